Context: an optimization exercise on an open-source flow, tuned for small area, a short achievable clock period and few clock cycles per item. The choices shown serve that exercise and are no tape-out recipe. At most, simulation tests tie the RTL to the original design; equivalence was not proved. The runs stand in the order in which they began. Some may have run side by side, so a run need not build on the results above it, and the first need not be the original design. Some runs may be left out. An edit can pass the tests and still lose a function that they never use. The RTL of runs 1 to 8, 11, 15, 16 and 22 was laid out without a check of its function.

## design/flow/run.sh

```bash
#!/bin/bash
# synth_recipe.tcl (not shown) runs the flow's synth.tcl, then flattens the netlist and writes it again
# the make line also repeats each setting of config.mk as NAME=value (left out here)
make -C /OpenROAD-flow-scripts/flow DESIGN_CONFIG=/design/flow/config.mk WORK_HOME=/design/flow/orfs CLKGATE_MAP_FILE= SYNTH_SCRIPT=/design/flow/synth_recipe.tcl finish
```

## design/flow/config.mk

```make
export PLATFORM = sky130hd
export DESIGN_NAME = cycling_speed_cadence_packet_top
export DESIGN_NICKNAME = cycling_speed_cadence_packet_top
export VERILOG_FILES = /design/flow/design.v
export SDC_FILE = /design/flow/constraint.sdc
export NUM_CORES = 4
export LEC_CHECK = 0
export CAP_MARGIN = 20
export CORE_MARGIN = 2
export CORE_UTILIZATION = 40
export SLEW_MARGIN = 20
```

## design/flow/constraint.sdc

```tcl
create_clock -name core_clock -period 10.0 [get_ports {i_clk}]
set_input_delay 2.0000 -clock core_clock [delete_from_list [all_inputs] [get_ports {i_clk}]]
set_output_delay 2.0000 -clock core_clock [all_outputs]
set_load 0.01 [all_outputs]
```

## design/flow/design.v

```verilog
`timescale 1ns / 1ps
`default_nettype none
package cscp_pkg;
    localparam int unsigned PACKET_LENGTH = 11;
    localparam int unsigned APB_DATA_W = 32;
    localparam int unsigned APB_ADDR_W = 3;
    localparam logic [0:0]  REG_CIRC       = 1'b0;
    localparam logic [11:0] CIRC_RESET     = 12'd2170;
    localparam logic [3:0]  BYTE_CNT_MAX   = 4'd15;
    localparam logic [3:0]  BYTE_CNT_LAST  = 4'(PACKET_LENGTH - 1);
    localparam logic [3:0]  WHEEL_FIRST    = 4'd1;
    localparam logic [3:0]  WHEEL_LAST     = 4'd4;
    localparam logic [3:0]  CRANK_AFTER_WH = 4'd7;
    localparam logic [3:0]  CRANK_NO_WH    = 4'd1;
    localparam logic [15:0] CAD_SCALE      = 16'd60000;
    localparam logic [7:0]  SPEED_MAX      = 8'hFF;
    localparam logic [15:0] CAD_MAX        = 16'hFFFF;
    localparam int unsigned DIV_W          = 64;
    localparam int unsigned STEP_W         = 6;
    localparam int unsigned PROD_W         = 48;
    typedef enum logic [4:0] {
        S_IDLE = 5'b00001,
        S_MUL  = 5'b00010,
        S_LOAD = 5'b00100,
        S_DIV  = 5'b01000,
        S_OUT  = 5'b10000
    } t_state;
endpackage
`default_nettype wire
`timescale 1ns / 1ps
`default_nettype none
import cscp_pkg::*;
module cycling_speed_cadence_packet_top (
    input  wire                                  i_clk,
    input  wire                                  i_rst_n,
    input  wire                                  i_in_valid,
    output logic                                 o_in_stall,
    input  wire  [7:0]                           i_data_byte,
    input  wire                                  i_last_byte,
    input  wire  [31:0]                          i_now_ms,
    output logic                                 o_out_valid,
    input  wire                                  i_out_stall,
    output logic [7:0]                           o_speed_kmh,
    output logic [15:0]                          o_cadence_rpm,
    output logic                                 o_zero_interval,
    input  wire                                  psel,
    input  wire                                  penable,
    input  wire                                  pwrite,
    input  wire  [cscp_pkg::APB_ADDR_W-1:0]      paddr,
    input  wire  [cscp_pkg::APB_DATA_W-1:0]      pwdata,
    output logic [cscp_pkg::APB_DATA_W-1:0]      prdata,
    output logic                                 pready
);
    cscp_pkg::t_state      r_state;
    logic [11:0]           r_circ;
    logic [3:0]            r_byte_cnt, n_byte_cnt;
    logic [1:0]            r_flags,    n_flags;
    logic [31:0]           r_wheel,    n_wheel;
    logic [15:0]           r_crank,    n_crank;
    logic [31:0]           r_prev_wheel;
    logic [15:0]           r_prev_crank;
    logic [31:0]           r_prev_time;
    logic [31:0]           r_wdiff;
    logic [15:0]           r_cdiff;
    logic [31:0]           r_delta;
    logic                  r_phase;
    logic [PROD_W-1:0]     r_prod;
    logic [DIV_W-1:0]      r_quo;
    logic [DIV_W-1:0]      r_rem;
    logic [DIV_W-1:0]      r_den;
    logic [STEP_W-1:0]     r_step;
    logic [7:0]            r_speed;
    logic [15:0]           r_cad;
    logic                  r_zero;
    logic                  r_out_valid;
    logic [7:0]            r_out_speed;
    logic [15:0]           r_out_cad;
    logic                  r_out_zero;
    logic                  in_acc;
    logic                  pkt_match;
    logic                  cfg_wr;
    logic [3:0]            cnt_m1;
    logic [3:0]            crank_start;
    logic [31:0]           wdiff;
    logic [15:0]           cdiff;
    logic [31:0]           delta;
    logic [31:0]           mul_a;
    logic [15:0]           mul_b;
    logic [DIV_W-1:0]      rem_sh;
    logic [DIV_W:0]        rem_sub;
    logic                  rem_ge;
    logic [DIV_W-1:0]      quo_nxt;
    logic                  out_free;
    assign o_in_stall   = (r_state != S_IDLE);
    assign in_acc       = i_in_valid && !o_in_stall;
    assign pkt_match    = (r_byte_cnt != BYTE_CNT_MAX) && (r_byte_cnt == BYTE_CNT_LAST);
    assign cfg_wr       = psel && penable && pwrite && pready;
    assign pready       = 1'b1;
    assign prdata       = (paddr[2] == REG_CIRC) ? {20'd0, r_circ} : '0;
    assign o_out_valid     = r_out_valid;
    assign o_speed_kmh     = r_out_speed;
    assign o_cadence_rpm   = r_out_cad;
    assign o_zero_interval = r_out_zero;
    assign out_free        = !r_out_valid || !i_out_stall;
    assign cnt_m1      = r_byte_cnt - 4'd1;
    assign crank_start = r_flags[0] ? CRANK_AFTER_WH : CRANK_NO_WH;
    always_comb begin
        n_byte_cnt = r_byte_cnt;
        n_flags    = r_flags;
        n_wheel    = r_wheel;
        n_crank    = r_crank;
        if (r_byte_cnt == 4'd0) begin
            n_flags = i_data_byte[1:0];
            n_wheel = '0;
            n_crank = '0;
        end else begin
            if (r_flags[0] && r_byte_cnt >= WHEEL_FIRST && r_byte_cnt <= WHEEL_LAST) begin
                n_wheel = r_wheel | ({24'd0, i_data_byte} << {cnt_m1[1:0], 3'b000});
            end
            if (r_flags[1] && r_byte_cnt == crank_start) begin
                n_crank[7:0] = r_crank[7:0] | i_data_byte;
            end
            if (r_flags[1] && r_byte_cnt == crank_start + 4'd1) begin
                n_crank[15:8] = r_crank[15:8] | i_data_byte;
            end
        end
        if (r_byte_cnt != BYTE_CNT_MAX) begin
            n_byte_cnt = r_byte_cnt + 4'd1;
        end
    end
    assign wdiff = n_wheel - r_prev_wheel;
    assign cdiff = n_crank - r_prev_crank;
    assign delta = i_now_ms - r_prev_time;
    assign mul_a   = r_phase ? {16'd0, r_cdiff} : r_wdiff;
    assign mul_b   = r_phase ? CAD_SCALE : {4'd0, r_circ};
    assign rem_sh  = {r_rem[DIV_W-2:0], r_quo[DIV_W-1]};
    assign rem_sub = {1'b0, rem_sh} - {1'b0, r_den};
    assign rem_ge  = !rem_sub[DIV_W];
    assign quo_nxt = {r_quo[DIV_W-2:0], rem_ge};
    always_ff @(posedge i_clk) begin
        if (!i_rst_n) begin
            r_circ <= CIRC_RESET;
        end else if (cfg_wr && paddr[2] == REG_CIRC) begin
            r_circ <= pwdata[11:0];
        end
    end
    always_ff @(posedge i_clk) begin
        if (!i_rst_n) begin
            r_byte_cnt   <= '0;
            r_flags      <= '0;
            r_wheel      <= '0;
            r_crank      <= '0;
            r_prev_wheel <= '0;
            r_prev_crank <= '0;
            r_prev_time  <= '0;
        end else if (in_acc) begin
            if (i_last_byte) begin
                r_byte_cnt <= '0;
                r_flags    <= '0;
                r_wheel    <= '0;
                r_crank    <= '0;
                if (pkt_match) begin
                    r_prev_wheel <= n_wheel;
                    r_prev_crank <= n_crank;
                    r_prev_time  <= i_now_ms;
                end
            end else begin
                r_byte_cnt <= n_byte_cnt;
                r_flags    <= n_flags;
                r_wheel    <= n_wheel;
                r_crank    <= n_crank;
            end
        end
    end
    always_ff @(posedge i_clk) begin
        if (!i_rst_n) begin
            r_state     <= S_IDLE;
            r_phase     <= 1'b0;
            r_step      <= '0;
            r_out_valid <= 1'b0;
        end else begin
            if (r_state == S_OUT && out_free) begin
                r_out_valid <= 1'b1;
            end else if (r_out_valid && !i_out_stall) begin
                r_out_valid <= 1'b0;
            end
            case (r_state)
                S_IDLE: begin
                    if (in_acc && i_last_byte && pkt_match) begin
                        r_phase <= 1'b0;
                        if (delta == 32'd0) begin
                            r_state <= S_OUT;
                        end else begin
                            r_state <= S_MUL;
                        end
                    end
                end
                S_MUL: begin
                    r_state <= S_LOAD;
                end
                S_LOAD: begin
                    r_step  <= '0;
                    r_state <= S_DIV;
                end
                S_DIV: begin
                    r_step <= r_step + 1'b1;
                    if (r_step == '1) begin
                        r_phase <= 1'b1;
                        r_state <= r_phase ? S_OUT : S_MUL;
                    end
                end
                S_OUT: begin
                    if (out_free) begin
                        r_state <= S_IDLE;
                    end
                end
                default: begin
                    r_state <= S_IDLE;
                end
            endcase
        end
    end
    always_ff @(posedge i_clk) begin
        case (r_state)
            S_IDLE: begin
                if (in_acc && i_last_byte && pkt_match) begin
                    r_wdiff <= wdiff;
                    r_cdiff <= cdiff;
                    r_delta <= delta;
                    r_zero  <= (delta == 32'd0);
                    r_speed <= SPEED_MAX;
                    r_cad   <= CAD_MAX;
                end
            end
            S_MUL: begin
                r_prod <= PROD_W'(mul_a) * PROD_W'(mul_b);
            end
            S_LOAD: begin
                r_rem <= '0;
                if (r_phase) begin
                    r_quo <= {16'd0, r_prod};
                    r_den <= {32'd0, r_delta};
                end else begin
                    r_quo <= ({16'd0, r_prod} << 5) + ({16'd0, r_prod} << 2);
                    r_den <= ({32'd0, r_delta} << 3) + ({32'd0, r_delta} << 1);
                end
            end
            S_DIV: begin
                r_rem <= rem_ge ? rem_sub[DIV_W-1:0] : rem_sh;
                r_quo <= quo_nxt;
                if (r_step == '1) begin
                    if (r_phase) begin
                        r_cad <= (quo_nxt > DIV_W'(CAD_MAX)) ? CAD_MAX : quo_nxt[15:0];
                    end else begin
                        r_speed <= (quo_nxt > DIV_W'(SPEED_MAX)) ? SPEED_MAX : quo_nxt[7:0];
                    end
                end
            end
            S_OUT: begin
                if (out_free) begin
                    r_out_speed <= r_speed;
                    r_out_cad   <= r_cad;
                    r_out_zero  <= r_zero;
                end
            end
            default: begin
            end
        endcase
    end
endmodule
`default_nettype wire
```

==> impl_results.md, run 1 <==
- Status: timing/DRC/antenna clean
- Cts repair resizes: 0
- Max FO, Critical Path: approximately 140
- TritonCTS Sinks: 500
- Clock Root Buffer: clkbuf_16
- Ys Warns: 1
- IO buf count: 99
- Finished Core Util: 0.4441
- Vias in the first global route: between 30000 and 40000
- Die Y: between 300 and 400 µm
- Startpoint types: flip-flop
- Yosys top cell by area: edfxtp_1
- CTS Hold Buffers Added: 0
- Synth cell types: 95
- Setup-failing EPs final: 0
- Worst slew margin: 0.2941
- Fin. Hold Viols: 0
- Slew at the pin closest to its max-slew limit: ~1.0 ns
- Num CTS Buffers: 59
- Nets: approximately 5800
- Max clock buf depth: 3
- Total die area: about 120000 µm²
- Global-route wire length before repair: between 150000 and 200000 µm
- Residual DRC: 0
- Initial antenna violation count: 3
- Register-to-Register Setup Slack: around 1.7 ns
- Storage cell area: ~13000 µm²
- # IOs: 143
- Fmax: 0.1212 GHz
- Syn avg cell area: 9.091 µm²
- Post-synthesis sequential area ratio: 0.2949
- Skew final: approximately 0.042 ns
- Top-area cell type share of the netlist area: 0.2250
- Share of synthesized flip-flops with an asynchronous set or reset: 0
- Gp weighted congestion: 0.8744
- Top cells by area, synth: edfxtp_1 22%, fa_1 17%, ha_1 9.6%
- Post-synth EDFFs: approximately 340
- Vias: between 30000 and 40000
- Post-route minimum period: between 8 and 9 ns
- TritonCTS clock tree: done
- Clk Latency, worst-skew pair: 0.68 ns
- Post-route clock period utilization: 0.8250
- Critical path required time: about 10 ns
- CTS H-tree lvls: 2
- CP Data Arrival Time: about 8.7 ns
- DRT Pass-1 Iters: 6
- Drt wl/cell: between 15 and 20 µm
- Final Instance Area: about 50000 µm²
- RSZ-0062 raised after global routing: false
- Hold_ws: around 0.42 ns
- Multi-input gate area: 29070 µm²
- Fraction of layout cells with a size suffix above 1: 0.04178
- Starting density of the core: 0.4040
- Path type of the worst min-delay path: flip-flop to flip-flop
- GRT overflow: 0
- Syn Inst Count: 5006
- Largest net degree at the start of global routing: 145
- Setup_tns: 0 ns
- Critical path capture point type: flip-flop
- Max-slew violations: 0
- Cell Area, Synth: ~46000 µm²
- Dpl hpwl: 83350 µm
- Crit Path Category: flip-flop to flip-flop
- Core Footprint: ~110000 µm²
- Total Routing Usage GR: 0.1937
- Maxcap violations: 0
- Vias per inst: around 5.2
- Main synth FF type: edfxtp_1
- Post-DRT Antenna Nets: 0
- Yosys reg bits: 500
- DIE WIDTH: around 340 µm
- Dpl cell area: approximately 48000 µm²
- # Post-CTS Setup Buffers: 0
- Worst-path clk slew: 0.06 ns
- # fillers: ~11000
- Cell Rows: 123
- Detailed Route WL: between 100000 and 150000 µm
- Drt first-iter violations: 2093
- Area Overhead vs Synth: 9.936%
[kinds of logic after synthesis]
group,count (synthesis),synth area share
fa+ha+maj,725,0.2613
simple gates,1560,0.1626
buf+inv,867,0.07423
xor+xnor,226,0.04349
flops,500,0.2949
compound gates,1111,0.1598
mux,15,0.003437
other cells,2,0.0001650
[cells in the final DEF (no fill, tap or decap), types with 18 or more instances in the layout]
master           instances
a211oi_1                26
a21boi_0                99
a21o_1                  97
a21oi_1                346
a22o_1                  47
a22oi_1                 65
a31oi_1                 27
and2_1                 154
and3_1                  31
buf_4                   35
clkbuf_16               59
clkdlybuf4s50_1         98
conb_1                  72
dfxtp_1                158
edfxtp_1               341
fa_1                   376
ha_1                   349
inv_1                  614
nand2_1                624
nand2b_1                45
nand3_1                 74
nand4_1                 29
nor2_1                 295
nor2b_1                106
nor3_1                  60
nor4_1                  27
o211ai_1                18
o21a_1                  49
o21ai_0                172
o21bai_1                25
o31ai_1                 22
or3_1                   38
xnor2_1                142
xor2_1                  84
[stage by stage]
step | cells | worst slack, ns
after floorplan | 5076 | 2.378
after global placement | 6462 | 1.779
after detailed placement | 6462 | 1.766
after CTS | 6574 | 1.732
after global routing | 6575 | 1.289
final | 6575 | 1.750
[layer usage]
metal / track usage / vias up / wire length [µm]
li1: - / 16890 / -
met1: 0.2654 / 16570 / 51960
met2: 0.3205 / 773 / 52230
met3: 0.02439 / 145 / 5172
met4: 0.05690 / 2 / 3042
met5: 0 / - / 13
[worst paths after layout]
check / end / startpoint / cells after the start
worst max-delay path: r_prod[45] / r_phase / 24
worst min register to register: r_out_speed[7] / r_speed[7] / 0
worst max register to register: r_prod[45] / r_phase / 24
worst min-delay path: r_out_speed[7] / r_speed[7] / 0
[area by class of cell]
cell class	count	area share
multi-input combinational	3709	0.5810
sequential	500	0.2684
inverter	618	0.04654
tap	1500	0.03751
clock buffer	76	0.03258
timing repair buffer	135	0.02566
clock inverter	36	0.008302
antenna	1	0.00005001
[registers in the layout, summed over array words and instances, names as in the netlist, 16 cells and up]
register      flops
r_prev_crank     16
r_rem            63
r_prod           48
r_prev_wheel     32
r_crank          16
r_cdiff          16
r_wheel          32
r_den            36
r_quo            64
r_wdiff          32
r_delta          32
r_out_cad        16
r_prev_time      32
r_cad            16
[critical path, cell delays in order (launching register included)]
cell and delay, ns:
dfxtp_4 0.85, buf_12 0.54, and2_1 0.44, a21oi_1 0.12, fa_1 0.57, inv_1 0.05
fa_1 0.52, fa_1 0.46, fa_1 0.53, fa_1 0.54, inv_1 0.05, fa_1 0.58
inv_1 0.06, ha_1 0.39, a21o_1 0.20, a21o_1 0.17, a21oi_1 0.24, o311ai_0 0.21
a311o_1 0.36, a21bo_2 0.23, nand3_1 0.09, nand2_1 0.05, a21oi_1 0.30, o41ai_1 0.14
xor2_1 0.15
[Yosys cell counts, types with 29 or more instances]
cell type and n:
a21boi_0 99, a21o_1 97, a21oi_1 348, a22o_1 47
a22oi_1 65, and2_1 154, and3_1 32, clkbuf_1 205
dfxtp_1 159, edfxtp_1 341, fa_1 376, ha_1 349
inv_1 617, nand2_1 625, nand2b_1 45, nand3_1 75
nand4_1 29, nor2_1 296, nor2b_1 118, nor3_1 61
o21a_1 49, o21ai_0 172, or3_1 39, xnor2_1 142
xor2_1 84
Power of run 1 is not shown: the default activity estimate is doubtful for this run.
==> run 2, diff against run 1 <==
==> design/flow/design.v (replaced) <==
`timescale 1ns / 1ps
`default_nettype none
package cscp_pkg;
    localparam logic [11:0] CIRC_RESET = 12'd2170;
    localparam logic [15:0] CAD_SCALE  = 16'd60000;
endpackage
`default_nettype wire
`timescale 1ns / 1ps
`default_nettype none
import cscp_pkg::*;
module cycling_speed_cadence_packet_top (
    input  wire                                  i_clk,
    input  wire                                  i_rst_n,
    input  wire                                  i_in_valid,
    output logic                                 o_in_stall,
    input  wire  [7:0]                           i_data_byte,
    input  wire                                  i_last_byte,
    input  wire  [31:0]                          i_now_ms,
    output logic                                 o_out_valid,
    input  wire                                  i_out_stall,
    output logic [7:0]                           o_speed_kmh,
    output logic [15:0]                          o_cadence_rpm,
    output logic                                 o_zero_interval,
    input  wire                                  psel,
    input  wire                                  penable,
    input  wire                                  pwrite,
    input  wire  [2:0]                           paddr,
    input  wire  [31:0]                          pwdata,
    output logic [31:0]                          prdata,
    output logic                                 pready
);
    logic [11:0] r_circ;
    logic [3:0]  r_cnt;
    logic [1:0]  r_flags;
    logic [31:0] r_wheel;
    logic [15:0] r_crank;
    logic [31:0] r_prev_wheel;
    logic [15:0] r_prev_crank;
    logic [31:0] r_prev_time;
    logic [31:0] r_dt;           
    logic [43:0] r_sp;           
    logic        r_sp_hi;        
    logic [49:0] r_cd;           
    logic        r_fast;         
    logic        r_mul;          
    logic [2:0]  r_idx;          
    logic        r_tdp;          
    logic [3:0]  r_div;          
    logic        r_out_valid;
    logic        in_acc, commit, can_commit;
    logic [3:0]  cs;
    logic [31:0] dw;
    logic [15:0] dc;
    logic [16:0] k_circ;
    logic [3:0]  nib_w, nib_c;
    logic [20:0] x_w;
    logic [19:0] x_c;
    logic        mstep, mfirst, mlast;
    assign pready = 1'b1;
    assign prdata = {20'd0, r_circ & {12{~paddr[2]}}};
    assign can_commit = !r_tdp && (r_div == 4'd0) && !(r_out_valid && i_out_stall);
    assign o_in_stall = r_mul || ((r_cnt == 4'd10) && !can_commit);
    assign in_acc     = i_in_valid && !o_in_stall;
    assign commit     = in_acc && i_last_byte && (r_cnt == 4'd10);
    always_ff @(posedge i_clk) begin
        if (!i_rst_n) begin
            r_circ <= CIRC_RESET;
        end else if (psel && penable && pwrite && !paddr[2]) begin
            r_circ <= pwdata[11:0];
        end
    end
    assign cs = r_flags[0] ? 4'd7 : 4'd1;
    always_ff @(posedge i_clk) begin
        if (!i_rst_n) begin
            r_cnt <= 4'd0;
        end else if (in_acc) begin
            if (i_last_byte)              r_cnt <= 4'd0;
            else if (r_cnt != 4'd15)      r_cnt <= r_cnt + 4'd1;
        end
    end
    always_ff @(posedge i_clk) begin
        if (in_acc) begin
            if (r_cnt == 4'd0) begin
                r_flags <= i_data_byte[1:0];
                r_wheel <= '0;
                r_crank <= '0;
            end else begin
                if (r_flags[0] && r_cnt == 4'd1) r_wheel[7:0]   <= i_data_byte;
                if (r_flags[0] && r_cnt == 4'd2) r_wheel[15:8]  <= i_data_byte;
                if (r_flags[0] && r_cnt == 4'd3) r_wheel[23:16] <= i_data_byte;
                if (r_flags[0] && r_cnt == 4'd4) r_wheel[31:24] <= i_data_byte;
                if (r_flags[1] && r_cnt == cs)          r_crank[7:0]  <= i_data_byte;
                if (r_flags[1] && r_cnt == cs + 4'd1)   r_crank[15:8] <= i_data_byte;
            end
        end
    end
    assign dw     = r_wheel - r_prev_wheel;
    assign dc     = r_crank - r_prev_crank;
    assign k_circ = {r_circ, 4'd0} + {4'd0, r_circ, 1'b0};
    always_ff @(posedge i_clk) begin
        r_fast <= (dw[31:4] == 28'd0) && (dc[15:4] == 12'd0);
    end
    assign mfirst = commit;
    assign mstep  = commit || r_mul;
    assign mlast  = commit ? r_fast : (r_idx == 3'd1);
    always_comb begin
        if (commit) begin
            nib_w = r_fast ? dw[3:0] : dw[31:28];
            nib_c = r_fast ? dc[3:0] : 4'd0;
        end else begin
            nib_w = dw[{r_idx - 3'd1, 2'b00} +: 4];
            nib_c = (r_idx <= 3'd4) ? dc[{r_idx[1:0] - 2'd1, 2'b00} +: 4] : 4'd0;
        end
    end
    assign x_w = 21'(nib_w) * 21'(k_circ);
    assign x_c = 20'(nib_c) * 20'(CAD_SCALE);
    always_ff @(posedge i_clk) begin
        if (!i_rst_n) begin
            r_mul <= 1'b0;
            r_idx <= 3'd0;
        end else if (commit) begin
            r_mul <= !r_fast;
            r_idx <= 3'd7;
        end else if (r_mul) begin
            r_idx <= r_idx - 3'd1;
            if (r_idx == 3'd1) r_mul <= 1'b0;
        end
    end
    always_ff @(posedge i_clk) begin
        if (!i_rst_n) begin
            r_prev_wheel <= '0;
            r_prev_crank <= '0;
            r_prev_time  <= '0;
        end else begin
            if (mstep && mlast) begin
                r_prev_wheel <= r_wheel;
                r_prev_crank <= r_crank;
            end
            if (commit) r_prev_time <= i_now_ms;
        end
    end
    logic [34:0] d5;
    logic [35:0] sr;
    logic [36:0] sd;
    logic        sge;
    logic [32:0] cr1, cr2;
    logic [33:0] cd1, cd2;
    logic        cge1, cge2;
    logic [31:0] crem1, crem2;
    logic [44:0] sp_acc;
    logic [32:0] cd_acc;
    assign d5  = {r_dt, 2'b00} + {3'd0, r_dt};
    assign sr  = {r_sp[43:9], r_sp[8]};
    assign sd  = {1'b0, sr} - {2'b0, d5};
    assign sge = !sd[36];
    assign cr1   = {r_cd[49:18], r_cd[17]};
    assign cd1   = {1'b0, cr1} - {2'b0, r_dt};
    assign cge1  = !cd1[33];
    assign crem1 = cge1 ? cd1[31:0] : cr1[31:0];
    assign cr2   = {crem1, r_cd[16]};
    assign cd2   = {1'b0, cr2} - {2'b0, r_dt};
    assign cge2  = !cd2[33];
    assign crem2 = cge2 ? cd2[31:0] : cr2[31:0];
    assign sp_acc = (mfirst ? 45'd0 : {1'b0, r_sp[39:0], 4'd0}) + 45'(x_w);
    assign cd_acc = (mfirst ? 33'd0 : {1'b0, r_cd[27:0], 4'd0}) + 33'(x_c);
    always_ff @(posedge i_clk) begin
        if (!i_rst_n) begin
            r_tdp       <= 1'b0;
            r_div       <= 4'd0;
            r_out_valid <= 1'b0;
        end else begin
            r_tdp <= commit;
            if ((r_tdp && !r_mul) || (r_mul && r_idx == 3'd1)) begin
                r_div <= 4'd9;
            end else if (r_div != 4'd0) begin
                r_div <= r_div - 4'd1;
            end
            if (r_div == 4'd1) begin
                r_out_valid <= 1'b1;
            end else if (r_out_valid && !i_out_stall) begin
                r_out_valid <= 1'b0;
            end
        end
    end
    always_ff @(posedge i_clk) begin
        if (commit)      r_dt <= r_prev_time;
        else if (r_tdp)  r_dt <= r_prev_time - r_dt;
        if (mstep) begin
            r_sp    <= sp_acc[43:0];
            r_sp_hi <= (mfirst ? 1'b0 : (r_sp_hi || (r_sp[43:40] != 4'd0))) || sp_acc[44];
            r_cd    <= {18'd0, cd_acc[31:0]};
        end else if (r_div != 4'd0) begin
            r_sp <= {sge ? sd[34:0] : sr[34:0], r_sp[7:0], sge};
            r_cd <= {crem2, r_cd[15:0], cge1, cge2};
        end
    end
    assign o_out_valid     = r_out_valid;
    assign o_speed_kmh     = (r_sp_hi || r_sp[8]) ? 8'hFF : r_sp[7:0];
    assign o_cadence_rpm   = (r_cd[17] || r_cd[16]) ? 16'hFFFF : r_cd[15:0];
    assign o_zero_interval = (r_dt == 32'd0);
endmodule
`default_nettype wire
==> run 2 against run 1 <==
  * Sequential share of layout area fell by 2.8 points
  * Critical endpoint is now r_sp[39]
  * Critical path depth rose by 7
  * Highest routed layer is now met4
  * Count of clock-buffer cells in the layout fell by 31
  * Non-clock buffer count fell by 9
  * Wire length fell by 34%
  * Fmax fell by 11%
  * Still clean
==> impl_results.md, run 2 <==
- Num CTS Buffers: 38 (-36%)
- Residual DRC: 0 (unchanged)
- Syn Inst Count: 3291 (-34%)
- Vias: 23430 (-32%)
- Startpoint types: flip-flop
- Crit Path Category: flip-flop to flip-flop
- # Post-CTS Setup Buffers: 0 (unchanged)
- Cell Rows: 95 (-23%)
- Post-route minimum period: 9.296 ns (+1.046 ns)
- CP max stage delay: 0.57 ns (-0.28 ns)
- Fraction of layout cells with a size suffix above 1: 0.04070 (-0.001081)
- Post-route clock period utilization: 0.9296 (+0.1046)
- Share of synthesized flip-flops with an asynchronous set or reset: 0 (unchanged)
- Yosys top cell by area: edfxtp_1
- DRT Pass-1 Iters: 5 (-1)
- Area Overhead vs Synth: 11.34%
- Reg with most FFs: r_cd
- Skew final: 0.01497 ns (-0.02668 ns)
- Max FO, Critical Path: 15 (-90%)
- Fmax: 0.1076 GHz (-11%)
- # IOs: 143 (unchanged)
- CTS Hold Buffers Added: 0 (unchanged)
- Vias in the first global route: 22620 (-33%)
- Slowest CP cell: a211oi_1
- GRT overflow: 0 (unchanged)
- Syn avg cell area: 8.270 µm² (-9.0%)
- Status: timing/DRC/antenna clean
- Slew at the pin closest to its max-slew limit: 1.112 ns (+0.06201 ns)
- Dpl hpwl: 56630 µm (-32%)
- Setup_tns: 0 ns (unchanged)
- Most frequent cells in the layout: 453 x nand2_1, 261 x ha_1, 259 x nor2_1, 238 x inv_1, 234 x a21oi_1
- Yosys reg bits: 284 (-43%)
- Setup-failing EPs final: 0 (unchanged)
- Drt first-iter violations: 1409 (-33%)
- Gp weighted congestion: 0.9183 (+5.0%)
- IO buf count: 99 (unchanged)
- Critical path capture point type: flip-flop
- Top cells by count, synth: 454 x nand2_1, 261 x ha_1, 261 x nor2_1
- Ys Warns: 1 (unchanged)
- Top-area cell type share of the netlist area: 0.1754 (-0.04956)
- Hold_ws: 0.4599 ns (+0.03963 ns)
- Clk Latency, worst-skew pair: 0.57 ns (-0.11 ns)
- Diodes inserted: 0 (-1)
- Top cells by area, synth: edfxtp_1 18%, ha_1 12%, dfxtp_1 9.2%
- Main synth FF type: edfxtp_1
- CTS H-tree lvls: 2 (unchanged)
- Vias per inst: 5.527 (+5.7%)
- Synth cell types: 83 (-13%)
- Total Routing Usage GR: 0.2123 (+0.01864)
- Cell Area, Synth: 27220 µm² (-40%)
- Detailed Route WL: 74600 µm (-34%)
- Initial antenna violation count: 0 (-3)
- Drt wl/cell: 17.60 µm (+2.9%)
- CP Data Arrival Time: 9.62 ns (+0.97 ns)
- Core Footprint: 67280 µm² (-40%)
- Commonest non-fill, non-tap cell in the layout: nand2_1
- Cts repair resizes: 0 (unchanged)
- Path type of the worst min-delay path: flip-flop to flip-flop
- RSZ-0062 raised after global routing: false
- DIE WIDTH: 264.8 µm (-22%)
- Largest net degree at the start of global routing: 78 (-46%)
- Post-synth EDFFs: 159 (-53%)
- Starting density of the core: 0.4045 (+0.0005439)
- Nets: 3766 (-35%)
- TritonCTS clock tree: done
- Post-DRT Antenna Nets: 0 (unchanged)
- TritonCTS Sinks: 284 (-43%)
- Worst slew margin: 0.2561 (-0.03798)
- Global-route wire length before repair: 121100 µm (-34%)
- Max clock buf depth: 3 (unchanged)
- Max-slew violations: 0 (unchanged)
- Total die area: 70140 µm² (-40%)
- Maxcap violations: 0 (unchanged)
- Die Y: 264.8 µm (-22%)
- Critical path required time: 10.32 ns (-0.08 ns)
- Post-synthesis sequential area ratio: 0.2674 (-0.02756)
- Fin. Hold Viols: 0 (unchanged)
- Max reg flops: 50 (-22%)
- Top Registers: r_cd: 50 flops, r_sp: 44 flops
- Most common cell in the netlist: nand2_1
- Finished Core Util: 0.4504 (+0.006267)
- Worst-path clk slew: 0.06 ns (about the same)
- Clock Root Buffer: clkbuf_16
[run 2: per-stage QoR]
step                setup slack, ns  cell area [µm²]  std cells
floorplan                     1.903            27290       3310
global placement             0.7869            28990       4168
detailed placement           0.6294            28990       4168
CTS                          0.8091            30290       4238
global route                 0.1639            30300       4239
finish                       0.7038            30300       4239
[run 2: path summary, 6_finish.rpt]
kind | startpoint | endpoint | slack (ns) | cells past startpoint
hold reg to reg | r_prev_crank[12] | r_prev_crank[12] | 0.46 | 2
setup reg to reg | r_wheel[0] | r_sp[39] | 0.70 | 31
hold / removal | r_prev_crank[12] | r_prev_crank[12] | 0.46 | 2
setup / recovery | r_wheel[0] | r_sp[39] | 0.70 | 31
[run 2: cell families (layout without fill, tap and decap cells)]
logic type / Yosys count / count (layout) / share of synthesized area
XOR/XNOR: 223 / 223 / 0.07176
AO/OA/AOI/OAI: 895 / 895 / 0.2139
flip-flops: 284 / 284 / 0.2674
buffers and inverters: 382 / 438 / 0.05595
other: 2 / 21 / 0.0002759
multiplexers: 55 / 55 / 0.02197
adder cells (fa/ha/maj): 347 / 347 / 0.1832
AND/OR/NAND/NOR: 1103 / 1103 / 0.1855
[run 2: per-layer routing]
layer / part of all wire / vias up / track usage
met5: 0 / - / 0
li1: - / 11710 / -
met4: 0.023 / 0 / 0.05833
met1: 0.47 / 11200 / 0.2885
met3: 0.034 / 107 / 0.01895
met2: 0.47 / 414 / 0.3610
[run 2: area by class of cell]
class                   instances  area (µm²)
multi-input cells            2644       18530
inverters                     242       909.6
clock inverters                25       294.0
well taps                     873        1092
repair buffers                126        1189
flip-flops and latches        284        7277
clock buffers                  45        1008
fillers                      6738       36980
[run 2: worst max-delay path, delay by kind of cell (launching register included)]
kind	cells	cell delay, ns
simple gates	4	0.92
fa+ha+maj	6	2.41
xor+xnor	2	0.31
compound gates	15	4.76
flops	1	0.39
buf+inv	4	0.26
Power of run 2 is not shown: the default activity estimate is doubtful for this run.
==> run 3, diff against run 2 <==
--- a/design/flow/design.v
+++ b/design/flow/design.v
@@ -10,2 +10,43 @@
 import cscp_pkg::*;
+module cscp_bk_add #(parameter int W = 32) (
+    input  wire  [W-1:0] a,
+    input  wire  [W-1:0] b,
+    input  wire          ci,
+    output logic [W-1:0] s,
+    output logic         co
+);
+    localparam int L = (W <= 1) ? 1 : $clog2(W);
+    logic [W-1:0] g [0:2*L];
+    logic [W-1:0] p [0:2*L];
+    logic [W-1:0] p0;
+    assign p0 = a ^ b;
+    always_comb begin
+        g[0] = a & b;
+        p[0] = p0;
+        g[0][0] = (a[0] & b[0]) | (p0[0] & ci);
+        p[0][0] = 1'b0;
+        for (int l = 0; l < L; l++) begin
+            g[l+1] = g[l];
+            p[l+1] = p[l];
+            for (int i = 0; i < W; i++) begin
+                if ((i % (2 << l)) == ((2 << l) - 1)) begin
+                    g[l+1][i] = g[l][i] | (p[l][i] & g[l][i - (1 << l)]);
+                    p[l+1][i] = p[l][i] & p[l][i - (1 << l)];
+                end
+            end
+        end
+        for (int l = L; l < 2*L; l++) begin
+            g[l+1] = g[l];
+            p[l+1] = p[l];
+            for (int i = 0; i < W; i++) begin
+                if (i >= (3 << (2*L-1-l)) - 1 && ((i + 1 - (3 << (2*L-1-l)) + 3 * 0) % (2 << (2*L-1-l))) == 0) begin
+                    g[l+1][i] = g[l][i] | (p[l][i] & g[l][i - (1 << (2*L-1-l))]);
+                    p[l+1][i] = p[l][i] & p[l][i - (1 << (2*L-1-l))];
+                end
+            end
+        end
+    end
+    assign s  = p0 ^ {g[2*L][W-2:0], ci};
+    assign co = g[2*L][W-1];
+endmodule
 module cycling_speed_cadence_packet_top (
@@ -45,7 +86,13 @@
     logic        r_mul;          
-    logic [2:0]  r_idx;          
-    logic        r_tdp;          
-    logic [3:0]  r_div;          
+    logic        r_acc;          
+    logic [4:0]  r_bidx;         
+    logic        r_bw, r_bc;     
+    logic        r_chk;          
+    logic [3:0]  r_sdiv;         
+    logic [4:0]  r_cdiv;         
+    logic        r_busy;         
+    logic        r_pend;         
+    logic        r_zero;         
     logic        r_out_valid;
-    logic        in_acc, commit, can_commit;
+    logic        in_acc, commit, out_free, start, start_fast;
     logic [3:0]  cs;
@@ -57,9 +104,10 @@
     logic [19:0] x_c;
-    logic        mstep, mfirst, mlast;
     assign pready = 1'b1;
     assign prdata = {20'd0, r_circ & {12{~paddr[2]}}};
-    assign can_commit = !r_tdp && (r_div == 4'd0) && !(r_out_valid && i_out_stall);
-    assign o_in_stall = r_mul || ((r_cnt == 4'd10) && !can_commit);
+    assign o_in_stall = r_mul || r_acc || r_pend || ((r_cnt == 4'd10) && r_busy);
     assign in_acc     = i_in_valid && !o_in_stall;
     assign commit     = in_acc && i_last_byte && (r_cnt == 4'd10);
+    assign out_free   = !(r_out_valid && i_out_stall);
+    assign start      = (commit || r_pend) && out_free;
+    assign start_fast = start && r_fast;
     always_ff @(posedge i_clk) begin
@@ -96,5 +144,9 @@
     end
-    assign dw     = r_wheel - r_prev_wheel;
-    assign dc     = r_crank - r_prev_crank;
+    cscp_bk_add #(32) u_dw (.a(r_wheel), .b(~r_prev_wheel), .ci(1'b1), .s(dw), .co());
+    cscp_bk_add #(16) u_dc (.a(r_crank), .b(~r_prev_crank), .ci(1'b1), .s(dc), .co());
     assign k_circ = {r_circ, 4'd0} + {4'd0, r_circ, 1'b0};
+    assign nib_w  = r_wheel[3:0] - r_prev_wheel[3:0];
+    assign nib_c  = r_crank[3:0] - r_prev_crank[3:0];
+    assign x_w    = 21'(nib_w) * 21'(k_circ);
+    assign x_c    = 20'(nib_c) * 20'(CAD_SCALE);
     always_ff @(posedge i_clk) begin
@@ -102,28 +154,23 @@
     end
-    assign mfirst = commit;
-    assign mstep  = commit || r_mul;
-    assign mlast  = commit ? r_fast : (r_idx == 3'd1);
-    always_comb begin
-        if (commit) begin
-            nib_w = r_fast ? dw[3:0] : dw[31:28];
-            nib_c = r_fast ? dc[3:0] : 4'd0;
+    always_ff @(posedge i_clk) begin
+        if (!i_rst_n) begin
+            r_mul <= 1'b0;
+            r_acc <= 1'b0;
         end else begin
-            nib_w = dw[{r_idx - 3'd1, 2'b00} +: 4];
-            nib_c = (r_idx <= 3'd4) ? dc[{r_idx[1:0] - 2'd1, 2'b00} +: 4] : 4'd0;
-        end
-    end
-    assign x_w = 21'(nib_w) * 21'(k_circ);
-    assign x_c = 20'(nib_c) * 20'(CAD_SCALE);
-    always_ff @(posedge i_clk) begin
-        if (!i_rst_n) begin
-            r_mul <= 1'b0;
-            r_idx <= 3'd0;
-        end else if (commit) begin
-            r_mul <= !r_fast;
-            r_idx <= 3'd7;
-        end else if (r_mul) begin
-            r_idx <= r_idx - 3'd1;
-            if (r_idx == 3'd1) r_mul <= 1'b0;
-        end
-    end
+            if (start && !r_fast) begin
+                r_mul <= 1'b1;
+            end else if (r_mul && r_bidx == 5'd0) begin
+                r_mul <= 1'b0;
+            end
+            r_acc <= r_mul;
+        end
+    end
+    always_ff @(posedge i_clk) begin
+        if (start)      r_bidx <= 5'd31;
+        else if (r_mul) r_bidx <= r_bidx - 5'd1;
+        r_bw <= dw[r_bidx];
+        r_bc <= !r_bidx[4] && dc[r_bidx[3:0]];
+    end
+    logic cad_small;
+    assign cad_small = (r_dt[31:10] != 22'd0) || (r_cd[27:18] < r_dt[9:0]);
     always_ff @(posedge i_clk) begin
@@ -134,10 +181,7 @@
         end else begin
-            if (mstep && mlast) begin
-                r_prev_wheel <= r_wheel;
-                r_prev_crank <= r_crank;
-            end
-            if (commit) r_prev_time <= i_now_ms;
-        end
-    end
-    logic [34:0] d5;
+            if (start_fast || (r_acc && !r_mul))        r_prev_wheel <= r_wheel;
+            if (r_chk || (r_acc && !r_mul))              r_prev_crank <= r_crank;
+            if (commit)                                  r_prev_time  <= i_now_ms;
+        end
+    end
     logic [35:0] sr;
@@ -145,35 +189,53 @@
     logic        sge;
-    logic [32:0] cr1, cr2;
-    logic [33:0] cd1, cd2;
-    logic        cge1, cge2;
-    logic [31:0] crem1, crem2;
+    logic [32:0] cr;
+    logic [32:0] cdf;
+    logic        cge;
+    logic [36:0] sa, sb, sc, cs_s, cs_c;
     logic [44:0] sp_acc;
     logic [32:0] cd_acc;
-    assign d5  = {r_dt, 2'b00} + {3'd0, r_dt};
     assign sr  = {r_sp[43:9], r_sp[8]};
-    assign sd  = {1'b0, sr} - {2'b0, d5};
+    assign sa   = {1'b0, sr};
+    assign sb   = ~{3'b0, r_dt, 2'b00};
+    assign sc   = ~{5'b0, r_dt};
+    assign cs_s = sa ^ sb ^ sc;
+    assign cs_c = (sa & sb) | (sa & sc) | (sb & sc);
+    logic sco;
+    cscp_bk_add #(37) u_sd (.a(cs_s), .b({cs_c[35:0], 1'b1}), .ci(1'b1), .s(sd), .co(sco));
     assign sge = !sd[36];
-    assign cr1   = {r_cd[49:18], r_cd[17]};
-    assign cd1   = {1'b0, cr1} - {2'b0, r_dt};
-    assign cge1  = !cd1[33];
-    assign crem1 = cge1 ? cd1[31:0] : cr1[31:0];
-    assign cr2   = {crem1, r_cd[16]};
-    assign cd2   = {1'b0, cr2} - {2'b0, r_dt};
-    assign cge2  = !cd2[33];
-    assign crem2 = cge2 ? cd2[31:0] : cr2[31:0];
-    assign sp_acc = (mfirst ? 45'd0 : {1'b0, r_sp[39:0], 4'd0}) + 45'(x_w);
-    assign cd_acc = (mfirst ? 33'd0 : {1'b0, r_cd[27:0], 4'd0}) + 33'(x_c);
-    always_ff @(posedge i_clk) begin
-        if (!i_rst_n) begin
-            r_tdp       <= 1'b0;
-            r_div       <= 4'd0;
+    assign cr  = {r_cd[49:18], r_cd[17]};
+    logic cco;
+    cscp_bk_add #(33) u_cd (.a(cr), .b(~{1'b0, r_dt}), .ci(1'b1), .s(cdf), .co(cco));
+    assign cge = cco;
+    assign sp_acc = {r_sp, 1'b0} + {28'd0, k_circ & {17{r_bw}}};
+    assign cd_acc = {r_cd[31:0], 1'b0} + {13'd0, CAD_SCALE & {16{r_bc}}};
+    logic s_run, c_run, div_done;
+    assign s_run    = (r_sdiv != 4'd0);
+    assign c_run    = (r_cdiv != 5'd0);
+    assign div_done = !r_chk && (r_sdiv <= 4'd1) && (r_cdiv <= 5'd1) && (s_run || c_run);
+    always_ff @(posedge i_clk) begin
+        if (!i_rst_n) begin
+            r_chk       <= 1'b0;
+            r_sdiv      <= 4'd0;
+            r_cdiv      <= 5'd0;
+            r_busy      <= 1'b0;
+            r_pend      <= 1'b0;
             r_out_valid <= 1'b0;
         end else begin
-            r_tdp <= commit;
-            if ((r_tdp && !r_mul) || (r_mul && r_idx == 3'd1)) begin
-                r_div <= 4'd9;
-            end else if (r_div != 4'd0) begin
-                r_div <= r_div - 4'd1;
-            end
-            if (r_div == 4'd1) begin
+            r_chk <= start_fast;
+            if (commit)     r_busy <= 1'b1;
+            if (commit && !out_free) r_pend <= 1'b1;
+            else if (out_free)       r_pend <= 1'b0;
+            if (start_fast) begin
+                r_sdiv <= 4'd9;
+                r_cdiv <= 5'd10;
+            end else if (r_acc && !r_mul) begin
+                r_sdiv <= 4'd9;
+                r_cdiv <= 5'd18;
+            end else begin
+                if (s_run) r_sdiv <= r_sdiv - 4'd1;
+                if (r_chk && !cad_small) r_cdiv <= 5'd18;
+                else if (c_run)          r_cdiv <= r_cdiv - 5'd1;
+            end
+            if (div_done) begin
+                r_busy      <= 1'b0;
                 r_out_valid <= 1'b1;
@@ -185,11 +247,23 @@
     always_ff @(posedge i_clk) begin
-        if (commit)      r_dt <= r_prev_time;
-        else if (r_tdp)  r_dt <= r_prev_time - r_dt;
-        if (mstep) begin
+        if (div_done) r_zero <= (r_dt == 32'd0);
+    end
+    always_ff @(posedge i_clk) begin
+        if (commit) r_dt <= i_now_ms - r_prev_time;
+        if (start) begin
+            r_sp    <= r_fast ? 44'(x_w) : 44'd0;
+            r_sp_hi <= 1'b0;
+        end else if (r_acc) begin
             r_sp    <= sp_acc[43:0];
-            r_sp_hi <= (mfirst ? 1'b0 : (r_sp_hi || (r_sp[43:40] != 4'd0))) || sp_acc[44];
-            r_cd    <= {18'd0, cd_acc[31:0]};
-        end else if (r_div != 4'd0) begin
-            r_sp <= {sge ? sd[34:0] : sr[34:0], r_sp[7:0], sge};
-            r_cd <= {crem2, r_cd[15:0], cge1, cge2};
+            r_sp_hi <= r_sp_hi || sp_acc[44];
+        end else if (s_run) begin
+            r_sp    <= {sge ? sd[34:0] : sr[34:0], r_sp[7:0], sge};
+        end
+        if (start) begin
+            r_cd <= r_fast ? {22'd0, x_c, 8'd0} : 50'd0;
+        end else if (r_acc) begin
+            r_cd <= {18'd0, cd_acc[31:0]};
+        end else if (r_chk && !cad_small) begin
+            r_cd <= {30'd0, x_c};
+        end else if (c_run) begin
+            r_cd <= {cge ? cdf[31:0] : cr[31:0], r_cd[16:0], cge};
         end
@@ -199,3 +273,3 @@
     assign o_cadence_rpm   = (r_cd[17] || r_cd[16]) ? 16'hFFFF : r_cd[15:0];
-    assign o_zero_interval = (r_dt == 32'd0);
+    assign o_zero_interval = r_zero;
 endmodule
==> run 3 against run 2 <==
  * Largest cell class unchanged
  * Global-route usage is 0.21 points lower
  * Design area is 4.1% lower
  * Synthesized cell count decreased by 11%
  * Critical path type unchanged
  * Still clean
  * Via count is 8.2% lower
==> impl_results.md, run 3 <==
- Clk Latency, worst-skew pair: 0.58 ns (about the same)
- Post-route clock period utilization: 0.6089 (-0.3207)
- Max FO, Critical Path: 8 (-7)
- Vias per inst: 5.564 (+0.67%)
- IO buf count: 99 (unchanged)
- Yosys top cell by area: edfxtp_1
- Max clock buf depth: 3 (unchanged)
- # IOs: 143 (unchanged)
- Storage cell area: 7717 µm² (+6.1%)
- Cts repair resizes: 0 (unchanged)
- Max reg flops: 50 (unchanged)
- GRT overflow: 0 (unchanged)
- Syn avg cell area: 8.881 µm² (+7.4%)
- Critical path capture point type: flip-flop
- Share of synthesized flip-flops with an asynchronous set or reset: 0 (unchanged)
- Fraction of layout cells with a size suffix above 1: 0.04816 (+0.007456)
- Worst slew margin: 0.2631 (+0.007024)
- Setup_tns: 0 ns (unchanged)
- CP Data Arrival Time: 6.39 ns (-3.23 ns)
- Slew at the pin closest to its max-slew limit: 1.105 ns (-0.006599 ns)
- Drt wl/cell: 18.43 µm (+4.7%)
- Total die area: 66750 µm² (-4.8%)
- Total Routing Usage GR: 0.2102 (-0.002141)
- Top cells by area, synth: edfxtp_1 21%, ha_1 12%, fa_1 9.4%
- Top-area cell type share of the netlist area: 0.2054 (+0.02995)
- Cell Area, Synth: 25880 µm² (-4.9%)
- Cell Rows: 93 (-2.1%)
- TritonCTS Sinks: 297 (+4.6%)
- Status: timing/DRC/antenna clean
- Post-synthesis sequential area ratio: 0.2982 (+0.03084)
- Critical path required time: 10.30 ns (-0.02 ns)
- Die Y: 258.4 µm (-2.5%)
- Skew final: 0.03913 ns (+0.02415 ns)
- Finished Core Util: 0.4526 (+0.002226)
- Clock Root Buffer: clkbuf_16
- Most common cell in the netlist: nand2_1
- DIE WIDTH: 258.4 µm (-2.5%)
- R2r endpoint: r_sp[20]
- Reg with most FFs: r_cd
- Delay-heaviest family, CP: compound AO/OA/AOI/OAI gates
- Dpl ws: 3.946 ns (+3.316 ns)
- Crit Path Category: flip-flop to flip-flop
- Setup-failing EPs final: 0 (unchanged)
- Detailed Route WL: 71270 µm (-4.5%)
- Top Registers: r_cd: 50 flops, r_sp: 44 flops
- Register-to-Register Setup Slack: 3.91 ns (+3.21 ns)
- Worst-path clk slew: 0.06 ns (about the same)
- Setup ws final: 3.911 ns (+3.207 ns)
- Global-route wire length before repair: 113300 µm (-6.4%)
- Worst setup path startpoint: r_circ[0]
- # fillers: 6201 (-8.0%)
- Synth cell types: 90 (+8.4%)
- Post-DRT Antenna Nets: 0 (unchanged)
- Multi-input gate area: 16620 µm² (-10%)
- Commonest non-fill, non-tap cell in the layout: nand2_1
- Main synth FF type: edfxtp_1
- Maxcap violations: 0 (unchanged)
- Drt first-iter violations: 1498 (+6.3%)
- Crit path to: r_sp[20]
- Num CTS Buffers: 40 (+5.3%)
- Max-slew violations: 0 (unchanged)
- Initial antenna violation count: 2 (+2)
- Slowest CP cell: fa_1
- R2R depth: 23 (-26%)
- Ys Warns: 13 (+12)
- DRT Pass-1 Iters: 5 (unchanged)
- Yosys reg bits: 297 (+4.6%)
- Top cells by count, synth: 361 x nand2_1, 295 x inv_1, 251 x a21oi_1
- CP bufs+invs: 3 (-1)
- Vias: 21510 (-8.2%)
- Post-synth EDFFs: 177 (+11%)
- TritonCTS clock tree: done
- Syn Inst Count: 2914 (-11%)
- CTS Hold Buffers Added: 0 (unchanged)
- Dpl hpwl: 52970 µm (-6.5%)
- Residual DRC: 0 (unchanged)
- CP Depth: 23 (-26%)
- RSZ-0062 raised after global routing: false
- Core Footprint: 64230 µm² (-4.5%)
- Worst r2r src: r_circ[0]
- Vias in the first global route: 21360 (-5.6%)
- Post-route minimum period: 6.089 ns (-3.207 ns)
- Startpoint types: flip-flop
- Path type of the worst min-delay path: flip-flop to flip-flop
- CP max stage delay: 0.53 ns (-0.04 ns)
- Nets: 3426 (-9.0%)
- Most frequent cells in the layout: 360 x nand2_1, 295 x inv_1, 250 x a21oi_1, 242 x ha_1, 177 x edfxtp_1
- Starting density of the core: 0.4029 (-0.001643)
- Diodes inserted: 0 (unchanged)
- Fmax: 0.1642 GHz (+53%)
- Fin. Hold Viols: 0 (unchanged)
- Area Overhead vs Synth: 12.34%
- CP Cell Sequence: ha_1 > inv_1 > fa_1 > nor2b_1 > o21ai_0 > a21boi_0 > o21ai_0 > a21boi_0 > o21a_1 > o21a_1 > nor3b_1 > fa_1 > inv_1 > fa_1 > inv_1 > ha_1 > a21oi_1 > o21a_1 > a21boi_0 > a311o_1 > a41oi_1 > mux2i_1 > o211ai_1
- # Post-CTS Setup Buffers: 0 (unchanged)
- CTS H-tree lvls: 2 (unchanged)
- Gp weighted congestion: 0.8843 (-3.7%)
- Largest net degree at the start of global routing: 62 (-21%)
run 3: per-stage QoR:
step	hold slack (ns)	instances	area, µm²
2_1_floorplan	0.4319	2933	25950
3_3_place_gp	0.4385	3792	27670
3_5_place_dp	0.4435	3792	27670
4_1_cts	0.4522	3866	29070
5_1_grt	0.4743	3866	29070
6_report	0.4495	3866	29070
run 3: worst min-delay path by stage:
stage / start / to / slack, ns / depth (start not counted)
after floorplan: r_prev_time[10] / r_prev_time[10] / 0.43 / 2
after global placement: r_prev_crank[5] / r_prev_crank[5] / 0.44 / 2
after detailed placement: r_prev_time[6] / r_prev_time[6] / 0.44 / 2
after CTS: r_prev_wheel[23] / r_prev_wheel[23] / 0.45 / 2
after global routing: r_prev_time[8] / r_prev_time[8] / 0.47 / 2
final: r_prev_wheel[23] / r_prev_wheel[23] / 0.45 / 2
run 3: logic make-up after synthesis:
group,synth area share
flops,0.2982
fa+ha+maj,0.2114
compound gates,0.1737
mux,0.03370
xor+xnor,0.05280
simple gates,0.1657
other cells,0.0002902
buf+inv,0.06416
run 3: metal layers:
metal / vias to the layer above / share of wire / track usage
li1: 10380 / - / -
met1: 10440 / 0.44 / 0.2796
met2: 574 / 0.47 / 0.3533
met3: 120 / 0.056 / 0.02797
met4: 0 / 0.030 / 0.06936
met5: - / 0 / 0
run 3: layout make-up:
type                       count  area share
inverter                     297     0.03839
clock buffer                  54     0.03972
sequential                   297      0.2654
clock inverter                20    0.008349
timing repair buffer         121     0.03977
multi-input combinational   2222      0.5715
tap                          855     0.03680
run 3: worst register-to-register path: stages, from the launching register on:
cell	delay (ns)
dfxtp_1	0.48
ha_1	0.23
inv_1	0.05
fa_1	0.41
nor2b_1	0.12
o21ai_0	0.10
a21boi_0	0.31
o21ai_0	0.15
a21boi_0	0.35
o21a_1	0.18
o21a_1	0.21
nor3b_1	0.10
fa_1	0.53
inv_1	0.06
fa_1	0.52
inv_1	0.05
ha_1	0.33
a21oi_1	0.14
o21a_1	0.18
a21boi_0	0.12
a311o_1	0.38
a41oi_1	0.26
mux2i_1	0.41
o211ai_1	0.15
Power of run 3 is not shown: the default activity estimate is doubtful for this run.
==> run 4, diff against run 3 <==
--- a/design/flow/config.mk
+++ b/design/flow/config.mk
@@ -10,2 +10,3 @@
 export CORE_UTILIZATION = 40
+export SETUP_SLACK_MARGIN = 5
 export SLEW_MARGIN = 20
==> run 4 against run 3 <==
  * Global-route usage up 0.46 points
  * Flip-flop and latch count unchanged
  * Non-clock buffer count rose by 36
  * First-iteration DRC count is 7.8% higher
  * Utilization up 1.1 points
  * Design area rose by 2.5%
  * Critical path type unchanged
  * Critical endpoint unchanged
  * Largest cell class unchanged
==> impl_results.md, run 4 <==
- Status: timing/DRC/antenna clean
- CTS Hold Buffers Added: 0 (unchanged)
- Drt first-iter violations: 1615 (+7.8%)
- Clk Latency, worst-skew pair: 0.59 ns (about the same)
- Syn Inst Count: 2914 (unchanged)
- Worst r2r src: r_wheel[0]
- Residual DRC: 0 (unchanged)
- Yosys top cell by area: edfxtp_1
- Worst-path clk slew: 0.06 ns (about the same)
- Complex-gate fraction of the synthesized area: 0.1737 (unchanged)
- Max clock buf depth: 3 (unchanged)
- Post-synthesis sequential area ratio: 0.2982 (unchanged)
- Path type of the worst min-delay path: flip-flop to flip-flop
- Max FO, Critical Path: 3 (-5)
- Maxcap violations: 0 (unchanged)
- IO buf count: 99 (unchanged)
- Startpoint types: flip-flop
- Vias per inst: 5.551 (-0.23%)
- DIE WIDTH: 258.4 µm (unchanged)
- Vias: 21670 (+0.73%)
- Worst slew margin: 0.2544 (-0.008733)
- Reg with most FFs: r_cd
- Largest family of logic cells by synthesized area: adder cells
- CTS H-tree lvls: 2 (unchanged)
- Fin. Hold Viols: 0 (unchanged)
- Skew final: 0.03824 ns (-0.0008926 ns)
- RSZ-0062 raised after global routing: true
- TritonCTS clock tree: done
- Slew at the pin closest to its max-slew limit: 1.118 ns (+0.01310 ns)
- Drt wl/cell: 18.71 µm (+1.5%)
- Share of synthesized flip-flops with an asynchronous set or reset: 0 (unchanged)
- Die Y: 258.4 µm (unchanged)
- Post-synthesis xor/xnor area fraction: 0.05280 (unchanged)
- Top Registers: r_cd: 50 flops, r_sp: 44 flops
- Simple-gate share of the synthesized area: 0.1657 (unchanged)
- R2R depth: 19 (-17%)
- Critical path capture point type: flip-flop
- # fillers: 6146 (-0.89%)
- Top-area cell type share of the netlist area: 0.2054 (unchanged)
- Fraction of layout cells with a size suffix above 1: 0.08563 (+0.03747)
- TritonCTS Sinks: 297 (unchanged)
- Top cells by count, synth: 361 x nand2_1, 295 x inv_1, 251 x a21oi_1
- Post-route minimum period: 5.142 ns (-0.9472 ns)
- Max reg flops: 50 (unchanged)
- Cell Rows: 93 (unchanged)
- Setup_tns: 0 ns (unchanged)
- Most frequent cells in the layout: 356 x nand2_1, 291 x inv_1, 242 x a21oi_1, 230 x ha_1, 177 x edfxtp_1
- Synth cell types: 90 (unchanged)
- Yosys reg bits: 297 (unchanged)
- Starting density of the core: 0.4029 (unchanged)
- Commonest non-fill, non-tap cell in the layout: nand2_1
- Ys Warns: 13 (unchanged)
- Crit Path Category: flip-flop to flip-flop
- Worst setup path startpoint: r_wheel[0]
- Largest net degree at the start of global routing: 80 (+29%)
- Hold path depth: 2 (unchanged)
- Critical path required time: 10.29 ns (about the same)
- Dpl hpwl: 53250 µm (+0.52%)
- Total Routing Usage GR: 0.2149 (+0.004647)
- Detailed Route WL: 73020 µm (+2.5%)
- DRT Pass-1 Iters: 6 (+1)
- R2r endpoint: r_sp[20]
- Post-DRT Antenna Nets: 0 (unchanged)
- CP Data Arrival Time: 5.43 ns (-0.96 ns)
- # IOs: 143 (unchanged)
- Max-slew violations: 0 (unchanged)
- Hold Startpoint: r_prev_time[30]
- Vias in the first global route: 21620 (+1.2%)
- Post-synth EDFFs: 177 (unchanged)
- GRT overflow: 0 (unchanged)
- Most common cell in the netlist: nand2_1
- Initial antenna violation count: 0 (-2)
- Diodes inserted: 0 (unchanged)
- Post-route clock period utilization: 0.5142 (-0.09472)
- Nets: 3463 (+1.1%)
- Main synth FF type: edfxtp_1
- Gp weighted congestion: 0.9062 (+2.5%)
- Global-route wire length before repair: 115800 µm (+2.2%)
- Num CTS Buffers: 40 (unchanged)
- Post-synthesis adder-cell area fraction: 0.2114 (unchanged)
- Setup-failing EPs final: 0 (unchanged)
- Multiplexer share of the synthesized area: 0.03370 (unchanged)
- Register-to-Register Setup Slack: 4.86 ns (+0.95 ns)
- Area Overhead vs Synth: 15.12%
- Core Footprint: 64230 µm² (unchanged)
- Fmax: 0.1945 GHz (+18%)
- Hold endpoint: r_prev_time[30]
- Clock Root Buffer: clkbuf_16
- Cell Area, Synth: 25880 µm² (unchanged)
- Top cells by area, synth: edfxtp_1 21%, ha_1 12%, fa_1 9.4%
- Syn avg cell area: 8.881 µm² (unchanged)
- Total die area: 66750 µm² (unchanged)
==> run 4: changes by cell type in the layout (fill, tap and decap cells not counted), sizes merged <==
cell           previous run  this run
buf                      22        59
bufinv                    4         3
clkbuf                   54        53
clkdlybuf4s50            99        98
clkinv                    9        15
inv                     303       299
o21a                     27        28
==> run 4: kinds of logic (layout without fill, tap and decap cells) <==
kind of cell    after synthesis  count (layout)
simple gates                897             897
compound gates              706             707
xor+xnor                    156             156
other cells                   2              21
flops                       297             297
fa+ha+maj                   364             364
buf+inv                     414             528
mux                          78              78
==> run 4: area by class of cell <==
class	instances	area [µm²]	share of cell area
clock inverters	21	234.0	0.007854
inverters	297	1116	0.03746
flip-flops and latches	297	7730	0.2595
clock buffers	53	1122	0.03767
well taps	855	1070	0.03591
repair buffers	157	1444	0.04847
multi-input cells	2223	17080	0.5732
==> run 4: per-layer routing <==
metal  GRT usage  vias to the layer above  share of wire
li1            -                    10420              -
met1      0.2770                    10440           0.43
met2      0.3691                      677           0.48
met3     0.03189                      135          0.060
met4     0.07113                        0          0.032
met5           0                        -              0
==> run 4: repair_timing <==
| action | 4_1_cts | 5_1_grt |
|---|---|---|
| setup endpoints to repair | 84 | 55 |
| setup buffers | 21 | 15 |
| resized for setup | 71 | 45 |
| pin swaps | 29 | 40 |
| cloned | 0 | 1 |
==> run 4: worst max path at each step <==
stage / end / slack [ns] / cells past startpoint
floorplan: r_sp[20] / 5.01 / 23
global placement: r_cd[31] / 4.13 / 9
detailed placement: r_cd[31] / 4.06 / 9
CTS: r_sp[19] / 4.82 / 19
global route: r_sp[20] / 4.73 / 24
finish: r_sp[20] / 4.86 / 19
==> run 4: per-stage QoR <==
step	util	instances	hold slack [ns]	cell area [µm²]	setup WS, ns
finish	0.4638	3903	0.4494	29790	4.858
global route	0.4638	3903	0.4668	29790	4.730
CTS	0.4591	3887	0.4518	29490	4.817
detailed placement	0.4311	3792	0.4434	27690	4.055
global placement	0.4310	3792	0.4381	27690	4.133
floorplan	-	2933	0.4319	25980	5.012
==> run 4: worst max-delay path: stages (launching register included) <==
cell      delay (ns)
edfxtp_1        0.38
inv_1           0.07
ha_2            0.16
inv_2           0.04
fa_2            0.36
fa_2            0.62
buf_6           0.13
nand2_2         0.05
fa_1            0.46
fa_1            0.54
inv_1           0.05
ha_1            0.26
a21o_1          0.19
a41oi_2         0.18
nand3_2         0.10
and3_4          0.20
a311o_1         0.34
a41oi_2         0.23
mux2i_2         0.35
o211ai_1        0.13
Power of run 4 is not shown: the default activity estimate is doubtful for this run.
==> run 5, diff against run 4 <==
--- a/design/flow/design.v
+++ b/design/flow/design.v
@@ -73,2 +73,3 @@
     logic [11:0] r_circ;
+    logic [16:0] r_k;            
     logic [3:0]  r_cnt;
@@ -81,4 +82,3 @@
     logic [31:0] r_dt;           
-    logic [43:0] r_sp;           
-    logic        r_sp_hi;        
+    logic [48:0] r_sp;           
     logic [49:0] r_cd;           
@@ -86,3 +86,2 @@
     logic        r_mul;          
-    logic        r_acc;          
     logic [4:0]  r_bidx;         
@@ -96,7 +95,4 @@
     logic        r_out_valid;
-    logic        in_acc, commit, out_free, start, start_fast;
+    logic        in_acc, commit, out_free, start, start_fast, mul_end;
     logic [3:0]  cs;
-    logic [31:0] dw;
-    logic [15:0] dc;
-    logic [16:0] k_circ;
     logic [3:0]  nib_w, nib_c;
@@ -106,3 +102,3 @@
     assign prdata = {20'd0, r_circ & {12{~paddr[2]}}};
-    assign o_in_stall = r_mul || r_acc || r_pend || ((r_cnt == 4'd10) && r_busy);
+    assign o_in_stall = r_mul || r_pend || ((r_cnt == 4'd10) && r_busy);
     assign in_acc     = i_in_valid && !o_in_stall;
@@ -112,2 +108,3 @@
     assign start_fast = start && r_fast;
+    assign mul_end    = r_mul && (r_bidx == 5'd31);
     always_ff @(posedge i_clk) begin
@@ -115,4 +112,6 @@
             r_circ <= CIRC_RESET;
+            r_k    <= 17'(CIRC_RESET) * 17'd18;
         end else if (psel && penable && pwrite && !paddr[2]) begin
             r_circ <= pwdata[11:0];
+            r_k    <= {1'b0, pwdata[11:0], 4'd0} + {4'd0, pwdata[11:0], 1'b0};
         end
@@ -144,12 +143,31 @@
     end
-    cscp_bk_add #(32) u_dw (.a(r_wheel), .b(~r_prev_wheel), .ci(1'b1), .s(dw), .co());
-    cscp_bk_add #(16) u_dc (.a(r_crank), .b(~r_prev_crank), .ci(1'b1), .s(dc), .co());
-    assign k_circ = {r_circ, 4'd0} + {4'd0, r_circ, 1'b0};
-    assign nib_w  = r_wheel[3:0] - r_prev_wheel[3:0];
-    assign nib_c  = r_crank[3:0] - r_prev_crank[3:0];
-    assign x_w    = 21'(nib_w) * 21'(k_circ);
-    assign x_c    = 20'(nib_c) * 20'(CAD_SCALE);
-    always_ff @(posedge i_clk) begin
-        r_fast <= (dw[31:4] == 28'd0) && (dc[15:4] == 12'd0);
-    end
+    function automatic logic below16_32(input logic [31:0] a, input logic [31:0] b);
+        logic [27:0] x, y;
+        logic        ok;
+        x  = a[31:4];
+        y  = ~b[31:4];
+        ok = ((x[0] ^ y[0]) == (a[3:0] >= b[3:0]));
+        for (int i = 1; i < 28; i++) ok = ok && ((x[i] ^ y[i]) == (x[i-1] | y[i-1]));
+        below16_32 = ok;
+    endfunction
+    function automatic logic below16_16(input logic [15:0] a, input logic [15:0] b);
+        logic [11:0] x, y;
+        logic        ok;
+        x  = a[15:4];
+        y  = ~b[15:4];
+        ok = ((x[0] ^ y[0]) == (a[3:0] >= b[3:0]));
+        for (int i = 1; i < 12; i++) ok = ok && ((x[i] ^ y[i]) == (x[i-1] | y[i-1]));
+        below16_16 = ok;
+    endfunction
+    always_ff @(posedge i_clk) begin
+        r_fast <= below16_32(r_wheel, r_prev_wheel) && below16_16(r_crank, r_prev_crank);
+    end
+    assign nib_w = r_wheel[3:0] - r_prev_wheel[3:0];
+    assign nib_c = r_crank[3:0] - r_prev_crank[3:0];
+    assign x_w   = 21'(nib_w) * 21'(r_k);
+    assign x_c   = 20'(nib_c) * 20'(CAD_SCALE);
+    logic dwb, dcb, c_mul;
+    assign dwb   = r_wheel[r_bidx] ^ r_prev_wheel[r_bidx] ^ r_bw;
+    assign dcb   = r_crank[r_bidx[3:0]] ^ r_prev_crank[r_bidx[3:0]] ^ r_bc;
+    assign c_mul = r_mul && !r_bidx[4];
     always_ff @(posedge i_clk) begin
@@ -157,17 +175,19 @@
             r_mul <= 1'b0;
-            r_acc <= 1'b0;
         end else begin
-            if (start && !r_fast) begin
-                r_mul <= 1'b1;
-            end else if (r_mul && r_bidx == 5'd0) begin
-                r_mul <= 1'b0;
-            end
-            r_acc <= r_mul;
-        end
-    end
-    always_ff @(posedge i_clk) begin
-        if (start)      r_bidx <= 5'd31;
-        else if (r_mul) r_bidx <= r_bidx - 5'd1;
-        r_bw <= dw[r_bidx];
-        r_bc <= !r_bidx[4] && dc[r_bidx[3:0]];
+            if (start && !r_fast) r_mul <= 1'b1;
+            else if (mul_end)     r_mul <= 1'b0;
+        end
+    end
+    always_ff @(posedge i_clk) begin
+        if (start) begin
+            r_bidx <= 5'd0;
+            r_bw   <= 1'b0;
+            r_bc   <= 1'b0;
+        end else if (r_mul) begin
+            r_bidx <= r_bidx + 5'd1;
+            r_bw   <= (!r_wheel[r_bidx] && (r_prev_wheel[r_bidx] || r_bw)) ||
+                      (r_prev_wheel[r_bidx] && r_bw);
+            r_bc   <= (!r_crank[r_bidx[3:0]] && (r_prev_crank[r_bidx[3:0]] || r_bc)) ||
+                      (r_prev_crank[r_bidx[3:0]] && r_bc);
+        end
     end
@@ -181,5 +201,5 @@
         end else begin
-            if (start_fast || (r_acc && !r_mul))        r_prev_wheel <= r_wheel;
-            if (r_chk || (r_acc && !r_mul))              r_prev_crank <= r_crank;
-            if (commit)                                  r_prev_time  <= i_now_ms;
+            if (start_fast || mul_end) r_prev_wheel <= r_wheel;
+            if (r_chk || mul_end)      r_prev_crank <= r_crank;
+            if (commit)                r_prev_time  <= i_now_ms;
         end
@@ -188,3 +208,3 @@
     logic [36:0] sd;
-    logic        sge;
+    logic        sge, sco;
     logic [32:0] cr;
@@ -193,5 +213,5 @@
     logic [36:0] sa, sb, sc, cs_s, cs_c;
-    logic [44:0] sp_acc;
-    logic [32:0] cd_acc;
-    assign sr  = {r_sp[43:9], r_sp[8]};
+    logic [17:0] sp_acc;
+    logic [16:0] cd_acc;
+    assign sr   = {r_sp[43:9], r_sp[8]};
     assign sa   = {1'b0, sr};
@@ -201,3 +221,2 @@
     assign cs_c = (sa & sb) | (sa & sc) | (sb & sc);
-    logic sco;
     cscp_bk_add #(37) u_sd (.a(cs_s), .b({cs_c[35:0], 1'b1}), .ci(1'b1), .s(sd), .co(sco));
@@ -205,7 +224,7 @@
     assign cr  = {r_cd[49:18], r_cd[17]};
-    logic cco;
-    cscp_bk_add #(33) u_cd (.a(cr), .b(~{1'b0, r_dt}), .ci(1'b1), .s(cdf), .co(cco));
-    assign cge = cco;
-    assign sp_acc = {r_sp, 1'b0} + {28'd0, k_circ & {17{r_bw}}};
-    assign cd_acc = {r_cd[31:0], 1'b0} + {13'd0, CAD_SCALE & {16{r_bc}}};
+    cscp_bk_add #(33) u_cd (.a(cr), .b(~{1'b0, r_dt}), .ci(1'b1), .s(cdf), .co(cge));
+    cscp_bk_add #(17) u_sa (.a(r_sp[48:32]), .b(r_k & {17{dwb}}), .ci(1'b0),
+                            .s(sp_acc[16:0]), .co(sp_acc[17]));
+    cscp_bk_add #(16) u_ca (.a(r_cd[31:16]), .b(CAD_SCALE & {16{dcb}}), .ci(1'b0),
+                            .s(cd_acc[15:0]), .co(cd_acc[16]));
     logic s_run, c_run, div_done;
@@ -224,3 +243,3 @@
             r_chk <= start_fast;
-            if (commit)     r_busy <= 1'b1;
+            if (commit)              r_busy <= 1'b1;
             if (commit && !out_free) r_pend <= 1'b1;
@@ -230,3 +249,3 @@
                 r_cdiv <= 5'd10;
-            end else if (r_acc && !r_mul) begin
+            end else if (mul_end) begin
                 r_sdiv <= 4'd9;
@@ -252,9 +271,7 @@
         if (start) begin
-            r_sp    <= r_fast ? 44'(x_w) : 44'd0;
-            r_sp_hi <= 1'b0;
-        end else if (r_acc) begin
-            r_sp    <= sp_acc[43:0];
-            r_sp_hi <= r_sp_hi || sp_acc[44];
+            r_sp <= r_fast ? 49'(x_w) : 49'd0;
+        end else if (r_mul) begin
+            r_sp <= {sp_acc, r_sp[31:1]};
         end else if (s_run) begin
-            r_sp    <= {sge ? sd[34:0] : sr[34:0], r_sp[7:0], sge};
+            r_sp <= {r_sp[48:44], sge ? sd[34:0] : sr[34:0], r_sp[7:0], sge};
         end
@@ -262,4 +279,4 @@
             r_cd <= r_fast ? {22'd0, x_c, 8'd0} : 50'd0;
-        end else if (r_acc) begin
-            r_cd <= {18'd0, cd_acc[31:0]};
+        end else if (c_mul) begin
+            r_cd <= {18'd0, cd_acc, r_cd[15:1]};
         end else if (r_chk && !cad_small) begin
@@ -271,3 +288,3 @@
     assign o_out_valid     = r_out_valid;
-    assign o_speed_kmh     = (r_sp_hi || r_sp[8]) ? 8'hFF : r_sp[7:0];
+    assign o_speed_kmh     = ((r_sp[48:44] != 5'd0) || r_sp[8]) ? 8'hFF : r_sp[7:0];
     assign o_cadence_rpm   = (r_cd[17] || r_cd[16]) ? 16'hFFFF : r_cd[15:0];
==> run 5 against run 4 <==
  * Fmax shrank 1.8%
  * Non-clock buffer count down 11
  * Critical endpoint is now r_sp[47]
  * Synthesized cell count down 11%
  * Largest cell class unchanged
  * Final cell count down 10%
==> impl_results.md, run 5 <==
- Status: timing/DRC/antenna clean
- Post-synthesis adder-cell area fraction: 0.2127 (+0.001331)
- R2r endpoint: r_sp[47]
- Delay-heaviest family, CP: multiplexers
- Simple-gate share of the synthesized area: 0.1508 (-0.01492)
- Most common cell in the netlist: nand2_1
- Area Overhead vs Synth: 15.10% (about the same)
- Vias: 19180 (-11%)
- Critical path capture point type: flip-flop
- DRT Pass-1 Iters: 5 (-1)
- CTS Hold Buffers Added: 0 (unchanged)
- Most frequent cells in the layout: 327 x nand2_1, 246 x inv_1, 236 x ha_1, 182 x edfxtp_1, 128 x dfxtp_1
- R2R depth: 20 (+1)
- Worst-path clk slew: 0.06 ns (about the same)
- Top cells by area, synth: edfxtp_1 22%, ha_1 12%, dfxtp_1 11%
- CP bufs+invs: 2 (-2)
- Worst r2r src: r_bidx[0]
- Ys Warns: 13 (unchanged)
- Residual DRC: 0 (unchanged)
- Synth cell types: 83 (-7.8%)
- Hold Startpoint: r_prev_time[8]
- Post-DRT Antenna Nets: 0 (unchanged)
- GRT overflow: 0 (unchanged)
- Initial antenna violation count: 1 (+1)
- Post-route minimum period: 5.236 ns (+0.09423 ns)
- Drt wl/cell: 18.78 µm (+0.39%)
- CP Cell Sequence: buf_12 > mux4_2 > mux4_2 > mux2_4 > fa_2 > nand2_4 > inv_2 > ha_4 > a21o_1 > a21o_1 > a2111oi_4 > nor4_2 > nor2_1 > a211o_1 > nor2_2 > a211oi_2 > o21bai_1 > a21oi_2 > fa_2 > nor2_1
- Startpoint types: flip-flop
- Starting density of the core: 0.4028 (about the same)
- Fraction of layout cells with a size suffix above 1: 0.09306 (+0.007428)
- Total die area: 63920 µm² (-4.2%)
- Multiplexer share of the synthesized area: 0.04512 (+0.01142)
- Clk Latency, worst-skew pair: 0.61 ns (+0.02 ns)
- Dpl hpwl: 46770 µm (-12%)
- CTS H-tree lvls: 2 (unchanged)
- TritonCTS clock tree: done
- Fin. Hold Viols: 0 (unchanged)
- Main synth FF type: edfxtp_1
- Cell Rows: 91 (-2.2%)
- Post-synth EDFFs: 182 (+2.8%)
- Crit Path Category: flip-flop to flip-flop
- Diodes inserted: 0 (unchanged)
- Core Footprint: 61480 µm² (-4.3%)
- Yosys top cell by area: edfxtp_1
- Complex-gate fraction of the synthesized area: 0.1500 (-0.02376)
- Max reg flops: 50 (unchanged)
- Max FO, Critical Path: 8 (+5)
- # IOs: 143 (unchanged)
- Routed met3 length: 2886 µm (-34%)
- Setup_tns: 0 ns (unchanged)
- Post-synthesis sequential area ratio: 0.3266 (+0.02838)
- Met1 WL: 28690 µm (-8.7%)
- Global-route wire length before repair: 103900 µm (-10%)
- CP max stage delay: 0.68 ns (+0.06 ns)
- Vias in the first global route: 19400 (-10%)
- Slew at the pin closest to its max-slew limit: 1.065 ns (-0.05346 ns)
- Reg with most FFs: r_cd
- Top-area cell type share of the netlist area: 0.2207 (+0.01531)
- Top Metal Used: met4
- Max-slew violations: 0 (unchanged)
- Fmax: 0.1910 GHz (-1.8%)
- Syn avg cell area: 9.580 µm² (+7.9%)
- Clock Root Buffer: clkbuf_16
- Post-route clock period utilization: 0.5236 (+0.009423)
- CP Data Arrival Time: 5.65 ns (+0.22 ns)
- Top cells by count, synth: 329 x nand2_1, 247 x inv_1, 245 x ha_1
- Critical path required time: 10.41 ns (+0.12 ns)
- Register-to-Register Setup Slack: 4.76 ns (-0.09 ns)
- Drt first-iter violations: 985 (-39%)
- # fillers: 5737 (-6.7%)
- Cell Area, Synth: 24760 µm² (-4.3%)
- DIE WIDTH: 252.8 µm (-2.1%)
- Hold endpoint: r_prev_time[8]
- Setup-failing EPs final: 0 (unchanged)
- Die Y: 252.8 µm (-2.1%)
- Num CTS Buffers: 40 (unchanged)
- Skew final: 0.05729 ns (+0.01905 ns)
- TritonCTS Sinks: 313 (+5.4%)
- RSZ-0062 raised after global routing: true
- Commonest non-fill, non-tap cell in the layout: nand2_1
- Largest net degree at the start of global routing: 90 (+13%)
- Maxcap violations: 0 (unchanged)
- Met2 WL: 32680 µm (-6.2%)
- Syn Inst Count: 2585 (-11%)
- Nets: 3115 (-10%)
- Yosys reg bits: 313 (+5.4%)
- Largest family of logic cells by synthesized area: adder cells
- Setup ws final: 4.764 ns (-0.09423 ns)
- Path type of the worst min-delay path: flip-flop to flip-flop
- Dpl ws: 3.402 ns (-0.6535 ns)
- IO buf count: 99 (unchanged)
- Share of synthesized flip-flops with an asynchronous set or reset: 0 (unchanged)
- Vias per inst: 5.483 (-1.2%)
- Max clock buf depth: 3 (unchanged)
- Total Routing Usage GR: 0.2033 (-0.01160)
- Hold path depth: 2 (unchanged)
- Detailed Route WL: 65700 µm (-10%)
- Worst slew margin: 0.2900 (+0.03564)
- Top Registers: r_cd: 50 flops, r_sp: 49 flops
- Post-synthesis xor/xnor area fraction: 0.05411 (+0.001316)
- Gp weighted congestion: 0.8810 (-2.8%)
- Slowest CP cell: fa_2
## run 5: changes by cell type in the layout (fill, tap and decap cells not counted), moves of 22 or more
cell,change
a21boi_0,+86
a21o_1,-35
a21oi_1,-150
and2_1,-28
inv_1,-45
mux4_2,+22
nand2_1,-29
nor2_1,-44
o21ai_0,-40
## run 5: worst max-delay path by stage
stage / from / end / slack (ns) / depth (start not counted)
6_report: r_bidx[0] / r_sp[47] / 4.76 / 20
3_3_place_gp: i_in_valid / r_sdiv[1] / 3.49 / 11
2_1_floorplan: r_bidx[0] / r_sp[47] / 5.00 / 22
5_1_grt: r_bidx[0] / r_sp[47] / 4.58 / 20
4_1_cts: r_bidx[0] / r_sp[47] / 4.70 / 20
3_5_place_dp: i_in_valid / r_sdiv[1] / 3.40 / 11
## run 5: kinds of logic (layout without fill, tap and decap cells)
logic type	after synthesis	count (layout)
DFF	313	313
other	2	21
muxes	76	76
adders and majority gates	355	355
and+or+nand+nor	786	787
buffers and inverters	368	469
AOI/OAI and AO/OA	532	534
xor gates and xnor gates	153	153
## run 5: what timing repair did
item | 4_1_cts | 5_1_grt
endpoints found under the setup margin | 225 | 122
pin swaps | 12 | 27
gates cloned | 4 | 1
gates resized for setup | 47 | 44
setup buffers | 15 | 10
## run 5: worst min-delay path, stage by stage, from the launching register on
cell and delay, ns:
dfxtp_1 0.31, nand2_1 0.04, a21boi_0 0.06
## run 5: per-layer routing
layer  vias up  global-route usage
met5         -                   0
met4         0             0.04903
met3        83             0.02704
met2       395              0.3588
met1      9455              0.2629
li1       9247                   -
## run 5: final cells by class
| cell class | count | area [µm²] | share of cell area |
|---|---|---|---|
| inverter | 250 | 940.9 | 0.03301 |
| multi-input combinational | 1926 | 15660 | 0.5493 |
| clock inverter | 21 | 285.3 | 0.01001 |
| clock buffer | 52 | 1106 | 0.03881 |
| timing repair buffer | 146 | 1431 | 0.05022 |
| sequential | 313 | 8094 | 0.2840 |
| tap | 790 | 988.4 | 0.03468 |
## run 5: per-stage QoR
step                instance area [µm²]    util  cells  hold WS (ns)
finish                            28500  0.4636   3498        0.4599
detailed placement                26490  0.4308   3395        0.4564
floorplan                         24920       -   2604        0.4326
CTS                               28210  0.4589   3487        0.4647
global route                      28500  0.4636   3498        0.4886
global placement                  26490  0.4308   3395        0.4480
Power of run 5 is not shown: the default activity estimate is doubtful for this run.
==> run 6, diff against run 5 <==
--- a/design/flow/design.v
+++ b/design/flow/design.v
@@ -86,4 +86,7 @@
     logic        r_mul;          
+    logic        r_acc;          
+    logic        r_acc_c;        
     logic [4:0]  r_bidx;         
     logic        r_bw, r_bc;     
+    logic        r_dwb, r_dcb;   
     logic        r_chk;          
@@ -102,3 +105,3 @@
     assign prdata = {20'd0, r_circ & {12{~paddr[2]}}};
-    assign o_in_stall = r_mul || r_pend || ((r_cnt == 4'd10) && r_busy);
+    assign o_in_stall = r_mul || r_acc || r_pend || ((r_cnt == 4'd10) && r_busy);
     assign in_acc     = i_in_valid && !o_in_stall;
@@ -168,9 +171,11 @@
     assign x_c   = 20'(nib_c) * 20'(CAD_SCALE);
-    logic dwb, dcb, c_mul;
-    assign dwb   = r_wheel[r_bidx] ^ r_prev_wheel[r_bidx] ^ r_bw;
-    assign dcb   = r_crank[r_bidx[3:0]] ^ r_prev_crank[r_bidx[3:0]] ^ r_bc;
-    assign c_mul = r_mul && !r_bidx[4];
-    always_ff @(posedge i_clk) begin
-        if (!i_rst_n) begin
-            r_mul <= 1'b0;
+    logic dwb, dcb, acc_end;
+    assign dwb     = r_wheel[r_bidx] ^ r_prev_wheel[r_bidx] ^ r_bw;
+    assign dcb     = r_crank[r_bidx[3:0]] ^ r_prev_crank[r_bidx[3:0]] ^ r_bc;
+    assign acc_end = r_acc && !r_mul;
+    always_ff @(posedge i_clk) begin
+        if (!i_rst_n) begin
+            r_mul   <= 1'b0;
+            r_acc   <= 1'b0;
+            r_acc_c <= 1'b0;
         end else begin
@@ -178,2 +183,4 @@
             else if (mul_end)     r_mul <= 1'b0;
+            r_acc   <= r_mul;
+            r_acc_c <= r_mul && !r_bidx[4];
         end
@@ -187,2 +194,4 @@
             r_bidx <= r_bidx + 5'd1;
+            r_dwb  <= dwb;
+            r_dcb  <= dcb;
             r_bw   <= (!r_wheel[r_bidx] && (r_prev_wheel[r_bidx] || r_bw)) ||
@@ -225,5 +234,5 @@
     cscp_bk_add #(33) u_cd (.a(cr), .b(~{1'b0, r_dt}), .ci(1'b1), .s(cdf), .co(cge));
-    cscp_bk_add #(17) u_sa (.a(r_sp[48:32]), .b(r_k & {17{dwb}}), .ci(1'b0),
+    cscp_bk_add #(17) u_sa (.a(r_sp[48:32]), .b(r_k & {17{r_dwb}}), .ci(1'b0),
                             .s(sp_acc[16:0]), .co(sp_acc[17]));
-    cscp_bk_add #(16) u_ca (.a(r_cd[31:16]), .b(CAD_SCALE & {16{dcb}}), .ci(1'b0),
+    cscp_bk_add #(16) u_ca (.a(r_cd[31:16]), .b(CAD_SCALE & {16{r_dcb}}), .ci(1'b0),
                             .s(cd_acc[15:0]), .co(cd_acc[16]));
@@ -249,3 +258,3 @@
                 r_cdiv <= 5'd10;
-            end else if (mul_end) begin
+            end else if (acc_end) begin
                 r_sdiv <= 4'd9;
@@ -272,3 +281,3 @@
             r_sp <= r_fast ? 49'(x_w) : 49'd0;
-        end else if (r_mul) begin
+        end else if (r_acc) begin
             r_sp <= {sp_acc, r_sp[31:1]};
@@ -279,3 +288,3 @@
             r_cd <= r_fast ? {22'd0, x_c, 8'd0} : 50'd0;
-        end else if (c_mul) begin
+        end else if (r_acc_c) begin
             r_cd <= {18'd0, cd_acc, r_cd[15:1]};
==> design/flow/flow/run.sh (new file) <==
#!/bin/bash
set -euo pipefail
bash standard.sh SETUP_SLACK_MARGIN=5.6 finish > standard_flow.log 2>&1
==> design/flow/standard.sh (new file) <==
#!/bin/bash
# synth_recipe.tcl (not shown) runs the flow's synth.tcl, then flattens the netlist and writes it again
# the make line also repeats each setting of config.mk as NAME=value (left out here)
make -C /OpenROAD-flow-scripts/flow DESIGN_CONFIG=/design/flow/config.mk WORK_HOME=/design/flow/orfs CLKGATE_MAP_FILE= SYNTH_SCRIPT=/design/flow/synth_recipe.tcl "${@:-finish}"
--- a/design/flow/config.mk
+++ b/design/flow/config.mk
@@ -10,3 +10,2 @@
 export CORE_UTILIZATION = 40
-export SETUP_SLACK_MARGIN = 5
 export SLEW_MARGIN = 20
removed: design/flow/run.sh
==> run 6 against run 5 <==
  * Clock skew shrank 0.031 ns
  * Setup slack improved by 0.32 ns
  * Final cell count shrank 2.0%
  * Critical path type unchanged
  * Largest cell class unchanged
==> impl_results.md, run 6 <==
- Status: timing/DRC/antenna clean
- Max-slew violations: 0 (unchanged)
- Hold Startpoint: r_prev_time[9]
- Largest net degree at the start of global routing: 83 (-7.8%)
- Fmax: 0.2035 GHz (+6.5%)
- Total Routing Usage GR: 0.1944 (-0.008902)
- Residual DRC: 0 (unchanged)
- CP Cell Sequence: inv_1 > ha_2 > fa_2 > nand2b_1 > fa_1 > inv_1 > fa_1 > ha_4 > and3_1 > a221o_1 > o41ai_4 > o21ai_2 > o41ai_2 > o21ai_1 > xor2_1 > a22oi_1 > o21ai_1
- Top cells by area, synth: edfxtp_1 23%, ha_1 13%, dfxtp_1 11%
- Crit Path Category: flip-flop to flip-flop
- Worst-path clk slew: 0.06 ns (about the same)
- Top Registers: r_cd: 50 flops, r_sp: 49 flops
- Critical path required time: 10.29 ns (-0.12 ns)
- Cell Area, Synth: 24310 µm² (-1.8%)
- DIE WIDTH: 250.5 µm (-0.90%)
- Num CTS Buffers: 38 (-5.0%)
- CP Data Arrival Time: 5.20 ns (-0.45 ns)
- Worst setup path startpoint: r_wheel[0]
- Global-route wire length before repair: 98990 µm (-4.7%)
- Total die area: 62770 µm² (-1.8%)
- Top-area cell type share of the netlist area: 0.2273 (+0.006582)
- Slowest CP cell: fa_1
- Nets: 3055 (-1.9%)
- Reg with most FFs: r_cd
- Clk Latency, worst-skew pair: 0.57 ns (-0.04 ns)
- Setup_tns: 0 ns (unchanged)
- DRT Pass-1 Iters: 5 (unchanged)
- Worst r2r src: r_wheel[0]
- Vias per inst: 5.417 (-1.2%)
- TritonCTS clock tree: done
- Most frequent cells in the layout: 295 x nand2_1, 229 x ha_1, 224 x inv_1, 199 x a21oi_1, 184 x edfxtp_1
- Clock Root Buffer: clkbuf_16
- Path type of the worst min-delay path: flip-flop to flip-flop
- RSZ-0062 raised after global routing: true
- Drt first-iter violations: 1077 (+9.3%)
- Syn avg cell area: 9.728 µm² (+1.5%)
- Vias: 18570 (-3.2%)
- Core Footprint: 60250 µm² (-2.0%)
- Max FO, Critical Path: 6 (-2)
- Max reg flops: 50 (unchanged)
- IO buf count: 99 (unchanged)
- Main synth FF type: edfxtp_1
- Fin. Hold Viols: 0 (unchanged)
- CP bufs+invs: 2 (unchanged)
- CP max stage delay: 0.55 ns (-0.13 ns)
- Drt wl/cell: 18.01 µm (-4.1%)
- Post-synthesis sequential area ratio: 0.3368 (+0.01020)
- # IOs: 143 (unchanged)
- Skew final: 0.02617 ns (-0.03112 ns)
- Startpoint types: flip-flop
- Diodes inserted: 0 (unchanged)
- Post-DRT Antenna Nets: 0 (unchanged)
- Commonest non-fill, non-tap cell in the layout: nand2_1
- Hold_ws: 0.4512 ns (-0.008703 ns)
- Initial antenna violation count: 1 (unchanged)
- Fraction of layout cells with a size suffix above 1: 0.1194 (+0.02637)
- Cell Rows: 90 (-1.1%)
- Top cells by count, synth: 306 x nand2_1, 245 x ha_1, 239 x inv_1
- Max clock buf depth: 3 (unchanged)
- Yosys top cell by area: edfxtp_1
- Gp weighted congestion: 0.8743 (-0.76%)
- Vias in the first global route: 19010 (-2.0%)
- Most common cell in the netlist: nand2_1
- Share of synthesized flip-flops with an asynchronous set or reset: 0 (unchanged)
- Worst slew margin: 0.2967 (+0.006634)
- GRT overflow: 0 (unchanged)
- Die Y: 250.5 µm (-0.90%)
- Slew at the pin closest to its max-slew limit: 1.045 ns (-0.01959 ns)
- Maxcap violations: 0 (unchanged)
- Dpl hpwl: 43530 µm (-6.9%)
- CTS H-tree lvls: 2 (unchanged)
- Critical path capture point type: flip-flop
- Post-synth EDFFs: 184 (+1.1%)
- TritonCTS Sinks: 317 (+1.3%)
- Area Overhead vs Synth: 16.29%
- Post-route minimum period: 4.915 ns (-0.3212 ns)
- Detailed Route WL: 61740 µm (-6.0%)
- Ys Warns: 13 (unchanged)
- Post-route clock period utilization: 0.4915 (-0.03212)
- Yosys reg bits: 317 (+1.3%)
- Starting density of the core: 0.4035 (+0.0007630)
- Syn Inst Count: 2499 (-3.3%)
- # fillers: 5555 (-3.2%)
- Setup-failing EPs final: 0 (unchanged)
- Synth cell types: 75 (-9.6%)
- Delay-heaviest family, CP: adder cells
run 6: worst reg2reg max path: cells and delay by family (launching register included):
kind | cells | cell delay, ns
and+or+nand+nor | 2 | 0.37
xor gates and xnor gates | 1 | 0.15
buffers and inverters | 2 | 0.14
adders and majority gates | 5 | 2.00
AOI/OAI and AO/OA | 7 | 1.56
DFF | 1 | 0.41
run 6: cell type report:
cell class,count,area (µm²),area share
clock buffer,55,1129,0.03992
multi-input combinational,1855,15440,0.5462
tap,782,978.4,0.03461
clock inverter,14,87.58,0.003098
inverter,242,932.1,0.03297
sequential,317,8193,0.2898
timing repair inverter,2,17.52,0.0006196
timing repair buffer,161,1494,0.05284
run 6: path summary, 6_finish.rpt:
check                                      end  slack, ns  cells past startpoint
worst max-delay path                  r_sp[20]       5.08                     17
worst min register to register  r_prev_time[9]       0.45                      2
worst max register to register        r_sp[20]       5.08                     17
worst min-delay path            r_prev_time[9]       0.45                      2
run 6: per-stage QoR:
stage	std cells	worst slack, ns	instance area (µm²)	utilization
floorplan	2518	5.358	24540	-
global placement	3308	3.305	26130	0.4337
detailed placement	3308	3.515	26140	0.4338
CTS	3409	5.068	27860	0.4625
global route	3428	4.820	28270	0.4693
finish	3428	5.085	28270	0.4693
run 6: layer usage:
layer	wire [µm]	up-vias	track usage
li1	-	8954	-
met1	26650	9137	0.2444
met2	30880	375	0.3428
met3	2314	101	0.02577
met4	1886	2	0.06604
met5	13	-	0
run 6: what timing repair did:
| action | CTS | global route |
|---|---|---|
| setup buffers | 26 | 18 |
| gates resized for setup | 133 | 62 |
| cloned | 6 | 1 |
| endpoints found under the setup margin | 278 | 71 |
| hold buffers | 0 | 0 |
| pin swaps | 25 | 34 |
run 6: logic make-up (layout without fill, tap and decap cells):
group                    after synthesis  after routing  synth area share
XOR/XNOR                             157            157           0.05656
adder cells (fa/ha/maj)              355            355            0.2167
buffers and inverters                349            474           0.05841
AO/OA/AOI/OAI                        518            518            0.1323
other                                  2             21         0.0003089
AND/OR/NAND/NOR                      682            685            0.1338
multiplexers                         119            119           0.06516
flip-flops                           317            317            0.3368
Power of run 6 is not shown: the default activity estimate is doubtful for this run.
==> run 7, diff against run 6 <==
==> design/flow/run.sh (new file) <==
#!/bin/bash
# synth_recipe.tcl (not shown) runs the flow's synth.tcl, then flattens the netlist and writes it again
# the make line also repeats each setting of config.mk as NAME=value (left out here)
make -C /OpenROAD-flow-scripts/flow DESIGN_CONFIG=/design/flow/config.mk WORK_HOME=/design/flow/orfs CLKGATE_MAP_FILE= SYNTH_SCRIPT=/design/flow/synth_recipe.tcl finish
--- a/design/flow/config.mk
+++ b/design/flow/config.mk
@@ -10,2 +10,3 @@
 export CORE_UTILIZATION = 40
+export SETUP_SLACK_MARGIN = 5
 export SLEW_MARGIN = 20
removed: design/flow/flow/run.sh
removed: design/flow/standard.sh
==> run 7 against run 6 <==
  * Still clean
  * Global-route usage shrank 0.77 points
  * Register-to-register slack got worse by 0.07 ns
  * Fmax down 1.3%
  * Hold slack lost 0.0011 ns
  * Area after synthesis did not move
  * Die area is the same
  * Clock skew increased by 0.0017 ns
  * Non-clock buffer count fell by 18
  * Utilization fell by 0.78 points
  * Sequential share of layout area rose by 0.48 points
  * Critical path type unchanged
  * Critical endpoint unchanged
  * Highest routed layer unchanged
==> impl_results.md, run 7 <==
- Vias in the first global route: 18460 (-2.9%)
- Top cells by area, synth: edfxtp_1 23%, ha_1 13%, dfxtp_1 11%
- Drt wl/cell: 17.38 µm (-3.5%)
- Core Footprint: 60250 µm² (unchanged)
- Cell Area, Synth: 24310 µm² (unchanged)
- Area Overhead vs Synth: 14.36%
- # fillers: 5600 (+0.81%)
- Max clock buf depth: 3 (unchanged)
- # IOs: 143 (unchanged)
- RSZ-0062 raised after global routing: true
- Clk Latency, worst-skew pair: 0.57 ns (about the same)
- Max FO, Critical Path: 5 (-1)
- Share of synthesized flip-flops with an asynchronous set or reset: 0 (unchanged)
- Post-DRT Antenna Nets: 0 (unchanged)
- Fin. Hold Viols: 0 (unchanged)
- Largest net degree at the start of global routing: 68 (-18%)
- Most common cell in the netlist: nand2_1
- Storage cell area: 8189 µm² (about the same)
- Skew final: 0.02788 ns (+0.001709 ns)
- Post-synthesis sequential area ratio: 0.3368 (unchanged)
- Maxcap violations: 0 (unchanged)
- CP Data Arrival Time: 5.28 ns (+0.08 ns)
- Critical path required time: 10.30 ns (about the same)
- Commonest non-fill, non-tap cell in the layout: nand2_1
- Gp weighted congestion: 0.8634 (-1.2%)
- Setup-failing EPs final: 0 (unchanged)
- Vias per inst: 5.382 (-0.65%)
- Path type of the worst min-delay path: flip-flop to flip-flop
- Global-route wire length before repair: 95740 µm (-3.3%)
- Residual DRC: 0 (unchanged)
- Yosys top cell by area: edfxtp_1
- Max-slew violations: 0 (unchanged)
- Startpoint types: flip-flop
- Reg with most FFs: r_cd
- Top Registers: r_cd: 50 flops, r_sp: 49 flops
- Nets: 3035 (-0.65%)
- Dpl ws: 3.704 ns (+0.1891 ns)
- Multi-input gate area: 15090 µm² (-2.3%)
- Worst-path clk slew: 0.06 ns (about the same)
- Cell Rows: 90 (unchanged)
- Ys Warns: 13 (unchanged)
- GRT overflow: 0 (unchanged)
- TritonCTS Sinks: 317 (unchanged)
- Syn Inst Count: 2499 (unchanged)
- Post-route clock period utilization: 0.4982 (+0.006666)
- Crit Path Category: flip-flop to flip-flop
- Top-area cell type share of the netlist area: 0.2273 (unchanged)
- Yosys reg bits: 317 (unchanged)
- DRT Pass-1 Iters: 5 (unchanged)
- Main synth FF type: edfxtp_1
- Post-route minimum period: 4.982 ns (+0.06666 ns)
- Total die area: 62770 µm² (unchanged)
- Status: timing/DRC/antenna clean
- IO buf count: 99 (unchanged)
- Slew at the pin closest to its max-slew limit: 1.021 ns (-0.02391 ns)
- Max reg flops: 50 (unchanged)
- CTS Hold Buffers Added: 0 (unchanged)
- Die Y: 250.5 µm (unchanged)
- Total Routing Usage GR: 0.1866 (-0.007746)
- Worst slew margin: 0.3128 (+0.01609)
- Starting density of the core: 0.4035 (unchanged)
- CTS H-tree lvls: 2 (unchanged)
- Top cells by count, synth: 306 x nand2_1, 245 x ha_1, 239 x inv_1
- Diodes inserted: 0 (unchanged)
- Critical path capture point type: flip-flop
- TritonCTS clock tree: done
- Most frequent cells in the layout: 300 x nand2_1, 238 x ha_1, 236 x inv_1, 203 x a21oi_1, 184 x edfxtp_1
- Syn avg cell area: 9.728 µm² (unchanged)
- Post-synth EDFFs: 184 (unchanged)
- DIE WIDTH: 250.5 µm (unchanged)
- Detailed Route WL: 59260 µm (-4.0%)
- Drt first-iter violations: 1018 (-5.5%)
- Setup_tns: 0 ns (unchanged)
- Vias: 18350 (-1.2%)
- Clock Root Buffer: clkbuf_16
- Fraction of layout cells with a size suffix above 1: 0.08409 (-0.03533)
- Num CTS Buffers: 40 (+5.3%)
- Dpl hpwl: 43640 µm (+0.25%)
- Fmax: 0.2007 GHz (-1.3%)
- Setup ws final: 5.018 ns (-0.06666 ns)
- Initial antenna violation count: 1 (unchanged)
- Synth cell types: 75 (unchanged)
==> run 7: cell type report <==
cell class                 instances  area share
clock buffer                      61     0.04140
sequential                       317      0.2946
timing repair buffer             143     0.04883
multi-input combinational       1853      0.5427
clock inverter                    12    0.004590
tap                              782     0.03519
inverter                         242     0.03272
==> run 7: kinds of logic after synthesis <==
family	after synthesis	share of synthesized area
and+or+nand+nor	682	0.1338
buffers and inverters	349	0.05841
other	2	0.0003089
DFF	317	0.3368
AOI/OAI and AO/OA	518	0.1323
xor gates and xnor gates	157	0.05656
adders and majority gates	355	0.2167
muxes	119	0.06516
==> run 7: metal layers <==
layer,global-route usage,vias to the layer above,share of wire
met5,0,-,0.00022
met4,0.06416,2,0.033
met3,0.02463,111,0.035
met2,0.3252,342,0.49
met1,0.2377,8995,0.44
li1,-,8902,-
==> run 7: timing repair <==
action,in CTS,in global routing
pin swaps,5,34
gates cloned,0,1
setup buffers,7,16
setup endpoints to repair,156,94
resized for setup,19,45
==> run 7: critical path, stage by stage (launching register included) <==
cell	delay, ns
edfxtp_1	0.37
inv_1	0.06
ha_2	0.20
fa_2	0.44
xnor2_4	0.29
buf_6	0.15
nand2_4	0.05
fa_1	0.50
fa_1	0.55
inv_2	0.06
ha_4	0.21
a21o_1	0.16
a221o_1	0.36
o41ai_4	0.33
o21ai_4	0.12
o41ai_4	0.33
o21ai_1	0.12
xor2_1	0.17
a22oi_1	0.16
o21ai_1	0.08
==> run 7: path summary, 6_finish.rpt <==
kind | from | endpoint | slack (ns) | cells past startpoint
setup / recovery | r_wheel[0] | r_sp[20] | 5.02 | 19
setup reg to reg | r_wheel[0] | r_sp[20] | 5.02 | 19
hold reg to reg | r_prev_time[18] | r_prev_time[18] | 0.45 | 2
hold / removal | r_prev_time[18] | r_prev_time[18] | 0.45 | 2
==> run 7: per-stage QoR <==
stage	instances	hold slack [ns]	util	instance area, µm²
after floorplan	2518	0.4318	-	24400
after global placement	3312	0.4403	0.4323	26040
after detailed placement	3313	0.4463	0.4325	26060
after CTS	3393	0.4544	0.4556	27450
after global routing	3410	0.4712	0.4615	27800
final	3410	0.4501	0.4615	27800
Power of run 7 is not shown: the default activity estimate is doubtful for this run.
==> run 8, diff against run 7 <==
--- a/design/flow/design.v
+++ b/design/flow/design.v
@@ -85,2 +85,3 @@
     logic        r_fast;         
+    logic [3:0]  r_nw, r_nc;     
     logic        r_mul;          
@@ -100,3 +101,2 @@
     logic [3:0]  cs;
-    logic [3:0]  nib_w, nib_c;
     logic [20:0] x_w;
@@ -166,7 +166,16 @@
         r_fast <= below16_32(r_wheel, r_prev_wheel) && below16_16(r_crank, r_prev_crank);
+        r_nw   <= r_wheel[3:0] - r_prev_wheel[3:0];
+        r_nc   <= r_crank[3:0] - r_prev_crank[3:0];
     end
-    assign nib_w = r_wheel[3:0] - r_prev_wheel[3:0];
-    assign nib_c = r_crank[3:0] - r_prev_crank[3:0];
-    assign x_w   = 21'(nib_w) * 21'(r_k);
-    assign x_c   = 20'(nib_c) * 20'(CAD_SCALE);
+    logic [20:0] pp0, pp1, pp2, pp3, m1s, m1c, m2s, m2c;
+    assign pp0 = {4'd0, r_k & {17{r_nw[0]}}};
+    assign pp1 = {3'd0, r_k & {17{r_nw[1]}}, 1'b0};
+    assign pp2 = {2'd0, r_k & {17{r_nw[2]}}, 2'b0};
+    assign pp3 = {1'd0, r_k & {17{r_nw[3]}}, 3'b0};
+    assign m1s = pp0 ^ pp1 ^ pp2;
+    assign m1c = {(pp0[19:0] & pp1[19:0]) | (pp0[19:0] & pp2[19:0]) | (pp1[19:0] & pp2[19:0]), 1'b0};
+    assign m2s = m1s ^ m1c ^ pp3;
+    assign m2c = {(m1s[19:0] & m1c[19:0]) | (m1s[19:0] & pp3[19:0]) | (m1c[19:0] & pp3[19:0]), 1'b0};
+    cscp_bk_add #(21) u_xw (.a(m2s), .b(m2c), .ci(1'b0), .s(x_w), .co());
+    assign x_c = 20'(r_nc) * 20'(CAD_SCALE);
     logic dwb, dcb, acc_end;
==> run 8 against run 7 <==
  * Synthesized cell count is essentially flat
  * Final cell count shrank 1.1%
  * Non-clock buffer count down 27
  * Fmax rose by 1.9%
  * Register-to-register slack better by 0.28 ns
  * Area after synthesis rose by 0.61%
  * Wire length rose by 2.3%
  * Sequential share of layout area up 0.95 points
  * Via count grew 0.22%
  * Count of clock-buffer cells in the layout decreased by 1
  * First-iteration DRC count decreased by 8.6%
  * Largest cell class unchanged
==> impl_results.md, run 8 <==
- Critical path capture point type: output pin
- Most frequent cells in the layout: 273 x nand2_1, 239 x ha_1, 224 x a21oi_1, 214 x inv_1, 184 x edfxtp_1
- Setup_tns: 0 ns (unchanged)
- TritonCTS Sinks: 325 (+2.5%)
- Fin. Hold Viols: 0 (unchanged)
- GRT overflow: 0 (unchanged)
- Drt first-iter violations: 930 (-8.6%)
- RSZ-0062 raised after global routing: true
- CTS Hold Buffers Added: 0 (unchanged)
- Top-area cell type share of the netlist area: 0.2259 (-0.001372)
- Diodes inserted: 0 (unchanged)
- CP Data Arrival Time: 2.89 ns (-2.39 ns)
- CP max stage delay: 0.55 ns (about the same)
- Most common cell in the netlist: nand2_1
- Clock Root Buffer: clkbuf_16
- Maxcap violations: 0 (unchanged)
- Hold Startpoint: r_prev_time[9]
- Post-synth EDFFs: 184 (unchanged)
- Max reg flops: 50 (unchanged)
- Gp weighted congestion: 0.8482 (-1.8%)
- Top cells by count, synth: 274 x nand2_1, 239 x ha_1, 225 x a21oi_1
- Status: timing/DRC/antenna clean
- Setup-failing EPs final: 0 (unchanged)
- Syn avg cell area: 9.791 µm² (+0.65%)
- Max clock buf depth: 3 (unchanged)
- Crit Path Category: primary input to output pin
- Commonest non-fill, non-tap cell in the layout: nand2_1
- Yosys reg bits: 325 (+2.5%)
- Vias per inst: 5.456 (+1.4%)
- R2R depth: 15 (-4)
- Core Footprint: 60360 µm² (+0.19%)
- Critical path required time: 8.00 ns (-2.30 ns)
- Top cells by area, synth: edfxtp_1 23%, ha_1 12%, dfxtp_1 12%
- Cell Area, Synth: 24460 µm² (+0.61%)
- Slew at the pin closest to its max-slew limit: 1.153 ns (+0.1320 ns)
- Cell Rows: 90 (unchanged)
- Starting density of the core: 0.4052 (+0.001693)
- R2r endpoint: r_sp[17]
- Detailed Route WL: 60640 µm (+2.3%)
- Post-route clock period utilization: 0.4888 (-0.009320)
- Max-slew violations: 0 (unchanged)
- Reg with most FFs: r_cd
- Initial antenna violation count: 0 (-1)
- Fmax: 0.2046 GHz (+1.9%)
- Fraction of layout cells with a size suffix above 1: 0.06180 (-0.02229)
- Synth cell types: 80 (+6.7%)
- Drt wl/cell: 17.99 µm (+3.5%)
- CP Cell Sequence: buf_2 > nor2b_1 > clkdlybuf4s50_1
- Die Y: 251.3 µm (+0.30%)
- Num CTS Buffers: 41 (+2.5%)
- DIE WIDTH: 251.3 µm (+0.30%)
- Ys Warns: 16 (+3)
- Vias in the first global route: 19060 (+3.3%)
- Yosys top cell by area: edfxtp_1
- Residual DRC: 0 (unchanged)
- Worst r2r src: r_nw[2]
- Startpoint types: primary input
- # IOs: 143 (unchanged)
- Global-route wire length before repair: 99590 µm (+4.0%)
- TritonCTS clock tree: done
- Total die area: 63140 µm² (+0.60%)
- # Post-CTS Setup Buffers: 0 (-7)
- Hold endpoint: r_prev_time[9]
- DRT Pass-1 Iters: 5 (unchanged)
- Post-DRT Antenna Nets: 0 (unchanged)
- Path type of the worst min-delay path: flip-flop to flip-flop
- Area Overhead vs Synth: 12.35%
- Share of synthesized flip-flops with an asynchronous set or reset: 0 (unchanged)
- Post-route minimum period: 4.888 ns (-0.09320 ns)
- Worst slew margin: 0.2239 (-0.08881)
- Worst setup path startpoint: paddr[2]
- Slowest CP cell: clkdlybuf4s50_1
- Hold path depth: 2 (unchanged)
- Syn Inst Count: 2498 (-0.040%)
- Largest net degree at the start of global routing: 67 (-1.5%)
- Worst-path clk slew: 0.05 ns (about the same)
- IO buf count: 99 (unchanged)
- Clk Latency, worst-skew pair: 0.60 ns (+0.03 ns)
- Main synth FF type: edfxtp_1
- Max FO, Critical Path: 14 (+9)
- Dpl hpwl: 44730 µm (+2.5%)
- CTS H-tree lvls: 2 (unchanged)
- Skew final: 0.04784 ns (+0.01996 ns)
- Top Registers: r_cd: 50 flops, r_sp: 49 flops
- Post-synthesis sequential area ratio: 0.3413 (+0.004515)
- Total Routing Usage GR: 0.1939 (+0.007333)
- Vias: 18390 (+0.22%)
- Nets: 2997 (-1.3%)
- Register-to-Register Setup Slack: 5.30 ns (+0.28 ns)
run 8: per-layer routing:
layer | routed length, µm | vias to the layer above | GRT usage
met5 | 0 | - | 0
met4 | 2156 | 0 | 0.07211
met3 | 2348 | 116 | 0.02526
met2 | 30260 | 336 | 0.3419
met1 | 25870 | 9060 | 0.2420
li1 | - | 8880 | -
run 8: area by class of cell:
cell class	instances	area (µm²)
tap	782	978.4
clock buffer	60	1201
clock inverter	16	166.4
timing repair buffer	116	1121
multi-input combinational	1855	14840
fill	5732	32880
inverter	217	819.5
sequential	325	8354
run 8: worst max-delay path: cells and delay by family:
family	cells	cell delay (ns)
buffers and inverters	2	0.74
AND/OR/NAND/NOR	1	0.15
run 8: what timing repair did:
action	CTS	global route
endpoints found under the setup margin	182	108
cloned	1	0
gates resized for setup	12	7
pin swaps	0	1
run 8: cell families after synthesis:
group,after synthesis,synth area share
AO/OA/AOI/OAI,559,0.1445
XOR/XNOR,151,0.05407
adder cells (fa/ha/maj),358,0.2197
buffers and inverters,338,0.05842
flip-flops,325,0.3413
multiplexers,79,0.04788
other,2,0.0003071
AND/OR/NAND/NOR,686,0.1338
run 8: through the flow:
stage	hold WS, ns	instance area (µm²)	util	setup WS, ns	instances
2_1_floorplan	0.4318	24530	-	5.321	2517
3_3_place_gp	0.4400	26050	0.4316	3.889	3294
3_5_place_dp	0.4448	26050	0.4316	3.812	3294
4_1_cts	0.4527	27440	0.4546	5.037	3371
5_1_grt	0.4682	27480	0.4553	4.980	3371
6_report	0.4520	27480	0.4553	5.112	3371
run 8: worst max path at each step:
stage	slack, ns	depth (start not counted)	to
after CTS	5.04	10	r_sp[36]
final	5.11	3	prdata[8]
after global routing	4.98	11	r_prev_wheel[6]
after floorplan	5.32	9	r_sp[0]
after detailed placement	3.81	11	r_prev_wheel[6]
after global placement	3.89	11	r_prev_wheel[31]
Power of run 8 is not shown: the default activity estimate is doubtful for this run.
==> run 9, diff against run 8 <==
--- a/design/flow/design.v
+++ b/design/flow/design.v
@@ -17,3 +17,4 @@
 );
-    localparam int L = (W <= 1) ? 1 : $clog2(W);
+    localparam int L = (W <= 2) ? 1 : (W <= 4) ? 2 : (W <= 8) ? 3 : (W <= 16) ? 4 :
+                       (W <= 32) ? 5 : (W <= 64) ? 6 : 7;
     logic [W-1:0] g [0:2*L];
--- a/design/flow/config.mk
+++ b/design/flow/config.mk
@@ -9,3 +9,3 @@
 export CORE_MARGIN = 2
-export CORE_UTILIZATION = 40
+export CORE_UTILIZATION = 60
 export SETUP_SLACK_MARGIN = 5
==> run 9 against run 8 <==
  * Still clean
  * Fmax increased by 0.15%
  * Via count is essentially flat
  * Wire length decreased by 1.6%
  * Design area shrank 1.3%
  * Largest cell class unchanged
==> impl_results.md, run 9 <==
- Die Y: 205.9 µm (-18%)
- Post-route minimum period: 4.881 ns (-0.007120 ns)
- Area Overhead vs Synth: 10.85%
- Initial antenna violation count: 0 (unchanged)
- IO buf count: 99 (unchanged)
- Post-route clock period utilization: 0.4881 (-0.0007120)
- Detailed Route WL: 59660 µm (-1.6%)
- Core Footprint: 40010 µm² (-34%)
- Storage cell area: 8356 µm² (about the same)
- Skew final: 0.01600 ns (-0.03184 ns)
- Worst slew margin: 0.2453 (+0.02135)
- Num CTS Buffers: 39 (-4.9%)
- Total die area: 42390 µm² (-33%)
- TritonCTS Sinks: 325 (unchanged)
- # fillers: 3170 (-45%)
- Main synth FF type: edfxtp_1
- Largest net degree at the start of global routing: 93 (+39%)
- Top Registers: r_cd: 50 flops, r_sp: 49 flops
- Commonest non-fill, non-tap cell in the layout: nand2_1
- Global-route wire length before repair: 96610 µm (-3.0%)
- Multi-input gate area: 14830 µm² (about the same)
- Worst-path clk slew: 0.06 ns (about the same)
- Diodes inserted: 0 (unchanged)
- Post-synth EDFFs: 184 (unchanged)
- Syn avg cell area: 9.791 µm² (unchanged)
- Clock Root Buffer: clkbuf_16
- Top cells by area, synth: edfxtp_1 23%, ha_1 12%, dfxtp_1 12%
- Fraction of layout cells with a size suffix above 1: 0.06037 (-0.001428)
- Nets: 2995 (-0.067%)
- Slowest CP cell: clkdlybuf4s50_1
- DIE WIDTH: 205.9 µm (-18%)
- GRT overflow: 0 (unchanged)
- Yosys top cell by area: edfxtp_1
- Max FO, Critical Path: 14 (unchanged)
- Max-slew violations: 0 (unchanged)
- Cell Area, Synth: 24460 µm² (unchanged)
- # IOs: 143 (unchanged)
- Max reg flops: 50 (unchanged)
- Top-area cell type share of the netlist area: 0.2259 (unchanged)
- Top cells by count, synth: 274 x nand2_1, 239 x ha_1, 225 x a21oi_1
- Fin. Hold Viols: 0 (unchanged)
- Slew at the pin closest to its max-slew limit: 1.129 ns (-0.02424 ns)
- CP Data Arrival Time: 2.88 ns (about the same)
- Fmax: 0.2049 GHz (+0.15%)
- Post-DRT Antenna Nets: 0 (unchanged)
- Yosys reg bits: 325 (unchanged)
- Reg with most FFs: r_cd
- RSZ-0062 raised after global routing: false
- CTS H-tree lvls: 2 (unchanged)
- Vias: 18410 (+0.087%)
- Residual DRC: 0 (unchanged)
- Share of synthesized flip-flops with an asynchronous set or reset: 0 (unchanged)
- CP Cell Sequence: buf_2 > nor2b_1 > clkdlybuf4s50_1
- Path type of the worst min-delay path: flip-flop to flip-flop
- Critical path capture point type: output pin
- Ys Warns: 16 (unchanged)
- Vias in the first global route: 18600 (-2.4%)
- Dpl hpwl: 43620 µm (-2.5%)
- Max clock buf depth: 3 (unchanged)
- Post-synthesis sequential area ratio: 0.3413 (unchanged)
- Drt wl/cell: 19.19 µm (+6.7%)
- Status: timing/DRC/antenna clean
- Critical path required time: 8.00 ns (about the same)
- TritonCTS clock tree: done
- Vias per inst: 5.921 (+8.5%)
- Setup ws final: 5.119 ns (+0.007120 ns)
- Most common cell in the netlist: nand2_1
- Total Routing Usage GR: 0.2886 (+0.09464)
- Most frequent cells in the layout: 272 x nand2_1, 239 x ha_1, 224 x a21oi_1, 214 x inv_1, 184 x edfxtp_1
- Drt first-iter violations: 1180 (+27%)
- Setup-failing EPs final: 0 (unchanged)
- Maxcap violations: 0 (unchanged)
- Setup_tns: 0 ns (unchanged)
- Syn Inst Count: 2498 (unchanged)
- Synth cell types: 80 (unchanged)
- Starting density of the core: 0.6114 (+0.2061)
- Finished Core Util: 0.6777 (+0.2224)
- Crit Path Category: primary input to output pin
- Clk Latency, worst-skew pair: 0.57 ns (-0.03 ns)
- DRT Pass-1 Iters: 5 (unchanged)
- CP max stage delay: 0.55 ns (about the same)
- Gp weighted congestion: 0.9206 (+8.5%)
- Dpl ws: 4.027 ns (+0.2157 ns)
- Startpoint types: primary input
- Cell Rows: 73 (-19%)
-- run 9: changes by cell type in the layout (fill, tap and decap cells not counted), moves of 2 or more --
cell       previous run  this run
bufinv_16             1         5
clkbuf_16            44        41
clkinv_1              4         2
inv_4                 2         0
clkinv_16             2         0
dfxtp_2               5         3
buf_4                15        17
clkinv_2              9         7
-- run 9: repair_timing --
action | CTS | global route
gates resized for setup | 10 | 7
setup endpoints to repair | 65 | 41
setup buffers | 0 | 0
pin swaps | 0 | 1
hold buffers | 0 | 0
-- run 9: critical path, delay by kind of cell --
kind	cells	cell delay, ns
AND/OR/NAND/NOR	1	0.15
buffers and inverters	2	0.73
-- run 9: final timing paths --
check	cells after the start	slack (ns)	to	start
worst max register to register	15	5.26	r_sp[17]	r_nw[2]
worst min-delay path	2	0.45	r_prev_time[21]	r_prev_time[21]
worst min register to register	2	0.45	r_prev_time[21]	r_prev_time[21]
worst max-delay path	3	5.12	prdata[7]	paddr[2]
-- run 9: cells by family (layout without fill, tap and decap cells) --
kind of cell	after synthesis	after routing	share of synthesized area
buffers and inverters	338	405	0.05842
DFF	325	325	0.3413
other	2	21	0.0003071
xor gates and xnor gates	151	151	0.05407
and+or+nand+nor	686	686	0.1338
muxes	79	79	0.04788
adders and majority gates	358	358	0.2197
AOI/OAI and AO/OA	559	559	0.1445
-- run 9: metal layers --
| layer | track usage | wire length [µm] | vias up |
|---|---|---|---|
| met5 | 0 | 0 | - |
| li1 | - | - | 8880 |
| met3 | 0.03516 | 2790 | 91 |
| met4 | 0.08214 | 1426 | 0 |
| met2 | 0.5165 | 30470 | 426 |
| met1 | 0.3676 | 24980 | 9011 |
-- run 9: final cells by class --
cell class / count / share of cell area
Multi-Input combinational cell: 1854 / 0.5468
Sequential cell: 325 / 0.3082
Timing Repair Buffer: 117 / 0.04149
Clock buffer: 55 / 0.04089
Inverter: 217 / 0.03014
Tap cell: 525 / 0.02423
Clock inverter: 16 / 0.008261
-- run 9: through the flow --
stage	hold slack, ns	instances	area [µm²]
2_1_floorplan	0.4318	2517	24530
3_3_place_gp	0.4416	3038	25740
3_5_place_dp	0.4467	3038	25740
4_1_cts	0.4548	3109	27080
5_1_grt	0.4697	3109	27110
6_report	0.4528	3109	27110
Testbench counts for the RTL of run 9, summed over its fixed seeds: cycles 18,016, items 1,600.
Power of run 9 is not shown: the default activity estimate is doubtful for this run.
==> run 10, diff against run 9 <==
==> design/flow/flow/run.sh (new file) <==
#!/bin/bash
set -euo pipefail
bash standard.sh SETUP_SLACK_MARGIN=5.6 finish > standard_flow.log 2>&1
==> design/flow/standard.sh (new file) <==
#!/bin/bash
# synth_recipe.tcl (not shown) runs the flow's synth.tcl, then flattens the netlist and writes it again
# the make line also repeats each setting of config.mk as NAME=value (left out here)
make -C /OpenROAD-flow-scripts/flow DESIGN_CONFIG=/design/flow/config.mk WORK_HOME=/design/flow/orfs CLKGATE_MAP_FILE= SYNTH_SCRIPT=/design/flow/synth_recipe.tcl "${@:-finish}"
--- a/design/flow/config.mk
+++ b/design/flow/config.mk
@@ -9,4 +9,3 @@
 export CORE_MARGIN = 2
-export CORE_UTILIZATION = 60
-export SETUP_SLACK_MARGIN = 5
+export CORE_UTILIZATION = 40
 export SLEW_MARGIN = 20
removed: design/flow/run.sh
==> run 10 against run 9 <==
  * Die area is 49% higher
  * Hold slack worse by 0.00059 ns
  * Fmax is 11% higher
  * First-iteration DRC count is 15% lower
  * Non-clock buffer count is 39 higher
  * Utilization is 21 points lower
  * Largest cell class unchanged
==> impl_results.md, run 10 <==
- Main synth FF type: edfxtp_1
- Top cells by area, synth: edfxtp_1 23%, ha_1 12%, dfxtp_1 12%
- Crit Path Category: primary input to output pin
- Delay-heaviest family, CP: buffers and inverters
- Vias: 18610 (+1.1%)
- Critical path capture point type: output pin
- Commonest non-fill, non-tap cell in the layout: nand2_1
- # IOs: 143 (unchanged)
- Initial antenna violation count: 0 (unchanged)
- Ys Warns: 16 (unchanged)
- Vias per inst: 5.451 (-7.9%)
- Vias in the first global route: 19000 (+2.1%)
- Top Registers: r_cd: 50 flops, r_sp: 49 flops
- Maxcap violations: 0 (unchanged)
- Synth cell types: 80 (unchanged)
- Clk Latency, worst-skew pair: 0.58 ns (about the same)
- Slew at the pin closest to its max-slew limit: 1.172 ns (+0.04239 ns)
- Critical path required time: 8.00 ns (about the same)
- Nets: 3039 (+1.5%)
- Setup_tns: 0 ns (unchanged)
- CP Cell Sequence: buf_8 > nor2b_1 > buf_2
- Core Footprint: 60360 µm² (+51%)
- Total die area: 63140 µm² (+49%)
- Starting density of the core: 0.4052 (-0.2061)
- Drt wl/cell: 18.25 µm (-4.9%)
- Most frequent cells in the layout: 271 x nand2_1, 235 x ha_1, 218 x a21oi_1, 206 x inv_1, 184 x edfxtp_1
- Gp weighted congestion: 0.8333 (-9.5%)
- TritonCTS Sinks: 325 (unchanged)
- Max FO, Critical Path: 14 (unchanged)
- Post-route minimum period: 4.405 ns (-0.4759 ns)
- Finished Core Util: 0.4672 (-0.2105)
- Drt first-iter violations: 1001 (-15%)
- Syn Inst Count: 2498 (unchanged)
- Top Metal Used: met4
- Worst r2r src: r_nw[0]
- Residual DRC: 0 (unchanged)
- Routed met3 length: 2598 µm (-6.9%)
- Hold Startpoint: r_prev_time[9]
- Worst slew margin: 0.2117 (-0.03356)
- Post-synth EDFFs: 184 (unchanged)
- Area Overhead vs Synth: 15.30%
- Max-slew violations: 0 (unchanged)
- DRT Pass-1 Iters: 5 (unchanged)
- Status: timing/DRC/antenna clean
- Post-DRT Antenna Nets: 0 (unchanged)
- Diodes inserted: 0 (unchanged)
- Top cells by count, synth: 274 x nand2_1, 239 x ha_1, 225 x a21oi_1
- Yosys reg bits: 325 (unchanged)
- Path type of the worst min-delay path: flip-flop to flip-flop
- Fmax: 0.2270 GHz (+11%)
- Slowest CP cell: buf_8
- Max reg flops: 50 (unchanged)
- Share of synthesized flip-flops with an asynchronous set or reset: 0 (unchanged)
- Syn avg cell area: 9.791 µm² (unchanged)
- Worst-path clk slew: 0.05 ns (about the same)
- Die Y: 251.3 µm (+22%)
- Reg with most FFs: r_cd
- DIE WIDTH: 251.3 µm (+22%)
- TritonCTS clock tree: done
- Global-route wire length before repair: 100900 µm (+4.4%)
- Worst setup path startpoint: paddr[2]
- Skew final: 0.03149 ns (+0.01549 ns)
- Num CTS Buffers: 41 (+5.1%)
- Detailed Route WL: 62300 µm (+4.4%)
- Fin. Hold Viols: 0 (unchanged)
- Startpoint types: primary input
- CP max stage delay: 0.14 ns (-0.41 ns)
- CP bufs+invs: 2 (unchanged)
- Total Routing Usage GR: 0.1970 (-0.09158)
- IO buf count: 99 (unchanged)
- Yosys top cell by area: edfxtp_1
- Placed Instances: 3294 (+8.4%)
- Fraction of layout cells with a size suffix above 1: 0.1041 (+0.04377)
- Clock Root Buffer: clkbuf_16
- Post-synthesis sequential area ratio: 0.3413 (unchanged)
- Fin cells: 3413 (+9.8%)
- Met2 WL: 30700 µm (+0.75%)
- RSZ-0062 raised after global routing: true
- Setup-failing EPs final: 0 (unchanged)
- Dpl hpwl: 44860 µm (+2.9%)
- GRT overflow: 0 (unchanged)
- Cell Rows: 90 (+23%)
- Post-route clock period utilization: 0.4405 (-0.04759)
- Met1 WL: 26770 µm (+7.2%)
- CP Data Arrival Time: 2.41 ns (-0.47 ns)
- Top-area cell type share of the netlist area: 0.2259 (unchanged)
- Largest net degree at the start of global routing: 93 (unchanged)
- Cell Area, Synth: 24460 µm² (unchanged)
- CTS H-tree lvls: 2 (unchanged)
- Max clock buf depth: 3 (unchanged)
- Most common cell in the netlist: nand2_1
## run 10: cell counts after synthesis
Identical to the previous run, type by type.
## run 10: metal layers
layer,vias up,track usage
met5,-,0
met4,0,0.07058
li1,8978,-
met2,368,0.3436
met1,9136,0.2489
met3,123,0.02733
## run 10: layout make-up
| class | count | area (µm²) |
|---|---|---|
| Multi-Input combinational cell | 1857 | 15210 |
| Clock inverter | 17 | 216.5 |
| Tap cell | 782 | 978.4 |
| Clock buffer | 59 | 1164 |
| Inverter | 217 | 840.8 |
| Timing Repair Buffer | 156 | 1419 |
| Fill cell | 5610 | 32160 |
| Sequential cell | 325 | 8373 |
## run 10: kinds of logic after synthesis
kind of cell | count (synthesis) | share of synthesized area
simple gates | 686 | 0.1338
compound gates | 559 | 0.1445
fa+ha+maj | 358 | 0.2197
buf+inv | 338 | 0.05842
flops | 325 | 0.3413
xor+xnor | 151 | 0.05407
mux | 79 | 0.04788
other cells | 2 | 0.0003071
## run 10: tightest hold or removal path, stage by stage, from the launching register on
cell and delay [ns]:
dfxtp_1 0.30, nand2_1 0.05, a21oi_1 0.05
## run 10: what timing repair did
item	4_1_cts	5_1_grt
cloned	3	0
setup buffers	15	24
hold endpoints to repair	0	0
setup endpoints to repair	246	211
resized for setup	111	68
pin swaps	21	34
hold buffers	0	0
## run 10: path summary, 6_finish.rpt
kind / cells past startpoint / end / slack (ns)
min reg2reg: 2 / r_prev_time[9] / 0.45
max: 3 / prdata[4] / 5.59
min: 2 / r_prev_time[9] / 0.45
max reg2reg: 16 / r_sp[18] / 5.68
## run 10: per-stage QoR
stage / hold WS [ns] / cell area, µm² / setup slack [ns]
after floorplan: 0.4318 / 24550 / 5.616
after global placement: 0.4416 / 26050 / 4.104
after detailed placement: 0.4465 / 26050 / 3.925
after CTS: 0.4543 / 27680 / 5.478
after global routing: 0.4671 / 28200 / 5.521
final: 0.4522 / 28200 / 5.595
Power of run 10 is not shown: the default activity estimate is doubtful for this run.
==> run 11, diff against run 10 <==
--- a/design/flow/design.v
+++ b/design/flow/design.v
@@ -90,5 +90,4 @@
     logic        r_acc_c;        
-    logic [4:0]  r_bidx;         
+    logic [2:0]  r_nidx;         
     logic        r_bw, r_bc;     
-    logic        r_dwb, r_dcb;   
     logic        r_chk;          
@@ -112,3 +111,3 @@
     assign start_fast = start && r_fast;
-    assign mul_end    = r_mul && (r_bidx == 5'd31);
+    assign mul_end    = r_mul && (r_nidx == 3'd7);
     always_ff @(posedge i_clk) begin
@@ -165,8 +164,13 @@
     endfunction
+    logic [4:0] nw_d, nc_d;
+    assign nw_d = {1'b0, r_wheel[{r_nidx, 2'b00} +: 4]} - {1'b0, r_prev_wheel[{r_nidx, 2'b00} +: 4]}
+                  - {4'd0, r_mul && r_bw};
+    assign nc_d = {1'b0, r_crank[{r_nidx[1:0], 2'b00} +: 4]} - {1'b0, r_prev_crank[{r_nidx[1:0], 2'b00} +: 4]}
+                  - {4'd0, r_mul && r_bc};
     always_ff @(posedge i_clk) begin
         r_fast <= below16_32(r_wheel, r_prev_wheel) && below16_16(r_crank, r_prev_crank);
-        r_nw   <= r_wheel[3:0] - r_prev_wheel[3:0];
-        r_nc   <= r_crank[3:0] - r_prev_crank[3:0];
+        r_nw   <= nw_d[3:0];
+        r_nc   <= nc_d[3:0];
     end
-    logic [20:0] pp0, pp1, pp2, pp3, m1s, m1c, m2s, m2c;
+    logic [20:0] pp0, pp1, pp2, pp3, pa, m1s, m1c, m2s, m2c, m3s, m3c;
     assign pp0 = {4'd0, r_k & {17{r_nw[0]}}};
@@ -175,2 +179,3 @@
     assign pp3 = {1'd0, r_k & {17{r_nw[3]}}, 3'b0};
+    assign pa  = {4'd0, r_sp[48:32] & {17{r_acc}}};
     assign m1s = pp0 ^ pp1 ^ pp2;
@@ -179,7 +184,7 @@
     assign m2c = {(m1s[19:0] & m1c[19:0]) | (m1s[19:0] & pp3[19:0]) | (m1c[19:0] & pp3[19:0]), 1'b0};
-    cscp_bk_add #(21) u_xw (.a(m2s), .b(m2c), .ci(1'b0), .s(x_w), .co());
+    assign m3s = m2s ^ m2c ^ pa;
+    assign m3c = {(m2s[19:0] & m2c[19:0]) | (m2s[19:0] & pa[19:0]) | (m2c[19:0] & pa[19:0]), 1'b0};
+    cscp_bk_add #(21) u_xw (.a(m3s), .b(m3c), .ci(1'b0), .s(x_w), .co());
     assign x_c = 20'(r_nc) * 20'(CAD_SCALE);
-    logic dwb, dcb, acc_end;
-    assign dwb     = r_wheel[r_bidx] ^ r_prev_wheel[r_bidx] ^ r_bw;
-    assign dcb     = r_crank[r_bidx[3:0]] ^ r_prev_crank[r_bidx[3:0]] ^ r_bc;
+    logic acc_end;
     assign acc_end = r_acc && !r_mul;
@@ -194,3 +199,3 @@
             r_acc   <= r_mul;
-            r_acc_c <= r_mul && !r_bidx[4];
+            r_acc_c <= r_mul && !r_nidx[2];
         end
@@ -198,4 +203,8 @@
     always_ff @(posedge i_clk) begin
+        if (!i_rst_n) begin
+            r_nidx <= 3'd0;
+        end else if (r_mul) begin
+            r_nidx <= r_nidx + 3'd1;
+        end
         if (start) begin
-            r_bidx <= 5'd0;
             r_bw   <= 1'b0;
@@ -203,9 +212,4 @@
         end else if (r_mul) begin
-            r_bidx <= r_bidx + 5'd1;
-            r_dwb  <= dwb;
-            r_dcb  <= dcb;
-            r_bw   <= (!r_wheel[r_bidx] && (r_prev_wheel[r_bidx] || r_bw)) ||
-                      (r_prev_wheel[r_bidx] && r_bw);
-            r_bc   <= (!r_crank[r_bidx[3:0]] && (r_prev_crank[r_bidx[3:0]] || r_bc)) ||
-                      (r_prev_crank[r_bidx[3:0]] && r_bc);
+            r_bw   <= nw_d[4];
+            r_bc   <= nc_d[4];
         end
@@ -232,4 +236,3 @@
     logic [36:0] sa, sb, sc, cs_s, cs_c;
-    logic [17:0] sp_acc;
-    logic [16:0] cd_acc;
+    logic [19:0] cd_acc;
     assign sr   = {r_sp[43:9], r_sp[8]};
@@ -244,6 +247,3 @@
     cscp_bk_add #(33) u_cd (.a(cr), .b(~{1'b0, r_dt}), .ci(1'b1), .s(cdf), .co(cge));
-    cscp_bk_add #(17) u_sa (.a(r_sp[48:32]), .b(r_k & {17{r_dwb}}), .ci(1'b0),
-                            .s(sp_acc[16:0]), .co(sp_acc[17]));
-    cscp_bk_add #(16) u_ca (.a(r_cd[31:16]), .b(CAD_SCALE & {16{r_dcb}}), .ci(1'b0),
-                            .s(cd_acc[15:0]), .co(cd_acc[16]));
+    cscp_bk_add #(20) u_ca (.a({4'd0, r_cd[31:16]}), .b(x_c), .ci(1'b0), .s(cd_acc), .co());
     logic s_run, c_run, div_done;
@@ -292,3 +292,3 @@
         end else if (r_acc) begin
-            r_sp <= {sp_acc, r_sp[31:1]};
+            r_sp <= {x_w, r_sp[31:4]};
         end else if (s_run) begin
@@ -299,3 +299,3 @@
         end else if (r_acc_c) begin
-            r_cd <= {18'd0, cd_acc, r_cd[15:1]};
+            r_cd <= {18'd0, cd_acc, r_cd[15:4]};
         end else if (r_chk && !cad_small) begin
--- a/design/flow/config.mk
+++ b/design/flow/config.mk
@@ -9,3 +9,3 @@
 export CORE_MARGIN = 2
-export CORE_UTILIZATION = 40
+export CORE_UTILIZATION = 60
 export SLEW_MARGIN = 20
==> run 11 against run 10 <==
  * Synthesized cell count grew 2.4%
  * Final cell count shrank 5.1%
  * Flip-flop and latch count fell by 4
  * Fmax fell by 14%
  * Utilization is 23 points higher
  * Critical path type is now flip-flop to flip-flop
  * Largest cell class unchanged
==> impl_results.md, run 11 <==
- Status: timing/DRC/antenna clean
- IO buf count: 99 (unchanged)
- Clk Latency, worst-skew pair: 0.57 ns (about the same)
- TritonCTS clock tree: done
- GRT overflow: 0 (unchanged)
- Fmax: 0.1951 GHz (-14%)
- Gp weighted congestion: 0.8820 (+5.8%)
- Fin. Hold Viols: 0 (unchanged)
- Initial antenna violation count: 1 (+1)
- RSZ-0062 raised after global routing: true
- Residual DRC: 0 (unchanged)
- Max reg flops: 50 (unchanged)
- Syn Inst Count: 2559 (+2.4%)
- Fraction of layout cells with a size suffix above 1: 0.1124 (+0.008242)
- Top cells by count, synth: 293 x nand2_1, 278 x inv_1, 242 x ha_1
- Reg with most FFs: r_cd
- Drt first-iter violations: 1451 (+45%)
- CTS H-tree lvls: 2 (unchanged)
- Starting density of the core: 0.6082 (+0.2029)
- Core Footprint: 40830 µm² (-32%)
- Syn avg cell area: 9.704 µm² (-0.89%)
- Critical path capture point type: flip-flop
- Top Registers: r_cd: 50 flops, r_sp: 49 flops
- Post-synth EDFFs: 182 (-1.1%)
- Yosys top cell by area: edfxtp_1
- Max-slew violations: 0 (unchanged)
- CP Cell Sequence: buf_6 > and2_4 > fa_1 > inv_1 > fa_1 > inv_1 > fa_1 > ha_2 > or3_1 > o211ai_1 > o22ai_2 > o41ai_4 > o21ai_2 > or2_4 > fa_2 > a22o_1 > a221o_1
- Vias per inst: 5.870 (+7.7%)
- TritonCTS Sinks: 321 (-1.2%)
- Largest net degree at the start of global routing: 93 (unchanged)
- Cell Rows: 74 (-18%)
- # fillers: 3151 (-44%)
- Main synth FF type: edfxtp_1
- Worst-path clk slew: 0.06 ns (about the same)
- Post-route minimum period: 5.126 ns (+0.7207 ns)
- Nets: 3128 (+2.9%)
- Skew final: 0.02518 ns (-0.006303 ns)
- Post-synthesis sequential area ratio: 0.3321 (-0.009173)
- Cell mode on critical path: fa_1
- CP max stage delay: 0.55 ns (+0.41 ns)
- Setup-failing EPs final: 0 (unchanged)
- Clock Root Buffer: clkbuf_16
- Num CTS Buffers: 38 (-7.3%)
- Maxcap violations: 0 (unchanged)
- Post-DRT Antenna Nets: 0 (unchanged)
- Synth cell types: 78 (-2.5%)
- DIE WIDTH: 207.4 µm (-17%)
- Cell Area, Synth: 24830 µm² (+1.5%)
- Total Routing Usage GR: 0.2817 (+0.08472)
- Drt wl/cell: 19.18 µm (+5.1%)
- Share of synthesized flip-flops with an asynchronous set or reset: 0 (unchanged)
- Final Instance Area: 28570 µm² (+1.3%)
- Detailed Route WL: 62110 µm (-0.31%)
- CTS Hold Buffers Added: 0 (unchanged)
- Dpl hpwl: 45300 µm (+0.98%)
- Slew at the pin closest to its max-slew limit: 1.162 ns (-0.009191 ns)
- Ys Warns: 13 (-3)
- Max FO, Critical Path: 7 (-7)
- Startpoint types: flip-flop
- Crit Path Category: flip-flop to flip-flop
- Top cells by area, synth: edfxtp_1 22%, ha_1 12%, dfxtp_1 11%
- Setup_tns: 0 ns (unchanged)
- Most common cell in the netlist: nand2_1
- Commonest non-fill, non-tap cell in the layout: nand2_1
- Top-area cell type share of the netlist area: 0.2201 (-0.005822)
- Yosys reg bits: 321 (-1.2%)
- # IOs: 143 (unchanged)
- Path type of the worst min-delay path: flip-flop to flip-flop
- Dpl cell area: 26250 µm² (+0.75%)
- Total die area: 43030 µm² (-32%)
- Post-route clock period utilization: 0.5126 (+0.07207)
- CP Data Arrival Time: 5.42 ns (+3.01 ns)
- Slowest CP cell: fa_1
- Critical path required time: 10.30 ns (+2.30 ns)
- DRT Pass-1 Iters: 5 (unchanged)
- Vias in the first global route: 18630 (-2.0%)
- Worst slew margin: 0.2222 (+0.01047)
- Global-route wire length before repair: 98210 µm (-2.6%)
- Die Y: 207.4 µm (-17%)
- Most frequent cells in the layout: 290 x nand2_1, 272 x inv_1, 226 x ha_1, 182 x edfxtp_1, 132 x dfxtp_1
- Vias: 19010 (+2.2%)
- Max clock buf depth: 3 (unchanged)
- Area Overhead vs Synth: 15.06%
## run 11: cell count changes after synthesis, moves of 14 or more
cell      change
xor2_1       -23
a21boi_0     +88
a21oi_1     -136
a21o_1       -22
a22oi_1      -14
inv_1        +64
nand2_1      +19
a221o_1      +17
nor3_1       +19
o21ai_0      +26
## run 11: critical path, delay by kind of cell (launching register included)
family | cells | cell delay, ns
fa+ha+maj | 5 | 2.16
flops | 1 | 0.37
simple gates | 3 | 0.71
buf+inv | 3 | 0.23
compound gates | 6 | 1.39
## run 11: path summary, 6_finish.rpt
check | start | to | slack [ns] | cells past startpoint
worst max-delay path | r_nw[2] | r_sp[18] | 4.87 | 17
worst min-delay path | r_circ[3] | r_circ[3] | 0.46 | 2
worst max register to register | r_nw[2] | r_sp[18] | 4.87 | 17
worst min register to register | r_circ[3] | r_circ[3] | 0.46 | 2
## run 11: what timing repair did
item,in CTS,in global routing
setup buffers,29,22
resized for setup,129,70
gates cloned,0,2
pin swaps,28,35
setup endpoints to repair,171,144
## run 11: through the flow
stage,utilization,hold WS (ns),worst slack [ns],std cells
after floorplan,-,0.4326,5.252,2578
after global placement,0.6429,0.4436,4.373,3114
after detailed placement,0.6429,0.4479,4.236,3114
after CTS,0.6854,0.4610,4.995,3213
after global routing,0.6997,0.4800,4.771,3237
final,0.6997,0.4616,4.874,3238
## run 11: cells by family (layout without fill, tap and decap cells)
logic type,after synthesis,in the layout,synth area share
simple gates,756,757,0.1469
compound gates,503,504,0.1390
buf+inv,391,516,0.06369
fa+ha+maj,370,370,0.2251
flops,321,321,0.3321
xor+xnor,140,140,0.04938
mux,76,76,0.04348
other cells,2,22,0.0003024
## run 11: per-layer routing
layer  global-route usage  up-vias  wire length, µm
met5                    0        -                0
met4              0.08374        0             1463
met3              0.04766       93             4242
met2               0.4384      593            28450
met1               0.4054     9261            27950
li1                     -     9061                -
## run 11: final cells by class
cell class                      count  area [µm²]  area share
Clock buffer                       53        1072     0.03753
Multi-Input combinational cell   1868       15760      0.5517
Tap cell                          532       665.6     0.02330
Clock inverter                     17       239.0    0.008364
Sequential cell                   321        8267      0.2893
Antenna cell                        1       2.502  0.00008758
Inverter                          279        1060     0.03709
Timing Repair Buffer              167        1503     0.05259
Power of run 11 is not shown: the default activity estimate is doubtful for this run.
==> run 12, diff against run 11 <==
==> design/flow/design.v: back to that of run 9 <==
==> design/flow/flow/run.sh (replaced) <==
#!/bin/bash
set -euo pipefail
bash standard.sh SETUP_SLACK_MARGIN=5.7 "BUFFER_PORTS_ARGS=-buffer_cell sky130_fd_sc_hd__buf_2" finish > standard_flow.log 2>&1
--- a/design/flow/config.mk
+++ b/design/flow/config.mk
@@ -9,3 +9,3 @@
 export CORE_MARGIN = 2
-export CORE_UTILIZATION = 60
+export CORE_UTILIZATION = 40
 export SLEW_MARGIN = 20
==> run 12 against run 11 <==
  * Setup slack improved by 0.76 ns
  * Hold slack got worse by 0.0079 ns
  * Synthesized cell count decreased by 2.4%
  * Final cell count increased by 5.3%
  * Wire length decreased by 1.6%
  * Design area decreased by 3.5%
  * Largest cell class unchanged
  * Sequential share of layout area increased by 1.4 points
  * Die area increased by 47%
  * Utilization decreased by 24 points
  * The layout now fails its checks (capacitance limit, slew limit)
  * Flip-flop and latch count increased by 4
  * Critical path type is now primary input to output pin
  * First-iteration DRC count decreased by 23%
  * Critical path depth decreased by 14
==> impl_results.md, run 12 <==
- Cell Rows: 90 (+22%)
- Vias in the first global route: 18890 (+1.4%)
- Fraction of layout cells with a size suffix above 1: 0.1290 (+0.01661)
- Finished Core Util: 0.4569 (-0.2428)
- Largest net degree at the start of global routing: 67 (-28%)
- # fillers: 5693 (+81%)
- Share of synthesized flip-flops with an asynchronous set or reset: 0 (unchanged)
- Max FO, Critical Path: 7 (unchanged)
- Die Y: 251.3 µm (+21%)
- Main synth FF type: edfxtp_1
- Global-route wire length before repair: 98920 µm (+0.72%)
- Max clock buf depth: 3 (unchanged)
- CTS H-tree lvls: 2 (unchanged)
- DIE WIDTH: 251.3 µm (+21%)
- Crit Path Category: primary input to output pin
- R2r endpoint: r_sp[18]
- Dpl hpwl: 44500 µm (-1.8%)
- Syn avg cell area: 9.791 µm² (+0.90%)
- Ys Warns: 16 (+3)
- CP Data Arrival Time: 2.37 ns (-3.05 ns)
- Hold Startpoint: r_prev_time[5]
- Max-slew violations: 7 (+7)
- Hold endpoint: r_prev_time[5]
- # IOs: 143 (unchanged)
- Top cells by count, synth: 274 x nand2_1, 239 x ha_1, 225 x a21oi_1
- Critical path capture point type: output pin
- Most common cell in the netlist: nand2_1
- Setup_tns: 0 ns (unchanged)
- Most frequent cells in the layout: 273 x nand2_1, 236 x ha_1, 220 x a21oi_1, 201 x inv_1, 184 x edfxtp_1
- Worst r2r src: r_nw[0]
- Hold path depth: 2 (unchanged)
- SO Viols: capacitance limit, slew limit
- Gp weighted congestion: 0.8351 (-5.3%)
- Nets: 3037 (-2.9%)
- Slew at the pin closest to its max-slew limit: 1.530 ns (+0.3677 ns)
- Total Routing Usage GR: 0.1932 (-0.08848)
- Commonest non-fill, non-tap cell in the layout: nand2_1
- Yosys top cell by area: edfxtp_1
- TritonCTS clock tree: done
- Drt first-iter violations: 1114 (-23%)
- TritonCTS Sinks: 325 (+1.2%)
- Vias: 18610 (-2.1%)
- Worst-path clk slew: 0.05 ns (about the same)
- Critical path required time: 8.00 ns (-2.30 ns)
- Initial antenna violation count: 0 (-1)
- Area Overhead vs Synth: 12.76%
- Top-area cell type share of the netlist area: 0.2259 (+0.005822)
- Top Registers: r_cd: 50 flops, r_sp: 49 flops
- RSZ-0062 raised after global routing: true
- Fmax: 0.2288 GHz (+17%)
- Drt wl/cell: 17.92 µm (-6.6%)
- GRT overflow: 0 (unchanged)
- Clk Latency, worst-skew pair: 0.60 ns (+0.03 ns)
- DRT Pass-1 Iters: 7 (+2)
- Residual DRC: 0 (unchanged)
- Detailed Route WL: 61100 µm (-1.6%)
- Num CTS Buffers: 40 (+5.3%)
- Register-to-Register Setup Slack: 5.76 ns (+0.89 ns)
- Starting density of the core: 0.4052 (-0.2029)
- Diodes inserted: 0 (-1)
- Post-synth EDFFs: 184 (+1.1%)
- Worst slew margin: -0.02796 (-0.2502)
- Skew final: 0.05627 ns (+0.03109 ns)
- Fin. Hold Viols: 0 (unchanged)
- Synth cell types: 80 (+2.6%)
- Core Footprint: 60360 µm² (+48%)
- Post-synthesis sequential area ratio: 0.3413 (+0.009173)
- Maxcap violations: 1 (+1)
- Startpoint types: primary input
- Status: failed layout checks
- Reg with most FFs: r_cd
- Vias per inst: 5.457 (-7.0%)
- R2R depth: 16 (-1)
- Setup-failing EPs final: 0 (unchanged)
- Hold_ws: 0.4537 ns (-0.007861 ns)
- Yosys reg bits: 325 (+1.2%)
- Clock Root Buffer: clkbuf_16
- Max reg flops: 50 (unchanged)
- Syn Inst Count: 2498 (-2.4%)
- Post-DRT Antenna Nets: 0 (unchanged)
- Top cells by area, synth: edfxtp_1 23%, ha_1 12%, dfxtp_1 12%
- Post-route clock period utilization: 0.4371 (-0.07551)
- Path type of the worst min-delay path: flip-flop to flip-flop
- Total die area: 63140 µm² (+47%)
- Cell Area, Synth: 24460 µm² (-1.5%)
- IO buf count: 99 (unchanged)
- Post-route minimum period: 4.371 ns (-0.7551 ns)
- CTS Hold Buffers Added: 0 (unchanged)
[run 12: changes by cell type in the layout (fill, tap and decap cells not counted), sizes merged, moves of 23 or more]
cell and change:
xor2 +23, clkdlybuf4s50 -81, a21oi +135, buf +74, o21ai -24, a21boi -88, inv -58
[run 12: worst max path at each step]
| stage | end | slack [ns] | depth (start not counted) | start |
|---|---|---|---|---|
| after floorplan | prdata[1] | 5.65 | 2 | paddr[2] |
| after global placement | r_cd[49] | 4.48 | 10 | i_in_valid |
| after detailed placement | r_cd[48] | 4.36 | 10 | i_in_valid |
| after CTS | prdata[0] | 5.63 | 3 | paddr[2] |
| after global routing | r_sp[18] | 5.58 | 16 | r_nw[0] |
| final | prdata[0] | 5.63 | 3 | paddr[2] |
[run 12: cell type report]
| cell class | count | area [µm²] | area share |
|---|---|---|---|
| clock buffers | 52 | 1097 | 0.03979 |
| clock inverters | 22 | 261.5 | 0.009481 |
| inverters | 217 | 829.5 | 0.03008 |
| multi-input cells | 1857 | 15050 | 0.5458 |
| flip-flops and latches | 325 | 8369 | 0.3035 |
| well taps | 782 | 978.4 | 0.03548 |
| repair buffers | 155 | 992.2 | 0.03598 |
[run 12: cell families (layout without fill, tap and decap cells)]
family | after synthesis | after routing | share of synthesized area
xor+xnor | 151 | 151 | 0.05407
mux | 79 | 79 | 0.04788
buf+inv | 338 | 446 | 0.05842
flops | 325 | 325 | 0.3413
compound gates | 559 | 559 | 0.1445
other cells | 2 | 21 | 0.0003071
simple gates | 686 | 689 | 0.1338
fa+ha+maj | 358 | 358 | 0.2197
[run 12: worst max-delay path, stage by stage]
cell and delay, ns:
buf_12 0.12, nor2b_1 0.11, buf_2 0.14
[run 12: repair_timing]
action | in CTS | in global routing
setup buffers | 18 | 21
setup endpoints to repair | 175 | 119
gates resized for setup | 47 | 32
pin swaps | 22 | 12
gates cloned | 2 | 2
endpoints found under the hold margin | 0 | 0
[run 12: metal layers]
| metal | global-route usage | part of all wire | up-vias | wire length, µm |
|---|---|---|---|---|
| li1 | - | - | 8969 | - |
| met1 | 0.2446 | 0.43 | 9140 | 26330 |
| met2 | 0.3393 | 0.50 | 383 | 30300 |
| met3 | 0.02827 | 0.043 | 115 | 2654 |
| met4 | 0.06105 | 0.030 | 0 | 1813 |
| met5 | 0 | 0 | - | 0 |
[run 12: metrics by stage]
step	worst slack [ns]	instance area, µm²	instances
after floorplan	5.649	24570	2517
after global placement	4.476	25580	3293
after detailed placement	4.362	25580	3293
after CTS	5.634	27260	3387
after global routing	5.584	27580	3410
final	5.629	27580	3410
Testbench counts for the RTL of run 12, summed over its fixed seeds: cycles 18,016, items 1,600.
Power of run 12 is not shown: the default activity estimate is doubtful for this run.
==> run 13, diff against run 12 <==
--- a/design/flow/config.mk
+++ b/design/flow/config.mk
@@ -10,2 +10,3 @@
 export CORE_UTILIZATION = 40
+export CTS_BUF_LIST = sky130_fd_sc_hd__clkbuf_4 sky130_fd_sc_hd__clkbuf_8
 export SLEW_MARGIN = 20
==> run 13 against run 12 <==
  * Now clean on timing, DRC and antenna
  * Register-to-register slack got worse by 0.09 ns
  * First-iteration DRC count rose by 1.7%
  * Setup slack improved by 0.0010 ns
  * Area after synthesis did not move
  * Largest cell class unchanged
  * Highest routed layer unchanged
==> impl_results.md, run 13 <==
- Setup_tns: 0 ns (unchanged)
- Most frequent cells in the layout: 273 x nand2_1, 236 x ha_1, 221 x a21oi_1, 201 x inv_1, 184 x edfxtp_1
- Yosys top cell by area: edfxtp_1
- Syn avg cell area: 9.791 µm² (unchanged)
- Largest family of logic cells by synthesized area: adder cells
- DRT Pass-1 Iters: 6 (-1)
- Post-synth EDFFs: 184 (unchanged)
- Clock Root Buffer: clkbuf_8
- Max-slew violations: 0 (-7)
- Total Routing Usage GR: 0.1948 (+0.001579)
- R2R depth: 17 (+1)
- DIE WIDTH: 251.3 µm (unchanged)
- Post-route clock period utilization: 0.4370 (about the same)
- Post-synthesis sequential area ratio: 0.3413 (unchanged)
- CP Depth: 3 (unchanged)
- Detailed Route WL: 61790 µm (+1.1%)
- Critical path required time: 8.00 ns (about the same)
- Top Registers: r_cd: 50 flops, r_sp: 49 flops
- Post-synthesis xor/xnor area fraction: 0.05407 (unchanged)
- Largest net degree at the start of global routing: 67 (unchanged)
- Main synth FF type: edfxtp_1
- Fin. Hold Viols: 0 (unchanged)
- Critical path capture point type: output pin
- Area Overhead vs Synth: 12.99%
- Share of synthesized flip-flops with an asynchronous set or reset: 0 (unchanged)
- Top cells by area, synth: edfxtp_1 23%, ha_1 12%, dfxtp_1 12%
- Ys Warns: 16 (unchanged)
- Vias: 18790 (+0.98%)
- Delay-heaviest family, CP: buffers and inverters
- Status: timing/DRC/antenna clean
- Top cells by count, synth: 274 x nand2_1, 239 x ha_1, 225 x a21oi_1
- TritonCTS clock tree: done
- Worst-path clk slew: 0.06 ns (about the same)
- Drt wl/cell: 17.90 µm (-0.10%)
- Cell Rows: 90 (unchanged)
- Initial antenna violation count: 0 (unchanged)
- # fillers: 5723 (+0.53%)
- Finished Core Util: 0.4579 (+0.0009330)
- Clk Latency, worst-skew pair: 0.71 ns (+0.11 ns)
- Total die area: 63140 µm² (unchanged)
- Syn Inst Count: 2498 (unchanged)
- Num CTS Buffers: 61 (+53%)
- CP Cell Sequence: buf_12 > nor2b_1 > buf_2
- CP bufs+invs: 2 (unchanged)
- Hold path depth: 2 (unchanged)
- CTS H-tree lvls: 2 (unchanged)
- Post-synthesis adder-cell area fraction: 0.2197 (unchanged)
- Commonest non-fill, non-tap cell in the layout: nand2_1
- Drt first-iter violations: 1133 (+1.7%)
- Gp weighted congestion: 0.8351 (unchanged)
- Fin cells: 3452 (+1.2%)
- Synth cell types: 80 (unchanged)
- Cell Area, Synth: 24460 µm² (unchanged)
- Hold_ws: 0.4541 ns (+0.0004440 ns)
- Post-DRT Antenna Nets: 0 (unchanged)
- Max reg flops: 50 (unchanged)
- Worst slew margin: 0.2936 (+0.3216)
- RSZ-0062 raised after global routing: true
- Residual DRC: 0 (unchanged)
- Reg with most FFs: r_cd
- IO buf count: 99 (unchanged)
- Max clock buf depth: 3 (unchanged)
- Nets: 3058 (+0.69%)
- Multiplexer share of the synthesized area: 0.04788 (unchanged)
- # IOs: 143 (unchanged)
- Maxcap violations: 0 (-1)
- CP Data Arrival Time: 2.37 ns (about the same)
- Skew final: 0.06119 ns (+0.004921 ns)
- Path type of the worst min-delay path: flip-flop to flip-flop
- Fraction of layout cells with a size suffix above 1: 0.1509 (+0.02194)
- Crit Path Category: primary input to output pin
- Dpl hpwl: 44500 µm (unchanged)
- Placed Instances: 3293 (unchanged)
- Fmax: 0.2288 GHz (about the same)
- Global-route wire length before repair: 99820 µm (+0.91%)
- Yosys reg bits: 325 (unchanged)
- Vias in the first global route: 19110 (+1.1%)
- Max FO, Critical Path: 7 (unchanged)
- Slew at the pin closest to its max-slew limit: 1.057 ns (-0.4733 ns)
- Slowest CP cell: buf_2
- Complex-gate fraction of the synthesized area: 0.1445 (unchanged)
- GRT overflow: 0 (unchanged)
- Post-route minimum period: 4.370 ns (-0.001010 ns)
- Setup-failing EPs final: 0 (unchanged)
- Top-area cell type share of the netlist area: 0.2259 (unchanged)
- CP max stage delay: 0.14 ns (about the same)
- TritonCTS Sinks: 325 (unchanged)
- Startpoint types: primary input
- Most common cell in the netlist: nand2_1
- Diodes inserted: 0 (unchanged)
- Simple-gate share of the synthesized area: 0.1338 (unchanged)
- Die Y: 251.3 µm (unchanged)
- Starting density of the core: 0.4052 (unchanged)
- Vias per inst: 5.443 (-0.25%)
- Core Footprint: 60360 µm² (unchanged)
## run 13: what timing repair did
item,in CTS,in global routing
pin swaps,19,16
setup buffers,19,21
gates resized for setup,53,40
hold buffers,0,0
cloned,3,0
setup endpoints to repair,183,91
## run 13: cells by family after synthesis
family	Yosys count
flip-flops	325
AO/OA/AOI/OAI	559
XOR/XNOR	151
buffers and inverters	338
multiplexers	79
AND/OR/NAND/NOR	686
adder cells (fa/ha/maj)	358
other	2
## run 13: path summary, 6_finish.rpt
kind	start	to	slack, ns
min	r_prev_time[9]	r_prev_time[9]	0.45
max	paddr[2]	prdata[0]	5.63
max reg2reg	r_nw[0]	r_sp[18]	5.67
min reg2reg	r_prev_time[9]	r_prev_time[9]	0.45
## run 13: cell type report
cell class	count	area, µm²	area share
multi-input combinational	1856	15120	0.5471
sequential	325	8369	0.3028
clock buffer	99	1194	0.04319
timing repair buffer	156	998.5	0.03613
tap	782	978.4	0.03540
inverter	217	829.5	0.03002
clock inverter	17	147.6	0.005342
## run 13: layer usage
metal | vias to the layer above | routed length, µm | global-route usage
li1 | 9003 | - | -
met1 | 9234 | 26580 | 0.2461
met2 | 441 | 30640 | 0.3414
met3 | 112 | 2838 | 0.02775
met4 | 0 | 1725 | 0.06531
met5 | - | 0 | 0
## run 13: metrics by stage
step                      setup WS, ns  cell area, µm²
after detailed placement         4.362           25580
after global placement           4.476           25580
after floorplan                  5.649           24570
after CTS                        5.623           27280
after global routing             5.500           27640
final                            5.630           27640
## run 13: worst reg2reg max path: cells and delay by family, from the launching register on
family	cells	cell delay [ns]
DFF	1	0.36
AOI/OAI and AO/OA	9	1.51
buffers and inverters	2	0.28
adders and majority gates	4	1.68
and+or+nand+nor	2	0.30
Power of run 13 is not shown: the default activity estimate is doubtful for this run.
==> run 14, diff against run 13 <==
--- a/design/flow/config.mk
+++ b/design/flow/config.mk
@@ -10,3 +10,4 @@
 export CORE_UTILIZATION = 40
-export CTS_BUF_LIST = sky130_fd_sc_hd__clkbuf_4 sky130_fd_sc_hd__clkbuf_8
+export CTS_BUF_LIST = sky130_fd_sc_hd__clkbuf_2 sky130_fd_sc_hd__clkbuf_4
+export CTS_CLUSTER_SIZE = 20
 export SLEW_MARGIN = 20
==> run 14 against run 13 <==
  * Wire length shrank 0.74%
  * Die area unchanged
  * Area after synthesis unchanged
  * First-iteration DRC count grew 2.1%
  * Critical endpoint unchanged
  * Highest routed layer unchanged
==> impl_results.md, run 14 <==
- Syn Inst Count: 2498 (unchanged)
- Top cells by count, synth: 274 x nand2_1, 239 x ha_1, 225 x a21oi_1
- Clk Latency, worst-skew pair: 0.90 ns (+0.19 ns)
- Register-to-Register Setup Slack: 5.63 ns (-0.04 ns)
- Setup-failing EPs final: 0 (unchanged)
- GR peak layer: met2
- Max-slew violations: 0 (unchanged)
- CTS H-tree lvls: 3 (+1)
- Crit path to: prdata[0]
- Setup ws final: 5.630 ns (+0.0002200 ns)
- Most frequent cells in the layout: 273 x nand2_1, 238 x ha_1, 222 x a21oi_1, 209 x inv_1, 184 x edfxtp_1
- Most common cell in the netlist: nand2_1
- Fin. Hold Viols: 0 (unchanged)
- Critical path capture point type: output pin
- Dpl ws: 4.362 ns (unchanged)
- Share of synthesized flip-flops with an asynchronous set or reset: 0 (unchanged)
- Status: timing/DRC/antenna clean
- TritonCTS Sinks: 325 (unchanged)
- Top Registers: r_cd: 50 flops, r_sp: 49 flops
- Vias per inst: 5.375 (-1.2%)
- Hold Startpoint: r_prev_time[9]
- Ys Warns: 16 (unchanged)
- # IOs: 143 (unchanged)
- Worst setup path startpoint: paddr[2]
- DRT Pass-1 Iters: 7 (+1)
- GRT overflow: 0 (unchanged)
- Detailed Route WL: 61330 µm (-0.74%)
- Max FO, Critical Path: 7 (unchanged)
- Initial antenna violation count: 3 (+3)
- Met2 usage: 0.3461 (+0.004670)
- # fillers: 5775 (+0.91%)
- Slew at the pin closest to its max-slew limit: 1.101 ns (+0.04371 ns)
- Die Y: 251.3 µm (unchanged)
- Largest net degree at the start of global routing: 67 (unchanged)
- Drt first-iter violations: 1157 (+2.1%)
- Commonest non-fill, non-tap cell in the layout: nand2_1
- Post-synth EDFFs: 184 (unchanged)
- Worst slew margin: 0.2606 (-0.03301)
- Dpl hpwl: 44500 µm (unchanged)
- DIE WIDTH: 251.3 µm (unchanged)
- Setup_tns: 0 ns (unchanged)
- Max clock buf depth: 3 (unchanged)
- Clock Root Buffer: clkbuf_4
- Path type of the worst min-delay path: flip-flop to flip-flop
- Starting density of the core: 0.4052 (unchanged)
- Total Routing Usage GR: 0.1961 (+0.001296)
- Vias in the first global route: 19390 (+1.4%)
- Startpoint types: primary input
- Met3 usage in global routing: 0.03127 (+0.003520)
- Residual DRC: 0 (unchanged)
- Cell Area, Synth: 24460 µm² (unchanged)
- CP Data Arrival Time: 2.37 ns (about the same)
- Synth cell types: 80 (unchanged)
- Main synth FF type: edfxtp_1
- R2R depth: 17 (unchanged)
- Max reg flops: 50 (unchanged)
- Nets: 3082 (+0.78%)
- IO buf count: 99 (unchanged)
- Fmax: 0.2288 GHz (about the same)
- Crit Path Category: primary input to output pin
- TritonCTS clock tree: done
- Post-synthesis sequential area ratio: 0.3413 (unchanged)
- Top cells by area, synth: edfxtp_1 23%, ha_1 12%, dfxtp_1 12%
- Worst-path clk slew: 0.05 ns (about the same)
- Drt wl/cell: 17.51 µm (-2.2%)
- Num CTS Buffers: 96 (+57%)
- Skew final: 0.1094 ns (+0.04825 ns)
- Post-route minimum period: 4.370 ns (-0.0002200 ns)
- Cell Rows: 90 (unchanged)
- Worst r2r src: r_nw[0]
- Maxcap violations: 0 (unchanged)
- Post-DRT Antenna Nets: 0 (unchanged)
- Vias: 18830 (+0.19%)
- Post-route clock period utilization: 0.4370 (about the same)
- Fraction of layout cells with a size suffix above 1: 0.1524 (+0.001438)
- Critical path required time: 8.00 ns (about the same)
- Top-area cell type share of the netlist area: 0.2259 (unchanged)
- Area Overhead vs Synth: 12.08%
- Total die area: 63140 µm² (unchanged)
- GRT met1 Usage: 0.2423 (-0.003773)
- Yosys top cell by area: edfxtp_1
- Global-route wire length before repair: 100200 µm (+0.41%)
- RSZ-0062 raised after global routing: true
- Gp weighted congestion: 0.8351 (unchanged)
- R2r endpoint: r_sp[18]
- Yosys reg bits: 325 (unchanged)
- Core Footprint: 60360 µm² (unchanged)
- Reg with most FFs: r_cd
- Syn avg cell area: 9.791 µm² (unchanged)
## run 14: cell types whose count changed in the layout (fill, tap and decap cells not counted), moves of 8 or more
cell / previous run / this run
buf_4: 52 / 41
clkinv_2: 12 / 2
clkinv_1: 2 / 23
clkbuf_4: 27 / 145
inv_1: 201 / 209
clkbuf_8: 73 / 0
## run 14: layout make-up
type,instances,area (µm²),area share
clock buffer,145,1089,0.03971
antenna,3,7.507,0.0002738
clock inverter,29,157.7,0.005751
multi-input combinational,1855,15060,0.5493
timing repair buffer,146,930.9,0.03396
tap,782,978.4,0.03569
inverter,217,819.5,0.02990
sequential,325,8373,0.3054
## run 14: metrics by stage
step	utilization	std cells	hold WS [ns]	cell area (µm²)
after detailed placement	0.4238	3293	0.4465	25580
after CTS	0.4501	3487	0.4539	27170
after floorplan	-	2517	0.4316	24570
after global placement	0.4238	3293	0.4417	25580
final	0.4542	3502	0.4531	27410
after global routing	0.4542	3502	0.4682	27410
## run 14: worst min path at each step
stage | endpoint | slack, ns | depth (start not counted)
3_5_place_dp | r_prev_time[16] | 0.45 | 2
4_1_cts | r_prev_time[9] | 0.45 | 2
6_report | r_prev_time[9] | 0.45 | 2
5_1_grt | r_prev_time[9] | 0.47 | 2
3_3_place_gp | r_prev_time[9] | 0.44 | 2
2_1_floorplan | r_circ[10] | 0.43 | 2
## run 14: what timing repair did
item                                    in CTS  in global routing
pin swaps                                   19                 12
gates resized for setup                     55                 28
hold endpoints to repair                     0                  0
endpoints found under the setup margin     173                 99
hold buffers                                 0                  0
gates cloned                                 2                  0
setup buffers                               18                 12
## run 14: cells by family after synthesis
family                     count (synthesis)  share of synthesized area
other                                      2                  0.0003071
DFF                                      325                     0.3413
muxes                                     79                    0.04788
and+or+nand+nor                          686                     0.1338
buffers and inverters                    338                    0.05842
xor gates and xnor gates                 151                    0.05407
AOI/OAI and AO/OA                        559                     0.1445
adders and majority gates                358                     0.2197
## run 14: worst max-delay path: stages
cell,delay (ns)
buf_12,0.12
nor2b_1,0.11
buf_2,0.14
## run 14: metal layers
| metal | routed length [µm] | up-vias |
|---|---|---|
| li1 | - | 9098 |
| met2 | 30750 | 437 |
| met4 | 1476 | 0 |
| met3 | 2762 | 119 |
| met1 | 26340 | 9171 |
| met5 | 0 | - |
Power of run 14 is not shown: the default activity estimate is doubtful for this run.
==> run 15, diff against run 14 <==
--- a/design/flow/design.v
+++ b/design/flow/design.v
@@ -84,5 +84,5 @@
     logic [48:0] r_sp;           
-    logic [49:0] r_cd;           
+    logic [48:0] r_cd;           
     logic        r_fast;         
-    logic [3:0]  r_nw, r_nc;     
+    logic [3:0]  r_nw;           
     logic        r_mul;          
@@ -168,3 +168,2 @@
         r_nw   <= r_wheel[3:0] - r_prev_wheel[3:0];
-        r_nc   <= r_crank[3:0] - r_prev_crank[3:0];
     end
@@ -180,3 +179,5 @@
     cscp_bk_add #(21) u_xw (.a(m2s), .b(m2c), .ci(1'b0), .s(x_w), .co());
-    assign x_c = 20'(r_nc) * 20'(CAD_SCALE);
+    logic [3:0] nib_c;
+    assign nib_c = r_crank[3:0] - r_prev_crank[3:0];
+    assign x_c   = 20'(nib_c) * 20'(CAD_SCALE);
     logic dwb, dcb, acc_end;
@@ -213,3 +214,3 @@
     logic cad_small;
-    assign cad_small = (r_dt[31:10] != 22'd0) || (r_cd[27:18] < r_dt[9:0]);
+    assign cad_small = (r_dt[31:10] != 22'd0) || (r_cd[26:17] < r_dt[9:0]);
     always_ff @(posedge i_clk) begin
@@ -242,3 +243,3 @@
     assign sge = !sd[36];
-    assign cr  = {r_cd[49:18], r_cd[17]};
+    assign cr  = {r_cd[48:17], r_cd[16]};
     cscp_bk_add #(33) u_cd (.a(cr), .b(~{1'b0, r_dt}), .ci(1'b1), .s(cdf), .co(cge));
@@ -270,6 +271,6 @@
                 r_sdiv <= 4'd9;
-                r_cdiv <= 5'd18;
+                r_cdiv <= 5'd17;
             end else begin
                 if (s_run) r_sdiv <= r_sdiv - 4'd1;
-                if (r_chk && !cad_small) r_cdiv <= 5'd18;
+                if (r_chk && !cad_small) r_cdiv <= 5'd17;
                 else if (c_run)          r_cdiv <= r_cdiv - 5'd1;
@@ -297,9 +298,9 @@
         if (start) begin
-            r_cd <= r_fast ? {22'd0, x_c, 8'd0} : 50'd0;
+            r_cd <= r_fast ? {22'd0, x_c, 7'd0} : 49'd0;
         end else if (r_acc_c) begin
-            r_cd <= {18'd0, cd_acc, r_cd[15:1]};
+            r_cd <= {17'd0, cd_acc, r_cd[15:1]};
         end else if (r_chk && !cad_small) begin
-            r_cd <= {30'd0, x_c};
+            r_cd <= {29'd0, x_c};
         end else if (c_run) begin
-            r_cd <= {cge ? cdf[31:0] : cr[31:0], r_cd[16:0], cge};
+            r_cd <= {cge ? cdf[31:0] : cr[31:0], r_cd[15:0], cge};
         end
@@ -308,3 +309,3 @@
     assign o_speed_kmh     = ((r_sp[48:44] != 5'd0) || r_sp[8]) ? 8'hFF : r_sp[7:0];
-    assign o_cadence_rpm   = (r_cd[17] || r_cd[16]) ? 16'hFFFF : r_cd[15:0];
+    assign o_cadence_rpm   = r_cd[16] ? 16'hFFFF : r_cd[15:0];
     assign o_zero_interval = r_zero;
--- a/design/flow/config.mk
+++ b/design/flow/config.mk
@@ -9,5 +9,4 @@
 export CORE_MARGIN = 2
-export CORE_UTILIZATION = 40
-export CTS_BUF_LIST = sky130_fd_sc_hd__clkbuf_2 sky130_fd_sc_hd__clkbuf_4
-export CTS_CLUSTER_SIZE = 20
+export CORE_UTILIZATION = 55
+export CTS_BUF_LIST = sky130_fd_sc_hd__clkbuf_4
 export SLEW_MARGIN = 20
==> run 15 against run 14 <==
  * Clock skew fell by 0.032 ns
  * Non-clock buffer count up 16
  * Count of clock-buffer cells in the layout shrank 3
  * Flip-flop and latch count decreased by 5
  * Sequential share of layout area fell by 0.77 points
  * Critical endpoint unchanged
==> impl_results.md, run 15 <==
- Status: timing/DRC/antenna clean
- Clock Root Buffer: clkbuf_4
- Post-synthesis sequential area ratio: 0.3357 (-0.005567)
- Dpl ws: 4.659 ns (+0.2969 ns)
- Starting density of the core: 0.5561 (+0.1508)
- Critical path capture point type: output pin
- Total die area: 46320 µm² (-27%)
- Setup ws final: 5.608 ns (-0.02179 ns)
- GRT overflow: 0 (unchanged)
- Yosys reg bits: 320 (-1.5%)
- Max-slew violations: 0 (unchanged)
- Top cells by area, synth: edfxtp_1 22%, ha_1 12%, dfxtp_1 11%
- Dpl hpwl: 44000 µm (-1.1%)
- Cell Rows: 77 (-14%)
- Skew final: 0.07708 ns (-0.03237 ns)
- Syn Inst Count: 2469 (-1.2%)
- Synth cell types: 80 (unchanged)
- Worst slew margin: 0.2241 (-0.03651)
- TritonCTS Sinks: 320 (-1.5%)
- Vias in the first global route: 19170 (-1.1%)
- TritonCTS clock tree: done
- Share of synthesized flip-flops with an asynchronous set or reset: 0 (unchanged)
- Maxcap violations: 0 (unchanged)
- Post-route clock period utilization: 0.4392 (+0.002179)
- Post-synth EDFFs: 183 (-0.54%)
- Area Overhead vs Synth: 13.15%
- Slew at the pin closest to its max-slew limit: 1.160 ns (+0.05895 ns)
- Critical path required time: 8.00 ns (about the same)
- CP Data Arrival Time: 2.39 ns (+0.02 ns)
- IO buf count: 99 (unchanged)
- Fmax: 0.2277 GHz (-0.50%)
- Core Footprint: 44120 µm² (-27%)
- DIE WIDTH: 215.2 µm (-14%)
- Total Routing Usage GR: 0.2681 (+0.07197)
- DRT Pass-1 Iters: 5 (-2)
- Residual DRC: 0 (unchanged)
- Main synth FF type: edfxtp_1
- Setup-failing EPs final: 0 (unchanged)
- Fin. Hold Viols: 0 (unchanged)
- Max FO, Critical Path: 7 (unchanged)
- Syn avg cell area: 9.938 µm² (+1.5%)
- Crit Path Category: primary input to output pin
- Detailed Route WL: 61550 µm (+0.35%)
- Startpoint types: primary input
- Largest net degree at the start of global routing: 90 (+34%)
- Most frequent cells in the layout: 272 x nand2_1, 236 x ha_1, 208 x inv_1, 183 x edfxtp_1, 142 x clkbuf_4
- RSZ-0062 raised after global routing: true
- Ys Warns: 16 (unchanged)
- Initial antenna violation count: 3 (unchanged)
- Path type of the worst min-delay path: flip-flop to flip-flop
- Yosys top cell by area: edfxtp_1
- Worst-path clk slew: 0.06 ns (about the same)
- # IOs: 143 (unchanged)
- Gp weighted congestion: 0.9269 (+11%)
- Num CTS Buffers: 92 (-4.2%)
- Vias per inst: 5.657 (+5.2%)
- Nets: 3077 (-0.16%)
- Commonest non-fill, non-tap cell in the layout: nand2_1
- Max clock buf depth: 3 (unchanged)
- Global-route wire length before repair: 99210 µm (-1.0%)
- Drt first-iter violations: 1059 (-8.5%)
- Most common cell in the netlist: nand2_1
- Die Y: 215.2 µm (-14%)
- Top-area cell type share of the netlist area: 0.2240 (-0.001938)
- Top Registers: r_cd: 49 flops, r_sp: 49 flops
- Post-DRT Antenna Nets: 0 (unchanged)
- Post-route minimum period: 4.392 ns (+0.02179 ns)
- Fraction of layout cells with a size suffix above 1: 0.1796 (+0.02720)
- CTS H-tree lvls: 3 (unchanged)
- Drt wl/cell: 18.62 µm (+6.3%)
- Clk Latency, worst-skew pair: 0.87 ns (-0.03 ns)
- Setup_tns: 0 ns (unchanged)
- Vias: 18700 (-0.66%)
- Cell Area, Synth: 24540 µm² (+0.32%)
- Top cells by count, synth: 274 x nand2_1, 240 x ha_1, 213 x inv_1
run 15: final cells by class:
cell class | instances | area, µm²
clock buffer | 142 | 1066
sequential | 320 | 8267
fill | 3828 | 16360
antenna | 2 | 5.005
timing repair buffer | 162 | 1117
clock inverter | 29 | 162.7
inverter | 214 | 809.5
tap | 592 | 740.7
multi-input combinational | 1845 | 15600
run 15: critical path, cell delays in order:
cell     delay [ns]
buf_16         0.13
nor2b_1        0.11
buf_2          0.15
run 15: logic make-up (layout without fill, tap and decap cells):
group,Yosys count,count (layout),synth area share
fa+ha+maj,359,359,0.2195
mux,100,100,0.05625
compound gates,524,524,0.1441
buf+inv,325,547,0.05492
other cells,2,23,0.0003061
xor+xnor,147,147,0.05247
flops,320,320,0.3357
simple gates,692,694,0.1367
run 15: timing repair:
| item | 4_1_cts | 5_1_grt |
|---|---|---|
| pin swaps | 26 | 37 |
| gates resized for setup | 80 | 46 |
| hold buffers | 0 | 0 |
| endpoints found under the setup margin | 151 | 94 |
| setup buffers | 17 | 26 |
| gates cloned | 3 | 0 |
run 15: metrics by stage:
stage | area (µm²) | hold WS [ns] | cells | utilization
5_1_grt | 27760 | 0.4909 | 3306 | 0.6292
4_1_cts | 27340 | 0.4636 | 3278 | 0.6197
3_3_place_gp | 25580 | 0.4474 | 3086 | 0.5798
2_1_floorplan | 24780 | 0.4326 | 2488 | -
6_report | 27760 | 0.4604 | 3306 | 0.6292
3_5_place_dp | 25590 | 0.4547 | 3087 | 0.5800
run 15: worst paths after layout:
check	slack, ns	cells after the start	end	start
max reg2reg	5.79	14	r_sp[9]	r_dt[0]
max	5.61	3	prdata[0]	paddr[2]
min	0.46	2	r_prev_time[7]	r_prev_time[7]
min reg2reg	0.46	2	r_prev_time[7]	r_prev_time[7]
run 15: metal layers:
metal  vias to the layer above  part of all wire  track usage
li1                       9004                 -            -
met1                      9153              0.44       0.3474
met2                       417              0.48       0.4501
met3                       127             0.048      0.05053
met4                         0             0.027      0.09356
met5                         -                 0            0
Power of run 15 is not shown: the default activity estimate is doubtful for this run.
==> run 16, diff against run 15 <==
--- a/design/flow/config.mk
+++ b/design/flow/config.mk
@@ -9,3 +9,3 @@
 export CORE_MARGIN = 2
-export CORE_UTILIZATION = 55
+export CORE_UTILIZATION = 40
 export CTS_BUF_LIST = sky130_fd_sc_hd__clkbuf_4
==> run 16 against run 15 <==
  * Wire length grew 0.85%
  * Global-route usage shrank 7.3 points
  * Non-clock buffer count shrank 5
  * Clock skew shrank 0.012 ns
  * Hold slack gained 0.0012 ns
  * Fmax grew 0.44%
  * Area after synthesis is the same
  * Via count shrank 0.24%
  * Setup slack gained 0.019 ns
  * Synthesized cell count is the same
  * Critical path type unchanged
==> impl_results.md, run 16 <==
- Status: timing/DRC/antenna clean
- Post-route minimum period: 4.373 ns (-0.01915 ns)
- Worst slew margin: 0.1474 (-0.07669)
- Critical path required time: 8.00 ns (about the same)
- CP Depth: 3 (unchanged)
- Vias in the first global route: 19170 (-0.016%)
- Slowest CP cell: buf_16
- CP Cell Sequence: buf_16 > nor2b_1 > buf_2
- Post-synth EDFFs: 183 (unchanged)
- Multiplexer share of the synthesized area: 0.05625 (unchanged)
- Max clock buf depth: 3 (unchanged)
- TritonCTS Sinks: 320 (unchanged)
- Largest family of logic cells by synthesized area: adder cells
- Fraction of layout cells with a size suffix above 1: 0.1785 (-0.001040)
- Starting density of the core: 0.4058 (-0.1503)
- Post-synthesis sequential area ratio: 0.3357 (unchanged)
- Startpoint types: primary input
- Max-slew violations: 0 (unchanged)
- Main synth FF type: edfxtp_1
- Dpl hpwl: 45030 µm (+2.3%)
- Die Y: 251.7 µm (+17%)
- Share of synthesized flip-flops with an asynchronous set or reset: 0 (unchanged)
- Vias: 18660 (-0.24%)
- # fillers: 5657 (+48%)
- Total die area: 63340 µm² (+37%)
- Post-DRT Antenna Nets: 0 (unchanged)
- CP max stage delay: 0.13 ns (-0.02 ns)
- # IOs: 143 (unchanged)
- Drt wl/cell: 17.77 µm (-4.6%)
- R2r endpoint: r_cd[19]
- Complex-gate fraction of the synthesized area: 0.1441 (unchanged)
- Skew final: 0.06500 ns (-0.01208 ns)
- Top Registers: r_cd: 49 flops, r_sp: 49 flops
- Fmax: 0.2287 GHz (+0.44%)
- Detailed Route WL: 62070 µm (+0.85%)
- Slew at the pin closest to its max-slew limit: 1.269 ns (+0.1095 ns)
- TritonCTS clock tree: done
- CTS Hold Buffers Added: 0 (unchanged)
- Syn Inst Count: 2469 (unchanged)
- Gp weighted congestion: 0.8684 (-6.3%)
- Hold path depth: 2 (unchanged)
- Crit Path Category: primary input to output pin
- Hold endpoint: r_prev_time[30]
- Total Routing Usage GR: 0.1949 (-0.07319)
- R2R depth: 20 (+6)
- Setup_tns: 0 ns (unchanged)
- Worst r2r src: r_crank[0]
- Worst-path clk slew: 0.06 ns (about the same)
- Commonest non-fill, non-tap cell in the layout: nand2_1
- Critical path capture point type: output pin
- GRT overflow: 0 (unchanged)
- Core Footprint: 60470 µm² (+37%)
- Drt first-iter violations: 796 (-25%)
- Ys Warns: 16 (unchanged)
- Path type of the worst min-delay path: flip-flop to flip-flop
- Fin. Hold Viols: 0 (unchanged)
- RSZ-0062 raised after global routing: true
- Syn avg cell area: 9.938 µm² (unchanged)
- Register-to-Register Setup Slack: 5.73 ns (-0.06 ns)
- Most common cell in the netlist: nand2_1
- Top-area cell type share of the netlist area: 0.2240 (unchanged)
- Initial antenna violation count: 1 (-2)
- Nets: 3073 (-0.13%)
- Cell Rows: 90 (+17%)
- Most frequent cells in the layout: 272 x nand2_1, 235 x ha_1, 201 x inv_1, 183 x edfxtp_1, 140 x clkbuf_4
- DIE WIDTH: 251.7 µm (+17%)
- Global-route wire length before repair: 99600 µm (+0.40%)
- Yosys reg bits: 320 (unchanged)
- Top cells by count, synth: 274 x nand2_1, 240 x ha_1, 213 x inv_1
- Residual DRC: 0 (unchanged)
- Max FO, Critical Path: 7 (unchanged)
- Multi-input gate area: 15550 µm² (-0.27%)
- Post-synthesis xor/xnor area fraction: 0.05247 (unchanged)
- Simple-gate share of the synthesized area: 0.1367 (unchanged)
- Synth cell types: 80 (unchanged)
- Largest net degree at the start of global routing: 98 (+8.9%)
- Num CTS Buffers: 93 (+1.1%)
- Clk Latency, worst-skew pair: 0.87 ns (about the same)
- Post-route clock period utilization: 0.4373 (-0.001915)
- Setup-failing EPs final: 0 (unchanged)
- Cell Area, Synth: 24540 µm² (unchanged)
- Vias per inst: 5.339 (-5.6%)
- Delay-heaviest family, CP: buffers and inverters
- IO buf count: 99 (unchanged)
- CTS H-tree lvls: 3 (unchanged)
- Post-synthesis adder-cell area fraction: 0.2195 (unchanged)
- Area Overhead vs Synth: 13.91%
- CP Data Arrival Time: 2.37 ns (-0.02 ns)
- CP bufs+invs: 2 (unchanged)
- Storage cell area: 8257 µm² (-0.12%)
- Clock Root Buffer: clkbuf_4
- Yosys top cell by area: edfxtp_1
- Hold Startpoint: r_prev_time[30]
- DRT Pass-1 Iters: 5 (unchanged)
- Maxcap violations: 0 (unchanged)
- Top cells by area, synth: edfxtp_1 22%, ha_1 12%, dfxtp_1 11%
[run 16: through the flow]
step	std cells	hold WS, ns	area, µm²	setup WS (ns)	utilization
finish	3494	0.4617	27950	5.627	0.4622
detailed placement	3273	0.4556	25810	4.725	0.4269
global route	3494	0.4793	27950	5.592	0.4622
global placement	3273	0.4485	25810	4.490	0.4268
floorplan	2488	0.4326	24780	5.643	-
CTS	3470	0.4643	27600	5.626	0.4564
[run 16: worst min-delay path: stages (launching register included)]
cell and delay [ns]:
dfxtp_1 0.31, nand2_1 0.05, a21boi_0 0.06
[run 16: worst max path at each step]
stage | start | endpoint | slack, ns
5_1_grt | r_crank[0] | r_cd[19] | 5.59
4_1_cts | paddr[2] | prdata[11] | 5.63
2_1_floorplan | i_last_byte | r_sp[0] | 5.64
3_3_place_gp | i_last_byte | r_prev_wheel[12] | 4.49
6_report | paddr[2] | prdata[0] | 5.63
3_5_place_dp | i_last_byte | r_prev_wheel[25] | 4.72
[run 16: cell type report]
class	count	share of cell area
Antenna cell	1	0.00008953
Clock inverter	35	0.006625
Multi-Input combinational cell	1845	0.5565
Clock buffer	140	0.03760
Timing Repair Buffer	157	0.03984
Tap cell	782	0.03501
Sequential cell	320	0.2954
Inverter	214	0.02896
[run 16: routing by layer]
metal	up-vias	global-route usage	share of wire
li1	8990	-	-
met1	9110	0.2386	0.42
met2	424	0.3428	0.50
met3	132	0.03312	0.046
met4	0	0.07330	0.030
met5	-	0	0
[run 16: repair_timing]
action                                  4_1_cts  5_1_grt
pin swaps                                    23       32
gates resized for setup                      98       33
endpoints found under the setup margin      107      135
setup buffers                                21       21
cloned                                        1        2
[run 16: cell families (layout without fill, tap and decap cells)]
| logic type | Yosys count | in the layout |
|---|---|---|
| simple gates | 692 | 693 |
| buf+inv | 325 | 546 |
| mux | 100 | 100 |
| compound gates | 524 | 525 |
| fa+ha+maj | 359 | 359 |
| other cells | 2 | 22 |
| flops | 320 | 320 |
| xor+xnor | 147 | 147 |
Power of run 16 is not shown: the default activity estimate is doubtful for this run.
==> run 17, diff against run 16 <==
--- a/design/flow/design.v
+++ b/design/flow/design.v
@@ -84,5 +84,5 @@
     logic [48:0] r_sp;           
-    logic [48:0] r_cd;           
+    logic [49:0] r_cd;           
     logic        r_fast;         
-    logic [3:0]  r_nw;           
+    logic [3:0]  r_nw, r_nc;     
     logic        r_mul;          
@@ -168,2 +168,3 @@
         r_nw   <= r_wheel[3:0] - r_prev_wheel[3:0];
+        r_nc   <= r_crank[3:0] - r_prev_crank[3:0];
     end
@@ -179,5 +180,3 @@
     cscp_bk_add #(21) u_xw (.a(m2s), .b(m2c), .ci(1'b0), .s(x_w), .co());
-    logic [3:0] nib_c;
-    assign nib_c = r_crank[3:0] - r_prev_crank[3:0];
-    assign x_c   = 20'(nib_c) * 20'(CAD_SCALE);
+    assign x_c = 20'(r_nc) * 20'(CAD_SCALE);
     logic dwb, dcb, acc_end;
@@ -214,3 +213,3 @@
     logic cad_small;
-    assign cad_small = (r_dt[31:10] != 22'd0) || (r_cd[26:17] < r_dt[9:0]);
+    assign cad_small = (r_dt[31:10] != 22'd0) || (r_cd[27:18] < r_dt[9:0]);
     always_ff @(posedge i_clk) begin
@@ -243,3 +242,3 @@
     assign sge = !sd[36];
-    assign cr  = {r_cd[48:17], r_cd[16]};
+    assign cr  = {r_cd[49:18], r_cd[17]};
     cscp_bk_add #(33) u_cd (.a(cr), .b(~{1'b0, r_dt}), .ci(1'b1), .s(cdf), .co(cge));
@@ -271,6 +270,6 @@
                 r_sdiv <= 4'd9;
-                r_cdiv <= 5'd17;
+                r_cdiv <= 5'd18;
             end else begin
                 if (s_run) r_sdiv <= r_sdiv - 4'd1;
-                if (r_chk && !cad_small) r_cdiv <= 5'd17;
+                if (r_chk && !cad_small) r_cdiv <= 5'd18;
                 else if (c_run)          r_cdiv <= r_cdiv - 5'd1;
@@ -298,9 +297,9 @@
         if (start) begin
-            r_cd <= r_fast ? {22'd0, x_c, 7'd0} : 49'd0;
+            r_cd <= r_fast ? {22'd0, x_c, 8'd0} : 50'd0;
         end else if (r_acc_c) begin
-            r_cd <= {17'd0, cd_acc, r_cd[15:1]};
+            r_cd <= {18'd0, cd_acc, r_cd[15:1]};
         end else if (r_chk && !cad_small) begin
-            r_cd <= {29'd0, x_c};
+            r_cd <= {30'd0, x_c};
         end else if (c_run) begin
-            r_cd <= {cge ? cdf[31:0] : cr[31:0], r_cd[15:0], cge};
+            r_cd <= {cge ? cdf[31:0] : cr[31:0], r_cd[16:0], cge};
         end
@@ -309,3 +308,3 @@
     assign o_speed_kmh     = ((r_sp[48:44] != 5'd0) || r_sp[8]) ? 8'hFF : r_sp[7:0];
-    assign o_cadence_rpm   = r_cd[16] ? 16'hFFFF : r_cd[15:0];
+    assign o_cadence_rpm   = (r_cd[17] || r_cd[16]) ? 16'hFFFF : r_cd[15:0];
     assign o_zero_interval = r_zero;
==> run 17 against run 16 <==
  * Die area fell by 0.31%
  * Hold slack got worse by 0.0086 ns
  * Synthesized cell count rose by 1.2%
  * Highest routed layer unchanged
  * Final cell count rose by 0.23%
==> impl_results.md, run 17 <==
- Fmax: 0.2288 GHz (about the same)
- Syn Inst Count: 2498 (+1.2%)
- Main synth FF type: edfxtp_1
- Startpoint types: primary input
- Top cells by area, synth: edfxtp_1 23%, ha_1 12%, dfxtp_1 12%
- TritonCTS Sinks: 325 (+1.6%)
- Vias per inst: 5.375 (+0.68%)
- Global-route wire length before repair: 100200 µm (+0.64%)
- Starting density of the core: 0.4052 (-0.0005282)
- Commonest non-fill, non-tap cell in the layout: nand2_1
- Dpl hpwl: 44500 µm (-1.2%)
- Detailed Route WL: 61330 µm (-1.2%)
- Total die area: 63140 µm² (-0.31%)
- Synth cell types: 80 (unchanged)
- Most common cell in the netlist: nand2_1
- Residual DRC: 0 (unchanged)
- Fraction of layout cells with a size suffix above 1: 0.1524 (-0.02616)
- Die Y: 251.3 µm (-0.16%)
- Register-to-Register Setup Slack: 5.63 ns (-0.10 ns)
- Ys Warns: 16 (unchanged)
- DIE WIDTH: 251.3 µm (-0.16%)
- Path type of the worst min-delay path: flip-flop to flip-flop
- Setup_tns: 0 ns (unchanged)
- Post-DRT Antenna Nets: 0 (unchanged)
- Worst-path clk slew: 0.05 ns (about the same)
- Reg with most FFs: r_cd
- Clock Root Buffer: clkbuf_4
- Vias: 18830 (+0.91%)
- Top Registers: r_cd: 50 flops, r_sp: 49 flops
- CP Data Arrival Time: 2.37 ns (about the same)
- IO buf count: 99 (unchanged)
- Post-route minimum period: 4.370 ns (-0.002640 ns)
- Most frequent cells in the layout: 273 x nand2_1, 238 x ha_1, 222 x a21oi_1, 209 x inv_1, 184 x edfxtp_1
- Nets: 3082 (+0.29%)
- Syn avg cell area: 9.791 µm² (-1.5%)
- RSZ-0062 raised after global routing: true
- Skew final: 0.1094 ns (+0.04444 ns)
- Cell Area, Synth: 24460 µm² (-0.32%)
- Drt first-iter violations: 1157 (+45%)
- Yosys reg bits: 325 (+1.6%)
- Post-route clock period utilization: 0.4370 (about the same)
- Top-area cell type share of the netlist area: 0.2259 (+0.001938)
- Maxcap violations: 0 (unchanged)
- Vias in the first global route: 19390 (+1.2%)
- GRT overflow: 0 (unchanged)
- Top cells by count, synth: 274 x nand2_1, 239 x ha_1, 225 x a21oi_1
- Post-synthesis sequential area ratio: 0.3413 (+0.005567)
- Initial antenna violation count: 3 (+2)
- Cell Rows: 90 (unchanged)
- Critical path required time: 8.00 ns (about the same)
- Area Overhead vs Synth: 12.08%
- Share of synthesized flip-flops with an asynchronous set or reset: 0 (unchanged)
- Post-synth EDFFs: 184 (+0.55%)
- TritonCTS clock tree: done
- Max FO, Critical Path: 7 (unchanged)
- CTS H-tree lvls: 3 (unchanged)
- Total Routing Usage GR: 0.1961 (+0.001214)
- Core Footprint: 60360 µm² (-0.19%)
- Yosys top cell by area: edfxtp_1
- Fin. Hold Viols: 0 (unchanged)
- Largest net degree at the start of global routing: 67 (-32%)
- Critical path capture point type: output pin
- Max clock buf depth: 3 (unchanged)
- Slew at the pin closest to its max-slew limit: 1.101 ns (-0.1685 ns)
- Worst slew margin: 0.2606 (+0.1132)
- Num CTS Buffers: 96 (+3.2%)
- Gp weighted congestion: 0.8351 (-3.8%)
- Crit Path Category: primary input to output pin
- Clk Latency, worst-skew pair: 0.90 ns (+0.03 ns)
- # IOs: 143 (unchanged)
- Status: timing/DRC/antenna clean
- Drt wl/cell: 17.51 µm (-1.4%)
- Setup-failing EPs final: 0 (unchanged)
- Max reg flops: 50
- Max-slew violations: 0 (unchanged)
- DRT Pass-1 Iters: 7 (+2)
run 17: cell families after synthesis:
family / count (synthesis) / share of synthesized area
and+or+nand+nor: 686 / 0.1338
AOI/OAI and AO/OA: 559 / 0.1445
adders and majority gates: 358 / 0.2197
buffers and inverters: 338 / 0.05842
DFF: 325 / 0.3413
xor gates and xnor gates: 151 / 0.05407
muxes: 79 / 0.04788
other: 2 / 0.0003071
run 17: routing by layer:
layer / global-route usage / vias to the layer above / routed length (µm)
met4: 0.06905 / 0 / 1476
met5: 0 / - / 0
li1: - / 9098 / -
met1: 0.2423 / 9171 / 26340
met2: 0.3461 / 437 / 30750
met3: 0.03127 / 119 / 2762
run 17: worst max-delay path, stage by stage:
cell and delay [ns]:
buf_12 0.12, nor2b_1 0.11, buf_2 0.14
run 17: worst paths after layout:
check	to	depth (start not counted)	start
hold / removal	r_prev_time[9]	2	r_prev_time[9]
setup reg to reg	r_sp[18]	17	r_nw[0]
hold reg to reg	r_prev_time[9]	2	r_prev_time[9]
setup / recovery	prdata[0]	3	paddr[2]
run 17: final cells by class:
cell class | instances | area (µm²)
Sequential cell | 325 | 8373
Clock inverter | 29 | 157.7
Tap cell | 782 | 978.4
Inverter | 217 | 819.5
Antenna cell | 3 | 7.507
Fill cell | 5775 | 32940
Clock buffer | 145 | 1089
Timing Repair Buffer | 146 | 930.9
Multi-Input combinational cell | 1855 | 15060
run 17: stage by stage:
step / hold WS (ns) / setup WS [ns] / util / std cells / instance area (µm²)
floorplan: 0.4316 / 5.649 / - / 2517 / 24570
global placement: 0.4417 / 4.476 / 0.4238 / 3293 / 25580
detailed placement: 0.4465 / 4.362 / 0.4238 / 3293 / 25580
CTS: 0.4539 / 5.612 / 0.4501 / 3487 / 27170
global route: 0.4682 / 5.476 / 0.4542 / 3502 / 27410
finish: 0.4531 / 5.630 / 0.4542 / 3502 / 27410
run 17: what timing repair did:
item	in CTS	in global routing
hold buffers	0	0
setup endpoints to repair	173	99
pin swaps	19	12
setup buffers	18	12
resized for setup	55	28
cloned	2	0
Testbench counts for the RTL of run 17, summed over its fixed seeds: cycles 18,016, items 1,600.
Power of run 17 is not shown: the default activity estimate is doubtful for this run.
==> run 18, diff against run 17 <==
--- a/design/flow/design.v
+++ b/design/flow/design.v
@@ -82,3 +82,3 @@
     logic [31:0] r_prev_time;
-    logic [31:0] r_dt;           
+    logic [31:0] r_ndt;          
     logic [48:0] r_sp;           
@@ -213,3 +213,3 @@
     logic cad_small;
-    assign cad_small = (r_dt[31:10] != 22'd0) || (r_cd[27:18] < r_dt[9:0]);
+    assign cad_small = (r_ndt[31:10] != {22{1'b1}}) || (r_cd[27:18] < ~r_ndt[9:0]);
     always_ff @(posedge i_clk) begin
@@ -236,4 +236,4 @@
     assign sa   = {1'b0, sr};
-    assign sb   = ~{3'b0, r_dt, 2'b00};
-    assign sc   = ~{5'b0, r_dt};
+    assign sb   = {3'b111, r_ndt, 2'b11};
+    assign sc   = {5'b11111, r_ndt};
     assign cs_s = sa ^ sb ^ sc;
@@ -243,3 +243,3 @@
     assign cr  = {r_cd[49:18], r_cd[17]};
-    cscp_bk_add #(33) u_cd (.a(cr), .b(~{1'b0, r_dt}), .ci(1'b1), .s(cdf), .co(cge));
+    cscp_bk_add #(33) u_cd (.a(cr), .b({1'b1, r_ndt}), .ci(1'b1), .s(cdf), .co(cge));
     cscp_bk_add #(17) u_sa (.a(r_sp[48:32]), .b(r_k & {17{r_dwb}}), .ci(1'b0),
@@ -285,6 +285,6 @@
     always_ff @(posedge i_clk) begin
-        if (div_done) r_zero <= (r_dt == 32'd0);
+        if (div_done) r_zero <= (r_ndt == {32{1'b1}});
     end
     always_ff @(posedge i_clk) begin
-        if (commit) r_dt <= i_now_ms - r_prev_time;
+        if (commit) r_ndt <= r_prev_time + ~i_now_ms;   
         if (start) begin
--- a/design/flow/config.mk
+++ b/design/flow/config.mk
@@ -10,3 +10,5 @@
 export CORE_UTILIZATION = 40
-export CTS_BUF_LIST = sky130_fd_sc_hd__clkbuf_4
+export CTS_BUF_LIST = sky130_fd_sc_hd__clkbuf_16
+export CTS_CLUSTER_DIAMETER = 80
+export CTS_CLUSTER_SIZE = 24
 export SLEW_MARGIN = 20
==> run 18 against run 17 <==
  * Fmax about the same
  * Sequential share of layout area up 0.38 points
  * Area after synthesis down 1.5%
  * Largest cell class unchanged
  * Register-to-register slack better by 0.15 ns
  * Design area down 1.2%
  * Still clean on timing, DRC and antenna
  * First-iteration DRC count down 8.6%
  * Count of clock-buffer cells in the layout down 117
  * Setup slack better by 0.0013 ns
  * Non-clock buffer count up 17
==> impl_results.md, run 18 <==
- CP Cell Sequence: buf_16 > nor2b_1 > buf_2
- RSZ-0062 raised after global routing: true
- Slew at the pin closest to its max-slew limit: 1.088 ns (-0.01261 ns)
- Post-route clock period utilization: 0.4369 (about the same)
- Total Routing Usage GR: 0.1916 (-0.004516)
- TritonCTS Sinks: 325 (unchanged)
- Vias: 18050 (-4.1%)
- Nets: 2958 (-4.0%)
- CP max stage delay: 0.13 ns (about the same)
- TritonCTS clock tree: done
- Ys Warns: 16 (unchanged)
- Critical path required time: 8.00 ns (about the same)
- DRT Pass-1 Iters: 5 (-2)
- Syn avg cell area: 9.981 µm² (+1.9%)
- Area Overhead vs Synth: 12.43%
- Vias in the first global route: 18040 (-7.0%)
- Most common cell in the netlist: nand2_1
- Reg with most FFs: r_cd
- Largest net degree at the start of global routing: 93 (+39%)
- CTS H-tree lvls: 1 (-2)
- Diodes inserted: 0 (-3)
- Critical path capture point type: output pin
- Detailed Route WL: 60880 µm (-0.73%)
- Vias per inst: 5.454 (+1.5%)
- Worst slew margin: 0.2747 (+0.01405)
- Syn Inst Count: 2415 (-3.3%)
- Fin. Hold Viols: 0 (unchanged)
- Total die area: 62240 µm² (-1.4%)
- Global-route wire length before repair: 96950 µm (-3.3%)
- Drt first-iter violations: 1058 (-8.6%)
- Crit Path Category: primary input to output pin
- Setup ws final: 5.631 ns (+0.001260 ns)
- Cell Rows: 89 (-1.1%)
- Path type of the worst min-delay path: flip-flop to flip-flop
- DIE WIDTH: 249.5 µm (-0.72%)
- IO buf count: 99 (unchanged)
- Setup-failing EPs final: 0 (unchanged)
- Die Y: 249.5 µm (-0.72%)
- Starting density of the core: 0.4069 (+0.001636)
- Commonest non-fill, non-tap cell in the layout: nand2_1
- Initial antenna violation count: 3 (unchanged)
- Dpl ws: 4.860 ns (+0.4977 ns)
- Final Instance Area: 27100 µm² (-1.2%)
- Residual DRC: 0 (unchanged)
- Startpoint types: primary input
- Max clock buf depth: 3 (unchanged)
- Fraction of layout cells with a size suffix above 1: 0.1356 (-0.01678)
- Clk Latency, worst-skew pair: 0.59 ns (-0.31 ns)
- CP Data Arrival Time: 2.37 ns (about the same)
- Post-route minimum period: 4.369 ns (-0.001260 ns)
- Top cells by count, synth: 289 x nand2_1, 239 x ha_1, 200 x a21oi_1
- Cell Area, Synth: 24100 µm² (-1.5%)
- Dpl hpwl: 44120 µm (-0.84%)
- Finished Core Util: 0.4574 (+0.003235)
- Main synth FF type: edfxtp_1
- Skew final: 0.02488 ns (-0.08457 ns)
- Drt wl/cell: 18.39 µm (+5.0%)
- Num CTS Buffers: 26 (-73%)
- Worst-path clk slew: 0.07 ns (+0.02 ns)
- Most frequent cells in the layout: 287 x nand2_1, 237 x ha_1, 195 x a21oi_1, 184 x edfxtp_1, 173 x inv_1
- Post-synthesis sequential area ratio: 0.3463 (+0.005032)
- Top cells by area, synth: edfxtp_1 23%, ha_1 12%, dfxtp_1 12%
- Max-slew violations: 0 (unchanged)
- CTS Hold Buffers Added: 0 (unchanged)
- Top Registers: r_cd: 50 flops, r_sp: 49 flops
- Core Footprint: 59240 µm² (-1.8%)
- Slowest CP cell: buf_16
- # IOs: 143 (unchanged)
- Clock Root Buffer: clkbuf_16
- Share of synthesized flip-flops with an asynchronous set or reset: 0 (unchanged)
- Synth cell types: 77 (-3.8%)
- Post-synth EDFFs: 184 (unchanged)
- Dpl cell area: 25430 µm² (-0.57%)
- Top-area cell type share of the netlist area: 0.2292 (+0.003330)
- Gp weighted congestion: 0.8954 (+7.2%)
- Yosys top cell by area: edfxtp_1
- Fmax: 0.2289 GHz (about the same)
- Max FO, Critical Path: 7 (unchanged)
- Status: timing/DRC/antenna clean
- Yosys reg bits: 325 (unchanged)
- Setup_tns: 0 ns (unchanged)
- Post-DRT Antenna Nets: 0 (unchanged)
- Maxcap violations: 0 (unchanged)
- Max reg flops: 50 (unchanged)
- GRT overflow: 0 (unchanged)
run 18: final timing paths:
check / cells past startpoint / slack, ns / end / startpoint
setup / recovery: 3 / 5.63 / prdata[11] / paddr[2]
hold / removal: 2 / 0.46 / r_prev_time[3] / r_prev_time[3]
setup reg to reg: 15 / 5.78 / r_sp[42] / r_ndt[6]
hold reg to reg: 2 / 0.46 / r_prev_time[3] / r_prev_time[3]
run 18: timing repair:
item,CTS,global route
gates cloned,1,2
setup buffers,27,13
pin swaps,21,18
setup endpoints to repair,71,88
resized for setup,56,38
run 18: per-layer routing:
layer / global-route usage / up-vias / part of all wire
met5: 0 / - / 0
met4: 0.04613 / 0 / 0.020
met3: 0.02274 / 74 / 0.050
met2: 0.3145 / 387 / 0.46
met1: 0.2698 / 8914 / 0.47
li1: - / 8677 / -
run 18: cell type report:
type	count	area [µm²]
clock buffer	28	700.7
sequential	325	8379
timing repair buffer	163	1159
inverter	174	658.1
tap	773	967.2
fill	5581	32140
multi-input combinational	1827	15010
clock inverter	20	221.5
run 18: metrics by stage:
| step | cells | hold slack, ns |
|---|---|---|
| floorplan | 2434 | 0.4326 |
| global placement | 3219 | 0.4435 |
| detailed placement | 3219 | 0.4512 |
| CTS | 3295 | 0.4603 |
| global route | 3310 | 0.4755 |
| finish | 3310 | 0.4583 |
run 18: cells by family (layout without fill, tap and decap cells):
family / count (synthesis) / in the layout / share of synthesized area
and+or+nand+nor: 697 / 697 / 0.1369
xor gates and xnor gates: 145 / 145 / 0.05269
other: 2 / 21 / 0.0003116
AOI/OAI and AO/OA: 478 / 478 / 0.1233
adders and majority gates: 358 / 358 / 0.2229
DFF: 325 / 325 / 0.3463
muxes: 128 / 128 / 0.06940
buffers and inverters: 282 / 385 / 0.04817
run 18: critical path, delay by kind of cell:
kind,cells,cell delay (ns)
AND/OR/NAND/NOR,1,0.10
buffers and inverters,2,0.26
Testbench counts for the RTL of run 18, summed over its fixed seeds: cycles 18,016, items 1,600.
Power of run 18 is not shown: the default activity estimate is doubtful for this run.
==> run 19, diff against run 18 <==
--- a/design/flow/config.mk
+++ b/design/flow/config.mk
@@ -11,4 +11,4 @@
 export CTS_BUF_LIST = sky130_fd_sc_hd__clkbuf_16
-export CTS_CLUSTER_DIAMETER = 80
-export CTS_CLUSTER_SIZE = 24
+export CTS_CLUSTER_DIAMETER = 100
+export CTS_CLUSTER_SIZE = 32
 export SLEW_MARGIN = 20
==> run 19 against run 18 <==
  * Fmax fell by 0.27%
  * Still clean on timing, DRC and antenna
  * Flip-flop and latch count did not move
  * Wire length fell by 0.17%
  * Largest cell class unchanged
  * Hold slack improved by 0.0032 ns
==> impl_results.md, run 19 <==
- Critical path capture point type: output pin
- Post-synth EDFFs: 184 (unchanged)
- Total die area: 62240 µm² (unchanged)
- Fmax: 0.2283 GHz (-0.27%)
- Vias in the first global route: 17940 (-0.51%)
- Die Y: 249.5 µm (unchanged)
- Global-route wire length before repair: 96790 µm (-0.17%)
- Hold endpoint: r_prev_time[3]
- Nets: 2960 (+0.068%)
- Yosys reg bits: 325 (unchanged)
- CP Data Arrival Time: 2.38 ns (about the same)
- CP Cell Sequence: buf_16 > nor2b_2 > buf_2
- Drt first-iter violations: 1019 (-3.7%)
- R2r endpoint: r_sp[19]
- TritonCTS Sinks: 325 (unchanged)
- Top Metal Used: met4
- Syn Inst Count: 2415 (unchanged)
- Top Registers: r_cd: 50 flops, r_sp: 49 flops
- Maxcap violations: 0 (unchanged)
- GRT overflow: 0 (unchanged)
- Synth cell types: 77 (unchanged)
- Reg with most FFs: r_cd
- RSZ-0062 raised after global routing: true
- Clock Root Buffer: clkbuf_16
- Status: timing/DRC/antenna clean
- Met2 WL: 28070 µm (-0.17%)
- Top cells by count, synth: 289 x nand2_1, 239 x ha_1, 200 x a21oi_1
- Register-to-Register Setup Slack: 5.80 ns (+0.02 ns)
- Cell Rows: 89 (unchanged)
- Vias: 18060 (+0.022%)
- DIE WIDTH: 249.5 µm (unchanged)
- Max reg flops: 50 (unchanged)
- Vias per inst: 5.463 (+0.17%)
- Max-slew violations: 0 (unchanged)
- Worst-path clk slew: 0.10 ns (+0.03 ns)
- Slew at the pin closest to its max-slew limit: 1.079 ns (-0.009405 ns)
- CP bufs+invs: 2 (unchanged)
- CTS H-tree lvls: 1 (unchanged)
- Most frequent cells in the layout: 286 x nand2_1, 236 x ha_1, 195 x a21oi_1, 184 x edfxtp_1, 171 x inv_1
- Hold_ws: 0.4616 ns (+0.003226 ns)
- Clk Latency, worst-skew pair: 0.57 ns (-0.02 ns)
- Initial antenna violation count: 2 (-1)
- Post-route clock period utilization: 0.4381 (+0.001202)
- Yosys top cell by area: edfxtp_1
- Commonest non-fill, non-tap cell in the layout: nand2_1
- Top-area cell type share of the netlist area: 0.2292 (unchanged)
- Cell Area, Synth: 24100 µm² (unchanged)
- Post-route minimum period: 4.381 ns (+0.01202 ns)
- Fraction of layout cells with a size suffix above 1: 0.1363 (+0.0006627)
- CP max stage delay: 0.13 ns (about the same)
- Slowest CP cell: buf_16
- Residual DRC: 0 (unchanged)
- Dpl hpwl: 44120 µm (unchanged)
- Starting density of the core: 0.4069 (unchanged)
- Area Overhead vs Synth: 11.73%
- # fillers: 5587 (+0.11%)
- Worst slew margin: 0.2810 (+0.006270)
- Storage cell area: 8376 µm² (about the same)
- Post-DRT Antenna Nets: 0 (unchanged)
- Top cells by area, synth: edfxtp_1 23%, ha_1 12%, dfxtp_1 12%
- Share of synthesized flip-flops with an asynchronous set or reset: 0 (unchanged)
- Detailed Route WL: 60780 µm (-0.17%)
- Path type of the worst min-delay path: flip-flop to flip-flop
- Critical path required time: 8.00 ns (about the same)
- Skew final: 0.03364 ns (+0.008762 ns)
- TritonCTS clock tree: done
- IO buf count: 99 (unchanged)
- # IOs: 143 (unchanged)
- Main synth FF type: edfxtp_1
- Fin. Hold Viols: 0 (unchanged)
- Setup-failing EPs final: 0 (unchanged)
- Diodes inserted: 0 (unchanged)
- Most common cell in the netlist: nand2_1
- Max clock buf depth: 3 (unchanged)
- Syn avg cell area: 9.981 µm² (unchanged)
- Delay-heaviest family, CP: buffers and inverters
- Routed met3 length: 2766 µm (-9.6%)
- Hold Startpoint: r_prev_time[3]
- DRT Pass-1 Iters: 5 (unchanged)
- Num CTS Buffers: 19 (-27%)
- Crit Path Category: primary input to output pin
- Startpoint types: primary input
- Setup_tns: 0 ns (unchanged)
- Gp weighted congestion: 0.8954 (unchanged)
- Drt wl/cell: 18.39 µm (about the same)
- Post-synthesis sequential area ratio: 0.3463 (unchanged)
- Hold path depth: 2 (unchanged)
- Ys Warns: 16 (unchanged)
- R2R depth: 17 (+2)
- Met1 WL: 28730 µm (+0.89%)
- Core Footprint: 59240 µm² (unchanged)
- Max FO, Critical Path: 7 (unchanged)
- Largest net degree at the start of global routing: 93 (unchanged)
- Total Routing Usage GR: 0.1912 (-0.0004298)
- Multi-input gate area: 15040 µm² (+0.16%)
- Worst r2r src: r_circ[2]
## run 19: changes by cell type in the layout (fill, tap and decap cells not counted), moves of 2 or more
cell	previous run	this run
and2_1	88	85
inv_1	173	171
clkinv_4	3	1
buf_2	87	89
inv_16	1	3
and2_4	3	6
buf_8	0	2
fa_2	6	9
fa_1	113	110
clkinv_1	0	2
inv_6	1	4
clkinv_8	4	2
buf_4	52	57
clkbuf_16	29	20
## run 19: area by class of cell
| type | count | area share |
|---|---|---|
| Clock buffer | 19 | 0.01765 |
| Clock inverter | 15 | 0.006969 |
| Inverter | 174 | 0.02444 |
| Multi-Input combinational cell | 1827 | 0.5584 |
| Sequential cell | 325 | 0.3110 |
| Tap cell | 773 | 0.03591 |
| Timing Repair Buffer | 172 | 0.04567 |
## run 19: logic make-up after synthesis
logic type | after synthesis | share of synthesized area
and+or+nand+nor | 697 | 0.1369
AOI/OAI and AO/OA | 478 | 0.1233
adders and majority gates | 358 | 0.2229
DFF | 325 | 0.3463
buffers and inverters | 282 | 0.04817
xor gates and xnor gates | 145 | 0.05269
muxes | 128 | 0.06940
other | 2 | 0.0003116
## run 19: worst max path at each step
| stage | from | end | slack, ns | depth (start not counted) |
|---|---|---|---|---|
| 2_1_floorplan | paddr[2] | prdata[10] | 5.70 | 2 |
| 3_3_place_gp | r_cd[17] | r_cd[22] | 4.99 | 15 |
| 3_5_place_dp | r_cd[17] | r_cd[22] | 4.86 | 15 |
| 4_1_cts | paddr[2] | prdata[0] | 5.62 | 3 |
| 5_1_grt | paddr[2] | prdata[0] | 5.59 | 3 |
| 6_report | paddr[2] | prdata[0] | 5.62 | 3 |
## run 19: timing repair
item / 4_1_cts / 5_1_grt
endpoints found under the setup margin: 75 / 93
gates resized for setup: 57 / 46
hold buffers: 0 / 0
pin swaps: 20 / 33
setup buffers: 28 / 20
cloned: 1 / 3
## run 19: worst min-delay path: stages, from the launching register on
cell and delay [ns]:
dfxtp_1 0.32, nand2_1 0.05, a21oi_1 0.05
## run 19: stage by stage
step	setup WS (ns)	cell area, µm²	cells	utilization
5_1_grt	5.590	26930	3305	0.4546
4_1_cts	5.620	26550	3282	0.4481
3_5_place_dp	4.860	25430	3219	0.4293
3_3_place_gp	4.995	25430	3219	0.4292
6_report	5.619	26930	3305	0.4546
2_1_floorplan	5.704	24310	2434	-
## run 19: routing by layer
layer  GRT usage  vias up
li1            -     8679
met4     0.03976        0
met2      0.3136      372
met5           0        -
met3     0.02284       67
met1      0.2718     8938
Power of run 19 is not shown: the default activity estimate is doubtful for this run.
==> run 20, diff against run 19 <==
--- a/design/flow/config.mk
+++ b/design/flow/config.mk
@@ -10,5 +10,5 @@
 export CORE_UTILIZATION = 40
-export CTS_BUF_LIST = sky130_fd_sc_hd__clkbuf_16
-export CTS_CLUSTER_DIAMETER = 100
-export CTS_CLUSTER_SIZE = 32
+export CTS_BUF_LIST = sky130_fd_sc_hd__clkbuf_8
+export CTS_CLUSTER_DIAMETER = 60
+export CTS_CLUSTER_SIZE = 16
 export SLEW_MARGIN = 20
==> run 20 against run 19 <==
  * Via count grew 0.79%
  * Clock skew rose by 0.013 ns
  * Hold slack lost 0.00099 ns
  * Flip-flop and latch count unchanged
  * Area after synthesis stayed put
  * Non-clock buffer count shrank 10
  * Still clean
  * Critical endpoint is now prdata[11]
  * Synthesized cell count unchanged
  * Sequential share of layout area decreased by 0.16 points
  * Setup slack improved by 0.014 ns
==> impl_results.md, run 20 <==
- # fillers: 5590 (+0.054%)
- Cell Rows: 89 (unchanged)
- Skew final: 0.04638 ns (+0.01274 ns)
- # IOs: 143 (unchanged)
- Die Y: 249.5 µm (unchanged)
- Clock Root Buffer: clkbuf_8
- Global-route wire length before repair: 97790 µm (+1.0%)
- Hold path depth: 2 (unchanged)
- Hold Startpoint: r_prev_time[12]
- Crit Path Category: primary input to output pin
- Slew at the pin closest to its max-slew limit: 1.082 ns (+0.003213 ns)
- Residual DRC: 0 (unchanged)
- Yosys top cell by area: edfxtp_1
- Fin. Hold Viols: 0 (unchanged)
- Placed Instances: 3219 (unchanged)
- Syn avg cell area: 9.981 µm² (unchanged)
- IO buf count: 99 (unchanged)
- Max reg flops: 50 (unchanged)
- Worst slew margin: 0.2788 (-0.002142)
- Status: timing/DRC/antenna clean
- Dpl ws: 4.860 ns (unchanged)
- Total die area: 62240 µm² (unchanged)
- TritonCTS Sinks: 325 (unchanged)
- Ys Warns: 16 (unchanged)
- Post-synthesis sequential area ratio: 0.3463 (unchanged)
- Nets: 2970 (+0.34%)
- Top cells by area, synth: edfxtp_1 23%, ha_1 12%, dfxtp_1 12%
- Dpl hpwl: 44120 µm (unchanged)
- CP Data Arrival Time: 2.37 ns (about the same)
- Starting density of the core: 0.4069 (unchanged)
- Vias in the first global route: 18230 (+1.6%)
- RSZ-0062 raised after global routing: true
- CTS Hold Buffers Added: 0 (unchanged)
- Main synth FF type: edfxtp_1
- R2R depth: 17 (unchanged)
- Share of synthesized flip-flops with an asynchronous set or reset: 0 (unchanged)
- GRT overflow: 0 (unchanged)
- Largest net degree at the start of global routing: 93 (unchanged)
- Yosys reg bits: 325 (unchanged)
- Setup ws final: 5.633 ns (+0.01382 ns)
- Max FO, Critical Path: 7 (unchanged)
- Detailed Route WL: 60960 µm (+0.29%)
- Fin cells: 3333 (+0.85%)
- Vias: 18200 (+0.79%)
- Worst-path clk slew: 0.08 ns (-0.02 ns)
- Cell Area, Synth: 24100 µm² (unchanged)
- Most frequent cells in the layout: 287 x nand2_1, 237 x ha_1, 195 x a21oi_1, 184 x edfxtp_1, 174 x inv_1
- Fraction of layout cells with a size suffix above 1: 0.1430 (+0.006769)
- Num CTS Buffers: 39 (+20)
- Setup_tns: 0 ns (unchanged)
- Vias per inst: 5.460 (about the same)
- Syn Inst Count: 2415 (unchanged)
- Area Overhead vs Synth: 12.35%
- Hold endpoint: r_prev_time[12]
- Worst r2r src: r_nw[0]
- Dpl cell area: 25430 µm² (unchanged)
- Top Registers: r_cd: 50 flops, r_sp: 49 flops
- Final Instance Area: 27080 µm² (+0.55%)
- Initial antenna violation count: 4 (+2)
- Max-slew violations: 0 (unchanged)
- Clk Latency, worst-skew pair: 0.64 ns (+0.07 ns)
- DRT Pass-1 Iters: 5 (unchanged)
- Total Routing Usage GR: 0.1946 (+0.003452)
- Core Footprint: 59240 µm² (unchanged)
- Synth cell types: 77 (unchanged)
- Critical path required time: 8.00 ns (about the same)
- Most common cell in the netlist: nand2_1
- Post-DRT Antenna Nets: 0 (unchanged)
- Path type of the worst min-delay path: flip-flop to flip-flop
- CTS H-tree lvls: 2 (+1)
- Startpoint types: primary input
- Max clock buf depth: 3 (unchanged)
- Register-to-Register Setup Slack: 5.77 ns (-0.03 ns)
- Post-synth EDFFs: 184 (unchanged)
- Fmax: 0.2290 GHz (+0.32%)
- Setup-failing EPs final: 0 (unchanged)
- Post-route clock period utilization: 0.4367 (-0.001382)
- Drt wl/cell: 18.29 µm (-0.55%)
- Critical path capture point type: output pin
- Reg with most FFs: r_cd
- Drt first-iter violations: 1019 (unchanged)
- TritonCTS clock tree: done
- Gp weighted congestion: 0.8954 (unchanged)
- Commonest non-fill, non-tap cell in the layout: nand2_1
- Top-area cell type share of the netlist area: 0.2292 (unchanged)
- Maxcap violations: 0 (unchanged)
- R2r endpoint: r_sp[19]
- Top cells by count, synth: 289 x nand2_1, 239 x ha_1, 200 x a21oi_1
- Post-route minimum period: 4.367 ns (-0.01382 ns)
- DIE WIDTH: 249.5 µm (unchanged)
run 20: cell counts after synthesis:
Identical to the previous run, type by type.
run 20: layout make-up:
cell class | count | area [µm²] | share of cell area
Timing Repair Buffer | 162 | 1150 | 0.04246
Clock inverter | 31 | 337.8 | 0.01248
Tap cell | 773 | 967.2 | 0.03572
Inverter | 174 | 654.4 | 0.02416
Antenna cell | 1 | 2.502 | 0.00009241
Clock buffer | 40 | 550.5 | 0.02033
Sequential cell | 325 | 8379 | 0.3094
Multi-Input combinational cell | 1827 | 15040 | 0.5553
run 20: worst max-delay path by stage:
| stage | start | endpoint | slack [ns] | depth (start not counted) |
|---|---|---|---|---|
| finish | paddr[2] | prdata[11] | 5.63 | 3 |
| global route | r_nw[0] | r_sp[19] | 5.56 | 17 |
| global placement | r_cd[17] | r_cd[22] | 4.99 | 15 |
| detailed placement | r_cd[17] | r_cd[22] | 4.86 | 15 |
| CTS | paddr[2] | prdata[0] | 5.62 | 3 |
| floorplan | paddr[2] | prdata[10] | 5.70 | 2 |
run 20: routing by layer:
| metal | vias to the layer above | track usage | wire length (µm) |
|---|---|---|---|
| met5 | - | 0 | 0 |
| met4 | 0 | 0.05594 | 1458 |
| met3 | 78 | 0.02837 | 3336 |
| met2 | 437 | 0.3160 | 27900 |
| met1 | 8973 | 0.2701 | 28260 |
| li1 | 8710 | - | - |
run 20: repair_timing:
item,CTS,global route
resized for setup,59,41
setup buffers,30,9
setup endpoints to repair,74,85
pin swaps,22,15
gates cloned,2,1
run 20: cells by family after synthesis:
family | synth area share
buffers and inverters | 0.04817
other | 0.0003116
muxes | 0.06940
xor gates and xnor gates | 0.05269
and+or+nand+nor | 0.1369
AOI/OAI and AO/OA | 0.1233
adders and majority gates | 0.2229
DFF | 0.3463
run 20: worst max-delay path: stages:
cell and delay [ns]:
buf_16 0.13, nor2b_1 0.10, buf_2 0.13
run 20: metrics by stage:
stage,utilization,hold slack [ns]
2_1_floorplan,-,0.4326
4_1_cts,0.4529,0.4622
3_3_place_gp,0.4292,0.4435
3_5_place_dp,0.4293,0.4512
6_report,0.4571,0.4606
5_1_grt,0.4571,0.4766
Power of run 20 is not shown: the default activity estimate is doubtful for this run.
==> run 21, diff against run 20 <==
==> design/flow/flow/run.sh (replaced) <==
#!/bin/bash
set -euo pipefail
bash standard.sh SETUP_SLACK_MARGIN=5.55 "BUFFER_PORTS_ARGS=-buffer_cell sky130_fd_sc_hd__buf_2" finish > standard_flow.log 2>&1
==> run 21 against run 20 <==
  * Flip-flop and latch count is the same
  * Still clean on timing, DRC and antenna
  * Final cell count fell by 0.33%
  * Fmax down 1.4%
  * Synthesized cell count unchanged
  * Setup slack worse by 0.060 ns
  * Sequential share of layout area is 0.49 points higher
  * Critical endpoint is now prdata[4]
  * Largest cell class unchanged
  * Global-route usage fell by 0.11 points
  * Die area is the same
  * Critical path type unchanged
  * Via count down 1.8%
  * Wire length decreased by 1.1%
  * Clock skew up 0.013 ns
==> impl_results.md, run 21 <==
- Top-area cell type share of the netlist area: 0.2292 (unchanged)
- Critical path capture point type: output pin
- Residual DRC: 0 (unchanged)
- Post-route minimum period: 4.427 ns (+0.05997 ns)
- Met1 WL: 27750 µm (-1.8%)
- # fillers: 5650 (+1.1%)
- Top Metal Used: met4
- Status: timing/DRC/antenna clean
- Worst slew margin: 0.2850 (+0.006149)
- Post-synth EDFFs: 184 (unchanged)
- Finished Core Util: 0.4497 (-0.007434)
- Worst-path clk slew: 0.08 ns (about the same)
- Core Footprint: 59240 µm² (unchanged)
- Yosys top cell by area: edfxtp_1
- Vias in the first global route: 18330 (+0.57%)
- Yosys reg bits: 325 (unchanged)
- Setup-failing EPs final: 0 (unchanged)
- Global-route wire length before repair: 97320 µm (-0.48%)
- Gp weighted congestion: 0.8624 (-3.7%)
- Die Y: 249.5 µm (unchanged)
- Commonest non-fill, non-tap cell in the layout: nand2_1
- DRT Pass-1 Iters: 5 (unchanged)
- Fmax: 0.2259 GHz (-1.4%)
- Most common cell in the netlist: nand2_1
- CTS H-tree lvls: 2 (unchanged)
- Nets: 2960 (-0.34%)
- Top Registers: r_cd: 50 flops, r_sp: 49 flops
- Slew at the pin closest to its max-slew limit: 1.073 ns (-0.009223 ns)
- Multi-input gate area: 14840 µm² (-1.3%)
- Top cells by count, synth: 289 x nand2_1, 239 x ha_1, 200 x a21oi_1
- Drt first-iter violations: 1133 (+11%)
- Storage cell area: 8373 µm² (about the same)
- Post-DRT Antenna Nets: 0 (unchanged)
- Detailed Route WL: 60290 µm (-1.1%)
- Slowest CP cell: buf_4
- Share of synthesized flip-flops with an asynchronous set or reset: 0 (unchanged)
- Total die area: 62240 µm² (unchanged)
- Skew final: 0.05919 ns (+0.01282 ns)
- Most frequent cells in the layout: 287 x nand2_1, 238 x ha_1, 196 x a21oi_1, 184 x edfxtp_1, 175 x inv_1
- Clock Root Buffer: clkbuf_8
- Top cells by area, synth: edfxtp_1 23%, ha_1 12%, dfxtp_1 12%
- Num CTS Buffers: 37 (-5.1%)
- Met2 WL: 27860 µm (-0.12%)
- Routed met3 length: 3087 µm (-7.5%)
- Total Routing Usage GR: 0.1935 (-0.001083)
- CP Cell Sequence: buf_4 > nor2b_1 > buf_2
- Main synth FF type: edfxtp_1
- Post-synthesis sequential area ratio: 0.3463 (unchanged)
- Fin. Hold Viols: 0 (unchanged)
- Setup_tns: 0 ns (unchanged)
- CP Data Arrival Time: 2.43 ns (+0.06 ns)
- TritonCTS Sinks: 325 (unchanged)
- Drt wl/cell: 18.15 µm (-0.77%)
- IO buf count: 99 (unchanged)
- RSZ-0062 raised after global routing: true
- Vias per inst: 5.380 (-1.5%)
- # IOs: 143 (unchanged)
- Starting density of the core: 0.4069 (unchanged)
- Syn avg cell area: 9.981 µm² (unchanged)
- Reg with most FFs: r_cd
- Path type of the worst min-delay path: flip-flop to flip-flop
- GRT overflow: 0 (unchanged)
- Cell Area, Synth: 24100 µm² (unchanged)
- Maxcap violations: 0 (unchanged)
- Ys Warns: 16 (unchanged)
- Max-slew violations: 0 (unchanged)
- DIE WIDTH: 249.5 µm (unchanged)
- Max clock buf depth: 3 (unchanged)
- Startpoint types: primary input
- Hold_ws: 0.4538 ns (-0.006764 ns)
- Cell Rows: 89 (unchanged)
- Vias: 17870 (-1.8%)
- TritonCTS clock tree: done
- Max reg flops: 50 (unchanged)
- CP max stage delay: 0.17 ns (+0.04 ns)
- Crit Path Category: primary input to output pin
- Initial antenna violation count: 1 (-3)
- Largest net degree at the start of global routing: 85 (-8.6%)
- Post-route clock period utilization: 0.4427 (+0.005997)
- Max FO, Critical Path: 14 (+7)
- Syn Inst Count: 2415 (unchanged)
- Critical path required time: 8.00 ns (about the same)
- Fraction of layout cells with a size suffix above 1: 0.1276 (-0.01547)
- Dpl hpwl: 44150 µm (about the same)
- Synth cell types: 77 (unchanged)
- Area Overhead vs Synth: 10.52%
- Clk Latency, worst-skew pair: 0.66 ns (+0.02 ns)
[run 21: cell counts after synthesis]
Identical to the previous run, type by type.
[run 21: worst paths after layout]
| kind | from | end | slack [ns] | cells past startpoint |
|---|---|---|---|---|
| setup / recovery | paddr[2] | prdata[4] | 5.57 | 3 |
| hold / removal | r_prev_time[9] | r_prev_time[9] | 0.45 | 2 |
| setup reg to reg | r_nw[2] | r_sp[19] | 5.62 | 17 |
| hold reg to reg | r_prev_time[9] | r_prev_time[9] | 0.45 | 2 |
[run 21: metrics by stage]
step                instance area [µm²]  cells  setup slack (ns)
CTS                               26400   3305             5.538
finish                            26640   3322             5.573
global placement                  25350   3219             4.971
global route                      26640   3322             5.465
detailed placement                25350   3219             4.954
floorplan                         24190   2434             5.571
[run 21: cell type report]
cell class / instances / area share
Antenna cell: 1 / 0.00009394
Inverter: 174 / 0.02471
Clock inverter: 28 / 0.01085
Tap cell: 773 / 0.03631
Sequential cell: 325 / 0.3143
Timing Repair Buffer: 154 / 0.03607
Multi-Input combinational cell: 1827 / 0.5570
Clock buffer: 40 / 0.02067
[run 21: cells by family after synthesis]
logic type,Yosys count,share of synthesized area
buf+inv,282,0.04817
mux,128,0.06940
compound gates,478,0.1233
xor+xnor,145,0.05269
other cells,2,0.0003116
flops,325,0.3463
simple gates,697,0.1369
fa+ha+maj,358,0.2229
[run 21: repair_timing]
item,in CTS,in global routing
gates resized for setup,25,32
gates cloned,0,0
setup buffers,18,16
hold buffers,0,0
endpoints found under the setup margin,47,78
pin swaps,14,20
hold endpoints to repair,0,0
[run 21: worst max-delay path, delay by kind of cell]
family        cells  cell delay (ns)
buf+inv           2             0.31
simple gates      1             0.12
[run 21: layer usage]
layer / vias to the layer above / track usage
met5: - / 0
met4: 0 / 0.05818
met3: 98 / 0.04068
met2: 378 / 0.3177
met1: 8711 / 0.2567
li1: 8684 / -
Power of run 21 is not shown: the default activity estimate is doubtful for this run.
==> run 22, diff against run 21 <==
--- a/design/flow/design.v
+++ b/design/flow/design.v
@@ -84,5 +84,5 @@
     logic [48:0] r_sp;           
-    logic [49:0] r_cd;           
+    logic [48:0] r_cd;           
     logic        r_fast;         
-    logic [3:0]  r_nw, r_nc;     
+    logic [3:0]  r_nw;           
     logic        r_mul;          
@@ -168,3 +168,2 @@
         r_nw   <= r_wheel[3:0] - r_prev_wheel[3:0];
-        r_nc   <= r_crank[3:0] - r_prev_crank[3:0];
     end
@@ -180,3 +179,5 @@
     cscp_bk_add #(21) u_xw (.a(m2s), .b(m2c), .ci(1'b0), .s(x_w), .co());
-    assign x_c = 20'(r_nc) * 20'(CAD_SCALE);
+    logic [3:0] nib_c;
+    assign nib_c = r_crank[3:0] - r_prev_crank[3:0];
+    assign x_c   = 20'(nib_c) * 20'(CAD_SCALE);
     logic dwb, dcb, acc_end;
@@ -213,3 +214,3 @@
     logic cad_small;
-    assign cad_small = (r_ndt[31:10] != {22{1'b1}}) || (r_cd[27:18] < ~r_ndt[9:0]);
+    assign cad_small = (r_ndt[31:10] != {22{1'b1}}) || (r_cd[26:17] < ~r_ndt[9:0]);
     always_ff @(posedge i_clk) begin
@@ -233,3 +234,2 @@
     logic [17:0] sp_acc;
-    logic [16:0] cd_acc;
     assign sr   = {r_sp[43:9], r_sp[8]};
@@ -242,8 +242,7 @@
     assign sge = !sd[36];
-    assign cr  = {r_cd[49:18], r_cd[17]};
-    cscp_bk_add #(33) u_cd (.a(cr), .b({1'b1, r_ndt}), .ci(1'b1), .s(cdf), .co(cge));
+    assign cr  = r_cd[48:16];
+    cscp_bk_add #(33) u_cd (.a(cr), .b(r_acc_c ? {17'd0, CAD_SCALE & {16{r_dcb}}} : {1'b1, r_ndt}),
+                            .ci(!r_acc_c), .s(cdf), .co(cge));
     cscp_bk_add #(17) u_sa (.a(r_sp[48:32]), .b(r_k & {17{r_dwb}}), .ci(1'b0),
                             .s(sp_acc[16:0]), .co(sp_acc[17]));
-    cscp_bk_add #(16) u_ca (.a(r_cd[31:16]), .b(CAD_SCALE & {16{r_dcb}}), .ci(1'b0),
-                            .s(cd_acc[15:0]), .co(cd_acc[16]));
     logic s_run, c_run, div_done;
@@ -270,6 +269,6 @@
                 r_sdiv <= 4'd9;
-                r_cdiv <= 5'd18;
+                r_cdiv <= 5'd17;
             end else begin
                 if (s_run) r_sdiv <= r_sdiv - 4'd1;
-                if (r_chk && !cad_small) r_cdiv <= 5'd18;
+                if (r_chk && !cad_small) r_cdiv <= 5'd17;
                 else if (c_run)          r_cdiv <= r_cdiv - 5'd1;
@@ -297,9 +296,9 @@
         if (start) begin
-            r_cd <= r_fast ? {22'd0, x_c, 8'd0} : 50'd0;
+            r_cd <= r_fast ? {22'd0, x_c, 7'd0} : 49'd0;
         end else if (r_acc_c) begin
-            r_cd <= {18'd0, cd_acc, r_cd[15:1]};
+            r_cd <= {17'd0, cdf[16:0], r_cd[15:1]};
         end else if (r_chk && !cad_small) begin
-            r_cd <= {30'd0, x_c};
+            r_cd <= {29'd0, x_c};
         end else if (c_run) begin
-            r_cd <= {cge ? cdf[31:0] : cr[31:0], r_cd[16:0], cge};
+            r_cd <= {cge ? cdf[31:0] : cr[31:0], r_cd[15:0], cge};
         end
@@ -308,3 +307,3 @@
     assign o_speed_kmh     = ((r_sp[48:44] != 5'd0) || r_sp[8]) ? 8'hFF : r_sp[7:0];
-    assign o_cadence_rpm   = (r_cd[17] || r_cd[16]) ? 16'hFFFF : r_cd[15:0];
+    assign o_cadence_rpm   = r_cd[16] ? 16'hFFFF : r_cd[15:0];
     assign o_zero_interval = r_zero;
==> design/flow/flow/run.sh (replaced) <==
#!/bin/bash
set -euo pipefail
bash standard.sh SETUP_SLACK_MARGIN=5.62 "BUFFER_PORTS_ARGS=-buffer_cell sky130_fd_sc_hd__buf_2" finish > standard_flow.log 2>&1
==> run 22 against run 21 <==
  * Still clean on timing, DRC and antenna
  * Fmax up 0.84%
  * First-iteration DRC count decreased by 5.5%
  * Final cell count rose by 1.9%
  * Global-route usage rose by 0.30 points
  * Utilization grew 0.96 points
  * Flip-flop and latch count fell by 5
  * Count of clock-buffer cells in the layout is 1 lower
==> impl_results.md, run 22 <==
- Global-route wire length before repair: 99130 µm (+1.9%)
- Fin. Hold Viols: 0 (unchanged)
- DRT Pass-1 Iters: 5 (unchanged)
- DIE WIDTH: 249.8 µm (+0.12%)
- Top Registers: r_cd: 49 flops, r_sp: 49 flops
- Die Y: 249.8 µm (+0.12%)
- IO buf count: 99 (unchanged)
- Delay-heaviest family, CP: compound AO/OA/AOI/OAI gates
- Synth cell types: 74 (-3.9%)
- Initial antenna violation count: 0 (-1)
- TritonCTS clock tree: done
- Max clock buf depth: 3 (unchanged)
- Max FO, Critical Path: 3 (-11)
- Skew final: 0.05852 ns (-0.0006724 ns)
- Post-route clock period utilization: 0.4390 (-0.003696)
- Main synth FF type: edfxtp_1
- Starting density of the core: 0.4026 (-0.004275)
- Hold path depth: 2 (unchanged)
- Post-synth EDFFs: 183 (-0.54%)
- Setup_tns: 0 ns (unchanged)
- TritonCTS Sinks: 320 (-1.5%)
- Post-DRT Antenna Nets: 0 (unchanged)
- Placed Instances: 3252 (+1.0%)
- R2R depth: 15 (-2)
- Num CTS Buffers: 38 (+2.7%)
- Cell mode on critical path: fa_2
- Total Routing Usage GR: 0.1965 (+0.002981)
- Vias in the first global route: 18500 (+0.91%)
- Most frequent cells in the layout: 278 x nand2_1, 216 x ha_1, 185 x inv_1, 183 x edfxtp_1, 133 x nor2_1
- Critical path capture point type: flip-flop
- Core Footprint: 60020 µm² (+1.3%)
- Fin cells: 3385 (+1.9%)
- Post-route minimum period: 4.390 ns (-0.03696 ns)
- Clock Root Buffer: clkbuf_8
- Top-area cell type share of the netlist area: 0.2274 (-0.001813)
- Startpoint types: flip-flop
- Maxcap violations: 0 (unchanged)
- Setup-failing EPs final: 0 (unchanged)
- Gp weighted congestion: 0.8793 (+2.0%)
- Detailed Route WL: 61580 µm (+2.1%)
- CP bufs+invs: 1 (-1)
- Register-to-Register Setup Slack: 5.61 ns (about the same)
- Crit Path Category: flip-flop to flip-flop
- GRT overflow: 0 (unchanged)
- Residual DRC: 0 (unchanged)
- CP Cell Sequence: fa_2 > ha_4 > or3_4 > or4_4 > o2111ai_4 > buf_6 > o311ai_4 > a31oi_2 > or2b_1 > a21o_1 > fa_2 > xnor2_2 > nor2_1 > a21oi_1 > o22ai_1
- Hold endpoint: r_circ[7]
- Worst slew margin: 0.3362 (+0.05124)
- Slowest CP cell: fa_2
- Most common cell in the netlist: nand2_1
- R2r endpoint: r_sp[40]
- Clk Latency, worst-skew pair: 0.67 ns (about the same)
- Syn avg cell area: 9.858 µm² (-1.2%)
- Area Overhead vs Synth: 14.08%
- Max-slew violations: 0 (unchanged)
- Nets: 3003 (+1.5%)
- Post-synthesis sequential area ratio: 0.3409 (-0.005418)
- CP Data Arrival Time: 4.74 ns (+2.31 ns)
- Slew at the pin closest to its max-slew limit: 0.9957 ns (-0.07686 ns)
- Worst-path clk slew: 0.09 ns (about the same)
- Vias: 18340 (+2.6%)
- Vias per inst: 5.417 (+0.69%)
- Path type of the worst min-delay path: flip-flop to flip-flop
- Syn Inst Count: 2451 (+1.5%)
- Hold_ws: 0.4632 ns (+0.009347 ns)
- Critical path required time: 10.35 ns (+2.35 ns)
- Cell Rows: 90 (+1.1%)
- Drt first-iter violations: 1071 (-5.5%)
- Ys Warns: 13 (-3)
- Cell Area, Synth: 24160 µm² (+0.25%)
- # fillers: 5563 (-1.5%)
- Top cells by count, synth: 284 x nand2_1, 230 x ha_1, 185 x inv_1
- Drt wl/cell: 18.19 µm (+0.25%)
- CTS H-tree lvls: 2 (unchanged)
- Finished Core Util: 0.4593 (+0.009616)
- RSZ-0062 raised after global routing: true
- Hold Startpoint: r_circ[7]
- Top cells by area, synth: edfxtp_1 23%, ha_1 12%, dfxtp_1 11%
- Yosys reg bits: 320 (-1.5%)
- CTS Hold Buffers Added: 0 (unchanged)
- Worst r2r src: r_ndt[6]
- Total die area: 62390 µm² (+0.24%)
- Fraction of layout cells with a size suffix above 1: 0.1660 (+0.03848)
- CP max stage delay: 0.55 ns (+0.38 ns)
- Commonest non-fill, non-tap cell in the layout: nand2_1
- Share of synthesized flip-flops with an asynchronous set or reset: 0 (unchanged)
- Status: timing/DRC/antenna clean
- Fmax: 0.2278 GHz (+0.84%)
- Largest net degree at the start of global routing: 68 (-20%)
- Dpl hpwl: 43700 µm (-1.0%)
- Yosys top cell by area: edfxtp_1
- # IOs: 143 (unchanged)
run 22: worst register-to-register path: stages, from the launching register on:
cell,delay (ns)
edfxtp_1,0.53
fa_2,0.55
ha_4,0.18
or3_4,0.32
or4_4,0.44
o2111ai_4,0.28
buf_6,0.15
o311ai_4,0.14
a31oi_2,0.28
or2b_1,0.25
a21o_1,0.17
fa_2,0.35
xnor2_2,0.16
nor2_1,0.07
a21oi_1,0.16
o22ai_1,0.09
run 22: cell families after synthesis:
| family | after synthesis | synth area share |
|---|---|---|
| and+or+nand+nor | 710 | 0.1401 |
| AOI/OAI and AO/OA | 541 | 0.1458 |
| DFF | 320 | 0.3409 |
| adders and majority gates | 348 | 0.2169 |
| xor gates and xnor gates | 139 | 0.05038 |
| muxes | 88 | 0.05204 |
| other | 2 | 0.0003108 |
| buffers and inverters | 303 | 0.05365 |
run 22: how the worst max path moves through the flow:
| stage | start | end | slack (ns) | cells after the start |
|---|---|---|---|---|
| finish | r_ndt[6] | r_sp[40] | 5.61 | 15 |
| floorplan | i_in_valid | r_sp[0] | 5.23 | 8 |
| global placement | i_in_valid | r_cd[45] | 3.54 | 9 |
| global route | r_ndt[6] | r_sp[32] | 5.48 | 16 |
| detailed placement | i_in_valid | r_cd[38] | 3.75 | 9 |
| CTS | r_crank[0] | r_cd[19] | 5.49 | 19 |
run 22: per-layer routing:
layer | GRT usage | share of wire
met1 | 0.2652 | 0.45
met5 | 0 | 0
met3 | 0.04047 | 0.058
met2 | 0.3178 | 0.46
met4 | 0.05869 | 0.027
run 22: per-stage QoR:
step | area [µm²] | setup slack, ns
6_report | 27570 | 5.610
5_1_grt | 27560 | 5.482
4_1_cts | 27010 | 5.490
3_5_place_dp | 25400 | 3.749
3_3_place_gp | 25390 | 3.537
2_1_floorplan | 24370 | 5.231
run 22: cell type report:
| cell class | instances | area (µm²) | share of cell area |
|---|---|---|---|
| inverter | 186 | 735.7 | 0.02669 |
| clock buffer | 39 | 536.8 | 0.01947 |
| clock inverter | 31 | 410.4 | 0.01489 |
| sequential | 320 | 8264 | 0.2998 |
| tap | 782 | 978.4 | 0.03549 |
| multi-input combinational | 1848 | 15380 | 0.5580 |
| timing repair buffer | 178 | 1257 | 0.04562 |
| antenna | 1 | 2.502 | 0.00009078 |
run 22: repair_timing:
item	CTS	global route
setup buffers	36	21
endpoints found under the setup margin	236	72
pin swaps	35	52
cloned	4	1
resized for setup	71	72
Power of run 22 is not shown: the default activity estimate is doubtful for this run.
==> run 23, diff against run 22 <==
==> design/flow/design.v: back to that of run 18 <==
==> run 23 against run 22 <==
  * Still clean
  * Non-clock buffer count shrank 21
  * Sequential share of layout area grew 1.4 points
  * Register-to-register slack gained 0.13 ns
  * Critical path type is now primary input to output pin
==> impl_results.md, run 23 <==
- Drt first-iter violations: 1241 (+16%)
- Share of synthesized flip-flops with an asynchronous set or reset: 0 (unchanged)
- RSZ-0062 raised after global routing: true
- Setup ws final: 5.622 ns (+0.01148 ns)
- CTS H-tree lvls: 2 (unchanged)
- Area Overhead vs Synth: 10.83%
- Vias in the first global route: 18050 (-2.4%)
- Cell Rows: 89 (-1.1%)
- Total Routing Usage GR: 0.1932 (-0.003329)
- Worst slew margin: 0.3236 (-0.01256)
- Synth cell types: 77 (+4.1%)
- # fillers: 5647 (+1.5%)
- Setup_tns: 0 ns (unchanged)
- Commonest non-fill, non-tap cell in the layout: nand2_1
- Top cells by area, synth: edfxtp_1 23%, ha_1 12%, dfxtp_1 12%
- Clk Latency, worst-skew pair: 0.65 ns (-0.02 ns)
- Total die area: 62240 µm² (-0.24%)
- IO buf count: 99 (unchanged)
- Detailed Route WL: 60390 µm (-1.9%)
- Dpl cell area: 25350 µm² (-0.20%)
- Path type of the worst min-delay path: flip-flop to flip-flop
- Max reg flops: 50
- Fraction of layout cells with a size suffix above 1: 0.1321 (-0.03392)
- Post-synth EDFFs: 184 (+0.55%)
- Vias: 17930 (-2.2%)
- Global-route wire length before repair: 96660 µm (-2.5%)
- Syn avg cell area: 9.981 µm² (+1.2%)
- Top Registers: r_cd: 50 flops, r_sp: 49 flops
- Reg with most FFs: r_cd
- Yosys top cell by area: edfxtp_1
- Maxcap violations: 0 (unchanged)
- Nets: 2963 (-1.3%)
- Slew at the pin closest to its max-slew limit: 1.015 ns (+0.01884 ns)
- TritonCTS Sinks: 325 (+1.6%)
- Status: timing/DRC/antenna clean
- Post-route minimum period: 4.378 ns (-0.01148 ns)
- DRT Pass-1 Iters: 5 (unchanged)
- Final Instance Area: 26710 µm² (-3.1%)
- Post-route clock period utilization: 0.4378 (-0.001148)
- Placed Instances: 3218 (-1.0%)
- DIE WIDTH: 249.5 µm (-0.12%)
- Initial antenna violation count: 1 (+1)
- Core Footprint: 59240 µm² (-1.3%)
- Critical path capture point type: output pin
- Top cells by count, synth: 289 x nand2_1, 239 x ha_1, 200 x a21oi_1
- CP Cell Sequence: clkbuf_16 > nor2b_4 > buf_2
- Worst-path clk slew: 0.08 ns (about the same)
- Drt wl/cell: 18.16 µm (-0.19%)
- Fmax: 0.2284 GHz (+0.26%)
- Critical path required time: 8.00 ns (-2.35 ns)
- Die Y: 249.5 µm (-0.12%)
- Hold path depth: 2 (unchanged)
- Post-synthesis sequential area ratio: 0.3463 (+0.005418)
- Fin. Hold Viols: 0 (unchanged)
- Dpl ws: 4.953 ns (+1.204 ns)
- Setup-failing EPs final: 0 (unchanged)
- TritonCTS clock tree: done
- Clock Root Buffer: clkbuf_8
- Post-DRT Antenna Nets: 0 (unchanged)
- Residual DRC: 0 (unchanged)
- Crit Path Category: primary input to output pin
- Max-slew violations: 0 (unchanged)
- GRT overflow: 0 (unchanged)
- Dpl hpwl: 44030 µm (+0.77%)
- Largest net degree at the start of global routing: 74 (+8.8%)
- Gp weighted congestion: 0.8559 (-2.7%)
- Most common cell in the netlist: nand2_1
- Startpoint types: primary input
- # IOs: 143 (unchanged)
- Most frequent cells in the layout: 286 x nand2_1, 238 x ha_1, 196 x a21oi_1, 184 x edfxtp_1, 177 x inv_1
- Vias per inst: 5.390 (-0.50%)
- Max FO, Critical Path: 7 (+4)
- Ys Warns: 16 (+3)
- Cell Area, Synth: 24100 µm² (-0.25%)
- Skew final: 0.05380 ns (-0.004721 ns)
- Max clock buf depth: 3 (unchanged)
- R2R depth: 16 (+1)
- Main synth FF type: edfxtp_1
- CP Data Arrival Time: 2.38 ns (-2.36 ns)
- Syn Inst Count: 2415 (-1.5%)
- CP max stage delay: 0.15 ns (-0.40 ns)
- Num CTS Buffers: 37 (-2.6%)
- Top-area cell type share of the netlist area: 0.2292 (+0.001813)
- Starting density of the core: 0.4069 (+0.004275)
- Slowest CP cell: clkbuf_16
- Fin cells: 3326 (-1.7%)
- Yosys reg bits: 325 (+1.6%)
run 23: cell types whose count changed in the layout (fill, tap and decap cells not counted), moves of 24 or more:
cell	change
nor3_1	+25
a21boi_0	-84
xor2_1	+34
mux2i_1	+28
xnor2_1	-24
a21oi_1	+73
run 23: cell type report:
| class | instances | area, µm² | share of cell area |
|---|---|---|---|
| multi-input cells | 1827 | 14900 | 0.5577 |
| flip-flops and latches | 325 | 8377 | 0.3136 |
| repair buffers | 157 | 1015 | 0.03798 |
| well taps | 773 | 967.2 | 0.03620 |
| inverters | 174 | 658.1 | 0.02464 |
| clock buffers | 40 | 550.5 | 0.02061 |
| clock inverters | 28 | 244.0 | 0.009133 |
| diodes | 2 | 5.005 | 0.0001873 |
run 23: path summary, 6_finish.rpt:
check | from | to | slack (ns)
setup / recovery | paddr[2] | prdata[9] | 5.62
hold / removal | r_circ[7] | r_circ[7] | 0.46
setup reg to reg | r_ndt[4] | r_sp[28] | 5.74
hold reg to reg | r_circ[7] | r_circ[7] | 0.46
run 23: stage by stage:
step,utilization,hold slack [ns]
2_1_floorplan,-,0.4316
3_5_place_dp,0.4279,0.4456
6_report,0.4509,0.4576
4_1_cts,0.4466,0.4579
5_1_grt,0.4509,0.4762
3_3_place_gp,0.4279,0.4412
run 23: cells by family (layout without fill, tap and decap cells):
kind of cell	after synthesis	after routing	synth area share
other cells	2	23	0.0003116
xor+xnor	145	145	0.05269
fa+ha+maj	358	358	0.2229
buf+inv	282	399	0.04817
compound gates	478	478	0.1233
simple gates	697	697	0.1369
flops	325	325	0.3463
mux	128	128	0.06940
run 23: timing repair:
item                                   4_1_cts  5_1_grt
gates resized for setup                     35       35
setup buffers                               27        9
gates cloned                                 0        2
setup endpoints to repair                   87      112
endpoints found under the hold margin        0        0
pin swaps                                   13        7
hold buffers                                 0        0
run 23: worst max-delay path, delay by kind of cell:
family                 cells  cell delay [ns]
AND/OR/NAND/NOR            1             0.10
buffers and inverters      2             0.28
run 23: metal layers:
metal,track usage,wire [µm],up-vias
met2,0.3162,28040,392
met1,0.2621,27690,8737
met4,0.06248,1619,0
met3,0.03014,3045,100
li1,-,-,8698
met5,0,0,-
Testbench counts for the RTL of run 23, summed over its fixed seeds: cycles 18,016, items 1,600.
Power of run 23 is not shown: the default activity estimate is doubtful for this run.
==> run 24, diff against run 23 <==
--- a/design/flow/config.mk
+++ b/design/flow/config.mk
@@ -9,3 +9,3 @@
 export CORE_MARGIN = 2
-export CORE_UTILIZATION = 40
+export CORE_UTILIZATION = 55
 export CTS_BUF_LIST = sky130_fd_sc_hd__clkbuf_8
==> run 24 against run 23 <==
  * Register-to-register slack lost 0.12 ns
  * Fmax is essentially flat
  * Synthesized cell count is the same
  * Design area is essentially flat
  * Clock skew shrank 0.017 ns
  * Final cell count shrank 5.4%
  * Critical path type unchanged
  * Highest routed layer unchanged
==> impl_results.md, run 24 <==
- Status: timing/DRC/antenna clean
- Path type of the worst min-delay path: flip-flop to flip-flop
- Clock Root Buffer: clkbuf_8
- Max-slew violations: 0 (unchanged)
- Initial antenna violation count: 1 (unchanged)
- IO buf count: 99 (unchanged)
- Ys Warns: 16 (unchanged)
- TritonCTS Sinks: 325 (unchanged)
- Vias per inst: 5.700 (+5.7%)
- Most common cell in the netlist: nand2_1
- Synth cell types: 77 (unchanged)
- Max reg flops: 50 (unchanged)
- Gp weighted congestion: 0.8486 (-0.85%)
- Die Y: 213.3 µm (-14%)
- Syn avg cell area: 9.981 µm² (unchanged)
- DIE WIDTH: 213.3 µm (-14%)
- Post-synth EDFFs: 184 (unchanged)
- Skew final: 0.03718 ns (-0.01662 ns)
- Detailed Route WL: 60420 µm (about the same)
- Top-area cell type share of the netlist area: 0.2292 (unchanged)
- Cell Area, Synth: 24100 µm² (unchanged)
- Total Routing Usage GR: 0.2687 (+0.07549)
- Yosys reg bits: 325 (unchanged)
- Crit Path Category: primary input to output pin
- Most frequent cells in the layout: 287 x nand2_1, 238 x ha_1, 196 x a21oi_1, 184 x edfxtp_1, 178 x inv_1
- CTS H-tree lvls: 2 (unchanged)
- Worst slew margin: 0.2892 (-0.03448)
- Diodes inserted: 0 (-2)
- Post-synthesis sequential area ratio: 0.3463 (unchanged)
- Max FO, Critical Path: 7 (unchanged)
- Top cells by area, synth: edfxtp_1 23%, ha_1 12%, dfxtp_1 12%
- Setup-failing EPs final: 0 (unchanged)
- Residual DRC: 0 (unchanged)
- CTS Hold Buffers Added: 0 (unchanged)
- Commonest non-fill, non-tap cell in the layout: nand2_1
- Critical path capture point type: output pin
- Maxcap violations: 0 (unchanged)
- Post-DRT Antenna Nets: 0 (unchanged)
- Dpl hpwl: 44250 µm (+0.48%)
- Starting density of the core: 0.5583 (+0.1515)
- Reg with most FFs: r_cd
- Total die area: 45510 µm² (-27%)
- Worst-path clk slew: 0.09 ns (about the same)
- Startpoint types: primary input
- Syn Inst Count: 2415 (unchanged)
- Post-route clock period utilization: 0.4382 (about the same)
- Worst r2r src: r_nw[0]
- # IOs: 143 (unchanged)
- Yosys top cell by area: edfxtp_1
- Drt wl/cell: 19.21 µm (+5.8%)
- DRT Pass-1 Iters: 5 (unchanged)
- CP Data Arrival Time: 2.38 ns (about the same)
- Fmax: 0.2282 GHz (about the same)
- Top Registers: r_cd: 50 flops, r_sp: 49 flops
- Fin. Hold Viols: 0 (unchanged)
- Hold Startpoint: r_prev_time[14]
- Nets: 2971 (+0.27%)
- Post-route minimum period: 4.382 ns (+0.003320 ns)
- Setup_tns: 0 ns (unchanged)
- Vias: 17930 (-0.0056%)
- Slew at the pin closest to its max-slew limit: 1.065 ns (+0.05055 ns)
- Critical path required time: 8.00 ns (about the same)
- Main synth FF type: edfxtp_1
- Max clock buf depth: 3 (unchanged)
- Finished Core Util: 0.6187 (+0.1678)
- TritonCTS clock tree: done
- Share of synthesized flip-flops with an asynchronous set or reset: 0 (unchanged)
- Cell Rows: 76 (-15%)
- Top cells by count, synth: 289 x nand2_1, 239 x ha_1, 200 x a21oi_1
- Vias in the first global route: 17860 (-1.0%)
- Largest net degree at the start of global routing: 77 (+4.1%)
- Core Footprint: 43170 µm² (-27%)
- Worst setup path startpoint: paddr[2]
- GRT overflow: 0 (unchanged)
- Global-route wire length before repair: 95550 µm (-1.1%)
- Clk Latency, worst-skew pair: 0.62 ns (-0.03 ns)
- Drt first-iter violations: 1028 (-17%)
- Fraction of layout cells with a size suffix above 1: 0.1340 (+0.001879)
- Num CTS Buffers: 38 (+2.7%)
- Area Overhead vs Synth: 10.82% (about the same)
- RSZ-0062 raised after global routing: true
-- run 24: critical path: stages --
cell and delay [ns]:
buf_16 0.13, nor2b_4 0.14, buf_6 0.11
-- run 24: layout make-up --
| class | instances | area (µm²) |
|---|---|---|
| fill | 3714 | 16460 |
| multi-input combinational | 1827 | 14960 |
| sequential | 325 | 8366 |
| timing repair buffer | 164 | 1130 |
| tap | 585 | 732.0 |
| inverter | 174 | 654.4 |
| clock buffer | 42 | 578.1 |
| clock inverter | 28 | 292.8 |
-- run 24: timing repair --
item	CTS	global route
setup buffers	25	17
setup endpoints to repair	91	111
resized for setup	48	35
gates cloned	1	2
pin swaps	20	27
-- run 24: worst paths after layout --
path / cells past startpoint / slack, ns / endpoint
worst max-delay path: 3 / 5.62 / prdata[1]
worst max register to register: 18 / 5.62 / r_sp[19]
worst min register to register: 2 / 0.46 / r_prev_time[14]
worst min-delay path: 2 / 0.46 / r_prev_time[14]
-- run 24: per-stage QoR --
step / hold WS, ns / worst slack (ns) / area (µm²) / instances
final: 0.4576 / 5.618 / 26710 / 3145
after global routing: 0.4772 / 5.417 / 26710 / 3145
after CTS: 0.4623 / 5.567 / 26390 / 3126
after detailed placement: 0.4465 / 4.739 / 25110 / 3030
after global placement: 0.4413 / 4.752 / 25110 / 3030
after floorplan: 0.4316 / 5.571 / 24200 / 2434
-- run 24: cells by family (layout without fill, tap and decap cells) --
logic type               count (synthesis)  in the layout  share of synthesized area
AND/OR/NAND/NOR                        697            697                     0.1369
AO/OA/AOI/OAI                          478            478                     0.1233
adder cells (fa/ha/maj)                358            358                     0.2229
flip-flops                             325            325                     0.3463
buffers and inverters                  282            408                    0.04817
XOR/XNOR                               145            145                    0.05269
multiplexers                           128            128                    0.06940
other                                    2             21                  0.0003116
-- run 24: routing by layer --
metal	part of all wire	vias to the layer above	GRT usage	wire length, µm
li1	-	8707	-	-
met4	0.021	0	0.06513	1290
met2	0.47	350	0.4432	28280
met3	0.050	81	0.04496	3051
met5	0	-	0	0
met1	0.46	8788	0.3711	27800
Power of run 24 is not shown: the default activity estimate is doubtful for this run.

separate check: timing with driven ports:
How much do the figures lean on ideal ports? The routed layouts below were timed once more, with nothing changed but the port constraints.
Step 1, drivers: a clkbuf_16 drives i_clk and a buf_2 each remaining input, both assumed.
Step 2 also shifts input and output timing later by t, the mid clock arrival at the registers, as if the neighbouring blocks saw the same clock.
a / b / c = no drivers / after step 1 / after step 2; a / b = the first two.
| run | t, ns | setup WS [ns] | hold slack, ns | worst setup path at the end | worst slew at a driven data input, ns |
|---|---|---|---|---|---|
| run 1 | 0.730 | 1.750 / 1.750 / 1.750 | 0.420 / 0.420 / 0.420 | register to register | 0.11 |
| run 2 | 0.625 | 0.704 / 0.704 / 0.632 | 0.460 / 0.460 / 0.460 | input to register | 0.05 |
| run 3 | 0.623 | 3.911 / 3.911 / 3.911 | 0.449 / 0.449 / 0.449 | register to register | 0.05 |
| run 4 | 0.633 | 4.858 / 4.858 / 4.576 | 0.449 / 0.449 / 0.449 | input to register | 0.05 |
| run 5 | 0.644 | 4.764 / 4.764 / 4.520 | 0.460 / 0.460 / 0.460 | input to register | 0.06 |
| run 6 | 0.613 | 5.085 / 5.085 / 5.085 | 0.451 / 0.451 / 0.451 | register to register | 0.11 |
| run 7 | 0.611 | 5.018 / 5.018 / 4.551 | 0.450 / 0.450 / 0.450 | input to register | 0.05 |
| run 8 | 0.629 | 5.112 / 5.093 / 4.586 | 0.452 / 0.452 / 0.452 | input to register | 0.04 |
| run 9 | 0.617 | 5.119 / 5.099 / 4.620 | 0.453 / 0.453 / 0.453 | input to register | 0.04 |
| run 10 | 0.625 | 5.595 / 5.552 / 5.136 | 0.452 / 0.452 / 0.452 | input to register | 0.06 |
| run 11 | 0.614 | 4.874 / 4.874 / 4.874 | 0.462 / 0.462 / 0.462 | register to register | 0.06 |
| run 12 | 0.629 | 5.629 / 5.525 / 5.244 | 0.454 / 0.454 / 0.454 | input to register | 0.16 |
| run 13 | 0.735 | 5.630 / 5.525 / 5.189 | 0.454 / 0.454 / 0.454 | input to register | 0.16 |
| run 14 | 0.897 | 5.630 / 5.521 / 5.057 | 0.453 / 0.453 / 0.453 | input to register | 0.17 |
| run 15 | 0.889 | 5.608 / 5.491 / 4.943 | 0.460 / 0.460 / 0.460 | input to register | 0.18 |
| run 16 | 0.893 | 5.627 / 5.524 / 5.032 | 0.462 / 0.462 / 0.462 | input to register | 0.16 |
| run 17 | 0.897 | 5.630 / 5.521 / 5.057 | 0.453 / 0.453 / 0.453 | input to register | 0.17 |
| run 18 | 0.638 | 5.631 / 5.526 / 5.182 | 0.458 / 0.458 / 0.458 | input to register | 0.16 |
| run 19 | 0.613 | 5.619 / 5.514 / 5.270 | 0.462 / 0.462 / 0.462 | input to register | 0.16 |
| run 20 | 0.679 | 5.633 / 5.524 / 5.192 | 0.461 / 0.461 / 0.461 | input to register | 0.17 |
| run 21 | 0.687 | 5.573 / 5.550 / 5.061 | 0.454 / 0.454 / 0.454 | input to register | 0.05 |
| run 22 | 0.701 | 5.610 / 5.545 / 5.069 | 0.463 / 0.463 / 0.463 | input to register | 0.14 |
| run 23 | 0.681 | 5.622 / 5.529 / 5.110 | 0.458 / 0.458 / 0.458 | input to register | 0.14 |
| run 24 | 0.663 | 5.618 / 5.526 / 5.161 | 0.458 / 0.458 / 0.458 | input to register | 0.14 |
For run 15, which loses most, drivers alone change the setup slack by -0.117 ns; drivers and shift together by -0.665 ns.
